This design comes from an exercise in tuning for a short achievable clock period and few clock cycles per item on the open sky130 flow, not from production work.
RTL that was checked went through simulation tests only; none was proved equivalent to the original.
Runs are listed by start time; runs that overlapped did not see each other's results, and the first one shown may already differ from the original design.
Not every run is shown, and edits may drop behaviour that the tests do not exercise.
No functional check of the RTL was part of runs 3 and 4.
Power figures rest on the tool's default switching activity, not on a simulated workload.

**flow/run.sh**
```bash
#!/bin/bash
# synth_recipe.tcl (not shown) runs the flow's synth.tcl, then flattens the netlist and writes it again
# the make line also repeats each setting of config.mk as NAME=value (left out here)
make -C /OpenROAD-flow-scripts/flow DESIGN_CONFIG=/design/flow/config.mk WORK_HOME=/design/flow/orfs CLKGATE_MAP_FILE= SYNTH_SCRIPT=/design/flow/synth_recipe.tcl finish
```
**flow/config.mk**
```make
export PLATFORM = sky130hd
export DESIGN_NAME = fp_mul_pipe
export DESIGN_NICKNAME = fp_mul_pipe
export VERILOG_FILES = /design/flow/design.v
export SDC_FILE = /design/flow/constraint.sdc
export NUM_CORES = 4
export LEC_CHECK = 0
export CAP_MARGIN = 20
export CORE_MARGIN = 2
export CORE_UTILIZATION = 40
export SLEW_MARGIN = 20
```
**flow/constraint.sdc**
```tcl
create_clock -name core_clock -period 8.5 [get_ports {clk}]
set_input_delay 1.7000 -clock core_clock [delete_from_list [all_inputs] [get_ports {clk}]]
set_output_delay 1.7000 -clock core_clock [all_outputs]
set_load 0.01 [all_outputs]
```
**flow/design.v**
```verilog
package fp_mul_pkg;
  localparam logic RND_HALF_UP      = 1'b0;
  localparam logic RND_NEAREST_EVEN = 1'b1;
  typedef struct packed {
    logic inv;
    logic ovf;
    logic unf;
  } fp_flags_t;
endpackage
module fp_mul_pipe
#(
  parameter int EXP_W = 8,
  parameter int MAN_W = 23,
  localparam int W = 1 + EXP_W + MAN_W
) (
  input  logic         clk,
  input  logic         reset,
  input  logic         in_valid,
  output logic         in_ready,
  input  logic         rnd_mode,
  input  logic [W-1:0] a,
  input  logic [W-1:0] b,
  output logic         out_valid,
  input  logic         out_ready,
  output logic [W-1:0] c,
  output logic         ovf,
  output logic         unf,
  output logic         inv
);
  logic en, out_valid_q;
  assign en       = !out_valid_q | out_ready;
  assign in_ready = en;
  logic [23:0] ma, mb;
  logic [7:0]  ea, eb;
  assign ea = a[30:23];
  assign eb = b[30:23];
  assign ma = {1'b1, a[22:0]};
  assign mb = {1'b1, b[22:0]};
  logic bo0, bt0, bn0;
  logic [25:0] pp0;
  logic bo1, bt1, bn1;
  logic [25:0] pp1;
  logic bo2, bt2, bn2;
  logic [25:0] pp2;
  logic bo3, bt3, bn3;
  logic [25:0] pp3;
  logic bo4, bt4, bn4;
  logic [25:0] pp4;
  logic bo5, bt5, bn5;
  logic [25:0] pp5;
  logic bo6, bt6, bn6;
  logic [25:0] pp6;
  logic bo7, bt7, bn7;
  logic [25:0] pp7;
  logic bo8, bt8, bn8;
  logic [25:0] pp8;
  logic bo9, bt9, bn9;
  logic [25:0] pp9;
  logic bo10, bt10, bn10;
  logic [25:0] pp10;
  logic bo11, bt11, bn11;
  logic [25:0] pp11;
  logic bo12, bt12, bn12;
  logic [25:0] pp12;
  logic ts1;
  logic tc2;
  logic ts3;
  logic tc4;
  logic ts5;
  logic tc6;
  logic ts7;
  logic tc8;
  logic ts9;
  logic tc10;
  logic ts11;
  logic tc12;
  logic ts13;
  logic tc14;
  logic ts15;
  logic tc16;
  logic ts17;
  logic tc18;
  logic ts19;
  logic tc20;
  logic ts21;
  logic tc22;
  logic ts23;
  logic tc24;
  logic ts25;
  logic tc26;
  logic ts27;
  logic tc28;
  logic ts29;
  logic tc30;
  logic ts31;
  logic tc32;
  logic ts33;
  logic tc34;
  logic ts35;
  logic tc36;
  logic ts37;
  logic tc38;
  logic ts39;
  logic tc40;
  logic ts41;
  logic tc42;
  logic ts43;
  logic tc44;
  logic ts45;
  logic tc46;
  logic ts47;
  logic tc48;
  logic ts49;
  logic tc50;
  logic ts51;
  logic tc52;
  logic ts53;
  logic tc54;
  logic ts55;
  logic tc56;
  logic ts57;
  logic tc58;
  logic ts59;
  logic tc60;
  logic ts61;
  logic tc62;
  logic ts63;
  logic tc64;
  logic ts65;
  logic tc66;
  logic ts67;
  logic tc68;
  logic ts69;
  logic tc70;
  logic ts71;
  logic tc72;
  logic ts73;
  logic tc74;
  logic ts75;
  logic tc76;
  logic ts77;
  logic tc78;
  logic ts79;
  logic tc80;
  logic ts81;
  logic tc82;
  logic ts83;
  logic tc84;
  logic ts85;
  logic tc86;
  logic ts87;
  logic tc88;
  logic ts89;
  logic tc90;
  logic ts91;
  logic tc92;
  logic ts93;
  logic tc94;
  logic ts95;
  logic tc96;
  logic ts97;
  logic tc98;
  logic ts99;
  logic tc100;
  logic ts101;
  logic tc102;
  logic ts103;
  logic tc104;
  logic ts105;
  logic tc106;
  logic ts107;
  logic tc108;
  logic ts109;
  logic tc110;
  logic ts111;
  logic tc112;
  logic ts113;
  logic tc114;
  logic ts115;
  logic tc116;
  logic ts117;
  logic tc118;
  logic ts119;
  logic tc120;
  logic ts121;
  logic tc122;
  logic ts123;
  logic tc124;
  logic ts125;
  logic tc126;
  logic ts127;
  logic tc128;
  logic ts129;
  logic tc130;
  logic ts131;
  logic tc132;
  logic ts133;
  logic tc134;
  logic ts135;
  logic tc136;
  logic ts137;
  logic tc138;
  logic ts139;
  logic tc140;
  logic ts141;
  logic tc142;
  logic ts143;
  logic tc144;
  logic ts145;
  logic tc146;
  logic ts147;
  logic tc148;
  logic ts149;
  logic tc150;
  logic ts151;
  logic tc152;
  logic ts153;
  logic tc154;
  logic ts155;
  logic tc156;
  logic ts157;
  logic tc158;
  logic ts159;
  logic tc160;
  logic ts161;
  logic tc162;
  logic ts163;
  logic tc164;
  logic ts165;
  logic tc166;
  logic ts167;
  logic tc168;
  logic ts169;
  logic tc170;
  logic ts171;
  logic tc172;
  logic ts173;
  logic tc174;
  logic ts175;
  logic tc176;
  logic ts177;
  logic tc178;
  logic ts179;
  logic tc180;
  logic ts181;
  logic tc182;
  logic ts183;
  logic tc184;
  logic ts185;
  logic tc186;
  logic ts187;
  logic tc188;
  logic ts189;
  logic tc190;
  logic ts191;
  logic tc192;
  logic ts193;
  logic tc194;
  logic ts195;
  logic tc196;
  logic ts197;
  logic tc198;
  logic ts199;
  logic tc200;
  logic ts201;
  logic tc202;
  logic ts203;
  logic tc204;
  logic ts205;
  logic tc206;
  logic ts207;
  logic tc208;
  logic ts209;
  logic tc210;
  logic ts211;
  logic tc212;
  logic ts213;
  logic tc214;
  logic ts215;
  logic tc216;
  logic ts217;
  logic tc218;
  logic ts219;
  logic tc220;
  logic ts221;
  logic tc222;
  logic ts223;
  logic tc224;
  logic ts225;
  logic tc226;
  logic ts227;
  logic tc228;
  logic ts229;
  logic tc230;
  logic ts231;
  logic tc232;
  logic ts233;
  logic tc234;
  logic ts235;
  logic tc236;
  logic ts237;
  logic tc238;
  logic ts239;
  logic tc240;
  logic ts241;
  logic tc242;
  logic ts243;
  logic tc244;
  logic ts245;
  logic tc246;
  logic ts247;
  logic tc248;
  logic ts249;
  logic tc250;
  logic ts251;
  logic tc252;
  logic ts253;
  logic tc254;
  logic ts255;
  logic tc256;
  logic ts257;
  logic tc258;
  logic ts259;
  logic tc260;
  logic ts261;
  logic tc262;
  logic ts263;
  logic tc264;
  logic ts265;
  logic tc266;
  logic ts267;
  logic tc268;
  logic ts269;
  logic tc270;
  logic ts271;
  logic tc272;
  logic ts273;
  logic tc274;
  logic ts275;
  logic tc276;
  logic ts277;
  logic tc278;
  logic ts279;
  logic tc280;
  logic ts281;
  logic tc282;
  logic ts283;
  logic tc284;
  logic ts285;
  logic tc286;
  logic ts287;
  logic tc288;
  logic ts289;
  logic tc290;
  logic ts291;
  logic tc292;
  logic ts293;
  logic tc294;
  logic ts295;
  logic tc296;
  logic ts297;
  logic tc298;
  logic ts299;
  logic tc300;
  logic ts301;
  logic tc302;
  logic ts303;
  logic tc304;
  logic ts305;
  logic tc306;
  logic ts307;
  logic tc308;
  logic ts309;
  logic tc310;
  logic ts311;
  logic tc312;
  logic ts313;
  logic tc314;
  logic ts315;
  logic tc316;
  logic ts317;
  logic tc318;
  logic ts319;
  logic tc320;
  logic ts321;
  logic tc322;
  logic ts323;
  logic tc324;
  logic ts325;
  logic tc326;
  logic ts327;
  logic tc328;
  logic ts329;
  logic tc330;
  logic ts331;
  logic tc332;
  logic ts333;
  logic tc334;
  logic ts335;
  logic tc336;
  logic ts337;
  logic tc338;
  logic ts339;
  logic tc340;
  logic ts341;
  logic tc342;
  logic ts343;
  logic tc344;
  logic ts345;
  logic tc346;
  logic ts347;
  logic tc348;
  logic ts349;
  logic tc350;
  logic ts351;
  logic tc352;
  logic ts353;
  logic tc354;
  logic ts355;
  logic tc356;
  logic ts357;
  logic tc358;
  logic ts359;
  logic tc360;
  logic ts361;
  logic tc362;
  logic ts363;
  logic tc364;
  logic ts365;
  logic tc366;
  logic ts367;
  logic tc368;
  logic ts369;
  logic tc370;
  logic ts371;
  logic tc372;
  logic ts373;
  logic tc374;
  logic ts375;
  logic tc376;
  logic ts377;
  logic tc378;
  logic ts379;
  logic tc380;
  logic ts381;
  logic tc382;
  logic ts383;
  logic tc384;
  logic ts385;
  logic tc386;
  logic ts387;
  logic tc388;
  logic ts389;
  logic tc390;
  logic ts391;
  logic tc392;
  logic ts393;
  logic tc394;
  logic ts395;
  logic tc396;
  logic ts397;
  logic tc398;
  logic ts399;
  logic tc400;
  logic ts401;
  logic tc402;
  logic ts403;
  logic tc404;
  logic ts405;
  logic tc406;
  logic ts407;
  logic tc408;
  logic ts409;
  logic tc410;
  logic ts411;
  logic tc412;
  logic ts413;
  logic tc414;
  logic ts415;
  logic tc416;
  logic ts417;
  logic tc418;
  logic ts419;
  logic tc420;
  logic ts421;
  logic tc422;
  logic ts423;
  logic tc424;
  logic ts425;
  logic tc426;
  logic ts427;
  logic tc428;
  logic ts429;
  logic tc430;
  logic ts431;
  logic tc432;
  logic ts433;
  logic tc434;
  logic ts435;
  logic tc436;
  logic ts437;
  logic tc438;
  logic ts439;
  logic tc440;
  logic ts441;
  logic tc442;
  logic ts443;
  logic tc444;
  logic ts445;
  logic tc446;
  logic ts447;
  logic tc448;
  logic ts449;
  logic tc450;
  logic ts451;
  logic tc452;
  logic ts453;
  logic tc454;
  logic ts455;
  logic tc456;
  logic ts457;
  logic tc458;
  logic ts459;
  logic tc460;
  logic ts461;
  logic tc462;
  logic ts463;
  logic tc464;
  logic ts465;
  logic tc466;
  logic ts467;
  logic tc468;
  logic ts469;
  logic tc470;
  logic ts471;
  logic tc472;
  logic ts473;
  logic tc474;
  logic ts475;
  logic tc476;
  logic ts477;
  logic tc478;
  logic ts479;
  logic tc480;
  logic ts481;
  logic tc482;
  logic ts483;
  logic tc484;
  logic ts485;
  logic tc486;
  logic ts487;
  logic tc488;
  logic ts489;
  logic tc490;
  logic ts491;
  logic tc492;
  logic ts493;
  logic tc494;
  logic ts495;
  logic tc496;
  logic ts497;
  logic tc498;
  logic ts499;
  logic tc500;
  logic ts501;
  logic tc502;
  logic ts503;
  logic tc504;
  logic ts505;
  logic tc506;
  logic ts507;
  logic tc508;
  logic ts509;
  logic tc510;
  logic ts511;
  logic tc512;
  logic ts513;
  logic tc514;
  logic ts515;
  logic tc516;
  logic ts517;
  logic tc518;
  logic ts519;
  logic tc520;
  logic ts521;
  logic tc522;
  logic ts523;
  logic tc524;
  logic ts525;
  logic tc526;
  logic ts527;
  logic tc528;
  logic ts529;
  logic tc530;
  logic ts531;
  logic tc532;
  logic ts533;
  logic tc534;
  logic ts535;
  logic tc536;
  logic ts537;
  logic tc538;
  logic ts539;
  logic tc540;
  logic ts541;
  logic tc542;
  logic ts543;
  logic tc544;
  logic ts545;
  logic tc546;
  logic ts547;
  logic tc548;
  logic ts549;
  logic tc550;
  logic ts551;
  logic tc552;
  logic ts553;
  logic tc554;
  logic ts555;
  logic tc556;
  logic ts557;
  logic tc558;
  logic ts559;
  logic tc560;
  logic ts561;
  logic tc562;
  logic ts563;
  logic tc564;
  logic ts565;
  logic tc566;
  logic ts567;
  logic tc568;
  logic ts569;
  logic tc570;
  logic ts571;
  logic tc572;
  logic ts573;
  logic tc574;
  logic ts575;
  logic tc576;
  logic ts577;
  logic tc578;
  logic ts579;
  logic tc580;
  logic ts581;
  logic tc582;
  logic ts583;
  logic tc584;
  logic ts585;
  logic tc586;
  logic ts587;
  logic tc588;
  logic ts589;
  logic tc590;
  logic ts591;
  logic tc592;
  logic ts593;
  logic tc594;
  logic ts595;
  logic tc596;
  logic ts597;
  logic tc598;
  logic vs599;
  logic vc600;
  logic vs601;
  logic vc602;
  logic vs603;
  logic vc604;
  logic vs605;
  logic vc606;
  logic vs607;
  logic vc608;
  logic vs609;
  logic vc610;
  logic vs611;
  logic vc612;
  logic vs613;
  logic vc614;
  logic vs615;
  logic vc616;
  logic vs617;
  logic vc618;
  logic vs619;
  logic vc620;
  logic vs621;
  logic vc622;
  logic vs623;
  logic vc624;
  logic vs625;
  logic vc626;
  logic vs627;
  logic vc628;
  logic vs629;
  logic vc630;
  logic vs631;
  logic vc632;
  logic vs633;
  logic vc634;
  logic vs635;
  logic vc636;
  logic vs637;
  logic vc638;
  logic vs639;
  logic vc640;
  logic vs641;
  logic vc642;
  logic vs643;
  logic vc644;
  logic vs645;
  logic vc646;
  logic vs647;
  logic vc648;
  logic vs649;
  logic vc650;
  assign bo0 = mb[0] ^ 1'b0;
  assign bt0 = (mb[1] & ~mb[0] & ~1'b0) | (~mb[1] & mb[0] & 1'b0);
  assign bn0 = mb[1];
  assign pp0[0] = ((bo0 & ma[0])) ^ bn0;
  assign pp0[1] = ((bo0 & ma[1]) | (bt0 & ma[0])) ^ bn0;
  assign pp0[2] = ((bo0 & ma[2]) | (bt0 & ma[1])) ^ bn0;
  assign pp0[3] = ((bo0 & ma[3]) | (bt0 & ma[2])) ^ bn0;
  assign pp0[4] = ((bo0 & ma[4]) | (bt0 & ma[3])) ^ bn0;
  assign pp0[5] = ((bo0 & ma[5]) | (bt0 & ma[4])) ^ bn0;
  assign pp0[6] = ((bo0 & ma[6]) | (bt0 & ma[5])) ^ bn0;
  assign pp0[7] = ((bo0 & ma[7]) | (bt0 & ma[6])) ^ bn0;
  assign pp0[8] = ((bo0 & ma[8]) | (bt0 & ma[7])) ^ bn0;
  assign pp0[9] = ((bo0 & ma[9]) | (bt0 & ma[8])) ^ bn0;
  assign pp0[10] = ((bo0 & ma[10]) | (bt0 & ma[9])) ^ bn0;
  assign pp0[11] = ((bo0 & ma[11]) | (bt0 & ma[10])) ^ bn0;
  assign pp0[12] = ((bo0 & ma[12]) | (bt0 & ma[11])) ^ bn0;
  assign pp0[13] = ((bo0 & ma[13]) | (bt0 & ma[12])) ^ bn0;
  assign pp0[14] = ((bo0 & ma[14]) | (bt0 & ma[13])) ^ bn0;
  assign pp0[15] = ((bo0 & ma[15]) | (bt0 & ma[14])) ^ bn0;
  assign pp0[16] = ((bo0 & ma[16]) | (bt0 & ma[15])) ^ bn0;
  assign pp0[17] = ((bo0 & ma[17]) | (bt0 & ma[16])) ^ bn0;
  assign pp0[18] = ((bo0 & ma[18]) | (bt0 & ma[17])) ^ bn0;
  assign pp0[19] = ((bo0 & ma[19]) | (bt0 & ma[18])) ^ bn0;
  assign pp0[20] = ((bo0 & ma[20]) | (bt0 & ma[19])) ^ bn0;
  assign pp0[21] = ((bo0 & ma[21]) | (bt0 & ma[20])) ^ bn0;
  assign pp0[22] = ((bo0 & ma[22]) | (bt0 & ma[21])) ^ bn0;
  assign pp0[23] = ((bo0 & ma[23]) | (bt0 & ma[22])) ^ bn0;
  assign pp0[24] = ((bt0 & ma[23])) ^ bn0;
  assign pp0[25] = ~bn0;
  assign bo1 = mb[2] ^ mb[1];
  assign bt1 = (mb[3] & ~mb[2] & ~mb[1]) | (~mb[3] & mb[2] & mb[1]);
  assign bn1 = mb[3];
  assign pp1[0] = ((bo1 & ma[0])) ^ bn1;
  assign pp1[1] = ((bo1 & ma[1]) | (bt1 & ma[0])) ^ bn1;
  assign pp1[2] = ((bo1 & ma[2]) | (bt1 & ma[1])) ^ bn1;
  assign pp1[3] = ((bo1 & ma[3]) | (bt1 & ma[2])) ^ bn1;
  assign pp1[4] = ((bo1 & ma[4]) | (bt1 & ma[3])) ^ bn1;
  assign pp1[5] = ((bo1 & ma[5]) | (bt1 & ma[4])) ^ bn1;
  assign pp1[6] = ((bo1 & ma[6]) | (bt1 & ma[5])) ^ bn1;
  assign pp1[7] = ((bo1 & ma[7]) | (bt1 & ma[6])) ^ bn1;
  assign pp1[8] = ((bo1 & ma[8]) | (bt1 & ma[7])) ^ bn1;
  assign pp1[9] = ((bo1 & ma[9]) | (bt1 & ma[8])) ^ bn1;
  assign pp1[10] = ((bo1 & ma[10]) | (bt1 & ma[9])) ^ bn1;
  assign pp1[11] = ((bo1 & ma[11]) | (bt1 & ma[10])) ^ bn1;
  assign pp1[12] = ((bo1 & ma[12]) | (bt1 & ma[11])) ^ bn1;
  assign pp1[13] = ((bo1 & ma[13]) | (bt1 & ma[12])) ^ bn1;
  assign pp1[14] = ((bo1 & ma[14]) | (bt1 & ma[13])) ^ bn1;
  assign pp1[15] = ((bo1 & ma[15]) | (bt1 & ma[14])) ^ bn1;
  assign pp1[16] = ((bo1 & ma[16]) | (bt1 & ma[15])) ^ bn1;
  assign pp1[17] = ((bo1 & ma[17]) | (bt1 & ma[16])) ^ bn1;
  assign pp1[18] = ((bo1 & ma[18]) | (bt1 & ma[17])) ^ bn1;
  assign pp1[19] = ((bo1 & ma[19]) | (bt1 & ma[18])) ^ bn1;
  assign pp1[20] = ((bo1 & ma[20]) | (bt1 & ma[19])) ^ bn1;
  assign pp1[21] = ((bo1 & ma[21]) | (bt1 & ma[20])) ^ bn1;
  assign pp1[22] = ((bo1 & ma[22]) | (bt1 & ma[21])) ^ bn1;
  assign pp1[23] = ((bo1 & ma[23]) | (bt1 & ma[22])) ^ bn1;
  assign pp1[24] = ((bt1 & ma[23])) ^ bn1;
  assign pp1[25] = ~bn1;
  assign bo2 = mb[4] ^ mb[3];
  assign bt2 = (mb[5] & ~mb[4] & ~mb[3]) | (~mb[5] & mb[4] & mb[3]);
  assign bn2 = mb[5];
  assign pp2[0] = ((bo2 & ma[0])) ^ bn2;
  assign pp2[1] = ((bo2 & ma[1]) | (bt2 & ma[0])) ^ bn2;
  assign pp2[2] = ((bo2 & ma[2]) | (bt2 & ma[1])) ^ bn2;
  assign pp2[3] = ((bo2 & ma[3]) | (bt2 & ma[2])) ^ bn2;
  assign pp2[4] = ((bo2 & ma[4]) | (bt2 & ma[3])) ^ bn2;
  assign pp2[5] = ((bo2 & ma[5]) | (bt2 & ma[4])) ^ bn2;
  assign pp2[6] = ((bo2 & ma[6]) | (bt2 & ma[5])) ^ bn2;
  assign pp2[7] = ((bo2 & ma[7]) | (bt2 & ma[6])) ^ bn2;
  assign pp2[8] = ((bo2 & ma[8]) | (bt2 & ma[7])) ^ bn2;
  assign pp2[9] = ((bo2 & ma[9]) | (bt2 & ma[8])) ^ bn2;
  assign pp2[10] = ((bo2 & ma[10]) | (bt2 & ma[9])) ^ bn2;
  assign pp2[11] = ((bo2 & ma[11]) | (bt2 & ma[10])) ^ bn2;
  assign pp2[12] = ((bo2 & ma[12]) | (bt2 & ma[11])) ^ bn2;
  assign pp2[13] = ((bo2 & ma[13]) | (bt2 & ma[12])) ^ bn2;
  assign pp2[14] = ((bo2 & ma[14]) | (bt2 & ma[13])) ^ bn2;
  assign pp2[15] = ((bo2 & ma[15]) | (bt2 & ma[14])) ^ bn2;
  assign pp2[16] = ((bo2 & ma[16]) | (bt2 & ma[15])) ^ bn2;
  assign pp2[17] = ((bo2 & ma[17]) | (bt2 & ma[16])) ^ bn2;
  assign pp2[18] = ((bo2 & ma[18]) | (bt2 & ma[17])) ^ bn2;
  assign pp2[19] = ((bo2 & ma[19]) | (bt2 & ma[18])) ^ bn2;
  assign pp2[20] = ((bo2 & ma[20]) | (bt2 & ma[19])) ^ bn2;
  assign pp2[21] = ((bo2 & ma[21]) | (bt2 & ma[20])) ^ bn2;
  assign pp2[22] = ((bo2 & ma[22]) | (bt2 & ma[21])) ^ bn2;
  assign pp2[23] = ((bo2 & ma[23]) | (bt2 & ma[22])) ^ bn2;
  assign pp2[24] = ((bt2 & ma[23])) ^ bn2;
  assign pp2[25] = ~bn2;
  assign bo3 = mb[6] ^ mb[5];
  assign bt3 = (mb[7] & ~mb[6] & ~mb[5]) | (~mb[7] & mb[6] & mb[5]);
  assign bn3 = mb[7];
  assign pp3[0] = ((bo3 & ma[0])) ^ bn3;
  assign pp3[1] = ((bo3 & ma[1]) | (bt3 & ma[0])) ^ bn3;
  assign pp3[2] = ((bo3 & ma[2]) | (bt3 & ma[1])) ^ bn3;
  assign pp3[3] = ((bo3 & ma[3]) | (bt3 & ma[2])) ^ bn3;
  assign pp3[4] = ((bo3 & ma[4]) | (bt3 & ma[3])) ^ bn3;
  assign pp3[5] = ((bo3 & ma[5]) | (bt3 & ma[4])) ^ bn3;
  assign pp3[6] = ((bo3 & ma[6]) | (bt3 & ma[5])) ^ bn3;
  assign pp3[7] = ((bo3 & ma[7]) | (bt3 & ma[6])) ^ bn3;
  assign pp3[8] = ((bo3 & ma[8]) | (bt3 & ma[7])) ^ bn3;
  assign pp3[9] = ((bo3 & ma[9]) | (bt3 & ma[8])) ^ bn3;
  assign pp3[10] = ((bo3 & ma[10]) | (bt3 & ma[9])) ^ bn3;
  assign pp3[11] = ((bo3 & ma[11]) | (bt3 & ma[10])) ^ bn3;
  assign pp3[12] = ((bo3 & ma[12]) | (bt3 & ma[11])) ^ bn3;
  assign pp3[13] = ((bo3 & ma[13]) | (bt3 & ma[12])) ^ bn3;
  assign pp3[14] = ((bo3 & ma[14]) | (bt3 & ma[13])) ^ bn3;
  assign pp3[15] = ((bo3 & ma[15]) | (bt3 & ma[14])) ^ bn3;
  assign pp3[16] = ((bo3 & ma[16]) | (bt3 & ma[15])) ^ bn3;
  assign pp3[17] = ((bo3 & ma[17]) | (bt3 & ma[16])) ^ bn3;
  assign pp3[18] = ((bo3 & ma[18]) | (bt3 & ma[17])) ^ bn3;
  assign pp3[19] = ((bo3 & ma[19]) | (bt3 & ma[18])) ^ bn3;
  assign pp3[20] = ((bo3 & ma[20]) | (bt3 & ma[19])) ^ bn3;
  assign pp3[21] = ((bo3 & ma[21]) | (bt3 & ma[20])) ^ bn3;
  assign pp3[22] = ((bo3 & ma[22]) | (bt3 & ma[21])) ^ bn3;
  assign pp3[23] = ((bo3 & ma[23]) | (bt3 & ma[22])) ^ bn3;
  assign pp3[24] = ((bt3 & ma[23])) ^ bn3;
  assign pp3[25] = ~bn3;
  assign bo4 = mb[8] ^ mb[7];
  assign bt4 = (mb[9] & ~mb[8] & ~mb[7]) | (~mb[9] & mb[8] & mb[7]);
  assign bn4 = mb[9];
  assign pp4[0] = ((bo4 & ma[0])) ^ bn4;
  assign pp4[1] = ((bo4 & ma[1]) | (bt4 & ma[0])) ^ bn4;
  assign pp4[2] = ((bo4 & ma[2]) | (bt4 & ma[1])) ^ bn4;
  assign pp4[3] = ((bo4 & ma[3]) | (bt4 & ma[2])) ^ bn4;
  assign pp4[4] = ((bo4 & ma[4]) | (bt4 & ma[3])) ^ bn4;
  assign pp4[5] = ((bo4 & ma[5]) | (bt4 & ma[4])) ^ bn4;
  assign pp4[6] = ((bo4 & ma[6]) | (bt4 & ma[5])) ^ bn4;
  assign pp4[7] = ((bo4 & ma[7]) | (bt4 & ma[6])) ^ bn4;
  assign pp4[8] = ((bo4 & ma[8]) | (bt4 & ma[7])) ^ bn4;
  assign pp4[9] = ((bo4 & ma[9]) | (bt4 & ma[8])) ^ bn4;
  assign pp4[10] = ((bo4 & ma[10]) | (bt4 & ma[9])) ^ bn4;
  assign pp4[11] = ((bo4 & ma[11]) | (bt4 & ma[10])) ^ bn4;
  assign pp4[12] = ((bo4 & ma[12]) | (bt4 & ma[11])) ^ bn4;
  assign pp4[13] = ((bo4 & ma[13]) | (bt4 & ma[12])) ^ bn4;
  assign pp4[14] = ((bo4 & ma[14]) | (bt4 & ma[13])) ^ bn4;
  assign pp4[15] = ((bo4 & ma[15]) | (bt4 & ma[14])) ^ bn4;
  assign pp4[16] = ((bo4 & ma[16]) | (bt4 & ma[15])) ^ bn4;
  assign pp4[17] = ((bo4 & ma[17]) | (bt4 & ma[16])) ^ bn4;
  assign pp4[18] = ((bo4 & ma[18]) | (bt4 & ma[17])) ^ bn4;
  assign pp4[19] = ((bo4 & ma[19]) | (bt4 & ma[18])) ^ bn4;
  assign pp4[20] = ((bo4 & ma[20]) | (bt4 & ma[19])) ^ bn4;
  assign pp4[21] = ((bo4 & ma[21]) | (bt4 & ma[20])) ^ bn4;
  assign pp4[22] = ((bo4 & ma[22]) | (bt4 & ma[21])) ^ bn4;
  assign pp4[23] = ((bo4 & ma[23]) | (bt4 & ma[22])) ^ bn4;
  assign pp4[24] = ((bt4 & ma[23])) ^ bn4;
  assign pp4[25] = ~bn4;
  assign bo5 = mb[10] ^ mb[9];
  assign bt5 = (mb[11] & ~mb[10] & ~mb[9]) | (~mb[11] & mb[10] & mb[9]);
  assign bn5 = mb[11];
  assign pp5[0] = ((bo5 & ma[0])) ^ bn5;
  assign pp5[1] = ((bo5 & ma[1]) | (bt5 & ma[0])) ^ bn5;
  assign pp5[2] = ((bo5 & ma[2]) | (bt5 & ma[1])) ^ bn5;
  assign pp5[3] = ((bo5 & ma[3]) | (bt5 & ma[2])) ^ bn5;
  assign pp5[4] = ((bo5 & ma[4]) | (bt5 & ma[3])) ^ bn5;
  assign pp5[5] = ((bo5 & ma[5]) | (bt5 & ma[4])) ^ bn5;
  assign pp5[6] = ((bo5 & ma[6]) | (bt5 & ma[5])) ^ bn5;
  assign pp5[7] = ((bo5 & ma[7]) | (bt5 & ma[6])) ^ bn5;
  assign pp5[8] = ((bo5 & ma[8]) | (bt5 & ma[7])) ^ bn5;
  assign pp5[9] = ((bo5 & ma[9]) | (bt5 & ma[8])) ^ bn5;
  assign pp5[10] = ((bo5 & ma[10]) | (bt5 & ma[9])) ^ bn5;
  assign pp5[11] = ((bo5 & ma[11]) | (bt5 & ma[10])) ^ bn5;
  assign pp5[12] = ((bo5 & ma[12]) | (bt5 & ma[11])) ^ bn5;
  assign pp5[13] = ((bo5 & ma[13]) | (bt5 & ma[12])) ^ bn5;
  assign pp5[14] = ((bo5 & ma[14]) | (bt5 & ma[13])) ^ bn5;
  assign pp5[15] = ((bo5 & ma[15]) | (bt5 & ma[14])) ^ bn5;
  assign pp5[16] = ((bo5 & ma[16]) | (bt5 & ma[15])) ^ bn5;
  assign pp5[17] = ((bo5 & ma[17]) | (bt5 & ma[16])) ^ bn5;
  assign pp5[18] = ((bo5 & ma[18]) | (bt5 & ma[17])) ^ bn5;
  assign pp5[19] = ((bo5 & ma[19]) | (bt5 & ma[18])) ^ bn5;
  assign pp5[20] = ((bo5 & ma[20]) | (bt5 & ma[19])) ^ bn5;
  assign pp5[21] = ((bo5 & ma[21]) | (bt5 & ma[20])) ^ bn5;
  assign pp5[22] = ((bo5 & ma[22]) | (bt5 & ma[21])) ^ bn5;
  assign pp5[23] = ((bo5 & ma[23]) | (bt5 & ma[22])) ^ bn5;
  assign pp5[24] = ((bt5 & ma[23])) ^ bn5;
  assign pp5[25] = ~bn5;
  assign bo6 = mb[12] ^ mb[11];
  assign bt6 = (mb[13] & ~mb[12] & ~mb[11]) | (~mb[13] & mb[12] & mb[11]);
  assign bn6 = mb[13];
  assign pp6[0] = ((bo6 & ma[0])) ^ bn6;
  assign pp6[1] = ((bo6 & ma[1]) | (bt6 & ma[0])) ^ bn6;
  assign pp6[2] = ((bo6 & ma[2]) | (bt6 & ma[1])) ^ bn6;
  assign pp6[3] = ((bo6 & ma[3]) | (bt6 & ma[2])) ^ bn6;
  assign pp6[4] = ((bo6 & ma[4]) | (bt6 & ma[3])) ^ bn6;
  assign pp6[5] = ((bo6 & ma[5]) | (bt6 & ma[4])) ^ bn6;
  assign pp6[6] = ((bo6 & ma[6]) | (bt6 & ma[5])) ^ bn6;
  assign pp6[7] = ((bo6 & ma[7]) | (bt6 & ma[6])) ^ bn6;
  assign pp6[8] = ((bo6 & ma[8]) | (bt6 & ma[7])) ^ bn6;
  assign pp6[9] = ((bo6 & ma[9]) | (bt6 & ma[8])) ^ bn6;
  assign pp6[10] = ((bo6 & ma[10]) | (bt6 & ma[9])) ^ bn6;
  assign pp6[11] = ((bo6 & ma[11]) | (bt6 & ma[10])) ^ bn6;
  assign pp6[12] = ((bo6 & ma[12]) | (bt6 & ma[11])) ^ bn6;
  assign pp6[13] = ((bo6 & ma[13]) | (bt6 & ma[12])) ^ bn6;
  assign pp6[14] = ((bo6 & ma[14]) | (bt6 & ma[13])) ^ bn6;
  assign pp6[15] = ((bo6 & ma[15]) | (bt6 & ma[14])) ^ bn6;
  assign pp6[16] = ((bo6 & ma[16]) | (bt6 & ma[15])) ^ bn6;
  assign pp6[17] = ((bo6 & ma[17]) | (bt6 & ma[16])) ^ bn6;
  assign pp6[18] = ((bo6 & ma[18]) | (bt6 & ma[17])) ^ bn6;
  assign pp6[19] = ((bo6 & ma[19]) | (bt6 & ma[18])) ^ bn6;
  assign pp6[20] = ((bo6 & ma[20]) | (bt6 & ma[19])) ^ bn6;
  assign pp6[21] = ((bo6 & ma[21]) | (bt6 & ma[20])) ^ bn6;
  assign pp6[22] = ((bo6 & ma[22]) | (bt6 & ma[21])) ^ bn6;
  assign pp6[23] = ((bo6 & ma[23]) | (bt6 & ma[22])) ^ bn6;
  assign pp6[24] = ((bt6 & ma[23])) ^ bn6;
  assign pp6[25] = ~bn6;
  assign bo7 = mb[14] ^ mb[13];
  assign bt7 = (mb[15] & ~mb[14] & ~mb[13]) | (~mb[15] & mb[14] & mb[13]);
  assign bn7 = mb[15];
  assign pp7[0] = ((bo7 & ma[0])) ^ bn7;
  assign pp7[1] = ((bo7 & ma[1]) | (bt7 & ma[0])) ^ bn7;
  assign pp7[2] = ((bo7 & ma[2]) | (bt7 & ma[1])) ^ bn7;
  assign pp7[3] = ((bo7 & ma[3]) | (bt7 & ma[2])) ^ bn7;
  assign pp7[4] = ((bo7 & ma[4]) | (bt7 & ma[3])) ^ bn7;
  assign pp7[5] = ((bo7 & ma[5]) | (bt7 & ma[4])) ^ bn7;
  assign pp7[6] = ((bo7 & ma[6]) | (bt7 & ma[5])) ^ bn7;
  assign pp7[7] = ((bo7 & ma[7]) | (bt7 & ma[6])) ^ bn7;
  assign pp7[8] = ((bo7 & ma[8]) | (bt7 & ma[7])) ^ bn7;
  assign pp7[9] = ((bo7 & ma[9]) | (bt7 & ma[8])) ^ bn7;
  assign pp7[10] = ((bo7 & ma[10]) | (bt7 & ma[9])) ^ bn7;
  assign pp7[11] = ((bo7 & ma[11]) | (bt7 & ma[10])) ^ bn7;
  assign pp7[12] = ((bo7 & ma[12]) | (bt7 & ma[11])) ^ bn7;
  assign pp7[13] = ((bo7 & ma[13]) | (bt7 & ma[12])) ^ bn7;
  assign pp7[14] = ((bo7 & ma[14]) | (bt7 & ma[13])) ^ bn7;
  assign pp7[15] = ((bo7 & ma[15]) | (bt7 & ma[14])) ^ bn7;
  assign pp7[16] = ((bo7 & ma[16]) | (bt7 & ma[15])) ^ bn7;
  assign pp7[17] = ((bo7 & ma[17]) | (bt7 & ma[16])) ^ bn7;
  assign pp7[18] = ((bo7 & ma[18]) | (bt7 & ma[17])) ^ bn7;
  assign pp7[19] = ((bo7 & ma[19]) | (bt7 & ma[18])) ^ bn7;
  assign pp7[20] = ((bo7 & ma[20]) | (bt7 & ma[19])) ^ bn7;
  assign pp7[21] = ((bo7 & ma[21]) | (bt7 & ma[20])) ^ bn7;
  assign pp7[22] = ((bo7 & ma[22]) | (bt7 & ma[21])) ^ bn7;
  assign pp7[23] = ((bo7 & ma[23]) | (bt7 & ma[22])) ^ bn7;
  assign pp7[24] = ((bt7 & ma[23])) ^ bn7;
  assign pp7[25] = ~bn7;
  assign bo8 = mb[16] ^ mb[15];
  assign bt8 = (mb[17] & ~mb[16] & ~mb[15]) | (~mb[17] & mb[16] & mb[15]);
  assign bn8 = mb[17];
  assign pp8[0] = ((bo8 & ma[0])) ^ bn8;
  assign pp8[1] = ((bo8 & ma[1]) | (bt8 & ma[0])) ^ bn8;
  assign pp8[2] = ((bo8 & ma[2]) | (bt8 & ma[1])) ^ bn8;
  assign pp8[3] = ((bo8 & ma[3]) | (bt8 & ma[2])) ^ bn8;
  assign pp8[4] = ((bo8 & ma[4]) | (bt8 & ma[3])) ^ bn8;
  assign pp8[5] = ((bo8 & ma[5]) | (bt8 & ma[4])) ^ bn8;
  assign pp8[6] = ((bo8 & ma[6]) | (bt8 & ma[5])) ^ bn8;
  assign pp8[7] = ((bo8 & ma[7]) | (bt8 & ma[6])) ^ bn8;
  assign pp8[8] = ((bo8 & ma[8]) | (bt8 & ma[7])) ^ bn8;
  assign pp8[9] = ((bo8 & ma[9]) | (bt8 & ma[8])) ^ bn8;
  assign pp8[10] = ((bo8 & ma[10]) | (bt8 & ma[9])) ^ bn8;
  assign pp8[11] = ((bo8 & ma[11]) | (bt8 & ma[10])) ^ bn8;
  assign pp8[12] = ((bo8 & ma[12]) | (bt8 & ma[11])) ^ bn8;
  assign pp8[13] = ((bo8 & ma[13]) | (bt8 & ma[12])) ^ bn8;
  assign pp8[14] = ((bo8 & ma[14]) | (bt8 & ma[13])) ^ bn8;
  assign pp8[15] = ((bo8 & ma[15]) | (bt8 & ma[14])) ^ bn8;
  assign pp8[16] = ((bo8 & ma[16]) | (bt8 & ma[15])) ^ bn8;
  assign pp8[17] = ((bo8 & ma[17]) | (bt8 & ma[16])) ^ bn8;
  assign pp8[18] = ((bo8 & ma[18]) | (bt8 & ma[17])) ^ bn8;
  assign pp8[19] = ((bo8 & ma[19]) | (bt8 & ma[18])) ^ bn8;
  assign pp8[20] = ((bo8 & ma[20]) | (bt8 & ma[19])) ^ bn8;
  assign pp8[21] = ((bo8 & ma[21]) | (bt8 & ma[20])) ^ bn8;
  assign pp8[22] = ((bo8 & ma[22]) | (bt8 & ma[21])) ^ bn8;
  assign pp8[23] = ((bo8 & ma[23]) | (bt8 & ma[22])) ^ bn8;
  assign pp8[24] = ((bt8 & ma[23])) ^ bn8;
  assign pp8[25] = ~bn8;
  assign bo9 = mb[18] ^ mb[17];
  assign bt9 = (mb[19] & ~mb[18] & ~mb[17]) | (~mb[19] & mb[18] & mb[17]);
  assign bn9 = mb[19];
  assign pp9[0] = ((bo9 & ma[0])) ^ bn9;
  assign pp9[1] = ((bo9 & ma[1]) | (bt9 & ma[0])) ^ bn9;
  assign pp9[2] = ((bo9 & ma[2]) | (bt9 & ma[1])) ^ bn9;
  assign pp9[3] = ((bo9 & ma[3]) | (bt9 & ma[2])) ^ bn9;
  assign pp9[4] = ((bo9 & ma[4]) | (bt9 & ma[3])) ^ bn9;
  assign pp9[5] = ((bo9 & ma[5]) | (bt9 & ma[4])) ^ bn9;
  assign pp9[6] = ((bo9 & ma[6]) | (bt9 & ma[5])) ^ bn9;
  assign pp9[7] = ((bo9 & ma[7]) | (bt9 & ma[6])) ^ bn9;
  assign pp9[8] = ((bo9 & ma[8]) | (bt9 & ma[7])) ^ bn9;
  assign pp9[9] = ((bo9 & ma[9]) | (bt9 & ma[8])) ^ bn9;
  assign pp9[10] = ((bo9 & ma[10]) | (bt9 & ma[9])) ^ bn9;
  assign pp9[11] = ((bo9 & ma[11]) | (bt9 & ma[10])) ^ bn9;
  assign pp9[12] = ((bo9 & ma[12]) | (bt9 & ma[11])) ^ bn9;
  assign pp9[13] = ((bo9 & ma[13]) | (bt9 & ma[12])) ^ bn9;
  assign pp9[14] = ((bo9 & ma[14]) | (bt9 & ma[13])) ^ bn9;
  assign pp9[15] = ((bo9 & ma[15]) | (bt9 & ma[14])) ^ bn9;
  assign pp9[16] = ((bo9 & ma[16]) | (bt9 & ma[15])) ^ bn9;
  assign pp9[17] = ((bo9 & ma[17]) | (bt9 & ma[16])) ^ bn9;
  assign pp9[18] = ((bo9 & ma[18]) | (bt9 & ma[17])) ^ bn9;
  assign pp9[19] = ((bo9 & ma[19]) | (bt9 & ma[18])) ^ bn9;
  assign pp9[20] = ((bo9 & ma[20]) | (bt9 & ma[19])) ^ bn9;
  assign pp9[21] = ((bo9 & ma[21]) | (bt9 & ma[20])) ^ bn9;
  assign pp9[22] = ((bo9 & ma[22]) | (bt9 & ma[21])) ^ bn9;
  assign pp9[23] = ((bo9 & ma[23]) | (bt9 & ma[22])) ^ bn9;
  assign pp9[24] = ((bt9 & ma[23])) ^ bn9;
  assign pp9[25] = ~bn9;
  assign bo10 = mb[20] ^ mb[19];
  assign bt10 = (mb[21] & ~mb[20] & ~mb[19]) | (~mb[21] & mb[20] & mb[19]);
  assign bn10 = mb[21];
  assign pp10[0] = ((bo10 & ma[0])) ^ bn10;
  assign pp10[1] = ((bo10 & ma[1]) | (bt10 & ma[0])) ^ bn10;
  assign pp10[2] = ((bo10 & ma[2]) | (bt10 & ma[1])) ^ bn10;
  assign pp10[3] = ((bo10 & ma[3]) | (bt10 & ma[2])) ^ bn10;
  assign pp10[4] = ((bo10 & ma[4]) | (bt10 & ma[3])) ^ bn10;
  assign pp10[5] = ((bo10 & ma[5]) | (bt10 & ma[4])) ^ bn10;
  assign pp10[6] = ((bo10 & ma[6]) | (bt10 & ma[5])) ^ bn10;
  assign pp10[7] = ((bo10 & ma[7]) | (bt10 & ma[6])) ^ bn10;
  assign pp10[8] = ((bo10 & ma[8]) | (bt10 & ma[7])) ^ bn10;
  assign pp10[9] = ((bo10 & ma[9]) | (bt10 & ma[8])) ^ bn10;
  assign pp10[10] = ((bo10 & ma[10]) | (bt10 & ma[9])) ^ bn10;
  assign pp10[11] = ((bo10 & ma[11]) | (bt10 & ma[10])) ^ bn10;
  assign pp10[12] = ((bo10 & ma[12]) | (bt10 & ma[11])) ^ bn10;
  assign pp10[13] = ((bo10 & ma[13]) | (bt10 & ma[12])) ^ bn10;
  assign pp10[14] = ((bo10 & ma[14]) | (bt10 & ma[13])) ^ bn10;
  assign pp10[15] = ((bo10 & ma[15]) | (bt10 & ma[14])) ^ bn10;
  assign pp10[16] = ((bo10 & ma[16]) | (bt10 & ma[15])) ^ bn10;
  assign pp10[17] = ((bo10 & ma[17]) | (bt10 & ma[16])) ^ bn10;
  assign pp10[18] = ((bo10 & ma[18]) | (bt10 & ma[17])) ^ bn10;
  assign pp10[19] = ((bo10 & ma[19]) | (bt10 & ma[18])) ^ bn10;
  assign pp10[20] = ((bo10 & ma[20]) | (bt10 & ma[19])) ^ bn10;
  assign pp10[21] = ((bo10 & ma[21]) | (bt10 & ma[20])) ^ bn10;
  assign pp10[22] = ((bo10 & ma[22]) | (bt10 & ma[21])) ^ bn10;
  assign pp10[23] = ((bo10 & ma[23]) | (bt10 & ma[22])) ^ bn10;
  assign pp10[24] = ((bt10 & ma[23])) ^ bn10;
  assign pp10[25] = ~bn10;
  assign bo11 = mb[22] ^ mb[21];
  assign bt11 = (mb[23] & ~mb[22] & ~mb[21]) | (~mb[23] & mb[22] & mb[21]);
  assign bn11 = mb[23];
  assign pp11[0] = ((bo11 & ma[0])) ^ bn11;
  assign pp11[1] = ((bo11 & ma[1]) | (bt11 & ma[0])) ^ bn11;
  assign pp11[2] = ((bo11 & ma[2]) | (bt11 & ma[1])) ^ bn11;
  assign pp11[3] = ((bo11 & ma[3]) | (bt11 & ma[2])) ^ bn11;
  assign pp11[4] = ((bo11 & ma[4]) | (bt11 & ma[3])) ^ bn11;
  assign pp11[5] = ((bo11 & ma[5]) | (bt11 & ma[4])) ^ bn11;
  assign pp11[6] = ((bo11 & ma[6]) | (bt11 & ma[5])) ^ bn11;
  assign pp11[7] = ((bo11 & ma[7]) | (bt11 & ma[6])) ^ bn11;
  assign pp11[8] = ((bo11 & ma[8]) | (bt11 & ma[7])) ^ bn11;
  assign pp11[9] = ((bo11 & ma[9]) | (bt11 & ma[8])) ^ bn11;
  assign pp11[10] = ((bo11 & ma[10]) | (bt11 & ma[9])) ^ bn11;
  assign pp11[11] = ((bo11 & ma[11]) | (bt11 & ma[10])) ^ bn11;
  assign pp11[12] = ((bo11 & ma[12]) | (bt11 & ma[11])) ^ bn11;
  assign pp11[13] = ((bo11 & ma[13]) | (bt11 & ma[12])) ^ bn11;
  assign pp11[14] = ((bo11 & ma[14]) | (bt11 & ma[13])) ^ bn11;
  assign pp11[15] = ((bo11 & ma[15]) | (bt11 & ma[14])) ^ bn11;
  assign pp11[16] = ((bo11 & ma[16]) | (bt11 & ma[15])) ^ bn11;
  assign pp11[17] = ((bo11 & ma[17]) | (bt11 & ma[16])) ^ bn11;
  assign pp11[18] = ((bo11 & ma[18]) | (bt11 & ma[17])) ^ bn11;
  assign pp11[19] = ((bo11 & ma[19]) | (bt11 & ma[18])) ^ bn11;
  assign pp11[20] = ((bo11 & ma[20]) | (bt11 & ma[19])) ^ bn11;
  assign pp11[21] = ((bo11 & ma[21]) | (bt11 & ma[20])) ^ bn11;
  assign pp11[22] = ((bo11 & ma[22]) | (bt11 & ma[21])) ^ bn11;
  assign pp11[23] = ((bo11 & ma[23]) | (bt11 & ma[22])) ^ bn11;
  assign pp11[24] = ((bt11 & ma[23])) ^ bn11;
  assign pp11[25] = ~bn11;
  assign bo12 = 1'b0 ^ mb[23];
  assign bt12 = (1'b0 & ~1'b0 & ~mb[23]) | (~1'b0 & 1'b0 & mb[23]);
  assign bn12 = 1'b0;
  assign pp12[0] = ((bo12 & ma[0])) ^ bn12;
  assign pp12[1] = ((bo12 & ma[1]) | (bt12 & ma[0])) ^ bn12;
  assign pp12[2] = ((bo12 & ma[2]) | (bt12 & ma[1])) ^ bn12;
  assign pp12[3] = ((bo12 & ma[3]) | (bt12 & ma[2])) ^ bn12;
  assign pp12[4] = ((bo12 & ma[4]) | (bt12 & ma[3])) ^ bn12;
  assign pp12[5] = ((bo12 & ma[5]) | (bt12 & ma[4])) ^ bn12;
  assign pp12[6] = ((bo12 & ma[6]) | (bt12 & ma[5])) ^ bn12;
  assign pp12[7] = ((bo12 & ma[7]) | (bt12 & ma[6])) ^ bn12;
  assign pp12[8] = ((bo12 & ma[8]) | (bt12 & ma[7])) ^ bn12;
  assign pp12[9] = ((bo12 & ma[9]) | (bt12 & ma[8])) ^ bn12;
  assign pp12[10] = ((bo12 & ma[10]) | (bt12 & ma[9])) ^ bn12;
  assign pp12[11] = ((bo12 & ma[11]) | (bt12 & ma[10])) ^ bn12;
  assign pp12[12] = ((bo12 & ma[12]) | (bt12 & ma[11])) ^ bn12;
  assign pp12[13] = ((bo12 & ma[13]) | (bt12 & ma[12])) ^ bn12;
  assign pp12[14] = ((bo12 & ma[14]) | (bt12 & ma[13])) ^ bn12;
  assign pp12[15] = ((bo12 & ma[15]) | (bt12 & ma[14])) ^ bn12;
  assign pp12[16] = ((bo12 & ma[16]) | (bt12 & ma[15])) ^ bn12;
  assign pp12[17] = ((bo12 & ma[17]) | (bt12 & ma[16])) ^ bn12;
  assign pp12[18] = ((bo12 & ma[18]) | (bt12 & ma[17])) ^ bn12;
  assign pp12[19] = ((bo12 & ma[19]) | (bt12 & ma[18])) ^ bn12;
  assign pp12[20] = ((bo12 & ma[20]) | (bt12 & ma[19])) ^ bn12;
  assign pp12[21] = ((bo12 & ma[21]) | (bt12 & ma[20])) ^ bn12;
  assign pp12[22] = ((bo12 & ma[22]) | (bt12 & ma[21])) ^ bn12;
  assign pp12[23] = ((bo12 & ma[23]) | (bt12 & ma[22])) ^ bn12;
  assign pp12[24] = ((bt12 & ma[23])) ^ bn12;
  assign pp12[25] = ~bn12;
  assign ts1 = bn1 ^ pp0[2];
  assign tc2 = bn1 & pp0[2];
  assign ts3 = pp0[3] ^ pp1[1];
  assign tc4 = pp0[3] & pp1[1];
  assign ts5 = bn2 ^ pp0[4] ^ pp1[2];
  assign tc6 = (bn2 & pp0[4]) | (bn2 & pp1[2]) | (pp0[4] & pp1[2]);
  assign ts7 = pp2[0] ^ tc4;
  assign tc8 = pp2[0] & tc4;
  assign ts9 = pp0[5] ^ pp1[3] ^ pp2[1];
  assign tc10 = (pp0[5] & pp1[3]) | (pp0[5] & pp2[1]) | (pp1[3] & pp2[1]);
  assign ts11 = tc6 ^ ts9;
  assign tc12 = tc6 & ts9;
  assign ts13 = bn3 ^ pp0[6] ^ pp1[4];
  assign tc14 = (bn3 & pp0[6]) | (bn3 & pp1[4]) | (pp0[6] & pp1[4]);
  assign ts15 = pp2[2] ^ pp3[0] ^ tc10;
  assign tc16 = (pp2[2] & pp3[0]) | (pp2[2] & tc10) | (pp3[0] & tc10);
  assign ts17 = ts13 ^ tc12;
  assign tc18 = ts13 & tc12;
  assign ts19 = pp0[7] ^ pp1[5] ^ pp2[3];
  assign tc20 = (pp0[7] & pp1[5]) | (pp0[7] & pp2[3]) | (pp1[5] & pp2[3]);
  assign ts21 = pp3[1] ^ tc14 ^ ts19;
  assign tc22 = (pp3[1] & tc14) | (pp3[1] & ts19) | (tc14 & ts19);
  assign ts23 = tc16 ^ ts21;
  assign tc24 = tc16 & ts21;
  assign ts25 = bn4 ^ pp0[8] ^ pp1[6];
  assign tc26 = (bn4 & pp0[8]) | (bn4 & pp1[6]) | (pp0[8] & pp1[6]);
  assign ts27 = pp2[4] ^ pp3[2] ^ pp4[0];
  assign tc28 = (pp2[4] & pp3[2]) | (pp2[4] & pp4[0]) | (pp3[2] & pp4[0]);
  assign ts29 = tc20 ^ ts25 ^ ts27;
  assign tc30 = (tc20 & ts25) | (tc20 & ts27) | (ts25 & ts27);
  assign ts31 = tc22 ^ ts29;
  assign tc32 = tc22 & ts29;
  assign ts33 = pp0[9] ^ pp1[7] ^ pp2[5];
  assign tc34 = (pp0[9] & pp1[7]) | (pp0[9] & pp2[5]) | (pp1[7] & pp2[5]);
  assign ts35 = pp3[3] ^ pp4[1] ^ tc26;
  assign tc36 = (pp3[3] & pp4[1]) | (pp3[3] & tc26) | (pp4[1] & tc26);
  assign ts37 = tc28 ^ ts33 ^ ts35;
  assign tc38 = (tc28 & ts33) | (tc28 & ts35) | (ts33 & ts35);
  assign ts39 = tc30 ^ tc32;
  assign tc40 = tc30 & tc32;
  assign ts41 = bn5 ^ pp0[10] ^ pp1[8];
  assign tc42 = (bn5 & pp0[10]) | (bn5 & pp1[8]) | (pp0[10] & pp1[8]);
  assign ts43 = pp2[6] ^ pp3[4] ^ pp4[2];
  assign tc44 = (pp2[6] & pp3[4]) | (pp2[6] & pp4[2]) | (pp3[4] & pp4[2]);
  assign ts45 = pp5[0] ^ tc34 ^ ts41;
  assign tc46 = (pp5[0] & tc34) | (pp5[0] & ts41) | (tc34 & ts41);
  assign ts47 = ts43 ^ tc36 ^ ts45;
  assign tc48 = (ts43 & tc36) | (ts43 & ts45) | (tc36 & ts45);
  assign ts49 = tc38 ^ ts47;
  assign tc50 = tc38 & ts47;
  assign ts51 = pp0[11] ^ pp1[9] ^ pp2[7];
  assign tc52 = (pp0[11] & pp1[9]) | (pp0[11] & pp2[7]) | (pp1[9] & pp2[7]);
  assign ts53 = pp3[5] ^ pp4[3] ^ pp5[1];
  assign tc54 = (pp3[5] & pp4[3]) | (pp3[5] & pp5[1]) | (pp4[3] & pp5[1]);
  assign ts55 = tc42 ^ tc44 ^ ts51;
  assign tc56 = (tc42 & tc44) | (tc42 & ts51) | (tc44 & ts51);
  assign ts57 = ts53 ^ tc46 ^ ts55;
  assign tc58 = (ts53 & tc46) | (ts53 & ts55) | (tc46 & ts55);
  assign ts59 = tc48 ^ ts57;
  assign tc60 = tc48 & ts57;
  assign ts61 = bn6 ^ pp0[12] ^ pp1[10];
  assign tc62 = (bn6 & pp0[12]) | (bn6 & pp1[10]) | (pp0[12] & pp1[10]);
  assign ts63 = pp2[8] ^ pp3[6] ^ pp4[4];
  assign tc64 = (pp2[8] & pp3[6]) | (pp2[8] & pp4[4]) | (pp3[6] & pp4[4]);
  assign ts65 = pp5[2] ^ pp6[0] ^ tc52;
  assign tc66 = (pp5[2] & pp6[0]) | (pp5[2] & tc52) | (pp6[0] & tc52);
  assign ts67 = tc54 ^ ts61 ^ ts63;
  assign tc68 = (tc54 & ts61) | (tc54 & ts63) | (ts61 & ts63);
  assign ts69 = ts65 ^ tc56 ^ ts67;
  assign tc70 = (ts65 & tc56) | (ts65 & ts67) | (tc56 & ts67);
  assign ts71 = tc58 ^ ts69;
  assign tc72 = tc58 & ts69;
  assign ts73 = pp0[13] ^ pp1[11] ^ pp2[9];
  assign tc74 = (pp0[13] & pp1[11]) | (pp0[13] & pp2[9]) | (pp1[11] & pp2[9]);
  assign ts75 = pp3[7] ^ pp4[5] ^ pp5[3];
  assign tc76 = (pp3[7] & pp4[5]) | (pp3[7] & pp5[3]) | (pp4[5] & pp5[3]);
  assign ts77 = pp6[1] ^ tc62 ^ tc64;
  assign tc78 = (pp6[1] & tc62) | (pp6[1] & tc64) | (tc62 & tc64);
  assign ts79 = ts73 ^ ts75 ^ tc66;
  assign tc80 = (ts73 & ts75) | (ts73 & tc66) | (ts75 & tc66);
  assign ts81 = ts77 ^ tc68 ^ ts79;
  assign tc82 = (ts77 & tc68) | (ts77 & ts79) | (tc68 & ts79);
  assign ts83 = tc70 ^ tc72;
  assign tc84 = tc70 & tc72;
  assign ts85 = bn7 ^ pp0[14] ^ pp1[12];
  assign tc86 = (bn7 & pp0[14]) | (bn7 & pp1[12]) | (pp0[14] & pp1[12]);
  assign ts87 = pp2[10] ^ pp3[8] ^ pp4[6];
  assign tc88 = (pp2[10] & pp3[8]) | (pp2[10] & pp4[6]) | (pp3[8] & pp4[6]);
  assign ts89 = pp5[4] ^ pp6[2] ^ pp7[0];
  assign tc90 = (pp5[4] & pp6[2]) | (pp5[4] & pp7[0]) | (pp6[2] & pp7[0]);
  assign ts91 = tc74 ^ tc76 ^ ts85;
  assign tc92 = (tc74 & tc76) | (tc74 & ts85) | (tc76 & ts85);
  assign ts93 = ts87 ^ ts89 ^ tc78;
  assign tc94 = (ts87 & ts89) | (ts87 & tc78) | (ts89 & tc78);
  assign ts95 = ts91 ^ tc80 ^ ts93;
  assign tc96 = (ts91 & tc80) | (ts91 & ts93) | (tc80 & ts93);
  assign ts97 = tc82 ^ ts95;
  assign tc98 = tc82 & ts95;
  assign ts99 = pp0[15] ^ pp1[13] ^ pp2[11];
  assign tc100 = (pp0[15] & pp1[13]) | (pp0[15] & pp2[11]) | (pp1[13] & pp2[11]);
  assign ts101 = pp3[9] ^ pp4[7] ^ pp5[5];
  assign tc102 = (pp3[9] & pp4[7]) | (pp3[9] & pp5[5]) | (pp4[7] & pp5[5]);
  assign ts103 = pp6[3] ^ pp7[1] ^ tc86;
  assign tc104 = (pp6[3] & pp7[1]) | (pp6[3] & tc86) | (pp7[1] & tc86);
  assign ts105 = tc88 ^ tc90 ^ ts99;
  assign tc106 = (tc88 & tc90) | (tc88 & ts99) | (tc90 & ts99);
  assign ts107 = ts101 ^ ts103 ^ tc92;
  assign tc108 = (ts101 & ts103) | (ts101 & tc92) | (ts103 & tc92);
  assign ts109 = ts105 ^ tc94 ^ ts107;
  assign tc110 = (ts105 & tc94) | (ts105 & ts107) | (tc94 & ts107);
  assign ts111 = tc96 ^ ts109;
  assign tc112 = tc96 & ts109;
  assign ts113 = bn8 ^ pp0[16] ^ pp1[14];
  assign tc114 = (bn8 & pp0[16]) | (bn8 & pp1[14]) | (pp0[16] & pp1[14]);
  assign ts115 = pp2[12] ^ pp3[10] ^ pp4[8];
  assign tc116 = (pp2[12] & pp3[10]) | (pp2[12] & pp4[8]) | (pp3[10] & pp4[8]);
  assign ts117 = pp5[6] ^ pp6[4] ^ pp7[2];
  assign tc118 = (pp5[6] & pp6[4]) | (pp5[6] & pp7[2]) | (pp6[4] & pp7[2]);
  assign ts119 = pp8[0] ^ tc100 ^ tc102;
  assign tc120 = (pp8[0] & tc100) | (pp8[0] & tc102) | (tc100 & tc102);
  assign ts121 = ts113 ^ ts115 ^ ts117;
  assign tc122 = (ts113 & ts115) | (ts113 & ts117) | (ts115 & ts117);
  assign ts123 = tc104 ^ ts119 ^ tc106;
  assign tc124 = (tc104 & ts119) | (tc104 & tc106) | (ts119 & tc106);
  assign ts125 = ts121 ^ tc108 ^ ts123;
  assign tc126 = (ts121 & tc108) | (ts121 & ts123) | (tc108 & ts123);
  assign ts127 = tc110 ^ ts125;
  assign tc128 = tc110 & ts125;
  assign ts129 = pp0[17] ^ pp1[15] ^ pp2[13];
  assign tc130 = (pp0[17] & pp1[15]) | (pp0[17] & pp2[13]) | (pp1[15] & pp2[13]);
  assign ts131 = pp3[11] ^ pp4[9] ^ pp5[7];
  assign tc132 = (pp3[11] & pp4[9]) | (pp3[11] & pp5[7]) | (pp4[9] & pp5[7]);
  assign ts133 = pp6[5] ^ pp7[3] ^ pp8[1];
  assign tc134 = (pp6[5] & pp7[3]) | (pp6[5] & pp8[1]) | (pp7[3] & pp8[1]);
  assign ts135 = tc114 ^ tc116 ^ tc118;
  assign tc136 = (tc114 & tc116) | (tc114 & tc118) | (tc116 & tc118);
  assign ts137 = ts129 ^ ts131 ^ ts133;
  assign tc138 = (ts129 & ts131) | (ts129 & ts133) | (ts131 & ts133);
  assign ts139 = tc120 ^ ts135 ^ tc122;
  assign tc140 = (tc120 & ts135) | (tc120 & tc122) | (ts135 & tc122);
  assign ts141 = ts137 ^ tc124 ^ ts139;
  assign tc142 = (ts137 & tc124) | (ts137 & ts139) | (tc124 & ts139);
  assign ts143 = tc126 ^ ts141;
  assign tc144 = tc126 & ts141;
  assign ts145 = bn9 ^ pp0[18] ^ pp1[16];
  assign tc146 = (bn9 & pp0[18]) | (bn9 & pp1[16]) | (pp0[18] & pp1[16]);
  assign ts147 = pp2[14] ^ pp3[12] ^ pp4[10];
  assign tc148 = (pp2[14] & pp3[12]) | (pp2[14] & pp4[10]) | (pp3[12] & pp4[10]);
  assign ts149 = pp5[8] ^ pp6[6] ^ pp7[4];
  assign tc150 = (pp5[8] & pp6[6]) | (pp5[8] & pp7[4]) | (pp6[6] & pp7[4]);
  assign ts151 = pp8[2] ^ pp9[0] ^ tc130;
  assign tc152 = (pp8[2] & pp9[0]) | (pp8[2] & tc130) | (pp9[0] & tc130);
  assign ts153 = tc132 ^ tc134 ^ ts145;
  assign tc154 = (tc132 & tc134) | (tc132 & ts145) | (tc134 & ts145);
  assign ts155 = ts147 ^ ts149 ^ tc136;
  assign tc156 = (ts147 & ts149) | (ts147 & tc136) | (ts149 & tc136);
  assign ts157 = ts151 ^ tc138 ^ ts153;
  assign tc158 = (ts151 & tc138) | (ts151 & ts153) | (tc138 & ts153);
  assign ts159 = ts155 ^ tc140 ^ ts157;
  assign tc160 = (ts155 & tc140) | (ts155 & ts157) | (tc140 & ts157);
  assign ts161 = tc142 ^ ts159;
  assign tc162 = tc142 & ts159;
  assign ts163 = pp0[19] ^ pp1[17] ^ pp2[15];
  assign tc164 = (pp0[19] & pp1[17]) | (pp0[19] & pp2[15]) | (pp1[17] & pp2[15]);
  assign ts165 = pp3[13] ^ pp4[11] ^ pp5[9];
  assign tc166 = (pp3[13] & pp4[11]) | (pp3[13] & pp5[9]) | (pp4[11] & pp5[9]);
  assign ts167 = pp6[7] ^ pp7[5] ^ pp8[3];
  assign tc168 = (pp6[7] & pp7[5]) | (pp6[7] & pp8[3]) | (pp7[5] & pp8[3]);
  assign ts169 = pp9[1] ^ tc146 ^ tc148;
  assign tc170 = (pp9[1] & tc146) | (pp9[1] & tc148) | (tc146 & tc148);
  assign ts171 = tc150 ^ ts163 ^ ts165;
  assign tc172 = (tc150 & ts163) | (tc150 & ts165) | (ts163 & ts165);
  assign ts173 = ts167 ^ tc152 ^ ts169;
  assign tc174 = (ts167 & tc152) | (ts167 & ts169) | (tc152 & ts169);
  assign ts175 = tc154 ^ ts171 ^ tc156;
  assign tc176 = (tc154 & ts171) | (tc154 & tc156) | (ts171 & tc156);
  assign ts177 = tc158 ^ ts173 ^ ts175;
  assign tc178 = (tc158 & ts173) | (tc158 & ts175) | (ts173 & ts175);
  assign ts179 = tc160 ^ tc162;
  assign tc180 = tc160 & tc162;
  assign ts181 = bn10 ^ pp0[20] ^ pp1[18];
  assign tc182 = (bn10 & pp0[20]) | (bn10 & pp1[18]) | (pp0[20] & pp1[18]);
  assign ts183 = pp2[16] ^ pp3[14] ^ pp4[12];
  assign tc184 = (pp2[16] & pp3[14]) | (pp2[16] & pp4[12]) | (pp3[14] & pp4[12]);
  assign ts185 = pp5[10] ^ pp6[8] ^ pp7[6];
  assign tc186 = (pp5[10] & pp6[8]) | (pp5[10] & pp7[6]) | (pp6[8] & pp7[6]);
  assign ts187 = pp8[4] ^ pp9[2] ^ pp10[0];
  assign tc188 = (pp8[4] & pp9[2]) | (pp8[4] & pp10[0]) | (pp9[2] & pp10[0]);
  assign ts189 = tc164 ^ tc166 ^ tc168;
  assign tc190 = (tc164 & tc166) | (tc164 & tc168) | (tc166 & tc168);
  assign ts191 = ts181 ^ ts183 ^ ts185;
  assign tc192 = (ts181 & ts183) | (ts181 & ts185) | (ts183 & ts185);
  assign ts193 = ts187 ^ tc170 ^ ts189;
  assign tc194 = (ts187 & tc170) | (ts187 & ts189) | (tc170 & ts189);
  assign ts195 = tc172 ^ ts191 ^ tc174;
  assign tc196 = (tc172 & ts191) | (tc172 & tc174) | (ts191 & tc174);
  assign ts197 = ts193 ^ tc176 ^ ts195;
  assign tc198 = (ts193 & tc176) | (ts193 & ts195) | (tc176 & ts195);
  assign ts199 = tc178 ^ ts197;
  assign tc200 = tc178 & ts197;
  assign ts201 = pp0[21] ^ pp1[19] ^ pp2[17];
  assign tc202 = (pp0[21] & pp1[19]) | (pp0[21] & pp2[17]) | (pp1[19] & pp2[17]);
  assign ts203 = pp3[15] ^ pp4[13] ^ pp5[11];
  assign tc204 = (pp3[15] & pp4[13]) | (pp3[15] & pp5[11]) | (pp4[13] & pp5[11]);
  assign ts205 = pp6[9] ^ pp7[7] ^ pp8[5];
  assign tc206 = (pp6[9] & pp7[7]) | (pp6[9] & pp8[5]) | (pp7[7] & pp8[5]);
  assign ts207 = pp9[3] ^ pp10[1] ^ tc182;
  assign tc208 = (pp9[3] & pp10[1]) | (pp9[3] & tc182) | (pp10[1] & tc182);
  assign ts209 = tc184 ^ tc186 ^ tc188;
  assign tc210 = (tc184 & tc186) | (tc184 & tc188) | (tc186 & tc188);
  assign ts211 = ts201 ^ ts203 ^ ts205;
  assign tc212 = (ts201 & ts203) | (ts201 & ts205) | (ts203 & ts205);
  assign ts213 = tc190 ^ ts207 ^ ts209;
  assign tc214 = (tc190 & ts207) | (tc190 & ts209) | (ts207 & ts209);
  assign ts215 = tc192 ^ ts211 ^ tc194;
  assign tc216 = (tc192 & ts211) | (tc192 & tc194) | (ts211 & tc194);
  assign ts217 = ts213 ^ tc196 ^ ts215;
  assign tc218 = (ts213 & tc196) | (ts213 & ts215) | (tc196 & ts215);
  assign ts219 = tc198 ^ ts217;
  assign tc220 = tc198 & ts217;
  assign ts221 = ~(bn11 ^ pp0[22]);
  assign tc222 = bn11 | pp0[22];
  assign ts223 = pp1[20] ^ pp2[18] ^ pp3[16];
  assign tc224 = (pp1[20] & pp2[18]) | (pp1[20] & pp3[16]) | (pp2[18] & pp3[16]);
  assign ts225 = pp4[14] ^ pp5[12] ^ pp6[10];
  assign tc226 = (pp4[14] & pp5[12]) | (pp4[14] & pp6[10]) | (pp5[12] & pp6[10]);
  assign ts227 = pp7[8] ^ pp8[6] ^ pp9[4];
  assign tc228 = (pp7[8] & pp8[6]) | (pp7[8] & pp9[4]) | (pp8[6] & pp9[4]);
  assign ts229 = pp10[2] ^ pp11[0] ^ ts221;
  assign tc230 = (pp10[2] & pp11[0]) | (pp10[2] & ts221) | (pp11[0] & ts221);
  assign ts231 = tc202 ^ tc204 ^ tc206;
  assign tc232 = (tc202 & tc204) | (tc202 & tc206) | (tc204 & tc206);
  assign ts233 = ts223 ^ ts225 ^ ts227;
  assign tc234 = (ts223 & ts225) | (ts223 & ts227) | (ts225 & ts227);
  assign ts235 = ts229 ^ tc208 ^ tc210;
  assign tc236 = (ts229 & tc208) | (ts229 & tc210) | (tc208 & tc210);
  assign ts237 = ts231 ^ tc212 ^ ts233;
  assign tc238 = (ts231 & tc212) | (ts231 & ts233) | (tc212 & ts233);
  assign ts239 = ts235 ^ tc214 ^ ts237;
  assign tc240 = (ts235 & tc214) | (ts235 & ts237) | (tc214 & ts237);
  assign ts241 = tc216 ^ ts239 ^ tc218;
  assign tc242 = (tc216 & ts239) | (tc216 & tc218) | (ts239 & tc218);
  assign ts243 = pp0[23] ^ pp1[21] ^ pp2[19];
  assign tc244 = (pp0[23] & pp1[21]) | (pp0[23] & pp2[19]) | (pp1[21] & pp2[19]);
  assign ts245 = pp3[17] ^ pp4[15] ^ pp5[13];
  assign tc246 = (pp3[17] & pp4[15]) | (pp3[17] & pp5[13]) | (pp4[15] & pp5[13]);
  assign ts247 = pp6[11] ^ pp7[9] ^ pp8[7];
  assign tc248 = (pp6[11] & pp7[9]) | (pp6[11] & pp8[7]) | (pp7[9] & pp8[7]);
  assign ts249 = pp9[5] ^ pp10[3] ^ pp11[1];
  assign tc250 = (pp9[5] & pp10[3]) | (pp9[5] & pp11[1]) | (pp10[3] & pp11[1]);
  assign ts251 = tc222 ^ tc224 ^ tc226;
  assign tc252 = (tc222 & tc224) | (tc222 & tc226) | (tc224 & tc226);
  assign ts253 = tc228 ^ ts243 ^ ts245;
  assign tc254 = (tc228 & ts243) | (tc228 & ts245) | (ts243 & ts245);
  assign ts255 = ts247 ^ ts249 ^ tc230;
  assign tc256 = (ts247 & ts249) | (ts247 & tc230) | (ts249 & tc230);
  assign ts257 = tc232 ^ ts251 ^ tc234;
  assign tc258 = (tc232 & ts251) | (tc232 & tc234) | (ts251 & tc234);
  assign ts259 = ts253 ^ ts255 ^ tc236;
  assign tc260 = (ts253 & ts255) | (ts253 & tc236) | (ts255 & tc236);
  assign ts261 = tc238 ^ ts257 ^ ts259;
  assign tc262 = (tc238 & ts257) | (tc238 & ts259) | (ts257 & ts259);
  assign ts263 = tc240 ^ ts261;
  assign tc264 = tc240 & ts261;
  assign ts265 = bn12 ^ pp0[24] ^ pp1[22];
  assign tc266 = (bn12 & pp0[24]) | (bn12 & pp1[22]) | (pp0[24] & pp1[22]);
  assign ts267 = pp2[20] ^ pp3[18] ^ pp4[16];
  assign tc268 = (pp2[20] & pp3[18]) | (pp2[20] & pp4[16]) | (pp3[18] & pp4[16]);
  assign ts269 = pp5[14] ^ pp6[12] ^ pp7[10];
  assign tc270 = (pp5[14] & pp6[12]) | (pp5[14] & pp7[10]) | (pp6[12] & pp7[10]);
  assign ts271 = pp8[8] ^ pp9[6] ^ pp10[4];
  assign tc272 = (pp8[8] & pp9[6]) | (pp8[8] & pp10[4]) | (pp9[6] & pp10[4]);
  assign ts273 = pp11[2] ^ pp12[0] ^ tc244;
  assign tc274 = (pp11[2] & pp12[0]) | (pp11[2] & tc244) | (pp12[0] & tc244);
  assign ts275 = tc246 ^ tc248 ^ tc250;
  assign tc276 = (tc246 & tc248) | (tc246 & tc250) | (tc248 & tc250);
  assign ts277 = ts265 ^ ts267 ^ ts269;
  assign tc278 = (ts265 & ts267) | (ts265 & ts269) | (ts267 & ts269);
  assign ts279 = ts271 ^ tc252 ^ ts273;
  assign tc280 = (ts271 & tc252) | (ts271 & ts273) | (tc252 & ts273);
  assign ts281 = ts275 ^ tc254 ^ ts277;
  assign tc282 = (ts275 & tc254) | (ts275 & ts277) | (tc254 & ts277);
  assign ts283 = tc256 ^ tc258 ^ ts279;
  assign tc284 = (tc256 & tc258) | (tc256 & ts279) | (tc258 & ts279);
  assign ts285 = ts281 ^ tc260 ^ ts283;
  assign tc286 = (ts281 & tc260) | (ts281 & ts283) | (tc260 & ts283);
  assign ts287 = tc262 ^ ts285;
  assign tc288 = tc262 & ts285;
  assign ts289 = ~(pp0[25] ^ pp1[23]);
  assign tc290 = pp0[25] | pp1[23];
  assign ts291 = pp2[21] ^ pp3[19] ^ pp4[17];
  assign tc292 = (pp2[21] & pp3[19]) | (pp2[21] & pp4[17]) | (pp3[19] & pp4[17]);
  assign ts293 = pp5[15] ^ pp6[13] ^ pp7[11];
  assign tc294 = (pp5[15] & pp6[13]) | (pp5[15] & pp7[11]) | (pp6[13] & pp7[11]);
  assign ts295 = pp8[9] ^ pp9[7] ^ pp10[5];
  assign tc296 = (pp8[9] & pp9[7]) | (pp8[9] & pp10[5]) | (pp9[7] & pp10[5]);
  assign ts297 = pp11[3] ^ pp12[1] ^ ts289;
  assign tc298 = (pp11[3] & pp12[1]) | (pp11[3] & ts289) | (pp12[1] & ts289);
  assign ts299 = tc266 ^ tc268 ^ tc270;
  assign tc300 = (tc266 & tc268) | (tc266 & tc270) | (tc268 & tc270);
  assign ts301 = tc272 ^ ts291 ^ ts293;
  assign tc302 = (tc272 & ts291) | (tc272 & ts293) | (ts291 & ts293);
  assign ts303 = ts295 ^ ts297 ^ tc274;
  assign tc304 = (ts295 & ts297) | (ts295 & tc274) | (ts297 & tc274);
  assign ts305 = tc276 ^ ts299 ^ tc278;
  assign tc306 = (tc276 & ts299) | (tc276 & tc278) | (ts299 & tc278);
  assign ts307 = ts301 ^ ts303 ^ tc280;
  assign tc308 = (ts301 & ts303) | (ts301 & tc280) | (ts303 & tc280);
  assign ts309 = tc282 ^ ts305 ^ tc284;
  assign tc310 = (tc282 & ts305) | (tc282 & tc284) | (ts305 & tc284);
  assign ts311 = ts307 ^ tc286 ^ ts309;
  assign tc312 = (ts307 & tc286) | (ts307 & ts309) | (tc286 & ts309);
  assign ts313 = ~(pp1[24] ^ pp2[22]);
  assign tc314 = pp1[24] | pp2[22];
  assign ts315 = pp3[20] ^ pp4[18] ^ pp5[16];
  assign tc316 = (pp3[20] & pp4[18]) | (pp3[20] & pp5[16]) | (pp4[18] & pp5[16]);
  assign ts317 = pp6[14] ^ pp7[12] ^ pp8[10];
  assign tc318 = (pp6[14] & pp7[12]) | (pp6[14] & pp8[10]) | (pp7[12] & pp8[10]);
  assign ts319 = pp9[8] ^ pp10[6] ^ pp11[4];
  assign tc320 = (pp9[8] & pp10[6]) | (pp9[8] & pp11[4]) | (pp10[6] & pp11[4]);
  assign ts321 = pp12[2] ^ tc290 ^ ts313;
  assign tc322 = (pp12[2] & tc290) | (pp12[2] & ts313) | (tc290 & ts313);
  assign ts323 = tc292 ^ tc294 ^ tc296;
  assign tc324 = (tc292 & tc294) | (tc292 & tc296) | (tc294 & tc296);
  assign ts325 = ts315 ^ ts317 ^ ts319;
  assign tc326 = (ts315 & ts317) | (ts315 & ts319) | (ts317 & ts319);
  assign ts327 = tc298 ^ ts321 ^ tc300;
  assign tc328 = (tc298 & ts321) | (tc298 & tc300) | (ts321 & tc300);
  assign ts329 = ts323 ^ tc302 ^ ts325;
  assign tc330 = (ts323 & tc302) | (ts323 & ts325) | (tc302 & ts325);
  assign ts331 = tc304 ^ ts327 ^ tc306;
  assign tc332 = (tc304 & ts327) | (tc304 & tc306) | (ts327 & tc306);
  assign ts333 = ts329 ^ tc308 ^ ts331;
  assign tc334 = (ts329 & tc308) | (ts329 & ts331) | (tc308 & ts331);
  assign ts335 = tc310 ^ ts333;
  assign tc336 = tc310 & ts333;
  assign ts337 = pp1[25] ^ pp2[23] ^ pp3[21];
  assign tc338 = (pp1[25] & pp2[23]) | (pp1[25] & pp3[21]) | (pp2[23] & pp3[21]);
  assign ts339 = pp4[19] ^ pp5[17] ^ pp6[15];
  assign tc340 = (pp4[19] & pp5[17]) | (pp4[19] & pp6[15]) | (pp5[17] & pp6[15]);
  assign ts341 = pp7[13] ^ pp8[11] ^ pp9[9];
  assign tc342 = (pp7[13] & pp8[11]) | (pp7[13] & pp9[9]) | (pp8[11] & pp9[9]);
  assign ts343 = pp10[7] ^ pp11[5] ^ pp12[3];
  assign tc344 = (pp10[7] & pp11[5]) | (pp10[7] & pp12[3]) | (pp11[5] & pp12[3]);
  assign ts345 = tc314 ^ tc316 ^ tc318;
  assign tc346 = (tc314 & tc316) | (tc314 & tc318) | (tc316 & tc318);
  assign ts347 = tc320 ^ ts337 ^ ts339;
  assign tc348 = (tc320 & ts337) | (tc320 & ts339) | (ts337 & ts339);
  assign ts349 = ts341 ^ ts343 ^ tc322;
  assign tc350 = (ts341 & ts343) | (ts341 & tc322) | (ts343 & tc322);
  assign ts351 = tc324 ^ ts345 ^ tc326;
  assign tc352 = (tc324 & ts345) | (tc324 & tc326) | (ts345 & tc326);
  assign ts353 = ts347 ^ ts349 ^ tc328;
  assign tc354 = (ts347 & ts349) | (ts347 & tc328) | (ts349 & tc328);
  assign ts355 = tc330 ^ ts351 ^ tc332;
  assign tc356 = (tc330 & ts351) | (tc330 & tc332) | (ts351 & tc332);
  assign ts357 = ts353 ^ tc334 ^ ts355;
  assign tc358 = (ts353 & tc334) | (ts353 & ts355) | (tc334 & ts355);
  assign ts359 = ~(pp2[24] ^ pp3[22]);
  assign tc360 = pp2[24] | pp3[22];
  assign ts361 = pp4[20] ^ pp5[18] ^ pp6[16];
  assign tc362 = (pp4[20] & pp5[18]) | (pp4[20] & pp6[16]) | (pp5[18] & pp6[16]);
  assign ts363 = pp7[14] ^ pp8[12] ^ pp9[10];
  assign tc364 = (pp7[14] & pp8[12]) | (pp7[14] & pp9[10]) | (pp8[12] & pp9[10]);
  assign ts365 = pp10[8] ^ pp11[6] ^ pp12[4];
  assign tc366 = (pp10[8] & pp11[6]) | (pp10[8] & pp12[4]) | (pp11[6] & pp12[4]);
  assign ts367 = ts359 ^ tc338 ^ tc340;
  assign tc368 = (ts359 & tc338) | (ts359 & tc340) | (tc338 & tc340);
  assign ts369 = tc342 ^ tc344 ^ ts361;
  assign tc370 = (tc342 & tc344) | (tc342 & ts361) | (tc344 & ts361);
  assign ts371 = ts363 ^ ts365 ^ tc346;
  assign tc372 = (ts363 & ts365) | (ts363 & tc346) | (ts365 & tc346);
  assign ts373 = ts367 ^ tc348 ^ ts369;
  assign tc374 = (ts367 & tc348) | (ts367 & ts369) | (tc348 & ts369);
  assign ts375 = tc350 ^ ts371 ^ tc352;
  assign tc376 = (tc350 & ts371) | (tc350 & tc352) | (ts371 & tc352);
  assign ts377 = ts373 ^ tc354 ^ ts375;
  assign tc378 = (ts373 & tc354) | (ts373 & ts375) | (tc354 & ts375);
  assign ts379 = tc356 ^ ts377;
  assign tc380 = tc356 & ts377;
  assign ts381 = pp2[25] ^ pp3[23] ^ pp4[21];
  assign tc382 = (pp2[25] & pp3[23]) | (pp2[25] & pp4[21]) | (pp3[23] & pp4[21]);
  assign ts383 = pp5[19] ^ pp6[17] ^ pp7[15];
  assign tc384 = (pp5[19] & pp6[17]) | (pp5[19] & pp7[15]) | (pp6[17] & pp7[15]);
  assign ts385 = pp8[13] ^ pp9[11] ^ pp10[9];
  assign tc386 = (pp8[13] & pp9[11]) | (pp8[13] & pp10[9]) | (pp9[11] & pp10[9]);
  assign ts387 = pp11[7] ^ pp12[5] ^ tc360;
  assign tc388 = (pp11[7] & pp12[5]) | (pp11[7] & tc360) | (pp12[5] & tc360);
  assign ts389 = tc362 ^ tc364 ^ tc366;
  assign tc390 = (tc362 & tc364) | (tc362 & tc366) | (tc364 & tc366);
  assign ts391 = ts381 ^ ts383 ^ ts385;
  assign tc392 = (ts381 & ts383) | (ts381 & ts385) | (ts383 & ts385);
  assign ts393 = ts387 ^ tc368 ^ ts389;
  assign tc394 = (ts387 & tc368) | (ts387 & ts389) | (tc368 & ts389);
  assign ts395 = tc370 ^ ts391 ^ tc372;
  assign tc396 = (tc370 & ts391) | (tc370 & tc372) | (ts391 & tc372);
  assign ts397 = tc374 ^ ts393 ^ tc376;
  assign tc398 = (tc374 & ts393) | (tc374 & tc376) | (ts393 & tc376);
  assign ts399 = ts395 ^ tc378 ^ ts397;
  assign tc400 = (ts395 & tc378) | (ts395 & ts397) | (tc378 & ts397);
  assign ts401 = ~(pp3[24] ^ pp4[22]);
  assign tc402 = pp3[24] | pp4[22];
  assign ts403 = pp5[20] ^ pp6[18] ^ pp7[16];
  assign tc404 = (pp5[20] & pp6[18]) | (pp5[20] & pp7[16]) | (pp6[18] & pp7[16]);
  assign ts405 = pp8[14] ^ pp9[12] ^ pp10[10];
  assign tc406 = (pp8[14] & pp9[12]) | (pp8[14] & pp10[10]) | (pp9[12] & pp10[10]);
  assign ts407 = pp11[8] ^ pp12[6] ^ ts401;
  assign tc408 = (pp11[8] & pp12[6]) | (pp11[8] & ts401) | (pp12[6] & ts401);
  assign ts409 = tc382 ^ tc384 ^ tc386;
  assign tc410 = (tc382 & tc384) | (tc382 & tc386) | (tc384 & tc386);
  assign ts411 = ts403 ^ ts405 ^ tc388;
  assign tc412 = (ts403 & ts405) | (ts403 & tc388) | (ts405 & tc388);
  assign ts413 = ts407 ^ tc390 ^ ts409;
  assign tc414 = (ts407 & tc390) | (ts407 & ts409) | (tc390 & ts409);
  assign ts415 = tc392 ^ ts411 ^ tc394;
  assign tc416 = (tc392 & ts411) | (tc392 & tc394) | (ts411 & tc394);
  assign ts417 = ts413 ^ tc396 ^ ts415;
  assign tc418 = (ts413 & tc396) | (ts413 & ts415) | (tc396 & ts415);
  assign ts419 = tc398 ^ ts417;
  assign tc420 = tc398 & ts417;
  assign ts421 = pp3[25] ^ pp4[23] ^ pp5[21];
  assign tc422 = (pp3[25] & pp4[23]) | (pp3[25] & pp5[21]) | (pp4[23] & pp5[21]);
  assign ts423 = pp6[19] ^ pp7[17] ^ pp8[15];
  assign tc424 = (pp6[19] & pp7[17]) | (pp6[19] & pp8[15]) | (pp7[17] & pp8[15]);
  assign ts425 = pp9[13] ^ pp10[11] ^ pp11[9];
  assign tc426 = (pp9[13] & pp10[11]) | (pp9[13] & pp11[9]) | (pp10[11] & pp11[9]);
  assign ts427 = pp12[7] ^ tc402 ^ tc404;
  assign tc428 = (pp12[7] & tc402) | (pp12[7] & tc404) | (tc402 & tc404);
  assign ts429 = tc406 ^ ts421 ^ ts423;
  assign tc430 = (tc406 & ts421) | (tc406 & ts423) | (ts421 & ts423);
  assign ts431 = ts425 ^ tc408 ^ tc410;
  assign tc432 = (ts425 & tc408) | (ts425 & tc410) | (tc408 & tc410);
  assign ts433 = ts427 ^ ts429 ^ tc412;
  assign tc434 = (ts427 & ts429) | (ts427 & tc412) | (ts429 & tc412);
  assign ts435 = ts431 ^ tc414 ^ ts433;
  assign tc436 = (ts431 & tc414) | (ts431 & ts433) | (tc414 & ts433);
  assign ts437 = tc416 ^ ts435 ^ tc418;
  assign tc438 = (tc416 & ts435) | (tc416 & tc418) | (ts435 & tc418);
  assign ts439 = ~(pp4[24] ^ pp5[22]);
  assign tc440 = pp4[24] | pp5[22];
  assign ts441 = pp6[20] ^ pp7[18] ^ pp8[16];
  assign tc442 = (pp6[20] & pp7[18]) | (pp6[20] & pp8[16]) | (pp7[18] & pp8[16]);
  assign ts443 = pp9[14] ^ pp10[12] ^ pp11[10];
  assign tc444 = (pp9[14] & pp10[12]) | (pp9[14] & pp11[10]) | (pp10[12] & pp11[10]);
  assign ts445 = pp12[8] ^ ts439 ^ tc422;
  assign tc446 = (pp12[8] & ts439) | (pp12[8] & tc422) | (ts439 & tc422);
  assign ts447 = tc424 ^ tc426 ^ ts441;
  assign tc448 = (tc424 & tc426) | (tc424 & ts441) | (tc426 & ts441);
  assign ts449 = ts443 ^ tc428 ^ ts445;
  assign tc450 = (ts443 & tc428) | (ts443 & ts445) | (tc428 & ts445);
  assign ts451 = tc430 ^ ts447 ^ tc432;
  assign tc452 = (tc430 & ts447) | (tc430 & tc432) | (ts447 & tc432);
  assign ts453 = ts449 ^ tc434 ^ ts451;
  assign tc454 = (ts449 & tc434) | (ts449 & ts451) | (tc434 & ts451);
  assign ts455 = tc436 ^ ts453;
  assign tc456 = tc436 & ts453;
  assign ts457 = pp4[25] ^ pp5[23] ^ pp6[21];
  assign tc458 = (pp4[25] & pp5[23]) | (pp4[25] & pp6[21]) | (pp5[23] & pp6[21]);
  assign ts459 = pp7[19] ^ pp8[17] ^ pp9[15];
  assign tc460 = (pp7[19] & pp8[17]) | (pp7[19] & pp9[15]) | (pp8[17] & pp9[15]);
  assign ts461 = pp10[13] ^ pp11[11] ^ pp12[9];
  assign tc462 = (pp10[13] & pp11[11]) | (pp10[13] & pp12[9]) | (pp11[11] & pp12[9]);
  assign ts463 = tc440 ^ tc442 ^ tc444;
  assign tc464 = (tc440 & tc442) | (tc440 & tc444) | (tc442 & tc444);
  assign ts465 = ts457 ^ ts459 ^ ts461;
  assign tc466 = (ts457 & ts459) | (ts457 & ts461) | (ts459 & ts461);
  assign ts467 = tc446 ^ ts463 ^ tc448;
  assign tc468 = (tc446 & ts463) | (tc446 & tc448) | (ts463 & tc448);
  assign ts469 = ts465 ^ tc450 ^ ts467;
  assign tc470 = (ts465 & tc450) | (ts465 & ts467) | (tc450 & ts467);
  assign ts471 = tc452 ^ ts469 ^ tc454;
  assign tc472 = (tc452 & ts469) | (tc452 & tc454) | (ts469 & tc454);
  assign ts473 = ~(pp5[24] ^ pp6[22]);
  assign tc474 = pp5[24] | pp6[22];
  assign ts475 = pp7[20] ^ pp8[18] ^ pp9[16];
  assign tc476 = (pp7[20] & pp8[18]) | (pp7[20] & pp9[16]) | (pp8[18] & pp9[16]);
  assign ts477 = pp10[14] ^ pp11[12] ^ pp12[10];
  assign tc478 = (pp10[14] & pp11[12]) | (pp10[14] & pp12[10]) | (pp11[12] & pp12[10]);
  assign ts479 = ts473 ^ tc458 ^ tc460;
  assign tc480 = (ts473 & tc458) | (ts473 & tc460) | (tc458 & tc460);
  assign ts481 = tc462 ^ ts475 ^ ts477;
  assign tc482 = (tc462 & ts475) | (tc462 & ts477) | (ts475 & ts477);
  assign ts483 = tc464 ^ ts479 ^ tc466;
  assign tc484 = (tc464 & ts479) | (tc464 & tc466) | (ts479 & tc466);
  assign ts485 = ts481 ^ tc468 ^ ts483;
  assign tc486 = (ts481 & tc468) | (ts481 & ts483) | (tc468 & ts483);
  assign ts487 = tc470 ^ ts485;
  assign tc488 = tc470 & ts485;
  assign ts489 = pp5[25] ^ pp6[23] ^ pp7[21];
  assign tc490 = (pp5[25] & pp6[23]) | (pp5[25] & pp7[21]) | (pp6[23] & pp7[21]);
  assign ts491 = pp8[19] ^ pp9[17] ^ pp10[15];
  assign tc492 = (pp8[19] & pp9[17]) | (pp8[19] & pp10[15]) | (pp9[17] & pp10[15]);
  assign ts493 = pp11[13] ^ pp12[11] ^ tc474;
  assign tc494 = (pp11[13] & pp12[11]) | (pp11[13] & tc474) | (pp12[11] & tc474);
  assign ts495 = tc476 ^ tc478 ^ ts489;
  assign tc496 = (tc476 & tc478) | (tc476 & ts489) | (tc478 & ts489);
  assign ts497 = ts491 ^ ts493 ^ tc480;
  assign tc498 = (ts491 & ts493) | (ts491 & tc480) | (ts493 & tc480);
  assign ts499 = tc482 ^ ts495 ^ ts497;
  assign tc500 = (tc482 & ts495) | (tc482 & ts497) | (ts495 & ts497);
  assign ts501 = tc484 ^ ts499 ^ tc486;
  assign tc502 = (tc484 & ts499) | (tc484 & tc486) | (ts499 & tc486);
  assign ts503 = ~(pp6[24] ^ pp7[22]);
  assign tc504 = pp6[24] | pp7[22];
  assign ts505 = pp8[20] ^ pp9[18] ^ pp10[16];
  assign tc506 = (pp8[20] & pp9[18]) | (pp8[20] & pp10[16]) | (pp9[18] & pp10[16]);
  assign ts507 = pp11[14] ^ pp12[12] ^ ts503;
  assign tc508 = (pp11[14] & pp12[12]) | (pp11[14] & ts503) | (pp12[12] & ts503);
  assign ts509 = tc490 ^ tc492 ^ ts505;
  assign tc510 = (tc490 & tc492) | (tc490 & ts505) | (tc492 & ts505);
  assign ts511 = tc494 ^ ts507 ^ tc496;
  assign tc512 = (tc494 & ts507) | (tc494 & tc496) | (ts507 & tc496);
  assign ts513 = ts509 ^ tc498 ^ ts511;
  assign tc514 = (ts509 & tc498) | (ts509 & ts511) | (tc498 & ts511);
  assign ts515 = tc500 ^ ts513;
  assign tc516 = tc500 & ts513;
  assign ts517 = pp6[25] ^ pp7[23] ^ pp8[21];
  assign tc518 = (pp6[25] & pp7[23]) | (pp6[25] & pp8[21]) | (pp7[23] & pp8[21]);
  assign ts519 = pp9[19] ^ pp10[17] ^ pp11[15];
  assign tc520 = (pp9[19] & pp10[17]) | (pp9[19] & pp11[15]) | (pp10[17] & pp11[15]);
  assign ts521 = pp12[13] ^ tc504 ^ tc506;
  assign tc522 = (pp12[13] & tc504) | (pp12[13] & tc506) | (tc504 & tc506);
  assign ts523 = ts517 ^ ts519 ^ tc508;
  assign tc524 = (ts517 & ts519) | (ts517 & tc508) | (ts519 & tc508);
  assign ts525 = ts521 ^ tc510 ^ ts523;
  assign tc526 = (ts521 & tc510) | (ts521 & ts523) | (tc510 & ts523);
  assign ts527 = tc512 ^ ts525 ^ tc514;
  assign tc528 = (tc512 & ts525) | (tc512 & tc514) | (ts525 & tc514);
  assign ts529 = ~(pp7[24] ^ pp8[22]);
  assign tc530 = pp7[24] | pp8[22];
  assign ts531 = pp9[20] ^ pp10[18] ^ pp11[16];
  assign tc532 = (pp9[20] & pp10[18]) | (pp9[20] & pp11[16]) | (pp10[18] & pp11[16]);
  assign ts533 = pp12[14] ^ ts529 ^ tc518;
  assign tc534 = (pp12[14] & ts529) | (pp12[14] & tc518) | (ts529 & tc518);
  assign ts535 = tc520 ^ ts531 ^ tc522;
  assign tc536 = (tc520 & ts531) | (tc520 & tc522) | (ts531 & tc522);
  assign ts537 = ts533 ^ tc524 ^ ts535;
  assign tc538 = (ts533 & tc524) | (ts533 & ts535) | (tc524 & ts535);
  assign ts539 = tc526 ^ ts537;
  assign tc540 = tc526 & ts537;
  assign ts541 = pp7[25] ^ pp8[23] ^ pp9[21];
  assign tc542 = (pp7[25] & pp8[23]) | (pp7[25] & pp9[21]) | (pp8[23] & pp9[21]);
  assign ts543 = pp10[19] ^ pp11[17] ^ pp12[15];
  assign tc544 = (pp10[19] & pp11[17]) | (pp10[19] & pp12[15]) | (pp11[17] & pp12[15]);
  assign ts545 = tc530 ^ tc532 ^ ts541;
  assign tc546 = (tc530 & tc532) | (tc530 & ts541) | (tc532 & ts541);
  assign ts547 = ts543 ^ tc534 ^ ts545;
  assign tc548 = (ts543 & tc534) | (ts543 & ts545) | (tc534 & ts545);
  assign ts549 = tc536 ^ ts547 ^ tc538;
  assign tc550 = (tc536 & ts547) | (tc536 & tc538) | (ts547 & tc538);
  assign ts551 = ~(pp8[24] ^ pp9[22]);
  assign tc552 = pp8[24] | pp9[22];
  assign ts553 = pp10[20] ^ pp11[18] ^ pp12[16];
  assign tc554 = (pp10[20] & pp11[18]) | (pp10[20] & pp12[16]) | (pp11[18] & pp12[16]);
  assign ts555 = ts551 ^ tc542 ^ tc544;
  assign tc556 = (ts551 & tc542) | (ts551 & tc544) | (tc542 & tc544);
  assign ts557 = ts553 ^ ts555 ^ tc546;
  assign tc558 = (ts553 & ts555) | (ts553 & tc546) | (ts555 & tc546);
  assign ts559 = tc548 ^ ts557;
  assign tc560 = tc548 & ts557;
  assign ts561 = pp8[25] ^ pp9[23] ^ pp10[21];
  assign tc562 = (pp8[25] & pp9[23]) | (pp8[25] & pp10[21]) | (pp9[23] & pp10[21]);
  assign ts563 = pp11[19] ^ pp12[17] ^ tc552;
  assign tc564 = (pp11[19] & pp12[17]) | (pp11[19] & tc552) | (pp12[17] & tc552);
  assign ts565 = tc554 ^ ts561 ^ ts563;
  assign tc566 = (tc554 & ts561) | (tc554 & ts563) | (ts561 & ts563);
  assign ts567 = tc556 ^ ts565 ^ tc558;
  assign tc568 = (tc556 & ts565) | (tc556 & tc558) | (ts565 & tc558);
  assign ts569 = ~(pp9[24] ^ pp10[22]);
  assign tc570 = pp9[24] | pp10[22];
  assign ts571 = pp11[20] ^ pp12[18] ^ ts569;
  assign tc572 = (pp11[20] & pp12[18]) | (pp11[20] & ts569) | (pp12[18] & ts569);
  assign ts573 = tc562 ^ tc564 ^ ts571;
  assign tc574 = (tc562 & tc564) | (tc562 & ts571) | (tc564 & ts571);
  assign ts575 = tc566 ^ ts573;
  assign tc576 = tc566 & ts573;
  assign ts577 = pp9[25] ^ pp10[23] ^ pp11[21];
  assign tc578 = (pp9[25] & pp10[23]) | (pp9[25] & pp11[21]) | (pp10[23] & pp11[21]);
  assign ts579 = pp12[19] ^ tc570 ^ ts577;
  assign tc580 = (pp12[19] & tc570) | (pp12[19] & ts577) | (tc570 & ts577);
  assign ts581 = tc572 ^ ts579 ^ tc574;
  assign tc582 = (tc572 & ts579) | (tc572 & tc574) | (ts579 & tc574);
  assign ts583 = ~(pp10[24] ^ pp11[22]);
  assign tc584 = pp10[24] | pp11[22];
  assign ts585 = pp12[20] ^ ts583 ^ tc578;
  assign tc586 = (pp12[20] & ts583) | (pp12[20] & tc578) | (ts583 & tc578);
  assign ts587 = ts585 ^ tc580;
  assign tc588 = ts585 & tc580;
  assign ts589 = pp10[25] ^ pp11[23] ^ pp12[21];
  assign tc590 = (pp10[25] & pp11[23]) | (pp10[25] & pp12[21]) | (pp11[23] & pp12[21]);
  assign ts591 = tc584 ^ ts589 ^ tc586;
  assign tc592 = (tc584 & ts589) | (tc584 & tc586) | (ts589 & tc586);
  assign ts593 = ~(pp11[24] ^ pp12[22]);
  assign tc594 = pp11[24] | pp12[22];
  assign ts595 = ts593 ^ tc590;
  assign tc596 = ts593 & tc590;
  assign ts597 = pp11[25] ^ pp12[23] ^ tc594;
  assign tc598 = (pp11[25] & pp12[23]) | (pp11[25] & tc594) | (pp12[23] & tc594);
  logic        s_d, inv_d, zero_d;
  logic signed [9:0] e0_d;
  logic [7:0]  ef0_d, ef1_d;
  logic        ones0_d, ones1_d, zer0_d, zer1_d, ovf0_d, ovf1_d, unf0_d, unf1_d;
  always_comb begin
    s_d    = a[31] ^ b[31];
    inv_d  = (ea == 8'hFF) | (eb == 8'hFF);
    zero_d = (ea == 8'h00) | (eb == 8'h00);
    e0_d   = $signed({2'b00, ea}) + $signed({2'b00, eb}) - 10'sd127;
    ef0_d  = e0_d[7:0];
    ef1_d  = e0_d[7:0] + 8'd1;
    ovf0_d = !inv_d && !zero_d && (e0_d >= 10'sd255);
    ovf1_d = !inv_d && !zero_d && (e0_d >= 10'sd254);
    unf0_d = !inv_d && !zero_d && (e0_d <= 10'sd0);
    unf1_d = !inv_d && !zero_d && (e0_d <= -10'sd1);
    ones0_d = inv_d | ovf0_d;
    ones1_d = inv_d | ovf1_d;
    zer0_d  = !inv_d && (zero_d || unf0_d);
    zer1_d  = !inv_d && (zero_d || unf1_d);
  end
  logic [4:0] tza, tzb;
  logic [5:0] tzs;
  logic       tie0_d, tie1_d;
  always_comb begin
    tza = 5'd23;
    for (int i = 22; i >= 0; i--) if (a[i]) tza = 5'(i);
    tzb = 5'd23;
    for (int i = 22; i >= 0; i--) if (b[i]) tzb = 5'(i);
    tzs    = {1'b0, tza} + {1'b0, tzb};
    tie0_d = rnd_mode & (tzs == 6'd22);
    tie1_d = rnd_mode & (tzs == 6'd23);
  end
  logic r_t0_0;
  logic r_t0_1;
  logic r_t1_0;
  logic r_t2_0;
  logic r_t2_1;
  logic r_t3_0;
  logic r_t3_1;
  logic r_t4_0;
  logic r_t4_1;
  logic r_t5_0;
  logic r_t5_1;
  logic r_t6_0;
  logic r_t6_1;
  logic r_t7_0;
  logic r_t7_1;
  logic r_t8_0;
  logic r_t8_1;
  logic r_t9_0;
  logic r_t9_1;
  logic r_t10_0;
  logic r_t10_1;
  logic r_t11_0;
  logic r_t11_1;
  logic r_t12_0;
  logic r_t12_1;
  logic r_t13_0;
  logic r_t13_1;
  logic r_t14_0;
  logic r_t14_1;
  logic r_t15_0;
  logic r_t15_1;
  logic r_t16_0;
  logic r_t16_1;
  logic r_t17_0;
  logic r_t17_1;
  logic r_t18_0;
  logic r_t18_1;
  logic r_t19_0;
  logic r_t19_1;
  logic r_t20_0;
  logic r_t20_1;
  logic r_t21_0;
  logic r_t21_1;
  logic r_t22_0;
  logic r_t22_1;
  logic r_t23_0;
  logic r_t23_1;
  logic r_t24_0;
  logic r_t24_1;
  logic r_t25_0;
  logic r_t25_1;
  logic r_t26_0;
  logic r_t26_1;
  logic r_t27_0;
  logic r_t27_1;
  logic r_t28_0;
  logic r_t28_1;
  logic r_t29_0;
  logic r_t29_1;
  logic r_t30_0;
  logic r_t30_1;
  logic r_t31_0;
  logic r_t31_1;
  logic r_t32_0;
  logic r_t32_1;
  logic r_t33_0;
  logic r_t33_1;
  logic r_t34_0;
  logic r_t34_1;
  logic r_t35_0;
  logic r_t35_1;
  logic r_t36_0;
  logic r_t36_1;
  logic r_t37_0;
  logic r_t37_1;
  logic r_t38_0;
  logic r_t38_1;
  logic r_t39_0;
  logic r_t39_1;
  logic r_t40_0;
  logic r_t40_1;
  logic r_t41_0;
  logic r_t41_1;
  logic r_t42_0;
  logic r_t42_1;
  logic r_t43_0;
  logic r_t43_1;
  logic r_t44_0;
  logic r_t44_1;
  logic r_t45_0;
  logic r_t45_1;
  logic r_t46_0;
  logic r_t46_1;
  logic r_t47_0;
  logic r_t47_1;
  logic r_s, r_inv, r_ones0, r_ones1, r_zer0, r_zer1;
  logic r_ovf0, r_ovf1, r_unf0, r_unf1, r_tie0, r_tie1;
  logic [7:0] r_ef0, r_ef1;
  always_ff @(posedge clk) begin
    if (reset) out_valid_q <= 1'b0;
    else if (en) out_valid_q <= in_valid;
  end
  always_ff @(posedge clk) begin
    if (en) begin
      r_t0_0 <= bn0;
      r_t0_1 <= pp0[0];
      r_t1_0 <= pp0[1];
      r_t2_0 <= pp1[0];
      r_t2_1 <= ts1;
      r_t3_0 <= tc2;
      r_t3_1 <= ts3;
      r_t4_0 <= ts5;
      r_t4_1 <= ts7;
      r_t5_0 <= tc8;
      r_t5_1 <= ts11;
      r_t6_0 <= ts15;
      r_t6_1 <= ts17;
      r_t7_0 <= tc18;
      r_t7_1 <= ts23;
      r_t8_0 <= tc24;
      r_t8_1 <= ts31;
      r_t9_0 <= ts37;
      r_t9_1 <= ts39;
      r_t10_0 <= tc40;
      r_t10_1 <= ts49;
      r_t11_0 <= tc50;
      r_t11_1 <= ts59;
      r_t12_0 <= tc60;
      r_t12_1 <= ts71;
      r_t13_0 <= ts81;
      r_t13_1 <= ts83;
      r_t14_0 <= tc84;
      r_t14_1 <= ts97;
      r_t15_0 <= tc98;
      r_t15_1 <= ts111;
      r_t16_0 <= tc112;
      r_t16_1 <= ts127;
      r_t17_0 <= tc128;
      r_t17_1 <= ts143;
      r_t18_0 <= tc144;
      r_t18_1 <= ts161;
      r_t19_0 <= ts177;
      r_t19_1 <= ts179;
      r_t20_0 <= tc180;
      r_t20_1 <= ts199;
      r_t21_0 <= tc200;
      r_t21_1 <= ts219;
      r_t22_0 <= tc220;
      r_t22_1 <= ts241;
      r_t23_0 <= tc242;
      r_t23_1 <= ts263;
      r_t24_0 <= tc264;
      r_t24_1 <= ts287;
      r_t25_0 <= tc288;
      r_t25_1 <= ts311;
      r_t26_0 <= tc312;
      r_t26_1 <= ts335;
      r_t27_0 <= tc336;
      r_t27_1 <= ts357;
      r_t28_0 <= tc358;
      r_t28_1 <= ts379;
      r_t29_0 <= tc380;
      r_t29_1 <= ts399;
      r_t30_0 <= tc400;
      r_t30_1 <= ts419;
      r_t31_0 <= tc420;
      r_t31_1 <= ts437;
      r_t32_0 <= tc438;
      r_t32_1 <= ts455;
      r_t33_0 <= tc456;
      r_t33_1 <= ts471;
      r_t34_0 <= tc472;
      r_t34_1 <= ts487;
      r_t35_0 <= tc488;
      r_t35_1 <= ts501;
      r_t36_0 <= tc502;
      r_t36_1 <= ts515;
      r_t37_0 <= tc516;
      r_t37_1 <= ts527;
      r_t38_0 <= tc528;
      r_t38_1 <= ts539;
      r_t39_0 <= tc540;
      r_t39_1 <= ts549;
      r_t40_0 <= tc550;
      r_t40_1 <= ts559;
      r_t41_0 <= tc560;
      r_t41_1 <= ts567;
      r_t42_0 <= tc568;
      r_t42_1 <= ts575;
      r_t43_0 <= tc576;
      r_t43_1 <= ts581;
      r_t44_0 <= tc582;
      r_t44_1 <= ts587;
      r_t45_0 <= tc588;
      r_t45_1 <= ts591;
      r_t46_0 <= tc592;
      r_t46_1 <= ts595;
      r_t47_0 <= tc596;
      r_t47_1 <= ts597;
      r_s     <= s_d;
      r_inv   <= inv_d;
      r_ones0 <= ones0_d;
      r_ones1 <= ones1_d;
      r_zer0  <= zer0_d;
      r_zer1  <= zer1_d;
      r_ovf0  <= ovf0_d;
      r_ovf1  <= ovf1_d;
      r_unf0  <= unf0_d;
      r_unf1  <= unf1_d;
      r_tie0  <= tie0_d;
      r_tie1  <= tie1_d;
      r_ef0   <= ef0_d;
      r_ef1   <= ef1_d;
    end
  end
  assign vs599 = ~(r_t22_0 ^ r_t22_1);
  assign vc600 = r_t22_0 | r_t22_1;
  assign vs601 = r_t23_0 ^ r_t23_1;
  assign vc602 = r_t23_0 & r_t23_1;
  assign vs603 = r_t24_0 ^ r_t24_1;
  assign vc604 = r_t24_0 & r_t24_1;
  assign vs605 = r_t25_0 ^ r_t25_1;
  assign vc606 = r_t25_0 & r_t25_1;
  assign vs607 = r_t26_0 ^ r_t26_1;
  assign vc608 = r_t26_0 & r_t26_1;
  assign vs609 = r_t27_0 ^ r_t27_1;
  assign vc610 = r_t27_0 & r_t27_1;
  assign vs611 = r_t28_0 ^ r_t28_1;
  assign vc612 = r_t28_0 & r_t28_1;
  assign vs613 = r_t29_0 ^ r_t29_1;
  assign vc614 = r_t29_0 & r_t29_1;
  assign vs615 = r_t30_0 ^ r_t30_1;
  assign vc616 = r_t30_0 & r_t30_1;
  assign vs617 = r_t31_0 ^ r_t31_1;
  assign vc618 = r_t31_0 & r_t31_1;
  assign vs619 = r_t32_0 ^ r_t32_1;
  assign vc620 = r_t32_0 & r_t32_1;
  assign vs621 = r_t33_0 ^ r_t33_1;
  assign vc622 = r_t33_0 & r_t33_1;
  assign vs623 = r_t34_0 ^ r_t34_1;
  assign vc624 = r_t34_0 & r_t34_1;
  assign vs625 = r_t35_0 ^ r_t35_1;
  assign vc626 = r_t35_0 & r_t35_1;
  assign vs627 = r_t36_0 ^ r_t36_1;
  assign vc628 = r_t36_0 & r_t36_1;
  assign vs629 = r_t37_0 ^ r_t37_1;
  assign vc630 = r_t37_0 & r_t37_1;
  assign vs631 = r_t38_0 ^ r_t38_1;
  assign vc632 = r_t38_0 & r_t38_1;
  assign vs633 = r_t39_0 ^ r_t39_1;
  assign vc634 = r_t39_0 & r_t39_1;
  assign vs635 = r_t40_0 ^ r_t40_1;
  assign vc636 = r_t40_0 & r_t40_1;
  assign vs637 = r_t41_0 ^ r_t41_1;
  assign vc638 = r_t41_0 & r_t41_1;
  assign vs639 = r_t42_0 ^ r_t42_1;
  assign vc640 = r_t42_0 & r_t42_1;
  assign vs641 = r_t43_0 ^ r_t43_1;
  assign vc642 = r_t43_0 & r_t43_1;
  assign vs643 = r_t44_0 ^ r_t44_1;
  assign vc644 = r_t44_0 & r_t44_1;
  assign vs645 = r_t45_0 ^ r_t45_1;
  assign vc646 = r_t45_0 & r_t45_1;
  assign vs647 = r_t46_0 ^ r_t46_1;
  assign vc648 = r_t46_0 & r_t46_1;
  assign vs649 = r_t47_0 ^ r_t47_1;
  assign vc650 = r_t47_0 & r_t47_1;
  logic [47:0] q0, q1;
  assign q0 = {r_t47_0, r_t46_0, r_t45_0, r_t44_0, r_t43_0, r_t42_0, r_t41_0, r_t40_0, r_t39_0, r_t38_0, r_t37_0, r_t36_0, r_t35_0, r_t34_0, r_t33_0, r_t32_0, r_t31_0, r_t30_0, r_t29_0, r_t28_0, r_t27_0, r_t26_0, r_t25_0, r_t24_0, r_t23_0, r_t22_0, r_t21_0, r_t20_0, r_t19_0, r_t18_0, r_t17_0, r_t16_0, r_t15_0, r_t14_0, r_t13_0, r_t12_0, r_t11_0, r_t10_0, r_t9_0, r_t8_0, r_t7_0, r_t6_0, r_t5_0, r_t4_0, r_t3_0, r_t2_0, r_t1_0, r_t0_0} + {r_t47_1, r_t46_1, r_t45_1, r_t44_1, r_t43_1, r_t42_1, r_t41_1, r_t40_1, r_t39_1, r_t38_1, r_t37_1, r_t36_1, r_t35_1, r_t34_1, r_t33_1, r_t32_1, r_t31_1, r_t30_1, r_t29_1, r_t28_1, r_t27_1, r_t26_1, r_t25_1, r_t24_1, r_t23_1, r_t22_1, r_t21_1, r_t20_1, r_t19_1, r_t18_1, r_t17_1, r_t16_1, r_t15_1, r_t14_1, r_t13_1, r_t12_1, r_t11_1, r_t10_1, r_t9_1, r_t8_1, r_t7_1, r_t6_1, r_t5_1, r_t4_1, r_t3_1, r_t2_1, 1'b0, r_t0_1};
  assign q1 = {vc648, vc646, vc644, vc642, vc640, vc638, vc636, vc634, vc632, vc630, vc628, vc626, vc624, vc622, vc620, vc618, vc616, vc614, vc612, vc610, vc608, vc606, vc604, vc602, vc600, vs599, r_t21_0, r_t20_0, r_t19_0, r_t18_0, r_t17_0, r_t16_0, r_t15_0, r_t14_0, r_t13_0, r_t12_0, r_t11_0, r_t10_0, r_t9_0, r_t8_0, r_t7_0, r_t6_0, r_t5_0, r_t4_0, r_t3_0, r_t2_0, r_t1_0, r_t0_0} + {vs649, vs647, vs645, vs643, vs641, vs639, vs637, vs635, vs633, vs631, vs629, vs627, vs625, vs623, vs621, vs619, vs617, vs615, vs613, vs611, vs609, vs607, vs605, vs603, vs601, 1'b0, r_t21_1, r_t20_1, r_t19_1, r_t18_1, r_t17_1, r_t16_1, r_t15_1, r_t14_1, r_t13_1, r_t12_1, r_t11_1, r_t10_1, r_t9_1, r_t8_1, r_t7_1, r_t6_1, r_t5_1, r_t4_1, r_t3_1, r_t2_1, 1'b0, r_t0_1};
  logic        sel;
  logic [22:0] fr0, fr1, frac;
  always_comb begin
    sel = q0[47];
    fr0 = {q0[45:24], q0[23] & ~r_tie0};
    fr1 = {q1[46:25], q1[24] & ~r_tie1};
    if (sel) begin
      c   = r_ones1 ? 32'hFFFFFFFF : r_zer1 ? {r_s, 31'd0} : {r_s, r_ef1, fr1};
      ovf = r_ovf1;
      unf = r_unf1;
    end else begin
      c   = r_ones0 ? 32'hFFFFFFFF : r_zer0 ? {r_s, 31'd0} : {r_s, r_ef0, fr0};
      ovf = r_ovf0;
      unf = r_unf0;
    end
    inv = r_inv;
  end
  assign out_valid = out_valid_q;
endmodule
```
==> results of run 1 <==
==> kinds of logic after synthesis <==
kind of cell               synth area share
buffers and inverters                0.0965
xor gates and xnor gates             0.0292
muxes                               0.00451
and+or+nand+nor                       0.154
AOI/OAI and AO/OA                     0.287
adders and majority gates             0.288
DFF                                   0.141
==> cell usage after synthesis, types with 20 or more instances <==
cell                       count  area share
sky130_fd_sc_hd__fa_1        273        0.21
sky130_fd_sc_hd__nor2b_1      29      0.0069
sky130_fd_sc_hd__a211oi_1     85       0.024
sky130_fd_sc_hd__or3_1        20      0.0047
sky130_fd_sc_hd__and2_1       28      0.0066
sky130_fd_sc_hd__maj3_1       36       0.014
sky130_fd_sc_hd__ha_1        142       0.067
sky130_fd_sc_hd__edfxtp_1    123        0.14
sky130_fd_sc_hd__nor2_1      382       0.054
sky130_fd_sc_hd__buf_1        75       0.011
sky130_fd_sc_hd__a22oi_1      90       0.026
sky130_fd_sc_hd__xnor2_1      51       0.017
sky130_fd_sc_hd__a221oi_1     30       0.010
sky130_fd_sc_hd__o211ai_1     88       0.025
sky130_fd_sc_hd__nor3_1       37      0.0070
sky130_fd_sc_hd__clkbuf_1    280       0.040
sky130_fd_sc_hd__a31oi_1      30      0.0071
sky130_fd_sc_hd__nand2_1     277       0.039
sky130_fd_sc_hd__inv_1       299       0.043
sky130_fd_sc_hd__nand2b_1     23      0.0055
sky130_fd_sc_hd__o21ai_1      22      0.0042
sky130_fd_sc_hd__nand3_1      55       0.010
sky130_fd_sc_hd__xor2_1       37       0.012
sky130_fd_sc_hd__a21oi_1     344       0.065
sky130_fd_sc_hd__o22ai_1      46       0.011
sky130_fd_sc_hd__o21ai_0     327       0.062
sky130_fd_sc_hd__nand4_1      29      0.0069
==> routing by layer <==
metal	vias to the layer above	share of wire
met1	11800	0.45
met4	0	0.029
met3	137	0.096
li1	11800	-
met2	1107	0.43
met5	-	0
==> per-stage QoR <==
step | cell area (sq um) | utilization | worst slack, ps | instances
finish | 28200 | 0.430 | 2230 | 4189
CTS | 28200 | 0.430 | 2210 | 4188
detailed placement | 27500 | 0.420 | 1890 | 4156
global placement | 27500 | 0.420 | 1930 | 4156
global route | 28200 | 0.430 | 2010 | 4189
floorplan | 26400 | - | 2040 | 3481
==> worst max-delay path by stage <==
stage	start	end	cells after the start	slack, ps
floorplan	out_ready	in_ready	1	2040
global placement	b[14]	r_t29_1$_DFFE_PP_	11	1930
detailed placement	b[14]	r_t29_1$_DFFE_PP_	11	1890
CTS	r_t2_0$_DFFE_PP_	c[12]	12	2210
global route	r_t12_1$_DFFE_PP_	c[5]	12	2010
finish	b[14]	r_t29_1$_DFFE_PP_	11	2230
==> power by group <==
group | switching (mW) | internal, mW | total [mW]
clock network | 0.281 | 0.467 | 0.748
registers | 0.133 | 1.23 | 1.36
logic | 3.87 | 2.85 | 6.72
==> critical path, stage by stage <==
cell and delay [ps]:
sky130_fd_sc_hd__clkdlybuf4s50_1 920, sky130_fd_sc_hd__nand2_1 580, sky130_fd_sc_hd__a211oi_1 380, sky130_fd_sc_hd__o21ai_0 140
sky130_fd_sc_hd__fa_1 450, sky130_fd_sc_hd__fa_1 460, sky130_fd_sc_hd__fa_1 470, sky130_fd_sc_hd__fa_1 460
sky130_fd_sc_hd__fa_1 370, sky130_fd_sc_hd__inv_1 80, sky130_fd_sc_hd__fa_1 410
==> layout make-up <==
cell class | instances | area, sq um | area share
Inverter | 307 | 1150 | 0.0409
Multi-Input combinational cell | 2684 | 20100 | 0.715
Timing Repair Buffer | 177 | 1460 | 0.0518
Tap cell | 864 | 1080 | 0.0384
Sequential cell | 124 | 3710 | 0.132
Clock buffer | 18 | 429 | 0.0152
Clock inverter | 14 | 184 | 0.00653
Antenna cell | 1 | 2.50 | 0.0000889
==> flow_summary.toml, run 1 <==
[floorplanning]
dieArea_sq_um = 68000
floorplan.die.height_microns = 261
fp.dieW_microns = 261
floorplan.core_area_sq_um = 65500
io-pin-count = 106
floorplan.initialDensity = 0.403
rows = 94

[clock_tree]
clock_tree.buffer_depth = 2
clock_buffers_created_by_tritoncts = 17
cts-htree-levels = 4
cts_hold_buffers = 0
cts_resized = 0
root_buffer = "sky130_fd_sc_hd__clkbuf_16"
tritoncts_clock_tree = "done"
clock-sinks = 124
insertion_delay_ps = 430
cts.reportedPaths.clkPinSlew_ps = 60
post-cts-setup-buffers = 0

[grt]
grt_antenna_before_repair = 1
vias_in_the_first_global_route = 22700
grt_first_pass_wirelength_mm = 136
grt_start_max_net_pins = 77
use_met3 = 0.0513
grt_util_met1 = 0.371
grt_busiest_layer = "met2"
global_route.usage.met2 = 0.375
globalRouteTotalUtil = 0.255
globalRouteOverflowTotal = 0

[power_and_ir_drop]
total_power_mw = 8.83
cellLeakagePower_nw = 11.2
cellPowerDensity_nw_per_um2 = 314
vdd_drop_max_mv = 0.192

[timing]
worst-slew-pin-transition_ps = 1010
max_freq_ghz = 0.160
final_max_slew_viol_count = 0
grt_setup_unrepaired = "no"
layout_worst_path_cycle_share = 0.737
timing.hold.ws_ps = 995
finalSetupViolations = 0
post-route-min-period_ps = 6270
setup_skew_after_layout_ps = 13.2
finalHoldViolCount = 0
timing.setup.tns_ps = 0
slew_headroom = 0.325

[yosys]
yosys_register_bits = 124
post_synthesis_net_count = 3965
avg_synthesized_cell_area_sq_um = 7.58
postSynth.topFlopCell = "sky130_fd_sc_hd__edfxtp_1"
synth-edff-count = 123
ys_types = 83
cells_after_synth = 3481
synth_area_sq_um = 26400
synth_async_sr_flop_share = 0
ys_seq_area_frac = 0.141
yosysWarnings = 1

[placement]
buffer_ports.inserted = 105
detailed_place_hpwl_mm = 63.9
place_congestion = 0.962

[hold_path]
min_delay_path_depth = 2
min_delay_worst_endpoint = "out_valid_q$_SDFFE_PP0P_"
worst_hold_path_type = "register to register"
hold_path.startpoint = "out_valid_q$_SDFFE_PP0P_"

[setup_path]
setup.reg_to_reg.worst_slack_ps = 6370
worstPathRequired_ps = 8660
critPathArrivalTime_ps = 6430
r2r_cells = 2
critPathLaunchType = "primary input"
path_max_fanout = 19
worst_setup_path_end_kind = "register"
reg2reg_from = "out_valid_q$_SDFFE_PP0P_"
timing.rr.end = "r_s$_DFFE_PP_"
crit_type = "primary input to register"

[cells_and_area]
filler_cell_count = 6622
layout.cells.most_common_list = "sky130_fd_sc_hd__nor2_1, sky130_fd_sc_hd__a21oi_1, sky130_fd_sc_hd__o21ai_0"
commonest_non_fill_non_tap_cell_in_the_layout = "sky130_fd_sc_hd__nor2_1"
layout.nets = 3795
drive_gt1_frac = 0.0532
registers_with_the_most_flip_flops = "r_ef0 x8, r_ef1 x8"
syn_to_final_growth_pct = 6.77

[run_status]
status = "no timing/DRC/antenna violations"

[route]
drt-initial-drc-count = 2865
drtPass1Iterations = 6
route.detailed.vias_per_inst = 5.93
route.antenna.remaining_nets = 0
drc_errors = 0
num_vias = 24800
detail_route.wl_per_cell_microns = 20.9
wirelength_mm = 87.4

[flow_run]
cap_viol_max_count = 0
Testbench counts, summed over its fixed seeds: cycles 8,008, items 8,000.
==> inputs of run 2 (changes only) <==
--- a/flow/config.mk
+++ b/flow/config.mk
@@ -7,2 +7,3 @@
 export LEC_CHECK = 0
+export ABC_CLOCK_PERIOD_IN_PS = 4000
 export CAP_MARGIN = 20
@@ -10,2 +11,3 @@
 export CORE_UTILIZATION = 40
+export SETUP_SLACK_MARGIN = 4
 export SLEW_MARGIN = 20
==> run 2 against run 1 <==
Net effect:
- global-route usage rose by 6.7 points
- cell count rose by 8.5%
- non-clock buffer count rose by 344
- area after synthesis did not move
- core utilization rose by 13 points
- highest routed layer is now met5
==> flow_summary.toml, run 2 <==
[setup_path]
worstPathRequired_ps = 6800
critPathArrivalTime_ps = 3760
setup.reg_to_reg.worst_slack_ps = 6520
crit_type = "register to primary output"
path_max_fanout = 7
worst_setup_path_end_kind = "primary output"
critPathLaunchType = "register"

[yosys]
ys_seq_area_frac = 0.141
yosysWarnings = 1
netlist.area_leader.share = 0.207
avg_synthesized_cell_area_sq_um = 7.58
synthDominantAreaCellType = "sky130_fd_sc_hd__fa_1"
synth_async_sr_flop_share = 0
post_synthesis_net_count = 3965
ys_types = 83
synth_area_sq_um = 26400
synth.top_cells.by_area = "sky130_fd_sc_hd__fa_1, sky130_fd_sc_hd__edfxtp_1, sky130_fd_sc_hd__ha_1"
synth.cells.most_frequent = "sky130_fd_sc_hd__nor2_1, sky130_fd_sc_hd__a21oi_1, sky130_fd_sc_hd__o21ai_0, sky130_fd_sc_hd__inv_1, sky130_fd_sc_hd__clkbuf_1"
postSynth.topFlopCell = "sky130_fd_sc_hd__edfxtp_1"
cells_after_synth = 3481
yosys_register_bits = 124
post-synth-top-count-cell = "sky130_fd_sc_hd__nor2_1"
synth-edff-count = 123

[power_and_ir_drop]
netSwitchingFraction = 0.486
p_clk_frac = 0.067
pwr-share-seq = 0.130
vdd_drop_max_mv = 0.237
p_int_mw = 5.42
cellLeakagePower_nw = 14.7
p_comb_frac = 0.802
cellPowerDensity_nw_per_um2 = 286
total_power_mw = 10.5
power_switching_mw = 5.13

[floorplanning]
dieArea_sq_um = 68000
io-pin-count = 106
floorplan.core_area_sq_um = 65500
fp.dieW_microns = 261
floorplan.die.height_microns = 261
rows = 94
floorplan.initialDensity = 0.403

[grt]
use_met3 = 0.115
vias_in_the_first_global_route = 27000
globalRouteTotalUtil = 0.321
grt_first_pass_wirelength_mm = 166
global_route.usage.met2 = 0.477
grt_start_max_net_pins = 86
grt_busiest_layer = "met2"
grt_antenna_before_repair = 5
globalRouteOverflowTotal = 0
grt_util_met1 = 0.402

[cells_and_area]
layout.nets = 4153
total_area_of_multi_input_combinational_cells_sq_um = 22700
finish.cell_count_without_fillers = 4547
drive_gt1_frac = 0.315
syn_to_final_growth_pct = 39.7
registers_with_the_most_flip_flops = "r_ef0 x8, r_ef1 x8"
regArea_sq_um = 3710
layout.cells.most_common_list = "sky130_fd_sc_hd__nor2_1, sky130_fd_sc_hd__a21oi_1, sky130_fd_sc_hd__nand2_1"
commonest_non_fill_non_tap_cell_in_the_layout = "sky130_fd_sc_hd__nor2_1"
filler_cell_count = 5449

[route]
drtPass1Iterations = 10
wirelength_mm = 118
num_vias = 29100
route.detailed.vias_per_inst = 6.39
drc_errors = 0
drt-initial-drc-count = 4519
route.antenna.remaining_nets = 0
detail_route.wl_per_cell_microns = 25.9

[placement]
post-place-ws_ps = 1840
place_congestion = 0.952
dp_cells = 4147
buffer_ports.inserted = 105
detailed_place_hpwl_mm = 63.1

[timing]
timing.setup.tns_ps = 0
max_freq_ghz = 0.183
slew_headroom = 0.328
grt_setup_unrepaired = "yes"
final_max_slew_viol_count = 0
setup_skew_after_layout_ps = 13.8
worst-slew-pin-transition_ps = 1010
post-route-min-period_ps = 5460
layout_worst_path_cycle_share = 0.643
finalHoldViolCount = 0
fin_ws_ps = 3040
finalSetupViolations = 0

[clock_tree]
root_buffer = "sky130_fd_sc_hd__clkbuf_16"
cts_hold_buffers = 0
clock_buffers_created_by_tritoncts = 17
cts.reportedPaths.clkPinSlew_ps = 60
clock_tree.buffer_depth = 2
insertion_delay_ps = 430
tritoncts_clock_tree = "done"
cts-htree-levels = 4
clock-sinks = 124

[hold_path]
worst_hold_path_type = "register to register"

[run_status]
status = "no timing/DRC/antenna violations"

[flow_run]
cap_viol_max_count = 0
==> run 2: cells by family after synthesis <==
| kind of cell | share of synthesized area |
|---|---|
| simple gates | 0.154 |
| mux | 0.00451 |
| fa+ha+maj | 0.288 |
| flops | 0.141 |
| buf+inv | 0.0965 |
| xor+xnor | 0.0292 |
| compound gates | 0.287 |
==> run 2: critical path: stages (launching register included) <==
cell and delay, ps:
sky130_fd_sc_hd__edfxtp_1 370, sky130_fd_sc_hd__ha_1 310, sky130_fd_sc_hd__a41o_1 220, sky130_fd_sc_hd__a211o_1 370
sky130_fd_sc_hd__a211oi_4 340, sky130_fd_sc_hd__nor3_4 110, sky130_fd_sc_hd__o31ai_4 350, sky130_fd_sc_hd__mux2_4 380
sky130_fd_sc_hd__nor3_4 180, sky130_fd_sc_hd__buf_6 160, sky130_fd_sc_hd__buf_8 130, sky130_fd_sc_hd__buf_16 140
sky130_fd_sc_hd__a32oi_2 120, sky130_fd_sc_hd__buf_2 160
==> run 2: timing repair <==
action	4_1_cts	5_1_grt
endpoints found under the setup margin	119	99
gates cloned	90	10
setup buffers	212	54
resized for setup	1004	281
pin swaps	192	171
==> run 2: cell type report <==
type | count | area share
Inverter | 307 | 0.0353
Timing Repair Buffer | 521 | 0.203
Clock buffer | 18 | 0.0116
Antenna cell | 1 | 0.0000679
Multi-Input combinational cell | 2698 | 0.616
Sequential cell | 124 | 0.101
Clock inverter | 14 | 0.00397
Tap cell | 864 | 0.0293
==> run 2: per-stage QoR <==
stage	hold slack, ps	util	cell area (sq um)
floorplan	1770	-	27600
global placement	986	0.425	27800
detailed placement	990	0.425	27800
CTS	912	0.539	35300
global route	941	0.562	36800
finish	894	0.562	36800
==> run 2: path summary, 6_finish.rpt <==
kind	from	end	cells past startpoint
max reg2reg	out_valid_q$_SDFFE_PP0P_	r_ef0[5]$_DFFE_PP_	3
min reg2reg	out_valid_q$_SDFFE_PP0P_	r_t13_0$_DFFE_PP_	1
min	out_valid_q$_SDFFE_PP0P_	r_t13_0$_DFFE_PP_	1
max	r_t2_0$_DFFE_PP_	c[15]	13
==> run 2: layer usage <==
layer  share of wire  wire (microns)  vias to the layer above
met5          0.0035             409                        -
met1            0.37           43200                    13500
met4           0.077            9100                       16
li1                -               -                    12600
met3            0.14           16400                      665
met2            0.41           48700                     2242
==> run 2: power groups by stage <==
stage | sequential (mW) | combinational, mW | clock, mW
6_report | 1.38 | 8.46 | 0.711
3_5_place_dp | 1.39 | 6.90 | 0
3_3_place_gp | 1.38 | 6.76 | 0
2_1_floorplan | 1.34 | 4.82 | 0
4_1_cts | 1.38 | 7.84 | 0.726
5_1_grt | 1.41 | 9.34 | 0.749
--- run 3: outline of the changes from run 2 ---
flow/design.v: 2010 -> 2011 lines; modules unchanged: 0
  fp_mul_pipe: edited, 2001 -> 2002 lines, shown in part
==> module fp_mul_pipe, changes in run 3, first 110 of 1632 lines <==
@@ -31,2 +31,3 @@
   logic [25:0] pp0;
+  logic [27:26] pp0x;
   logic bo1, bt1, bn1;
@@ -647,60 +648,56 @@
   logic tc592;
-  logic ts593;
-  logic tc594;
-  logic ts595;
-  logic tc596;
-  logic ts597;
-  logic tc598;
-  logic vs599;
-  logic vc600;
-  logic vs601;
-  logic vc602;
-  logic vs603;
-  logic vc604;
-  logic vs605;
-  logic vc606;
-  logic vs607;
-  logic vc608;
-  logic vs609;
-  logic vc610;
-  logic vs611;
-  logic vc612;
-  logic vs613;
-  logic vc614;
-  logic vs615;
-  logic vc616;
-  logic vs617;
-  logic vc618;
-  logic vs619;
-  logic vc620;
-  logic vs621;
-  logic vc622;
-  logic vs623;
-  logic vc624;
-  logic vs625;
-  logic vc626;
-  logic vs627;
-  logic vc628;
-  logic vs629;
-  logic vc630;
-  logic vs631;
-  logic vc632;
-  logic vs633;
-  logic vc634;
-  logic vs635;
-  logic vc636;
-  logic vs637;
-  logic vc638;
-  logic vs639;
-  logic vc640;
-  logic vs641;
-  logic vc642;
-  logic vs643;
-  logic vc644;
-  logic vs645;
-  logic vc646;
-  logic vs647;
-  logic vc648;
-  logic vs649;
-  logic vc650;
+  logic as593;
+  logic ac594;
+  logic as595;
+  logic ac596;
+  logic as597;
+  logic ac598;
+  logic as599;
+  logic ac600;
+  logic as601;
+  logic ac602;
+  logic as603;
+  logic ac604;
+  logic as605;
+  logic ac606;
+  logic as607;
+  logic ac608;
+  logic as609;
+  logic ac610;
+  logic as611;
+  logic ac612;
+  logic as613;
+  logic ac614;
+  logic as615;
+  logic ac616;
+  logic as617;
+  logic ac618;
+  logic as619;
+  logic ac620;
+  logic as621;
+  logic ac622;
+  logic as623;
+  logic ac624;
+  logic as625;
+  logic ac626;
+  logic as627;
+  logic ac628;
+  logic as629;
+  logic ac630;
+  logic as631;
+  logic ac632;
+  logic as633;
+  logic ac634;
+  logic as635;
+  logic ac636;
+  logic as637;
+  logic ac638;
--- a/flow/config.mk
+++ b/flow/config.mk
@@ -7,3 +7,2 @@
 export LEC_CHECK = 0
-export ABC_CLOCK_PERIOD_IN_PS = 4000
 export CAP_MARGIN = 20
@@ -11,2 +10,3 @@
 export CORE_UTILIZATION = 40
+export PLACE_DENSITY = 0.5
 export SETUP_SLACK_MARGIN = 4
==> run 3 against run 2 <==
Net effect:
- cell count fell by 0.42%
- combinational power rose by 2%
- critical path depth is 3 higher
- sequential share of layout area up 0.48 points
- sequential cell count is 3 higher
- largest cell class unchanged
- largest power group unchanged
==> flow_summary.toml, run 3 <==
[clock_tree]
cts.reportedPaths.clkPinSlew_ps = 60
cts_hold_buffers = 0
insertion_delay_ps = 430
clock_tree.buffer_depth = 2
cts-htree-levels = 4
root_buffer = "sky130_fd_sc_hd__clkbuf_16"
tritoncts_clock_tree = "done"
clock-sinks = 127
clock_buffers_created_by_tritoncts = 17

[setup_path]
worst_setup_path_end_kind = "primary output"
worst-path-buf-inv = 6
critical_path.top_delay_family = "buffers and inverters"
cp_slowest_cell = "sky130_fd_sc_hd__edfxtp_1"
crit_type = "register to primary output"
timing.critical_path.cells = "ha_4, and4_4, and3_4, nand3_4, a311oi_4, buf_6, nor4b_4, buf_4, o31ai_4, xnor2_4, buf_12, nor2b_4, buf_6, buf_6, a32oi_2, buf_2"
worstPathRequired_ps = 6800
critPathLaunchType = "register"
path_max_fanout = 7
crit_path_start = "r_t12_0$_DFFE_PP_"
critPathArrivalTime_ps = 3750
reg2reg_from = "out_valid_q$_SDFFE_PP0P_"
critPathMostFrequentCell = "sky130_fd_sc_hd__buf_6"
critical_path.max_stage_delay_ps = 460

[placement]
detailed_place_hpwl_mm = 74.7
post-place-ws_ps = 1690
dpl_cell_area_sq_um = 27700
place_congestion = 0.939
dp_cells = 4173
buffer_ports.inserted = 105

[cells_and_area]
layout.core_utilization = 0.551
postLayoutCellArea_sq_um = 36000
drive_gt1_frac = 0.290
syn_to_final_growth_pct = 36.9
finish.cell_count_without_fillers = 4528
registers_with_the_most_flip_flops = "r_ef0 x8, r_ef1 x8"
layout.cells.most_common_list = "sky130_fd_sc_hd__a21oi_1, sky130_fd_sc_hd__nand2_1, sky130_fd_sc_hd__o21ai_0"
commonest_non_fill_non_tap_cell_in_the_layout = "sky130_fd_sc_hd__a21oi_1"
layout.nets = 4109

[run_status]
status = "no timing/DRC/antenna violations"

[timing]
grt_setup_unrepaired = "yes"
timing.setup.tns_ps = 0
finalHoldViolCount = 0
layout_worst_path_cycle_share = 0.641
max_freq_ghz = 0.184
timing.hold.ws_ps = 836
finalSetupViolations = 0
post-route-min-period_ps = 5450
worst-slew-pin-transition_ps = 809
final_max_slew_viol_count = 0
slew_headroom = 0.447
setup_skew_after_layout_ps = 9.21
fin_ws_ps = 3050

[power_and_ir_drop]
total_power_mw = 10.8
cellLeakagePower_nw = 14.4
cellPowerDensity_nw_per_um2 = 300
vdd_drop_max_mv = 0.219

[route]
route.detailed.vias_per_inst = 6.46
route.antenna.remaining_nets = 0
drc_errors = 0
wirelength_mm = 130
detail_route.wl_per_cell_microns = 28.7
num_vias = 29200
drtPass1Iterations = 8
drt-initial-drc-count = 3708

[yosys]
synth_area_sq_um = 26300
yosysWarnings = 1
netlist.area_leader.share = 0.196
post-synth-top-count-cell = "sky130_fd_sc_hd__o21ai_0"
yosys_register_bits = 127
avg_synthesized_cell_area_sq_um = 7.47
synth-edff-count = 126
ys_seq_area_frac = 0.145
postSynth.topFlopCell = "sky130_fd_sc_hd__edfxtp_1"
synth_compound_area_frac = 0.281
synth.top_cells.by_area = "sky130_fd_sc_hd__fa_1, sky130_fd_sc_hd__edfxtp_1, sky130_fd_sc_hd__o21ai_0"
synthAdderAreaFrac = 0.291
synth_async_sr_flop_share = 0
ys_types = 76
post_synthesis_net_count = 3982
synth.cells.most_frequent = "sky130_fd_sc_hd__o21ai_0, sky130_fd_sc_hd__a21oi_1, sky130_fd_sc_hd__inv_1, sky130_fd_sc_hd__nand2_1, sky130_fd_sc_hd__clkbuf_1"
synthDominantAreaCellType = "sky130_fd_sc_hd__fa_1"
dominant_combinational_cell_family_by_area_after_synthesis = "adder cells"
synth_simple_gate_area_share = 0.146
synthXorXnorAreaFrac = 0.0286
cells_after_synth = 3522
post_synth_mux_area_share = 0.00395

[grt]
globalRouteTotalUtil = 0.370
grt_antenna_before_repair = 5
vias_in_the_first_global_route = 27500
grt_start_max_net_pins = 66
globalRouteOverflowTotal = 0
grt_first_pass_wirelength_mm = 185

[floorplanning]
floorplan.core_area_sq_um = 65400
floorplan.die.height_microns = 260
io-pin-count = 106
floorplan.initialDensity = 0.402
fp.dieW_microns = 260
dieArea_sq_um = 67900
rows = 94

[hold_path]
worst_hold_path_type = "register to register"
hold_path.startpoint = "out_valid_q$_SDFFE_PP0P_"

[flow_run]
cap_viol_max_count = 0
-- run 3: cell types whose count changed in the layout (fill, tap and decap cells not counted), sizes merged, moves of 15 or more --
| cell | previous run | this run |
|---|---|---|
| nor2 | 386 | 288 |
| maj3 | 36 | 84 |
| nand2 | 283 | 323 |
| o22ai | 47 | 85 |
| buf | 437 | 401 |
| o21ai | 351 | 381 |
| a211oi | 87 | 60 |
| o211ai | 89 | 65 |
| nand3 | 55 | 77 |
| a21oi | 346 | 367 |
| inv | 300 | 319 |
| a31oi | 30 | 12 |
| nand4 | 30 | 14 |
| fa | 273 | 258 |
-- run 3: worst paths after layout --
path | slack (ps) | to | cells past startpoint
worst max-delay path | 3050 | c[17] | 16
worst max register to register | 5990 | r_t16_0$_DFFE_PP_ | 4
worst min register to register | 840 | out_valid_q$_SDFFE_PP0P_ | 3
worst min-delay path | 840 | out_valid_q$_SDFFE_PP0P_ | 3
-- run 3: metal layers --
layer	up-vias	track usage	wire, microns
met5	-	0	82
met4	4	0.225	10100
met3	596	0.108	15900
met2	2077	0.558	55000
met1	14000	0.468	49000
li1	12600	-	-
-- run 3: worst min-delay path: cells and delay by family, from the launching register on --
kind            cells  cell delay (ps)
buf+inv             1              230
flops               1              330
simple gates        1              140
compound gates      1               80
-- run 3: cell type report --
cell class              instances  area, sq um
repair inverters                1         8.76
well taps                     864         1080
fillers                      5936        29400
flip-flops and latches        127         3800
clock buffers                  17          425
inverters                     338         1480
repair buffers                483         6960
diodes                          2         5.00
clock inverters                15          183
multi-input cells            2681        22100
-- run 3: cell families after synthesis --
group	after synthesis
AO/OA/AOI/OAI	1226
AND/OR/NAND/NOR	874
buffers and inverters	725
adder cells (fa/ha/maj)	475
flip-flops	127
XOR/XNOR	85
multiplexers	10
-- run 3: power breakdown --
group / internal (mW) / switching, mW
Combinational: 3.77 / 4.84
Sequential: 1.32 / 0.110
Clock: 0.464 / 0.294
Total: 5.55 / 5.24
-- run 3: timing repair --
item | in CTS | in global routing
pin swaps | 184 | 148
setup buffers | 185 | 47
gates resized for setup | 958 | 207
hold endpoints to repair | 0 | 0
gates cloned | 79 | 10
endpoints found under the setup margin | 120 | 101
==> inputs of run 4 (changes only) <==
--- a/flow/config.mk
+++ b/flow/config.mk
@@ -10,3 +10,3 @@
 export CORE_UTILIZATION = 40
-export PLACE_DENSITY = 0.5
+export MIN_ROUTING_LAYER = met2
 export SETUP_SLACK_MARGIN = 4
==> run 4 against run 3 <==
Net effect:
- the flow now stops in global routing (5_1_grt)
- synthesized cell count unchanged
- area after synthesis unchanged
==> flow_summary.toml, run 4 <==
[clock_tree]
clock-sinks = 127
clock_buffers_created_by_tritoncts = 17
root_buffer = "sky130_fd_sc_hd__clkbuf_16"
clock_tree.buffer_depth = 2
cts-htree-levels = 4
cts_hold_buffers = 0

[yosys]
synth_area_sq_um = 26300
post_synthesis_net_count = 3982
ys_types = 76
synth.cells.most_frequent = "sky130_fd_sc_hd__o21ai_0, sky130_fd_sc_hd__a21oi_1, sky130_fd_sc_hd__inv_1, sky130_fd_sc_hd__nand2_1, sky130_fd_sc_hd__clkbuf_1"
post-synth-top-count-cell = "sky130_fd_sc_hd__o21ai_0"
postSynth.topFlopCell = "sky130_fd_sc_hd__edfxtp_1"
synthDominantAreaCellType = "sky130_fd_sc_hd__fa_1"
netlist.area_leader.share = 0.196
yosys_register_bits = 127
synth_async_sr_flop_share = 0
synth-edff-count = 126
cells_after_synth = 3522
avg_synthesized_cell_area_sq_um = 7.47
yosysWarnings = 1
synth.top_cells.by_area = "sky130_fd_sc_hd__fa_1, sky130_fd_sc_hd__edfxtp_1, sky130_fd_sc_hd__o21ai_0"
ys_seq_area_frac = 0.145

[floorplanning]
floorplan.initialDensity = 0.402
floorplan.die.height_microns = 260
rows = 94
io-pin-count = 106
fp.dieW_microns = 260

[run_status]
firstError = "[ERROR GRT-0116] Global routing finished with congestion. Check the congestion regions in the DRC Viewer."
status = "stopped before the end"
stop_stage = "global routing (5_1_grt)"

[grt]
grt_first_pass_wirelength_mm = 223
globalRouteOverflowTotal = 430
vias_in_the_first_global_route = 44100
globalRouteTotalUtil = 0.667
grt_start_max_net_pins = 60

[placement]
buffer_ports.inserted = 105
dpl_cell_area_sq_um = 27700
detailed_place_hpwl_mm = 68.6
place_congestion = 1.09
[run 4: timing repair]
item / CTS
endpoints found under the setup margin: 123
gates cloned: 89
pin swaps: 207
setup buffers: 245
resized for setup: 1044
[run 4: how the worst max path moves through the flow]
stage                            startpoint                end  slack, ps  cells after the start
after global placement                b[14]  r_t22_0$_DFFE_PP_       1640                     16
after CTS                 r_t14_1$_DFFE_PP_              c[15]       3130                     15
after floorplan                       b[20]  r_t23_2$_DFFE_PP_       3070                     17
after detailed placement              b[10]  r_t22_0$_DFFE_PP_       1590                     14
[run 4: logic make-up after synthesis]
kind of cell               synth area share
DFF                                   0.145
and+or+nand+nor                       0.146
muxes                               0.00395
AOI/OAI and AO/OA                     0.281
xor gates and xnor gates             0.0286
buffers and inverters                 0.105
adders and majority gates             0.291
[run 4: power groups by stage]
stage / sequential, mW / combinational (mW) / clock, mW
floorplan: 1.38 / 4.54 / 0
global placement: 1.41 / 6.79 / 0
detailed placement: 1.42 / 6.90 / 0
CTS: 1.42 / 8.03 / 0.697
[run 4: per-stage QoR]
step	cells	setup WS, ps
after CTS	4538	3130
after floorplan	3522	3070
after global placement	4172	1640
after detailed placement	4172	1590
[run 4: routing by layer]
| layer | overflow | GRT usage |
|---|---|---|
| met1 | - | - |
| met2 | 51 | 0.707 |
| met3 | 270 | 0.737 |
| met4 | 52 | 0.492 |
| met5 | 57 | 0.558 |
==> inputs of run 5 (changes only) <==
--- a/flow/design.v
+++ b/flow/design.v
@@ -1874,3 +1874,3 @@
   always_ff @(posedge clk) begin
-    if (en) begin
+    begin
       r_t0_0 <= bn0;
@@ -1994,2 +1994,4 @@
   logic [22:0] fr0, fr1, frac;
+  logic [31:0] c_n;
+  logic        ovf_n, unf_n, inv_n;
   always_comb begin
@@ -1999,12 +2001,27 @@
     if (sel) begin
-      c   = r_ones1 ? 32'hFFFFFFFF : r_zer1 ? {r_s, 31'd0} : {r_s, r_ef1, fr1};
-      ovf = r_ovf1;
-      unf = r_unf1;
+      c_n   = r_ones1 ? 32'hFFFFFFFF : r_zer1 ? {r_s, 31'd0} : {r_s, r_ef1, fr1};
+      ovf_n = r_ovf1;
+      unf_n = r_unf1;
     end else begin
-      c   = r_ones0 ? 32'hFFFFFFFF : r_zer0 ? {r_s, 31'd0} : {r_s, r_ef0, fr0};
-      ovf = r_ovf0;
-      unf = r_unf0;
+      c_n   = r_ones0 ? 32'hFFFFFFFF : r_zer0 ? {r_s, 31'd0} : {r_s, r_ef0, fr0};
+      ovf_n = r_ovf0;
+      unf_n = r_unf0;
     end
-    inv = r_inv;
+    inv_n = r_inv;
   end
+  logic        hold_q;
+  logic [31:0] c_h;
+  logic        ovf_h, unf_h, inv_h;
+  always_ff @(posedge clk) begin
+    if (reset) hold_q <= 1'b0;
+    else       hold_q <= out_valid_q & !out_ready;
+    c_h   <= c;
+    ovf_h <= ovf;
+    unf_h <= unf;
+    inv_h <= inv;
+  end
+  assign c   = hold_q ? c_h   : c_n;
+  assign ovf = hold_q ? ovf_h : ovf_n;
+  assign unf = hold_q ? unf_h : unf_n;
+  assign inv = hold_q ? inv_h : inv_n;
   assign out_valid = out_valid_q;
--- a/flow/config.mk
+++ b/flow/config.mk
@@ -10,3 +10,3 @@
 export CORE_UTILIZATION = 40
-export MIN_ROUTING_LAYER = met2
+export PLACE_DENSITY = 0.5
 export SETUP_SLACK_MARGIN = 4
==> run 5 against run 4 <==
Net effect:
- the run now finishes clean
- area after synthesis down 1.9%
- synthesized cell count up 0.57%
==> flow_summary.toml, run 5 <==
[cells_and_area]
largest_reg_flops = 32
drive_gt1_frac = 0.322
syn_to_final_growth_pct = 42.3
registers_with_the_most_flip_flops = "c_h x32, r_ef0 x8, r_ef1 x8"
layout.core_utilization = 0.573
finish.cell_count_without_fillers = 4623
layout.cells.most_common_list = "sky130_fd_sc_hd__nand2_1, sky130_fd_sc_hd__nor2_1, sky130_fd_sc_hd__a21oi_1"
commonest_non_fill_non_tap_cell_in_the_layout = "sky130_fd_sc_hd__nand2_1"
top_register = "c_h"
layout.nets = 4213

[route]
route.detailed.vias_per_inst = 6.44
drt-initial-drc-count = 3945
detail_route.wl_per_cell_microns = 29.1
wirelength_mm = 134
drtPass1Iterations = 12
num_vias = 29800
route.antenna.remaining_nets = 0
drc_errors = 0

[grt]
grt_start_max_net_pins = 61
globalRouteOverflowTotal = 0
grt_first_pass_wirelength_mm = 188
globalRouteTotalUtil = 0.381
grt_antenna_before_repair = 3
vias_in_the_first_global_route = 28100

[setup_path]
critPathLaunchType = "register"
crit_type = "register to primary output"
worst_setup_path_end_kind = "primary output"
critPathArrivalTime_ps = 3640
path_max_fanout = 4
crit_path_start = "r_t16_1$_DFF_P_"
reg2reg_from = "r_t16_1$_DFF_P_"
worstPathRequired_ps = 6800

[yosys]
synthXorXnorAreaFrac = 0.0343
synth_async_sr_flop_share = 0
synth_compound_area_frac = 0.285
avg_synthesized_cell_area_sq_um = 7.29
synth_simple_gate_area_share = 0.145
yosysWarnings = 1
yosys_register_bits = 163
ys_types = 79
synth_area_sq_um = 25800
post_synth_mux_area_share = 0.00378
synth-edff-count = 0
ys_seq_area_frac = 0.126
post_synthesis_net_count = 4002
post-synth-top-count-cell = "sky130_fd_sc_hd__o21ai_0"
netlist.area_leader.share = 0.200
dominant_combinational_cell_family_by_area_after_synthesis = "adder cells"
synthAdderAreaFrac = 0.301
synth.top_cells.by_area = "sky130_fd_sc_hd__fa_1, sky130_fd_sc_hd__dfxtp_1, sky130_fd_sc_hd__o21ai_0"
synthDominantAreaCellType = "sky130_fd_sc_hd__fa_1"
postSynth.topFlopCell = "sky130_fd_sc_hd__dfxtp_1"
synth.cells.most_frequent = "sky130_fd_sc_hd__o21ai_0, sky130_fd_sc_hd__nand2_1, sky130_fd_sc_hd__inv_1, sky130_fd_sc_hd__a21oi_1, sky130_fd_sc_hd__nor2_1"
cells_after_synth = 3542

[floorplanning]
fp.dieW_microns = 258
dieArea_sq_um = 66600
floorplan.die.height_microns = 258
rows = 93
io-pin-count = 106
floorplan.initialDensity = 0.403
floorplan.core_area_sq_um = 64100

[timing]
finalHoldViolCount = 0
grt_setup_unrepaired = "yes"
setup_skew_after_layout_ps = 21.6
finalSetupViolations = 0
final_max_slew_viol_count = 0
fin_ws_ps = 3160
layout_worst_path_cycle_share = 0.628
max_freq_ghz = 0.187
slew_headroom = 0.340
post-route-min-period_ps = 5340
timing.hold.ws_ps = 457
timing.setup.tns_ps = 0
worst-slew-pin-transition_ps = 989

[run_status]
status = "no timing/DRC/antenna violations"

[clock_tree]
clock-sinks = 163
clock_tree.buffer_depth = 2
clock_buffers_created_by_tritoncts = 17
tritoncts_clock_tree = "done"
cts.reportedPaths.clkPinSlew_ps = 80
insertion_delay_ps = 500
cts_hold_buffers = 0
cts-htree-levels = 4
root_buffer = "sky130_fd_sc_hd__clkbuf_16"

[power_and_ir_drop]
pwr-share-seq = 0.122
vdd_drop_max_mv = 0.205
cellPowerDensity_nw_per_um2 = 307
power_switching_mw = 5.61
netSwitchingFraction = 0.497
p_clk_frac = 0.073
cellLeakagePower_nw = 14.9
p_int_mw = 5.68
p_comb_frac = 0.804

[hold_path]
hold_path.startpoint = "c_h[31]$_DFF_P_"
worst_hold_path_type = "register to register"

[placement]
place_congestion = 0.912
detailed_place_hpwl_mm = 73.4
buffer_ports.inserted = 105
post-place-ws_ps = 1880
dp_cells = 4193

[flow_run]
cap_viol_max_count = 0
run 5: cell count changes after synthesis, moves of 23 or more:
| cell | previous run | this run |
|---|---|---|
| sky130_fd_sc_hd__o21ai_0 | 379 | 408 |
| sky130_fd_sc_hd__nor2_1 | 283 | 306 |
| sky130_fd_sc_hd__dfxtp_1 | 1 | 163 |
| sky130_fd_sc_hd__a21oi_1 | 367 | 321 |
| sky130_fd_sc_hd__nand2b_1 | 36 | 11 |
| sky130_fd_sc_hd__edfxtp_1 | 126 | 0 |
| sky130_fd_sc_hd__clkbuf_1 | 297 | 271 |
run 5: power groups by stage:
stage,clock (mW),combinational (mW),sequential [mW]
finish,0.827,9.08,1.38
global route,0.881,9.94,1.40
CTS,0.851,8.19,1.35
detailed placement,0,6.72,1.33
global placement,0,6.61,1.34
floorplan,0,4.45,1.29
run 5: what timing repair did:
| action | 4_1_cts | 5_1_grt |
|---|---|---|
| resized for setup | 1004 | 333 |
| setup endpoints to repair | 114 | 95 |
| pin swaps | 203 | 208 |
| gates cloned | 84 | 10 |
| setup buffers | 234 | 68 |
run 5: layer usage:
metal,global-route usage,up-vias,part of all wire
met5,0.0121,-,0.0010
met4,0.232,4,0.075
met3,0.131,678,0.13
met2,0.569,2149,0.42
met1,0.472,14300,0.37
li1,-,12700,-
run 5: metrics by stage:
stage | power [mW] | instance area [sq um]
detailed placement | 8.05 | 27100
global route | 12.2 | 36800
global placement | 7.95 | 27100
finish | 11.3 | 36800
floorplan | 5.74 | 27200
CTS | 10.4 | 34800
run 5: logic make-up (layout without fill, tap and decap cells):
| group | after synthesis | count (layout) |
|---|---|---|
| AOI/OAI and AO/OA | 1210 | 1210 |
| and+or+nand+nor | 866 | 881 |
| buffers and inverters | 709 | 918 |
| adders and majority gates | 484 | 484 |
| DFF | 163 | 163 |
| xor gates and xnor gates | 101 | 101 |
| muxes | 9 | 9 |
| other | 0 | 2 |
run 5: layout make-up:
cell class,instances,area [sq um]
repair inverters,1,7.51
flip-flops and latches,163,3280
clock buffers,18,439
repair buffers,544,7460
fillers,5626,27400
inverters,341,1510
multi-input cells,2685,22800
diodes,2,5.00
well taps,855,1070
clock inverters,14,186
run 5: final timing paths:
kind / to / cells after the start / slack, ps
worst max-delay path: c[0] / 16 / 3160
worst min register to register: c_h[31]$_DFF_P_ / 1 / 460
worst max register to register: c_h[17]$_DFF_P_ / 19 / 4900
worst min-delay path: c_h[31]$_DFF_P_ / 1 / 460
run 5: critical path: stages, from the launching register on:
cell,delay [ps]
sky130_fd_sc_hd__dfxtp_2,340
sky130_fd_sc_hd__ha_4,290
sky130_fd_sc_hd__and4_4,250
sky130_fd_sc_hd__nand3_4,80
sky130_fd_sc_hd__or2_4,270
sky130_fd_sc_hd__a211oi_4,220
sky130_fd_sc_hd__nor3_4,80
sky130_fd_sc_hd__buf_6,150
sky130_fd_sc_hd__buf_6,110
sky130_fd_sc_hd__o21a_4,210
sky130_fd_sc_hd__nor4_4,270
sky130_fd_sc_hd__buf_4,190
sky130_fd_sc_hd__buf_8,140
sky130_fd_sc_hd__buf_6,100
sky130_fd_sc_hd__a21oi_2,40
sky130_fd_sc_hd__a22o_1,250
sky130_fd_sc_hd__buf_2,140
Testbench counts for the RTL of run 5, summed over its fixed seeds: cycles 8,008, items 8,000.
==> inputs of run 6 (changes only) <==
--- a/flow/design.v
+++ b/flow/design.v
@@ -711,2 +711,708 @@
   logic bc646;
+  logic gp_g647;
+  logic gp_p648;
+  logic gp_g649;
+  logic gp_p650;
+  logic gp_g651;
+  logic gp_p652;
+  logic gp_g653;
+  logic gp_p654;
+  logic gp_g655;
+  logic gp_p656;
+  logic gp_g657;
+  logic gp_p658;
+  logic gp_g659;
+  logic gp_p660;
+  logic gp_g661;
+  logic gp_p662;
+  logic gp_g663;
+  logic gp_p664;
+  logic gp_g665;
+  logic gp_p666;
+  logic gp_g667;
+  logic gp_p668;
+  logic gp_g669;
+  logic gp_p670;
+  logic gp_g671;
+  logic gp_p672;
+  logic gp_g673;
+  logic gp_p674;
+  logic gp_g675;
+  logic gp_p676;
+  logic gp_g677;
+  logic gp_p678;
+  logic gp_g679;
+  logic gp_p680;
+  logic gp_g681;
+  logic gp_p682;
+  logic gp_g683;
+  logic gp_p684;
+  logic gp_g685;
+  logic gp_p686;
+  logic gp_g687;
+  logic gp_p688;
+  logic cg689;
+  logic cp690;
+  logic cg691;
+  logic cp692;
+  logic cg693;
+  logic cp694;
+  logic cg695;
+  logic cp696;
+  logic cg697;
+  logic cp698;
+  logic cg699;
+  logic cp700;
+  logic cg701;
+  logic cp702;
+  logic cg703;
+  logic cp704;
+  logic cg705;
+  logic cp706;
+  logic cg707;
+  logic cp708;
+  logic cg709;
+  logic cp710;
+  logic cg711;
+  logic cp712;
+  logic cg713;
+  logic cp714;
+  logic cg715;
+  logic cp716;
+  logic cg717;
+  logic cp718;
+  logic cg719;
+  logic cp720;
+  logic cg721;
+  logic cp722;
+  logic cg723;
+  logic cp724;
+  logic cg725;
+  logic cp726;
+  logic cg727;
+  logic cp728;
+  logic cg729;
+  logic cp730;
+  logic cg731;
+  logic cp732;
+  logic cg733;
+  logic cp734;
+  logic cg735;
+  logic cp736;
+  logic cg737;
+  logic cp738;
+  logic kg739;
+  logic kp740;
+  logic kg741;
+  logic kp742;
+  logic kg743;
+  logic kp744;
+  logic kg745;
+  logic kp746;
+  logic kg747;
+  logic kp748;
+  logic kg749;
+  logic kp750;
+  logic kg751;
+  logic kp752;
+  logic kg753;
+  logic kp754;
+  logic kg755;
+  logic kp756;
+  logic kg757;
+  logic kp758;
+  logic kg759;
+  logic kp760;
+  logic kg761;
+  logic kp762;
+  logic kg763;
+  logic kp764;
+  logic kg765;
+  logic kp766;
+  logic kg767;
+  logic kp768;
+  logic kg769;
+  logic kp770;
+  logic kg771;
+  logic kp772;
+  logic kg773;
+  logic kp774;
+  logic kg775;
+  logic kp776;
+  logic kg777;
+  logic kp778;
+  logic kg779;
+  logic kp780;
+  logic kg781;
+  logic kp782;
+  logic kg783;
+  logic kp784;
+  logic kg785;
+  logic kp786;
+  logic kg787;
+  logic kp788;
+  logic kg789;
+  logic kp790;
+  logic kg791;
+  logic kp792;
+  logic kg793;
+  logic kp794;
+  logic kg795;
+  logic kp796;
+  logic kg797;
+  logic kp798;
+  logic kg799;
+  logic kp800;
+  logic kg801;
+  logic kp802;
+  logic kg803;
+  logic kp804;
+  logic kg805;
+  logic kp806;
+  logic kg807;
+  logic kp808;
+  logic kg809;
+  logic kp810;
+  logic kg811;
+  logic kp812;
+  logic kg813;
+  logic kp814;
+  logic kg815;
+  logic kp816;
+  logic kg817;
+  logic kp818;
+  logic kg819;
+  logic kp820;
+  logic kg821;
+  logic kp822;
+  logic kg823;
+  logic kp824;
+  logic kg825;
+  logic kp826;
+  logic kg827;
+  logic kp828;
+  logic kg829;
+  logic kp830;
+  logic kg831;
+  logic kp832;
+  logic kg833;
+  logic kp834;
+  logic kg835;
+  logic kp836;
+  logic kg837;
+  logic kp838;
+  logic kg839;
+  logic kp840;
+  logic kg841;
+  logic kp842;
+  logic kg843;
+  logic kp844;
+  logic kg845;
+  logic kp846;
+  logic kg847;
+  logic kp848;
+  logic kg849;
+  logic kp850;
+  logic kg851;
+  logic kp852;
+  logic kg853;
+  logic kp854;
+  logic kg855;
+  logic kp856;
+  logic kg857;
+  logic kp858;
+  logic kg859;
+  logic kp860;
+  logic kg861;
+  logic kp862;
+  logic kg863;
+  logic kp864;
+  logic kg865;
+  logic kp866;
+  logic kg867;
+  logic kp868;
+  logic kg869;
+  logic kp870;
+  logic kg871;
+  logic kp872;
+  logic kg873;
+  logic kp874;
+  logic kg875;
+  logic kp876;
+  logic kg877;
+  logic kp878;
+  logic kg879;
+  logic kp880;
+  logic kg881;
+  logic kp882;
+  logic kg883;
+  logic kp884;
+  logic kg885;
+  logic kp886;
+  logic kg887;
+  logic kp888;
+  logic kg889;
+  logic kp890;
+  logic kg891;
+  logic kp892;
+  logic kg893;
+  logic kp894;
+  logic kg895;
+  logic kp896;
+  logic kg897;
+  logic kp898;
+  logic kg899;
+  logic kp900;
+  logic kg901;
+  logic kp902;
+  logic kg903;
+  logic kp904;
+  logic kg905;
+  logic kp906;
+  logic kg907;
+  logic kp908;
+  logic kg909;
+  logic kp910;
+  logic kg911;
+  logic kp912;
+  logic kg913;
+  logic kp914;
+  logic kg915;
+  logic kp916;
+  logic kg917;
+  logic kp918;
+  logic kg919;
+  logic kp920;
+  logic kg921;
+  logic kp922;
+  logic kg923;
+  logic kp924;
+  logic kg925;
+  logic kp926;
+  logic kg927;
+  logic kp928;
+  logic kg929;
+  logic kp930;
+  logic kg931;
+  logic kp932;
+  logic kg933;
+  logic kp934;
+  logic kg935;
+  logic kp936;
+  logic kg937;
+  logic kp938;
+  logic kg939;
+  logic kp940;
+  logic kg941;
+  logic kp942;
+  logic kg943;
+  logic kp944;
+  logic kg945;
+  logic kp946;
+  logic kg947;
+  logic kp948;
+  logic kg949;
+  logic kp950;
+  logic kg951;
+  logic kp952;
+  logic kg953;
+  logic kp954;
+  logic kg955;
+  logic kp956;
+  logic kg957;
+  logic kp958;
+  logic kg959;
+  logic kp960;
+  logic kg961;
+  logic kp962;
+  logic kg963;
+  logic kp964;
+  logic kg965;
+  logic kp966;
+  logic kg967;
+  logic kp968;
+  logic kg969;
+  logic kp970;
+  logic kg971;
+  logic kp972;
+  logic kg973;
+  logic kp974;
+  logic kg975;
+  logic kp976;
+  logic kg977;
+  logic kp978;
+  logic kg979;
+  logic kp980;
+  logic kg981;
+  logic kp982;
+  logic kg983;
+  logic kp984;
+  logic kg985;
+  logic kp986;
+  logic kg987;
+  logic kp988;
+  logic kg989;
+  logic kp990;
+  logic kg991;
+  logic kp992;
+  logic kg993;
+  logic kp994;
+  logic kg995;
+  logic kp996;
+  logic kg997;
+  logic kp998;
+  logic kg999;
+  logic kp1000;
+  logic kg1001;
+  logic kp1002;
+  logic kg1003;
+  logic kp1004;
+  logic kg1005;
+  logic kp1006;
+  logic kg1007;
+  logic kp1008;
+  logic kg1009;
+  logic kp1010;
+  logic kg1011;
+  logic kp1012;
+  logic kg1013;
+  logic kp1014;
+  logic kg1015;
+  logic kp1016;
+  logic kg1017;
+  logic kp1018;
+  logic kg1019;
+  logic kp1020;
+  logic kg1021;
+  logic kp1022;
+  logic kg1023;
+  logic kp1024;
+  logic kg1025;
+  logic kp1026;
+  logic kg1027;
+  logic kp1028;
+  logic kg1029;
+  logic kp1030;
+  logic kg1031;
+  logic kp1032;
+  logic kg1033;
+  logic kp1034;
+  logic kg1035;
+  logic kp1036;
+  logic kg1037;
+  logic kp1038;
+  logic kg1039;
+  logic kp1040;
+  logic kg1041;
+  logic kp1042;
+  logic kg1043;
+  logic kp1044;
+  logic kg1045;
+  logic kp1046;
+  logic kg1047;
+  logic kp1048;
+  logic kg1049;
+  logic kp1050;
+  logic kg1051;
+  logic kp1052;
+  logic kg1053;
+  logic kp1054;
+  logic kg1055;
+  logic kp1056;
+  logic kg1057;
+  logic kp1058;
+  logic kg1059;
+  logic kp1060;
+  logic kg1061;
+  logic kp1062;
+  logic kg1063;
+  logic kp1064;
+  logic kg1065;
+  logic kp1066;
+  logic kg1067;
+  logic kp1068;
+  logic kg1069;
+  logic kp1070;
+  logic kg1071;
+  logic kp1072;
+  logic kg1073;
+  logic kp1074;
+  logic kg1075;
+  logic kp1076;
+  logic kg1077;
+  logic kp1078;
+  logic kg1079;
+  logic kp1080;
+  logic kg1081;
+  logic kp1082;
+  logic kg1083;
+  logic kp1084;
+  logic kg1085;
+  logic kp1086;
+  logic kg1087;
+  logic kp1088;
+  logic kg1089;
+  logic kp1090;
+  logic kg1091;
+  logic kp1092;
+  logic kg1093;
+  logic kp1094;
+  logic kg1095;
+  logic kp1096;
+  logic kg1097;
+  logic kp1098;
+  logic kg1099;
+  logic kp1100;
+  logic kg1101;
+  logic kp1102;
+  logic kg1103;
+  logic kp1104;
+  logic kg1105;
+  logic kp1106;
+  logic kg1107;
+  logic kp1108;
+  logic kg1109;
+  logic kp1110;
+  logic kg1111;
+  logic kp1112;
+  logic kg1113;
+  logic kp1114;
+  logic kg1115;
+  logic kp1116;
+  logic kg1117;
+  logic kp1118;
+  logic kg1119;
+  logic kp1120;
+  logic kg1121;
+  logic kp1122;
+  logic kg1123;
+  logic kp1124;
+  logic kg1125;
+  logic kp1126;
+  logic kg1127;
+  logic kp1128;
+  logic kg1129;
+  logic kp1130;
+  logic kg1131;
+  logic kp1132;
+  logic kg1133;
+  logic kp1134;
+  logic kg1135;
+  logic kp1136;
+  logic kg1137;
+  logic kp1138;
+  logic kg1139;
+  logic kp1140;
+  logic kg1141;
+  logic kp1142;
+  logic kg1143;
+  logic kp1144;
+  logic kg1145;
+  logic kp1146;
+  logic kg1147;
+  logic kp1148;
+  logic kg1149;
+  logic kp1150;
+  logic kg1151;
+  logic kp1152;
+  logic kg1153;
+  logic kp1154;
+  logic kg1155;
+  logic kp1156;
+  logic kg1157;
+  logic kp1158;
+  logic kg1159;
+  logic kp1160;
+  logic kg1161;
+  logic kp1162;
+  logic kg1163;
+  logic kp1164;
+  logic kg1165;
+  logic kp1166;
+  logic kg1167;
+  logic kp1168;
+  logic kg1169;
+  logic kp1170;
+  logic kg1171;
+  logic kp1172;
+  logic kg1173;
+  logic kp1174;
+  logic kg1175;
+  logic kp1176;
+  logic kg1177;
+  logic kp1178;
+  logic kg1179;
+  logic kp1180;
+  logic kg1181;
+  logic kp1182;
+  logic kg1183;
+  logic kp1184;
+  logic kg1185;
+  logic kp1186;
+  logic kg1187;
+  logic kp1188;
+  logic cg1189;
+  logic cp1190;
+  logic cg1191;
+  logic cp1192;
+  logic kg1193;
+  logic kp1194;
+  logic kg1195;
+  logic kp1196;
+  logic kg1197;
+  logic kp1198;
+  logic kg1199;
+  logic kp1200;
+  logic kg1201;
+  logic kp1202;
+  logic kg1203;
+  logic kp1204;
+  logic kg1205;
+  logic kp1206;
+  logic kg1207;
+  logic kp1208;
+  logic kg1209;
+  logic kp1210;
+  logic kg1211;
+  logic kp1212;
+  logic kg1213;
+  logic kp1214;
+  logic kg1215;
+  logic kp1216;
+  logic kg1217;
+  logic kp1218;
+  logic kg1219;
+  logic kp1220;
+  logic kg1221;
+  logic kp1222;
+  logic kg1223;
+  logic kp1224;
+  logic kg1225;
+  logic kp1226;
+  logic kg1227;
+  logic kp1228;
+  logic kg1229;
+  logic kp1230;
+  logic kg1231;
+  logic kp1232;
+  logic kg1233;
+  logic kp1234;
+  logic kg1235;
+  logic kp1236;
+  logic kg1237;
+  logic kp1238;
+  logic kg1239;
+  logic kp1240;
+  logic kg1241;
+  logic kp1242;
+  logic kg1243;
+  logic kp1244;
+  logic kg1245;
+  logic kp1246;
+  logic kg1247;
+  logic kp1248;
+  logic kg1249;
+  logic kp1250;
+  logic kg1251;
+  logic kp1252;
+  logic kg1253;
+  logic kp1254;
+  logic kg1255;
+  logic kp1256;
+  logic kg1257;
+  logic kp1258;
+  logic kg1259;
+  logic kp1260;
+  logic kg1261;
+  logic kp1262;
+  logic kg1263;
+  logic kp1264;
+  logic kg1265;
+  logic kp1266;
+  logic kg1267;
+  logic kp1268;
+  logic kg1269;
+  logic kp1270;
+  logic kg1271;
+  logic kp1272;
+  logic kg1273;
+  logic kp1274;
+  logic kg1275;
+  logic kp1276;
+  logic kg1277;
+  logic kp1278;
+  logic kg1279;
+  logic kp1280;
+  logic kg1281;
+  logic kp1282;
+  logic kg1283;
+  logic kp1284;
+  logic kg1285;
+  logic kp1286;
+  logic kg1287;
+  logic kp1288;
+  logic kg1289;
+  logic kp1290;
+  logic kg1291;
+  logic kp1292;
+  logic kg1293;
+  logic kp1294;
+  logic kg1295;
+  logic kp1296;
+  logic kg1297;
+  logic kp1298;
+  logic kg1299;
+  logic kp1300;
+  logic kg1301;
+  logic kp1302;
+  logic kg1303;
+  logic kp1304;
+  logic kg1305;
+  logic kp1306;
+  logic kg1307;
+  logic kp1308;
+  logic kg1309;
+  logic kp1310;
+  logic kg1311;
+  logic kp1312;
+  logic kg1313;
+  logic kp1314;
+  logic kg1315;
+  logic kp1316;
+  logic kg1317;
+  logic kp1318;
+  logic kg1319;
+  logic kp1320;
+  logic kg1321;
+  logic kp1322;
+  logic kg1323;
+  logic kp1324;
+  logic kg1325;
+  logic kp1326;
+  logic kg1327;
+  logic kp1328;
+  logic kg1329;
+  logic kp1330;
+  logic kg1331;
+  logic kp1332;
+  logic kg1333;
+  logic kp1334;
+  logic kg1335;
+  logic kp1336;
+  logic kg1337;
+  logic kp1338;
+  logic kg1339;
+  logic kp1340;
+  logic kg1341;
+  logic kp1342;
+  logic kg1343;
+  logic kp1344;
+  logic kg1345;
+  logic kp1346;
+  logic kg1347;
+  logic kp1348;
+  logic kg1349;
+  logic kp1350;
+  logic kg1351;
+  logic kp1352;
   assign bo0 = mb[0] ^ 1'b0;
@@ -1736,2 +2442,44 @@
   assign bc646 = tc542 | ts543;
+  assign gp_g647 = bn0 & pp0[0];
+  assign gp_p648 = bn0 ^ pp0[0];
+  assign gp_g649 = pp1[0] & ts501;
+  assign gp_p650 = pp1[0] ^ ts501;
+  assign gp_g651 = tc502 & ts503;
+  assign gp_p652 = tc502 ^ ts503;
+  assign gp_g653 = tc504 & ts505;
+  assign gp_p654 = tc504 ^ ts505;
+  assign gp_g655 = tc506 & ts507;
+  assign gp_p656 = tc506 ^ ts507;
+  assign gp_g657 = tc508 & ts509;
+  assign gp_p658 = tc508 ^ ts509;
+  assign gp_g659 = tc510 & ts511;
+  assign gp_p660 = tc510 ^ ts511;
+  assign gp_g661 = tc512 & ts513;
+  assign gp_p662 = tc512 ^ ts513;
+  assign gp_g663 = tc514 & ts515;
+  assign gp_p664 = tc514 ^ ts515;
+  assign gp_g665 = tc516 & ts517;
+  assign gp_p666 = tc516 ^ ts517;
+  assign gp_g667 = tc518 & ts519;
+  assign gp_p668 = tc518 ^ ts519;
+  assign gp_g669 = tc520 & ts521;
+  assign gp_p670 = tc520 ^ ts521;
+  assign gp_g671 = tc522 & ts523;
+  assign gp_p672 = tc522 ^ ts523;
+  assign gp_g673 = tc524 & ts525;
+  assign gp_p674 = tc524 ^ ts525;
+  assign gp_g675 = tc526 & ts527;
+  assign gp_p676 = tc526 ^ ts527;
+  assign gp_g677 = tc528 & ts529;
+  assign gp_p678 = tc528 ^ ts529;
+  assign gp_g679 = tc530 & ts531;
+  assign gp_p680 = tc530 ^ ts531;
+  assign gp_g681 = tc532 & ts533;
+  assign gp_p682 = tc532 ^ ts533;
+  assign gp_g683 = tc534 & ts535;
+  assign gp_p684 = tc534 ^ ts535;
+  assign gp_g685 = tc536 & ts537;
+  assign gp_p686 = tc536 ^ ts537;
+  assign gp_g687 = tc538 & ts539;
+  assign gp_p688 = tc538 ^ ts539;
   logic        s_d, inv_d, zero_d;
@@ -1768,45 +2516,2 @@
   end
-  logic r_t0_0;
-  logic r_t0_1;
-  logic r_t1_0;
-  logic r_t2_0;
-  logic r_t2_1;
-  logic r_t3_0;
-  logic r_t3_1;
-  logic r_t4_0;
-  logic r_t4_1;
-  logic r_t5_0;
-  logic r_t5_1;
-  logic r_t6_0;
-  logic r_t6_1;
-  logic r_t7_0;
-  logic r_t7_1;
-  logic r_t8_0;
-  logic r_t8_1;
-  logic r_t9_0;
-  logic r_t9_1;
-  logic r_t10_0;
-  logic r_t10_1;
-  logic r_t11_0;
-  logic r_t11_1;
-  logic r_t12_0;
-  logic r_t12_1;
-  logic r_t13_0;
-  logic r_t13_1;
-  logic r_t14_0;
-  logic r_t14_1;
-  logic r_t15_0;
-  logic r_t15_1;
-  logic r_t16_0;
-  logic r_t16_1;
-  logic r_t17_0;
-  logic r_t17_1;
-  logic r_t18_0;
-  logic r_t18_1;
-  logic r_t19_0;
-  logic r_t19_1;
-  logic r_t20_0;
-  logic r_t20_1;
-  logic r_t21_0;
-  logic r_t21_1;
   logic r_t22_0;
@@ -1866,2 +2571,45 @@
   logic r_t24_2;
+  logic r_g0;
+  logic r_p0;
+  logic r_p1;
+  logic r_g2;
+  logic r_p2;
+  logic r_g3;
+  logic r_p3;
+  logic r_g4;
+  logic r_p4;
+  logic r_g5;
+  logic r_p5;
+  logic r_g6;
+  logic r_p6;
+  logic r_g7;
+  logic r_p7;
+  logic r_g8;
+  logic r_p8;
+  logic r_g9;
+  logic r_p9;
+  logic r_g10;
+  logic r_p10;
+  logic r_g11;
+  logic r_p11;
+  logic r_g12;
+  logic r_p12;
+  logic r_g13;
+  logic r_p13;
+  logic r_g14;
+  logic r_p14;
+  logic r_g15;
+  logic r_p15;
+  logic r_g16;
+  logic r_p16;
+  logic r_g17;
+  logic r_p17;
+  logic r_g18;
+  logic r_p18;
+  logic r_g19;
+  logic r_p19;
+  logic r_g20;
+  logic r_p20;
+  logic r_g21;
+  logic r_p21;
   logic r_s, r_inv, r_ones0, r_ones1, r_zer0, r_zer1;
@@ -1875,45 +2623,2 @@
     begin
-      r_t0_0 <= bn0;
-      r_t0_1 <= pp0[0];
-      r_t1_0 <= pp0[1];
-      r_t2_0 <= pp1[0];
-      r_t2_1 <= ts501;
-      r_t3_0 <= tc502;
-      r_t3_1 <= ts503;
-      r_t4_0 <= tc504;
-      r_t4_1 <= ts505;
-      r_t5_0 <= tc506;
-      r_t5_1 <= ts507;
-      r_t6_0 <= tc508;
-      r_t6_1 <= ts509;
-      r_t7_0 <= tc510;
-      r_t7_1 <= ts511;
-      r_t8_0 <= tc512;
-      r_t8_1 <= ts513;
-      r_t9_0 <= tc514;
-      r_t9_1 <= ts515;
-      r_t10_0 <= tc516;
-      r_t10_1 <= ts517;
-      r_t11_0 <= tc518;
-      r_t11_1 <= ts519;
-      r_t12_0 <= tc520;
-      r_t12_1 <= ts521;
-      r_t13_0 <= tc522;
-      r_t13_1 <= ts523;
-      r_t14_0 <= tc524;
-      r_t14_1 <= ts525;
-      r_t15_0 <= tc526;
-      r_t15_1 <= ts527;
-      r_t16_0 <= tc528;
-      r_t16_1 <= ts529;
-      r_t17_0 <= tc530;
-      r_t17_1 <= ts531;
-      r_t18_0 <= tc532;
-      r_t18_1 <= ts533;
-      r_t19_0 <= tc534;
-      r_t19_1 <= ts535;
-      r_t20_0 <= tc536;
-      r_t20_1 <= ts537;
-      r_t21_0 <= tc538;
-      r_t21_1 <= ts539;
       r_t22_0 <= as593;
@@ -1973,2 +2678,45 @@
       r_t24_2 <= bc646;
+      r_g0 <= gp_g647;
+      r_p0 <= gp_p648;
+      r_p1 <= pp0[1];
+      r_g2 <= gp_g649;
+      r_p2 <= gp_p650;
+      r_g3 <= gp_g651;
+      r_p3 <= gp_p652;
+      r_g4 <= gp_g653;
+      r_p4 <= gp_p654;
+      r_g5 <= gp_g655;
+      r_p5 <= gp_p656;
+      r_g6 <= gp_g657;
+      r_p6 <= gp_p658;
+      r_g7 <= gp_g659;
+      r_p7 <= gp_p660;
+      r_g8 <= gp_g661;
+      r_p8 <= gp_p662;
+      r_g9 <= gp_g663;
+      r_p9 <= gp_p664;
+      r_g10 <= gp_g665;
+      r_p10 <= gp_p666;
+      r_g11 <= gp_g667;
+      r_p11 <= gp_p668;
+      r_g12 <= gp_g669;
+      r_p12 <= gp_p670;
+      r_g13 <= gp_g671;
+      r_p13 <= gp_p672;
+      r_g14 <= gp_g673;
+      r_p14 <= gp_p674;
+      r_g15 <= gp_g675;
+      r_p15 <= gp_p676;
+      r_g16 <= gp_g677;
+      r_p16 <= gp_p678;
+      r_g17 <= gp_g679;
+      r_p17 <= gp_p680;
+      r_g18 <= gp_g681;
+      r_p18 <= gp_p682;
+      r_g19 <= gp_g683;
+      r_p19 <= gp_p684;
+      r_g20 <= gp_g685;
+      r_p20 <= gp_p686;
+      r_g21 <= gp_g687;
+      r_p21 <= gp_p688;
       r_s     <= s_d;
@@ -1989,5 +2737,763 @@
   end
+  assign cg689 = r_t23_0 & r_t23_1;
+  assign cp690 = r_t23_0 ^ r_t23_1;
+  assign cg691 = r_t24_0 & r_t24_1;
+  assign cp692 = r_t24_0 ^ r_t24_1;
+  assign cg693 = r_t25_0 & r_t25_1;
+  assign cp694 = r_t25_0 ^ r_t25_1;
+  assign cg695 = r_t26_0 & r_t26_1;
+  assign cp696 = r_t26_0 ^ r_t26_1;
+  assign cg697 = r_t27_0 & r_t27_1;
+  assign cp698 = r_t27_0 ^ r_t27_1;
+  assign cg699 = r_t28_0 & r_t28_1;
+  assign cp700 = r_t28_0 ^ r_t28_1;
+  assign cg701 = r_t29_0 & r_t29_1;
+  assign cp702 = r_t29_0 ^ r_t29_1;
+  assign cg703 = r_t30_0 & r_t30_1;
+  assign cp704 = r_t30_0 ^ r_t30_1;
+  assign cg705 = r_t31_0 & r_t31_1;
+  assign cp706 = r_t31_0 ^ r_t31_1;
+  assign cg707 = r_t32_0 & r_t32_1;
+  assign cp708 = r_t32_0 ^ r_t32_1;
+  assign cg709 = r_t33_0 & r_t33_1;
+  assign cp710 = r_t33_0 ^ r_t33_1;
+  assign cg711 = r_t34_0 & r_t34_1;
+  assign cp712 = r_t34_0 ^ r_t34_1;
+  assign cg713 = r_t35_0 & r_t35_1;
+  assign cp714 = r_t35_0 ^ r_t35_1;
+  assign cg715 = r_t36_0 & r_t36_1;
+  assign cp716 = r_t36_0 ^ r_t36_1;
+  assign cg717 = r_t37_0 & r_t37_1;
+  assign cp718 = r_t37_0 ^ r_t37_1;
+  assign cg719 = r_t38_0 & r_t38_1;
+  assign cp720 = r_t38_0 ^ r_t38_1;
+  assign cg721 = r_t39_0 & r_t39_1;
+  assign cp722 = r_t39_0 ^ r_t39_1;
+  assign cg723 = r_t40_0 & r_t40_1;
+  assign cp724 = r_t40_0 ^ r_t40_1;
+  assign cg725 = r_t41_0 & r_t41_1;
+  assign cp726 = r_t41_0 ^ r_t41_1;
+  assign cg727 = r_t42_0 & r_t42_1;
+  assign cp728 = r_t42_0 ^ r_t42_1;
+  assign cg729 = r_t43_0 & r_t43_1;
+  assign cp730 = r_t43_0 ^ r_t43_1;
+  assign cg731 = r_t44_0 & r_t44_1;
+  assign cp732 = r_t44_0 ^ r_t44_1;
+  assign cg733 = r_t45_0 & r_t45_1;
+  assign cp734 = r_t45_0 ^ r_t45_1;
+  assign cg735 = r_t46_0 & r_t46_1;
+  assign cp736 = r_t46_0 ^ r_t46_1;
+  assign cg737 = r_t47_0 & r_t47_1;
+  assign cp738 = r_t47_0 ^ r_t47_1;
+  assign kg739 = 1'b0 | (r_p1 & r_g0);
+  assign kp740 = r_p1 & r_p0;
+  assign kg741 = r_g2 | (r_p2 & 1'b0);
+  assign kp742 = r_p2 & r_p1;
+  assign kg743 = r_g3 | (r_p3 & r_g2);
+  assign kp744 = r_p3 & r_p2;
+  assign kg745 = r_g4 | (r_p4 & r_g3);
+  assign kp746 = r_p4 & r_p3;
+  assign kg747 = r_g5 | (r_p5 & r_g4);
+  assign kp748 = r_p5 & r_p4;
+  assign kg749 = r_g6 | (r_p6 & r_g5);
+  assign kp750 = r_p6 & r_p5;
+  assign kg751 = r_g7 | (r_p7 & r_g6);
+  assign kp752 = r_p7 & r_p6;
+  assign kg753 = r_g8 | (r_p8 & r_g7);
+  assign kp754 = r_p8 & r_p7;
+  assign kg755 = r_g9 | (r_p9 & r_g8);
+  assign kp756 = r_p9 & r_p8;
+  assign kg757 = r_g10 | (r_p10 & r_g9);
+  assign kp758 = r_p10 & r_p9;
+  assign kg759 = r_g11 | (r_p11 & r_g10);
+  assign kp760 = r_p11 & r_p10;
+  assign kg761 = r_g12 | (r_p12 & r_g11);
+  assign kp762 = r_p12 & r_p11;
+  assign kg763 = r_g13 | (r_p13 & r_g12);
+  assign kp764 = r_p13 & r_p12;
+  assign kg765 = r_g14 | (r_p14 & r_g13);
+  assign kp766 = r_p14 & r_p13;
+  assign kg767 = r_g15 | (r_p15 & r_g14);
+  assign kp768 = r_p15 & r_p14;
+  assign kg769 = r_g16 | (r_p16 & r_g15);
+  assign kp770 = r_p16 & r_p15;
+  assign kg771 = r_g17 | (r_p17 & r_g16);
+  assign kp772 = r_p17 & r_p16;
+  assign kg773 = r_g18 | (r_p18 & r_g17);
+  assign kp774 = r_p18 & r_p17;
+  assign kg775 = r_g19 | (r_p19 & r_g18);
+  assign kp776 = r_p19 & r_p18;
+  assign kg777 = r_g20 | (r_p20 & r_g19);
+  assign kp778 = r_p20 & r_p19;
+  assign kg779 = r_g21 | (r_p21 & r_g20);
+  assign kp780 = r_p21 & r_p20;
+  assign kg781 = 1'b0 | (r_t22_0 & r_g21);
+  assign kp782 = r_t22_0 & r_p21;
+  assign kg783 = cg689 | (cp690 & 1'b0);
+  assign kp784 = cp690 & r_t22_0;
+  assign kg785 = cg691 | (cp692 & cg689);
+  assign kp786 = cp692 & cp690;
+  assign kg787 = cg693 | (cp694 & cg691);
+  assign kp788 = cp694 & cp692;
+  assign kg789 = cg695 | (cp696 & cg693);
+  assign kp790 = cp696 & cp694;
+  assign kg791 = cg697 | (cp698 & cg695);
+  assign kp792 = cp698 & cp696;
+  assign kg793 = cg699 | (cp700 & cg697);
+  assign kp794 = cp700 & cp698;
+  assign kg795 = cg701 | (cp702 & cg699);
+  assign kp796 = cp702 & cp700;
+  assign kg797 = cg703 | (cp704 & cg701);
+  assign kp798 = cp704 & cp702;
+  assign kg799 = cg705 | (cp706 & cg703);
+  assign kp800 = cp706 & cp704;
+  assign kg801 = cg707 | (cp708 & cg705);
+  assign kp802 = cp708 & cp706;
+  assign kg803 = cg709 | (cp710 & cg707);
+  assign kp804 = cp710 & cp708;
+  assign kg805 = cg711 | (cp712 & cg709);
+  assign kp806 = cp712 & cp710;
+  assign kg807 = cg713 | (cp714 & cg711);
+  assign kp808 = cp714 & cp712;
+  assign kg809 = cg715 | (cp716 & cg713);
+  assign kp810 = cp716 & cp714;
+  assign kg811 = cg717 | (cp718 & cg715);
+  assign kp812 = cp718 & cp716;
+  assign kg813 = cg719 | (cp720 & cg717);
+  assign kp814 = cp720 & cp718;
+  assign kg815 = cg721 | (cp722 & cg719);
+  assign kp816 = cp722 & cp720;
+  assign kg817 = cg723 | (cp724 & cg721);
+  assign kp818 = cp724 & cp722;
+  assign kg819 = cg725 | (cp726 & cg723);
+  assign kp820 = cp726 & cp724;
+  assign kg821 = cg727 | (cp728 & cg725);
+  assign kp822 = cp728 & cp726;
+  assign kg823 = cg729 | (cp730 & cg727);
+  assign kp824 = cp730 & cp728;
+  assign kg825 = cg731 | (cp732 & cg729);
+  assign kp826 = cp732 & cp730;
+  assign kg827 = cg733 | (cp734 & cg731);
+  assign kp828 = cp734 & cp732;
+  assign kg829 = cg735 | (cp736 & cg733);
+  assign kp830 = cp736 & cp734;
+  assign kg831 = cg737 | (cp738 & cg735);
+  assign kp832 = cp738 & cp736;
+  assign kg833 = kg741 | (kp742 & r_g0);
+  assign kp834 = kp742 & r_p0;
+  assign kg835 = kg743 | (kp744 & kg739);
+  assign kp836 = kp744 & kp740;
+  assign kg837 = kg745 | (kp746 & kg741);
+  assign kp838 = kp746 & kp742;
+  assign kg839 = kg747 | (kp748 & kg743);
+  assign kp840 = kp748 & kp744;
+  assign kg841 = kg749 | (kp750 & kg745);
+  assign kp842 = kp750 & kp746;
+  assign kg843 = kg751 | (kp752 & kg747);
+  assign kp844 = kp752 & kp748;
+  assign kg845 = kg753 | (kp754 & kg749);
+  assign kp846 = kp754 & kp750;
+  assign kg847 = kg755 | (kp756 & kg751);
+  assign kp848 = kp756 & kp752;
+  assign kg849 = kg757 | (kp758 & kg753);
+  assign kp850 = kp758 & kp754;
+  assign kg851 = kg759 | (kp760 & kg755);
+  assign kp852 = kp760 & kp756;
+  assign kg853 = kg761 | (kp762 & kg757);
+  assign kp854 = kp762 & kp758;
+  assign kg855 = kg763 | (kp764 & kg759);
+  assign kp856 = kp764 & kp760;
+  assign kg857 = kg765 | (kp766 & kg761);
+  assign kp858 = kp766 & kp762;
+  assign kg859 = kg767 | (kp768 & kg763);
+  assign kp860 = kp768 & kp764;
+  assign kg861 = kg769 | (kp770 & kg765);
+  assign kp862 = kp770 & kp766;
+  assign kg863 = kg771 | (kp772 & kg767);
+  assign kp864 = kp772 & kp768;
+  assign kg865 = kg773 | (kp774 & kg769);
+  assign kp866 = kp774 & kp770;
+  assign kg867 = kg775 | (kp776 & kg771);
+  assign kp868 = kp776 & kp772;
+  assign kg869 = kg777 | (kp778 & kg773);
+  assign kp870 = kp778 & kp774;
+  assign kg871 = kg779 | (kp780 & kg775);
+  assign kp872 = kp780 & kp776;
+  assign kg873 = kg781 | (kp782 & kg777);
+  assign kp874 = kp782 & kp778;
+  assign kg875 = kg783 | (kp784 & kg779);
+  assign kp876 = kp784 & kp780;
+  assign kg877 = kg785 | (kp786 & kg781);
+  assign kp878 = kp786 & kp782;
+  assign kg879 = kg787 | (kp788 & kg783);
+  assign kp880 = kp788 & kp784;
+  assign kg881 = kg789 | (kp790 & kg785);
+  assign kp882 = kp790 & kp786;
+  assign kg883 = kg791 | (kp792 & kg787);
+  assign kp884 = kp792 & kp788;
+  assign kg885 = kg793 | (kp794 & kg789);
+  assign kp886 = kp794 & kp790;
+  assign kg887 = kg795 | (kp796 & kg791);
+  assign kp888 = kp796 & kp792;
+  assign kg889 = kg797 | (kp798 & kg793);
+  assign kp890 = kp798 & kp794;
+  assign kg891 = kg799 | (kp800 & kg795);
+  assign kp892 = kp800 & kp796;
+  assign kg893 = kg801 | (kp802 & kg797);
+  assign kp894 = kp802 & kp798;
+  assign kg895 = kg803 | (kp804 & kg799);
+  assign kp896 = kp804 & kp800;
+  assign kg897 = kg805 | (kp806 & kg801);
+  assign kp898 = kp806 & kp802;
+  assign kg899 = kg807 | (kp808 & kg803);
+  assign kp900 = kp808 & kp804;
+  assign kg901 = kg809 | (kp810 & kg805);
+  assign kp902 = kp810 & kp806;
+  assign kg903 = kg811 | (kp812 & kg807);
+  assign kp904 = kp812 & kp808;
+  assign kg905 = kg813 | (kp814 & kg809);
+  assign kp906 = kp814 & kp810;
+  assign kg907 = kg815 | (kp816 & kg811);
+  assign kp908 = kp816 & kp812;
+  assign kg909 = kg817 | (kp818 & kg813);
+  assign kp910 = kp818 & kp814;
+  assign kg911 = kg819 | (kp820 & kg815);
+  assign kp912 = kp820 & kp816;
+  assign kg913 = kg821 | (kp822 & kg817);
+  assign kp914 = kp822 & kp818;
+  assign kg915 = kg823 | (kp824 & kg819);
+  assign kp916 = kp824 & kp820;
+  assign kg917 = kg825 | (kp826 & kg821);
+  assign kp918 = kp826 & kp822;
+  assign kg919 = kg827 | (kp828 & kg823);
+  assign kp920 = kp828 & kp824;
+  assign kg921 = kg829 | (kp830 & kg825);
+  assign kp922 = kp830 & kp826;
+  assign kg923 = kg831 | (kp832 & kg827);
+  assign kp924 = kp832 & kp828;
+  assign kg925 = kg837 | (kp838 & r_g0);
+  assign kp926 = kp838 & r_p0;
+  assign kg927 = kg839 | (kp840 & kg739);
+  assign kp928 = kp840 & kp740;
+  assign kg929 = kg841 | (kp842 & kg833);
+  assign kp930 = kp842 & kp834;
+  assign kg931 = kg843 | (kp844 & kg835);
+  assign kp932 = kp844 & kp836;
+  assign kg933 = kg845 | (kp846 & kg837);
+  assign kp934 = kp846 & kp838;
+  assign kg935 = kg847 | (kp848 & kg839);
+  assign kp936 = kp848 & kp840;
+  assign kg937 = kg849 | (kp850 & kg841);
+  assign kp938 = kp850 & kp842;
+  assign kg939 = kg851 | (kp852 & kg843);
+  assign kp940 = kp852 & kp844;
+  assign kg941 = kg853 | (kp854 & kg845);
+  assign kp942 = kp854 & kp846;
+  assign kg943 = kg855 | (kp856 & kg847);
+  assign kp944 = kp856 & kp848;
+  assign kg945 = kg857 | (kp858 & kg849);
+  assign kp946 = kp858 & kp850;
+  assign kg947 = kg859 | (kp860 & kg851);
+  assign kp948 = kp860 & kp852;
+  assign kg949 = kg861 | (kp862 & kg853);
+  assign kp950 = kp862 & kp854;
+  assign kg951 = kg863 | (kp864 & kg855);
+  assign kp952 = kp864 & kp856;
+  assign kg953 = kg865 | (kp866 & kg857);
+  assign kp954 = kp866 & kp858;
+  assign kg955 = kg867 | (kp868 & kg859);
+  assign kp956 = kp868 & kp860;
+  assign kg957 = kg869 | (kp870 & kg861);
+  assign kp958 = kp870 & kp862;
+  assign kg959 = kg871 | (kp872 & kg863);
+  assign kp960 = kp872 & kp864;
+  assign kg961 = kg873 | (kp874 & kg865);
+  assign kp962 = kp874 & kp866;
+  assign kg963 = kg875 | (kp876 & kg867);
+  assign kp964 = kp876 & kp868;
+  assign kg965 = kg877 | (kp878 & kg869);
+  assign kp966 = kp878 & kp870;
+  assign kg967 = kg879 | (kp880 & kg871);
+  assign kp968 = kp880 & kp872;
+  assign kg969 = kg881 | (kp882 & kg873);
+  assign kp970 = kp882 & kp874;
+  assign kg971 = kg883 | (kp884 & kg875);
+  assign kp972 = kp884 & kp876;
+  assign kg973 = kg885 | (kp886 & kg877);
+  assign kp974 = kp886 & kp878;
+  assign kg975 = kg887 | (kp888 & kg879);
+  assign kp976 = kp888 & kp880;
+  assign kg977 = kg889 | (kp890 & kg881);
+  assign kp978 = kp890 & kp882;
+  assign kg979 = kg891 | (kp892 & kg883);
+  assign kp980 = kp892 & kp884;
+  assign kg981 = kg893 | (kp894 & kg885);
+  assign kp982 = kp894 & kp886;
+  assign kg983 = kg895 | (kp896 & kg887);
+  assign kp984 = kp896 & kp888;
+  assign kg985 = kg897 | (kp898 & kg889);
+  assign kp986 = kp898 & kp890;
+  assign kg987 = kg899 | (kp900 & kg891);
+  assign kp988 = kp900 & kp892;
+  assign kg989 = kg901 | (kp902 & kg893);
+  assign kp990 = kp902 & kp894;
+  assign kg991 = kg903 | (kp904 & kg895);
+  assign kp992 = kp904 & kp896;
+  assign kg993 = kg905 | (kp906 & kg897);
+  assign kp994 = kp906 & kp898;
+  assign kg995 = kg907 | (kp908 & kg899);
+  assign kp996 = kp908 & kp900;
+  assign kg997 = kg909 | (kp910 & kg901);
+  assign kp998 = kp910 & kp902;
+  assign kg999 = kg911 | (kp912 & kg903);
+  assign kp1000 = kp912 & kp904;
+  assign kg1001 = kg913 | (kp914 & kg905);
+  assign kp1002 = kp914 & kp906;
+  assign kg1003 = kg915 | (kp916 & kg907);
+  assign kp1004 = kp916 & kp908;
+  assign kg1005 = kg917 | (kp918 & kg909);
+  assign kp1006 = kp918 & kp910;
+  assign kg1007 = kg919 | (kp920 & kg911);
+  assign kp1008 = kp920 & kp912;
+  assign kg1009 = kg921 | (kp922 & kg913);
+  assign kp1010 = kp922 & kp914;
+  assign kg1011 = kg923 | (kp924 & kg915);
+  assign kp1012 = kp924 & kp916;
+  assign kg1013 = kg933 | (kp934 & r_g0);
+  assign kp1014 = kp934 & r_p0;
+  assign kg1015 = kg935 | (kp936 & kg739);
+  assign kp1016 = kp936 & kp740;
+  assign kg1017 = kg937 | (kp938 & kg833);
+  assign kp1018 = kp938 & kp834;
+  assign kg1019 = kg939 | (kp940 & kg835);
+  assign kp1020 = kp940 & kp836;
+  assign kg1021 = kg941 | (kp942 & kg925);
+  assign kp1022 = kp942 & kp926;
+  assign kg1023 = kg943 | (kp944 & kg927);
+  assign kp1024 = kp944 & kp928;
+  assign kg1025 = kg945 | (kp946 & kg929);
+  assign kp1026 = kp946 & kp930;
+  assign kg1027 = kg947 | (kp948 & kg931);
+  assign kp1028 = kp948 & kp932;
+  assign kg1029 = kg949 | (kp950 & kg933);
+  assign kp1030 = kp950 & kp934;
+  assign kg1031 = kg951 | (kp952 & kg935);
+  assign kp1032 = kp952 & kp936;
+  assign kg1033 = kg953 | (kp954 & kg937);
+  assign kp1034 = kp954 & kp938;
+  assign kg1035 = kg955 | (kp956 & kg939);
+  assign kp1036 = kp956 & kp940;
+  assign kg1037 = kg957 | (kp958 & kg941);
+  assign kp1038 = kp958 & kp942;
+  assign kg1039 = kg959 | (kp960 & kg943);
+  assign kp1040 = kp960 & kp944;
+  assign kg1041 = kg961 | (kp962 & kg945);
+  assign kp1042 = kp962 & kp946;
+  assign kg1043 = kg963 | (kp964 & kg947);
+  assign kp1044 = kp964 & kp948;
+  assign kg1045 = kg965 | (kp966 & kg949);
+  assign kp1046 = kp966 & kp950;
+  assign kg1047 = kg967 | (kp968 & kg951);
+  assign kp1048 = kp968 & kp952;
+  assign kg1049 = kg969 | (kp970 & kg953);
+  assign kp1050 = kp970 & kp954;
+  assign kg1051 = kg971 | (kp972 & kg955);
+  assign kp1052 = kp972 & kp956;
+  assign kg1053 = kg973 | (kp974 & kg957);
+  assign kp1054 = kp974 & kp958;
+  assign kg1055 = kg975 | (kp976 & kg959);
+  assign kp1056 = kp976 & kp960;
+  assign kg1057 = kg977 | (kp978 & kg961);
+  assign kp1058 = kp978 & kp962;
+  assign kg1059 = kg979 | (kp980 & kg963);
+  assign kp1060 = kp980 & kp964;
+  assign kg1061 = kg981 | (kp982 & kg965);
+  assign kp1062 = kp982 & kp966;
+  assign kg1063 = kg983 | (kp984 & kg967);
+  assign kp1064 = kp984 & kp968;
+  assign kg1065 = kg985 | (kp986 & kg969);
+  assign kp1066 = kp986 & kp970;
+  assign kg1067 = kg987 | (kp988 & kg971);
+  assign kp1068 = kp988 & kp972;
+  assign kg1069 = kg989 | (kp990 & kg973);
+  assign kp1070 = kp990 & kp974;
+  assign kg1071 = kg991 | (kp992 & kg975);
+  assign kp1072 = kp992 & kp976;
+  assign kg1073 = kg993 | (kp994 & kg977);
+  assign kp1074 = kp994 & kp978;
+  assign kg1075 = kg995 | (kp996 & kg979);
+  assign kp1076 = kp996 & kp980;
+  assign kg1077 = kg997 | (kp998 & kg981);
+  assign kp1078 = kp998 & kp982;
+  assign kg1079 = kg999 | (kp1000 & kg983);
+  assign kp1080 = kp1000 & kp984;
+  assign kg1081 = kg1001 | (kp1002 & kg985);
+  assign kp1082 = kp1002 & kp986;
+  assign kg1083 = kg1003 | (kp1004 & kg987);
+  assign kp1084 = kp1004 & kp988;
+  assign kg1085 = kg1005 | (kp1006 & kg989);
+  assign kp1086 = kp1006 & kp990;
+  assign kg1087 = kg1007 | (kp1008 & kg991);
+  assign kp1088 = kp1008 & kp992;
+  assign kg1089 = kg1009 | (kp1010 & kg993);
+  assign kp1090 = kp1010 & kp994;
+  assign kg1091 = kg1011 | (kp1012 & kg995);
+  assign kp1092 = kp1012 & kp996;
+  assign kg1093 = kg1029 | (kp1030 & r_g0);
+  assign kp1094 = kp1030 & r_p0;
+  assign kg1095 = kg1031 | (kp1032 & kg739);
+  assign kp1096 = kp1032 & kp740;
+  assign kg1097 = kg1033 | (kp1034 & kg833);
+  assign kp1098 = kp1034 & kp834;
+  assign kg1099 = kg1035 | (kp1036 & kg835);
+  assign kp1100 = kp1036 & kp836;
+  assign kg1101 = kg1037 | (kp1038 & kg925);
+  assign kp1102 = kp1038 & kp926;
+  assign kg1103 = kg1039 | (kp1040 & kg927);
+  assign kp1104 = kp1040 & kp928;
+  assign kg1105 = kg1041 | (kp1042 & kg929);
+  assign kp1106 = kp1042 & kp930;
+  assign kg1107 = kg1043 | (kp1044 & kg931);
+  assign kp1108 = kp1044 & kp932;
+  assign kg1109 = kg1045 | (kp1046 & kg1013);
+  assign kp1110 = kp1046 & kp1014;
+  assign kg1111 = kg1047 | (kp1048 & kg1015);
+  assign kp1112 = kp1048 & kp1016;
+  assign kg1113 = kg1049 | (kp1050 & kg1017);
+  assign kp1114 = kp1050 & kp1018;
+  assign kg1115 = kg1051 | (kp1052 & kg1019);
+  assign kp1116 = kp1052 & kp1020;
+  assign kg1117 = kg1053 | (kp1054 & kg1021);
+  assign kp1118 = kp1054 & kp1022;
+  assign kg1119 = kg1055 | (kp1056 & kg1023);
+  assign kp1120 = kp1056 & kp1024;
+  assign kg1121 = kg1057 | (kp1058 & kg1025);
+  assign kp1122 = kp1058 & kp1026;
+  assign kg1123 = kg1059 | (kp1060 & kg1027);
+  assign kp1124 = kp1060 & kp1028;
+  assign kg1125 = kg1061 | (kp1062 & kg1029);
+  assign kp1126 = kp1062 & kp1030;
+  assign kg1127 = kg1063 | (kp1064 & kg1031);
+  assign kp1128 = kp1064 & kp1032;
+  assign kg1129 = kg1065 | (kp1066 & kg1033);
+  assign kp1130 = kp1066 & kp1034;
+  assign kg1131 = kg1067 | (kp1068 & kg1035);
+  assign kp1132 = kp1068 & kp1036;
+  assign kg1133 = kg1069 | (kp1070 & kg1037);
+  assign kp1134 = kp1070 & kp1038;
+  assign kg1135 = kg1071 | (kp1072 & kg1039);
+  assign kp1136 = kp1072 & kp1040;
+  assign kg1137 = kg1073 | (kp1074 & kg1041);
+  assign kp1138 = kp1074 & kp1042;
+  assign kg1139 = kg1075 | (kp1076 & kg1043);
+  assign kp1140 = kp1076 & kp1044;
+  assign kg1141 = kg1077 | (kp1078 & kg1045);
+  assign kp1142 = kp1078 & kp1046;
+  assign kg1143 = kg1079 | (kp1080 & kg1047);
+  assign kp1144 = kp1080 & kp1048;
+  assign kg1145 = kg1081 | (kp1082 & kg1049);
+  assign kp1146 = kp1082 & kp1050;
+  assign kg1147 = kg1083 | (kp1084 & kg1051);
+  assign kp1148 = kp1084 & kp1052;
+  assign kg1149 = kg1085 | (kp1086 & kg1053);
+  assign kp1150 = kp1086 & kp1054;
+  assign kg1151 = kg1087 | (kp1088 & kg1055);
+  assign kp1152 = kp1088 & kp1056;
+  assign kg1153 = kg1089 | (kp1090 & kg1057);
+  assign kp1154 = kp1090 & kp1058;
+  assign kg1155 = kg1091 | (kp1092 & kg1059);
+  assign kp1156 = kp1092 & kp1060;
+  assign kg1157 = kg1125 | (kp1126 & r_g0);
+  assign kp1158 = kp1126 & r_p0;
+  assign kg1159 = kg1127 | (kp1128 & kg739);
+  assign kp1160 = kp1128 & kp740;
+  assign kg1161 = kg1129 | (kp1130 & kg833);
+  assign kp1162 = kp1130 & kp834;
+  assign kg1163 = kg1131 | (kp1132 & kg835);
+  assign kp1164 = kp1132 & kp836;
+  assign kg1165 = kg1133 | (kp1134 & kg925);
+  assign kp1166 = kp1134 & kp926;
+  assign kg1167 = kg1135 | (kp1136 & kg927);
+  assign kp1168 = kp1136 & kp928;
+  assign kg1169 = kg1137 | (kp1138 & kg929);
+  assign kp1170 = kp1138 & kp930;
+  assign kg1171 = kg1139 | (kp1140 & kg931);
+  assign kp1172 = kp1140 & kp932;
+  assign kg1173 = kg1141 | (kp1142 & kg1013);
+  assign kp1174 = kp1142 & kp1014;
+  assign kg1175 = kg1143 | (kp1144 & kg1015);
+  assign kp1176 = kp1144 & kp1016;
+  assign kg1177 = kg1145 | (kp1146 & kg1017);
+  assign kp1178 = kp1146 & kp1018;
+  assign kg1179 = kg1147 | (kp1148 & kg1019);
+  assign kp1180 = kp1148 & kp1020;
+  assign kg1181 = kg1149 | (kp1150 & kg1021);
+  assign kp1182 = kp1150 & kp1022;
+  assign kg1183 = kg1151 | (kp1152 & kg1023);
+  assign kp1184 = kp1152 & kp1024;
+  assign kg1185 = kg1153 | (kp1154 & kg1025);
+  assign kp1186 = kp1154 & kp1026;
+  assign kg1187 = kg1155 | (kp1156 & kg1027);
+  assign kp1188 = kp1156 & kp1028;
+  assign cg1189 = r_t22_1 & r_t22_2;
+  assign cp1190 = r_t22_1 ^ r_t22_2;
+  assign cg1191 = r_t24_2 & r_t24_1;
+  assign cp1192 = r_t24_2 ^ r_t24_1;
+  assign kg1193 = cg1189 | (cp1190 & r_g21);
+  assign kp1194 = cp1190 & r_p21;
+  assign kg1195 = 1'b0 | (r_t23_2 & cg1189);
+  assign kp1196 = r_t23_2 & cp1190;
+  assign kg1197 = cg1191 | (cp1192 & 1'b0);
+  assign kp1198 = cp1192 & r_t23_2;
+  assign kg1199 = cg693 | (cp694 & cg1191);
+  assign kp1200 = cp694 & cp1192;
+  assign kg1201 = kg1193 | (kp1194 & kg777);
+  assign kp1202 = kp1194 & kp778;
+  assign kg1203 = kg1195 | (kp1196 & kg779);
+  assign kp1204 = kp1196 & kp780;
+  assign kg1205 = kg1197 | (kp1198 & kg1193);
+  assign kp1206 = kp1198 & kp1194;
+  assign kg1207 = kg1199 | (kp1200 & kg1195);
+  assign kp1208 = kp1200 & kp1196;
+  assign kg1209 = kg789 | (kp790 & kg1197);
+  assign kp1210 = kp790 & kp1198;
+  assign kg1211 = kg791 | (kp792 & kg1199);
+  assign kp1212 = kp792 & kp1200;
+  assign kg1213 = kg1201 | (kp1202 & kg865);
+  assign kp1214 = kp1202 & kp866;
+  assign kg1215 = kg1203 | (kp1204 & kg867);
+  assign kp1216 = kp1204 & kp868;
+  assign kg1217 = kg1205 | (kp1206 & kg869);
+  assign kp1218 = kp1206 & kp870;
+  assign kg1219 = kg1207 | (kp1208 & kg871);
+  assign kp1220 = kp1208 & kp872;
+  assign kg1221 = kg1209 | (kp1210 & kg1201);
+  assign kp1222 = kp1210 & kp1202;
+  assign kg1223 = kg1211 | (kp1212 & kg1203);
+  assign kp1224 = kp1212 & kp1204;
+  assign kg1225 = kg885 | (kp886 & kg1205);
+  assign kp1226 = kp886 & kp1206;
+  assign kg1227 = kg887 | (kp888 & kg1207);
+  assign kp1228 = kp888 & kp1208;
+  assign kg1229 = kg889 | (kp890 & kg1209);
+  assign kp1230 = kp890 & kp1210;
+  assign kg1231 = kg891 | (kp892 & kg1211);
+  assign kp1232 = kp892 & kp1212;
+  assign kg1233 = kg1213 | (kp1214 & kg945);
+  assign kp1234 = kp1214 & kp946;
+  assign kg1235 = kg1215 | (kp1216 & kg947);
+  assign kp1236 = kp1216 & kp948;
+  assign kg1237 = kg1217 | (kp1218 & kg949);
+  assign kp1238 = kp1218 & kp950;
+  assign kg1239 = kg1219 | (kp1220 & kg951);
+  assign kp1240 = kp1220 & kp952;
+  assign kg1241 = kg1221 | (kp1222 & kg953);
+  assign kp1242 = kp1222 & kp954;
+  assign kg1243 = kg1223 | (kp1224 & kg955);
+  assign kp1244 = kp1224 & kp956;
+  assign kg1245 = kg1225 | (kp1226 & kg957);
+  assign kp1246 = kp1226 & kp958;
+  assign kg1247 = kg1227 | (kp1228 & kg959);
+  assign kp1248 = kp1228 & kp960;
+  assign kg1249 = kg1229 | (kp1230 & kg1213);
+  assign kp1250 = kp1230 & kp1214;
+  assign kg1251 = kg1231 | (kp1232 & kg1215);
+  assign kp1252 = kp1232 & kp1216;
+  assign kg1253 = kg981 | (kp982 & kg1217);
+  assign kp1254 = kp982 & kp1218;
+  assign kg1255 = kg983 | (kp984 & kg1219);
+  assign kp1256 = kp984 & kp1220;
+  assign kg1257 = kg985 | (kp986 & kg1221);
+  assign kp1258 = kp986 & kp1222;
+  assign kg1259 = kg987 | (kp988 & kg1223);
+  assign kp1260 = kp988 & kp1224;
+  assign kg1261 = kg989 | (kp990 & kg1225);
+  assign kp1262 = kp990 & kp1226;
+  assign kg1263 = kg991 | (kp992 & kg1227);
+  assign kp1264 = kp992 & kp1228;
+  assign kg1265 = kg993 | (kp994 & kg1229);
+  assign kp1266 = kp994 & kp1230;
+  assign kg1267 = kg995 | (kp996 & kg1231);
+  assign kp1268 = kp996 & kp1232;
+  assign kg1269 = kg1233 | (kp1234 & kg929);
+  assign kp1270 = kp1234 & kp930;
+  assign kg1271 = kg1235 | (kp1236 & kg931);
+  assign kp1272 = kp1236 & kp932;
+  assign kg1273 = kg1237 | (kp1238 & kg1013);
+  assign kp1274 = kp1238 & kp1014;
+  assign kg1275 = kg1239 | (kp1240 & kg1015);
+  assign kp1276 = kp1240 & kp1016;
+  assign kg1277 = kg1241 | (kp1242 & kg1017);
+  assign kp1278 = kp1242 & kp1018;
+  assign kg1279 = kg1243 | (kp1244 & kg1019);
+  assign kp1280 = kp1244 & kp1020;
+  assign kg1281 = kg1245 | (kp1246 & kg1021);
+  assign kp1282 = kp1246 & kp1022;
+  assign kg1283 = kg1247 | (kp1248 & kg1023);
+  assign kp1284 = kp1248 & kp1024;
+  assign kg1285 = kg1249 | (kp1250 & kg1025);
+  assign kp1286 = kp1250 & kp1026;
+  assign kg1287 = kg1251 | (kp1252 & kg1027);
+  assign kp1288 = kp1252 & kp1028;
+  assign kg1289 = kg1253 | (kp1254 & kg1029);
+  assign kp1290 = kp1254 & kp1030;
+  assign kg1291 = kg1255 | (kp1256 & kg1031);
+  assign kp1292 = kp1256 & kp1032;
+  assign kg1293 = kg1257 | (kp1258 & kg1033);
+  assign kp1294 = kp1258 & kp1034;
+  assign kg1295 = kg1259 | (kp1260 & kg1035);
+  assign kp1296 = kp1260 & kp1036;
+  assign kg1297 = kg1261 | (kp1262 & kg1037);
+  assign kp1298 = kp1262 & kp1038;
+  assign kg1299 = kg1263 | (kp1264 & kg1039);
+  assign kp1300 = kp1264 & kp1040;
+  assign kg1301 = kg1265 | (kp1266 & kg1233);
+  assign kp1302 = kp1266 & kp1234;
+  assign kg1303 = kg1267 | (kp1268 & kg1235);
+  assign kp1304 = kp1268 & kp1236;
+  assign kg1305 = kg1077 | (kp1078 & kg1237);
+  assign kp1306 = kp1078 & kp1238;
+  assign kg1307 = kg1079 | (kp1080 & kg1239);
+  assign kp1308 = kp1080 & kp1240;
+  assign kg1309 = kg1081 | (kp1082 & kg1241);
+  assign kp1310 = kp1082 & kp1242;
+  assign kg1311 = kg1083 | (kp1084 & kg1243);
+  assign kp1312 = kp1084 & kp1244;
+  assign kg1313 = kg1085 | (kp1086 & kg1245);
+  assign kp1314 = kp1086 & kp1246;
+  assign kg1315 = kg1087 | (kp1088 & kg1247);
+  assign kp1316 = kp1088 & kp1248;
+  assign kg1317 = kg1089 | (kp1090 & kg1249);
+  assign kp1318 = kp1090 & kp1250;
+  assign kg1319 = kg1091 | (kp1092 & kg1251);
+  assign kp1320 = kp1092 & kp1252;
+  assign kg1321 = kg1289 | (kp1290 & r_g0);
+  assign kp1322 = kp1290 & r_p0;
+  assign kg1323 = kg1291 | (kp1292 & kg739);
+  assign kp1324 = kp1292 & kp740;
+  assign kg1325 = kg1293 | (kp1294 & kg833);
+  assign kp1326 = kp1294 & kp834;
+  assign kg1327 = kg1295 | (kp1296 & kg835);
+  assign kp1328 = kp1296 & kp836;
+  assign kg1329 = kg1297 | (kp1298 & kg925);
+  assign kp1330 = kp1298 & kp926;
+  assign kg1331 = kg1299 | (kp1300 & kg927);
+  assign kp1332 = kp1300 & kp928;
+  assign kg1333 = kg1301 | (kp1302 & kg929);
+  assign kp1334 = kp1302 & kp930;
+  assign kg1335 = kg1303 | (kp1304 & kg931);
+  assign kp1336 = kp1304 & kp932;
+  assign kg1337 = kg1305 | (kp1306 & kg1013);
+  assign kp1338 = kp1306 & kp1014;
+  assign kg1339 = kg1307 | (kp1308 & kg1015);
+  assign kp1340 = kp1308 & kp1016;
+  assign kg1341 = kg1309 | (kp1310 & kg1017);
+  assign kp1342 = kp1310 & kp1018;
+  assign kg1343 = kg1311 | (kp1312 & kg1019);
+  assign kp1344 = kp1312 & kp1020;
+  assign kg1345 = kg1313 | (kp1314 & kg1021);
+  assign kp1346 = kp1314 & kp1022;
+  assign kg1347 = kg1315 | (kp1316 & kg1023);
+  assign kp1348 = kp1316 & kp1024;
+  assign kg1349 = kg1317 | (kp1318 & kg1025);
+  assign kp1350 = kp1318 & kp1026;
+  assign kg1351 = kg1319 | (kp1320 & kg1027);
+  assign kp1352 = kp1320 & kp1028;
   logic [47:0] q0, q1;
-  assign q0 = {r_t47_0, r_t46_0, r_t45_0, r_t44_0, r_t43_0, r_t42_0, r_t41_0, r_t40_0, r_t39_0, r_t38_0, r_t37_0, r_t36_0, r_t35_0, r_t34_0, r_t33_0, r_t32_0, r_t31_0, r_t30_0, r_t29_0, r_t28_0, r_t27_0, r_t26_0, r_t25_0, r_t24_0, r_t23_0, r_t22_0, r_t21_0, r_t20_0, r_t19_0, r_t18_0, r_t17_0, r_t16_0, r_t15_0, r_t14_0, r_t13_0, r_t12_0, r_t11_0, r_t10_0, r_t9_0, r_t8_0, r_t7_0, r_t6_0, r_t5_0, r_t4_0, r_t3_0, r_t2_0, r_t1_0, r_t0_0} + {r_t47_1, r_t46_1, r_t45_1, r_t44_1, r_t43_1, r_t42_1, r_t41_1, r_t40_1, r_t39_1, r_t38_1, r_t37_1, r_t36_1, r_t35_1, r_t34_1, r_t33_1, r_t32_1, r_t31_1, r_t30_1, r_t29_1, r_t28_1, r_t27_1, r_t26_1, r_t25_1, r_t24_1, r_t23_1, 1'b0, r_t21_1, r_t20_1, r_t19_1, r_t18_1, r_t17_1, r_t16_1, r_t15_1, r_t14_1, r_t13_1, r_t12_1, r_t11_1, r_t10_1, r_t9_1, r_t8_1, r_t7_1, r_t6_1, r_t5_1, r_t4_1, r_t3_1, r_t2_1, 1'b0, r_t0_1};
-  assign q1 = {r_t47_0, r_t46_0, r_t45_0, r_t44_0, r_t43_0, r_t42_0, r_t41_0, r_t40_0, r_t39_0, r_t38_0, r_t37_0, r_t36_0, r_t35_0, r_t34_0, r_t33_0, r_t32_0, r_t31_0, r_t30_0, r_t29_0, r_t28_0, r_t27_0, r_t26_0, r_t25_0, r_t24_2, r_t23_2, r_t22_1, r_t21_0, r_t20_0, r_t19_0, r_t18_0, r_t17_0, r_t16_0, r_t15_0, r_t14_0, r_t13_0, r_t12_0, r_t11_0, r_t10_0, r_t9_0, r_t8_0, r_t7_0, r_t6_0, r_t5_0, r_t4_0, r_t3_0, r_t2_0, r_t1_0, r_t0_0} + {r_t47_1, r_t46_1, r_t45_1, r_t44_1, r_t43_1, r_t42_1, r_t41_1, r_t40_1, r_t39_1, r_t38_1, r_t37_1, r_t36_1, r_t35_1, r_t34_1, r_t33_1, r_t32_1, r_t31_1, r_t30_1, r_t29_1, r_t28_1, r_t27_1, r_t26_1, r_t25_1, r_t24_1, 1'b0, r_t22_2, r_t21_1, r_t20_1, r_t19_1, r_t18_1, r_t17_1, r_t16_1, r_t15_1, r_t14_1, r_t13_1, r_t12_1, r_t11_1, r_t10_1, r_t9_1, r_t8_1, r_t7_1, r_t6_1, r_t5_1, r_t4_1, r_t3_1, r_t2_1, 1'b0, r_t0_1};
+  assign q0[0] = r_p0;
+  assign q0[1] = (r_p1 ^ r_g0);
+  assign q0[2] = (r_p2 ^ kg739);
+  assign q0[3] = (r_p3 ^ kg833);
+  assign q0[4] = (r_p4 ^ kg835);
+  assign q0[5] = (r_p5 ^ kg925);
+  assign q0[6] = (r_p6 ^ kg927);
+  assign q0[7] = (r_p7 ^ kg929);
+  assign q0[8] = (r_p8 ^ kg931);
+  assign q0[9] = (r_p9 ^ kg1013);
+  assign q0[10] = (r_p10 ^ kg1015);
+  assign q0[11] = (r_p11 ^ kg1017);
+  assign q0[12] = (r_p12 ^ kg1019);
+  assign q0[13] = (r_p13 ^ kg1021);
+  assign q0[14] = (r_p14 ^ kg1023);
+  assign q0[15] = (r_p15 ^ kg1025);
+  assign q0[16] = (r_p16 ^ kg1027);
+  assign q0[17] = (r_p17 ^ kg1093);
+  assign q0[18] = (r_p18 ^ kg1095);
+  assign q0[19] = (r_p19 ^ kg1097);
+  assign q0[20] = (r_p20 ^ kg1099);
+  assign q0[21] = (r_p21 ^ kg1101);
+  assign q0[22] = (r_t22_0 ^ kg1103);
+  assign q0[23] = (cp690 ^ kg1105);
+  assign q0[24] = (cp692 ^ kg1107);
+  assign q0[25] = (cp694 ^ kg1109);
+  assign q0[26] = (cp696 ^ kg1111);
+  assign q0[27] = (cp698 ^ kg1113);
+  assign q0[28] = (cp700 ^ kg1115);
+  assign q0[29] = (cp702 ^ kg1117);
+  assign q0[30] = (cp704 ^ kg1119);
+  assign q0[31] = (cp706 ^ kg1121);
+  assign q0[32] = (cp708 ^ kg1123);
+  assign q0[33] = (cp710 ^ kg1157);
+  assign q0[34] = (cp712 ^ kg1159);
+  assign q0[35] = (cp714 ^ kg1161);
+  assign q0[36] = (cp716 ^ kg1163);
+  assign q0[37] = (cp718 ^ kg1165);
+  assign q0[38] = (cp720 ^ kg1167);
+  assign q0[39] = (cp722 ^ kg1169);
+  assign q0[40] = (cp724 ^ kg1171);
+  assign q0[41] = (cp726 ^ kg1173);
+  assign q0[42] = (cp728 ^ kg1175);
+  assign q0[43] = (cp730 ^ kg1177);
+  assign q0[44] = (cp732 ^ kg1179);
+  assign q0[45] = (cp734 ^ kg1181);
+  assign q0[46] = (cp736 ^ kg1183);
+  assign q0[47] = (cp738 ^ kg1185);
+  assign q1[0] = r_p0;
+  assign q1[1] = (r_p1 ^ r_g0);
+  assign q1[2] = (r_p2 ^ kg739);
+  assign q1[3] = (r_p3 ^ kg833);
+  assign q1[4] = (r_p4 ^ kg835);
+  assign q1[5] = (r_p5 ^ kg925);
+  assign q1[6] = (r_p6 ^ kg927);
+  assign q1[7] = (r_p7 ^ kg929);
+  assign q1[8] = (r_p8 ^ kg931);
+  assign q1[9] = (r_p9 ^ kg1013);
+  assign q1[10] = (r_p10 ^ kg1015);
+  assign q1[11] = (r_p11 ^ kg1017);
+  assign q1[12] = (r_p12 ^ kg1019);
+  assign q1[13] = (r_p13 ^ kg1021);
+  assign q1[14] = (r_p14 ^ kg1023);
+  assign q1[15] = (r_p15 ^ kg1025);
+  assign q1[16] = (r_p16 ^ kg1027);
+  assign q1[17] = (r_p17 ^ kg1093);
+  assign q1[18] = (r_p18 ^ kg1095);
+  assign q1[19] = (r_p19 ^ kg1097);
+  assign q1[20] = (r_p20 ^ kg1099);
+  assign q1[21] = (r_p21 ^ kg1101);
+  assign q1[22] = (cp1190 ^ kg1103);
+  assign q1[23] = (r_t23_2 ^ kg1269);
+  assign q1[24] = (cp1192 ^ kg1271);
+  assign q1[25] = (cp694 ^ kg1273);
+  assign q1[26] = (cp696 ^ kg1275);
+  assign q1[27] = (cp698 ^ kg1277);
+  assign q1[28] = (cp700 ^ kg1279);
+  assign q1[29] = (cp702 ^ kg1281);
+  assign q1[30] = (cp704 ^ kg1283);
+  assign q1[31] = (cp706 ^ kg1285);
+  assign q1[32] = (cp708 ^ kg1287);
+  assign q1[33] = (cp710 ^ kg1321);
+  assign q1[34] = (cp712 ^ kg1323);
+  assign q1[35] = (cp714 ^ kg1325);
+  assign q1[36] = (cp716 ^ kg1327);
+  assign q1[37] = (cp718 ^ kg1329);
+  assign q1[38] = (cp720 ^ kg1331);
+  assign q1[39] = (cp722 ^ kg1333);
+  assign q1[40] = (cp724 ^ kg1335);
+  assign q1[41] = (cp726 ^ kg1337);
+  assign q1[42] = (cp728 ^ kg1339);
+  assign q1[43] = (cp730 ^ kg1341);
+  assign q1[44] = (cp732 ^ kg1343);
+  assign q1[45] = (cp734 ^ kg1345);
+  assign q1[46] = (cp736 ^ kg1347);
+  assign q1[47] = (cp738 ^ kg1349);
   logic        sel;
==> run 6 against run 5 <==
Net effect:
- still clean on timing, DRC and antenna
- power shrank 0.63%
- register-to-register slack gained 550 ps
- first-iteration DRC count shrank 14%
- via count shrank 5.4%
- critical endpoint is now c[21]
- largest cell class unchanged
==> flow_summary.toml, run 6 <==
[cells_and_area]
layout.nets = 4019
top_register = "c_h"
commonest_non_fill_non_tap_cell_in_the_layout = "sky130_fd_sc_hd__a21oi_1"
registers_with_the_most_flip_flops = "c_h x32, r_ef0 x8, r_ef1 x8"
largest_reg_flops = 32
syn_to_final_growth_pct = 43.5
layout.cells.most_common_list = "sky130_fd_sc_hd__a21oi_1, sky130_fd_sc_hd__nor2_1, sky130_fd_sc_hd__nand2_1, sky130_fd_sc_hd__inv_1, sky130_fd_sc_hd__buf_4"
filler_cell_count = 5531
drive_gt1_frac = 0.347
layout.core_utilization = 0.580

[clock_tree]
clock-sinks = 162
cts_hold_buffers = 0
clock_buffers_created_by_tritoncts = 17
root_buffer = "sky130_fd_sc_hd__clkbuf_16"
insertion_delay_ps = 490
cts.reportedPaths.clkPinSlew_ps = 80
tritoncts_clock_tree = "done"
cts-htree-levels = 4
clock_tree.buffer_depth = 2

[power_and_ir_drop]
vdd_drop_max_mv = 0.215
power_switching_mw = 5.45
p_clk_frac = 0.077
cellLeakagePower_nw = 14.4
total_power_mw = 11.2
cellPowerDensity_nw_per_um2 = 314
netSwitchingFraction = 0.486
p_int_mw = 5.77
pwr-share-seq = 0.123
p_comb_frac = 0.800

[grt]
grt_antenna_before_repair = 1
globalRouteTotalUtil = 0.367
grt_first_pass_wirelength_mm = 174
vias_in_the_first_global_route = 26700
globalRouteOverflowTotal = 0
grt_start_max_net_pins = 72

[setup_path]
r2r_cells = 15
setup.reg_to_reg.worst_slack_ps = 5450
critPathLaunchType = "register"
worstPathRequired_ps = 6800
critPathArrivalTime_ps = 3520
crit_type = "register to primary output"
worst_setup_path_end_kind = "primary output"
path_max_fanout = 6
timing.rr.end = "c_h[26]$_DFF_P_"
reg2reg_from = "r_p16$_DFF_P_"

[yosys]
cells_after_synth = 3379
ys_types = 74
synth-edff-count = 0
yosys_register_bits = 162
synth_async_sr_flop_share = 0
synth.top_cells.by_area = "sky130_fd_sc_hd__fa_1, sky130_fd_sc_hd__dfxtp_1, sky130_fd_sc_hd__a21oi_1"
synthDominantAreaCellType = "sky130_fd_sc_hd__fa_1"
post-synth-top-count-cell = "sky130_fd_sc_hd__a21oi_1"
netlist.area_leader.share = 0.207
avg_synthesized_cell_area_sq_um = 7.37
synth.cells.most_frequent = "sky130_fd_sc_hd__a21oi_1, sky130_fd_sc_hd__inv_1, sky130_fd_sc_hd__clkbuf_1, sky130_fd_sc_hd__nor2_1, sky130_fd_sc_hd__o21ai_0"
postSynth.topFlopCell = "sky130_fd_sc_hd__dfxtp_1"
ys_seq_area_frac = 0.130
yosysWarnings = 1
post_synthesis_net_count = 3839
synth_area_sq_um = 24900

[timing]
post-route-min-period_ps = 5220
layout_worst_path_cycle_share = 0.614
final_max_slew_viol_count = 0
worst-slew-pin-transition_ps = 1140
setup_skew_after_layout_ps = 19.4
finalSetupViolations = 0
max_freq_ghz = 0.192
finalHoldViolCount = 0
timing.setup.tns_ps = 0
slew_headroom = 0.241
grt_setup_unrepaired = "yes"

[route]
drc_errors = 0
drtPass1Iterations = 7
route.antenna.remaining_nets = 0
detail_route.wl_per_cell_microns = 27.5
num_vias = 28100
wirelength_mm = 121
drt-initial-drc-count = 3374
route.detailed.vias_per_inst = 6.38

[floorplanning]
floorplan.core_area_sq_um = 61600
rows = 91
dieArea_sq_um = 64300
io-pin-count = 106
floorplan.die.height_microns = 254
fp.dieW_microns = 254
floorplan.initialDensity = 0.404

[flow_run]
cap_viol_max_count = 0

[run_status]
status = "no timing/DRC/antenna violations"

[placement]
buffer_ports.inserted = 105
place_congestion = 0.922
detailed_place_hpwl_mm = 71.9

[hold_path]
min_delay_path_depth = 2
worst_hold_path_type = "register to register"
min_delay_worst_endpoint = "c_h[24]$_DFF_P_"
hold_path.startpoint = "c_h[24]$_DFF_P_"
[run 6: changes by cell type in the layout (fill, tap and decap cells not counted), moves of 18 or more]
| cell | before | now |
|---|---|---|
| sky130_fd_sc_hd__a211oi_1 | 50 | 68 |
| sky130_fd_sc_hd__inv_2 | 67 | 87 |
| sky130_fd_sc_hd__nand2_1 | 308 | 231 |
| sky130_fd_sc_hd__a22oi_1 | 52 | 73 |
| sky130_fd_sc_hd__fa_2 | 93 | 116 |
| sky130_fd_sc_hd__a22oi_2 | 11 | 35 |
| sky130_fd_sc_hd__o211ai_1 | 80 | 34 |
| sky130_fd_sc_hd__a21oi_1 | 267 | 362 |
| sky130_fd_sc_hd__o21ai_0 | 259 | 148 |
| sky130_fd_sc_hd__fa_1 | 165 | 142 |
| sky130_fd_sc_hd__maj3_1 | 77 | 19 |
| sky130_fd_sc_hd__nor2_1 | 276 | 241 |
[run 6: worst max-delay path, stage by stage, from the launching register on]
cell                        delay, ps
sky130_fd_sc_hd__dfxtp_2          340
sky130_fd_sc_hd__a2111oi_4        360
sky130_fd_sc_hd__o21ai_2          130
sky130_fd_sc_hd__a32oi_2          190
sky130_fd_sc_hd__buf_6            180
sky130_fd_sc_hd__a21oi_4           80
sky130_fd_sc_hd__o2111ai_4        240
sky130_fd_sc_hd__a22oi_2          130
sky130_fd_sc_hd__xnor2_4          300
sky130_fd_sc_hd__buf_6            150
sky130_fd_sc_hd__buf_12           110
sky130_fd_sc_hd__nor2_4            60
sky130_fd_sc_hd__a21boi_0         190
sky130_fd_sc_hd__o31ai_1          360
sky130_fd_sc_hd__buf_2            200
[run 6: final cells by class]
cell class | count | area, sq um | share of cell area
multi-input combinational | 2501 | 22100 | 0.617
antenna | 1 | 2.50 | 0.0000700
inverter | 350 | 1540 | 0.0432
sequential | 162 | 3250 | 0.0910
clock buffer | 18 | 439 | 0.0123
tap | 837 | 1050 | 0.0293
timing repair inverter | 2 | 16.3 | 0.000455
clock inverter | 14 | 211 | 0.00592
timing repair buffer | 525 | 7160 | 0.200
[run 6: metal layers]
| layer | vias up | part of all wire | global-route usage |
|---|---|---|---|
| li1 | 12100 | - | - |
| met1 | 13500 | 0.38 | 0.466 |
| met2 | 1952 | 0.43 | 0.560 |
| met3 | 544 | 0.12 | 0.104 |
| met4 | 0 | 0.069 | 0.202 |
| met5 | - | 0 | 0 |
[run 6: stage by stage]
step	setup WS (ps)	cell area (sq um)	hold WS, ps	std cells
2_1_floorplan	3130	26500	460	3379
3_3_place_gp	1420	26500	436	4012
3_5_place_dp	1420	26500	438	4012
4_1_cts	3030	34300	449	4343
5_1_grt	3100	35700	479	4409
6_report	3280	35700	449	4410
[run 6: worst max path at each step]
stage	from	slack [ps]	depth (start not counted)	endpoint
detailed placement	b[16]	1420	16	r_t23_2$_DFF_P_
global route	r_t40_1$_DFF_P_	3100	16	c[8]
global placement	b[16]	1420	16	r_t23_2$_DFF_P_
floorplan	b[19]	3130	14	r_t28_1$_DFF_P_
CTS	r_t40_1$_DFF_P_	3030	15	c[17]
finish	r_p16$_DFF_P_	3280	14	c[21]
[run 6: timing repair]
item / in CTS / in global routing
pin swaps: 256 / 217
cloned: 75 / 5
gates resized for setup: 1045 / 313
endpoints found under the setup margin: 120 / 101
setup buffers: 224 / 61
[run 6: kinds of logic after synthesis]
kind of cell | after synthesis | synth area share
AND/OR/NAND/NOR | 709 | 0.121
AO/OA/AOI/OAI | 1246 | 0.309
multiplexers | 11 | 0.00487
buffers and inverters | 727 | 0.111
adder cells (fa/ha/maj) | 419 | 0.285
flip-flops | 162 | 0.130
XOR/XNOR | 105 | 0.0377
[run 6: power groups by stage]
stage          registers, mW  clock network, mW  logic (mW)
2_1_floorplan           1.30                  0        4.56
3_3_place_gp            1.35                  0        6.69
3_5_place_dp            1.35                  0        6.81
4_1_cts                 1.37              0.885        8.31
5_1_grt                 1.41              0.915        9.95
6_report                1.38              0.861        8.97
Testbench counts for the RTL of run 6, summed over its fixed seeds: cycles 8,008, items 8,000.
## Run 7: large edit since run 6, in outline
flow/design.v: 3534 -> 3990 lines; modules unchanged: 0
  fp_mul_pipe: edited, 3525 -> 3981 lines, shown in part
==> module fp_mul_pipe, changes in run 7, first 111 of 3194 lines <==
@@ -648,54 +648,54 @@
   logic tc592;
-  logic as593;
-  logic ac594;
-  logic as595;
-  logic ac596;
-  logic as597;
-  logic ac598;
-  logic as599;
-  logic ac600;
-  logic as601;
-  logic ac602;
-  logic as603;
-  logic ac604;
-  logic as605;
-  logic ac606;
-  logic as607;
-  logic ac608;
-  logic as609;
-  logic ac610;
-  logic as611;
-  logic ac612;
-  logic as613;
-  logic ac614;
-  logic as615;
-  logic ac616;
-  logic as617;
-  logic ac618;
-  logic as619;
-  logic ac620;
-  logic as621;
-  logic ac622;
-  logic as623;
-  logic ac624;
-  logic as625;
-  logic ac626;
-  logic as627;
-  logic ac628;
-  logic as629;
-  logic ac630;
-  logic as631;
-  logic ac632;
-  logic as633;
-  logic ac634;
-  logic as635;
-  logic ac636;
-  logic as637;
-  logic ac638;
-  logic as639;
-  logic ac640;
-  logic as641;
-  logic ac642;
-  logic as643;
-  logic ac644;
+  logic ts593;
+  logic tc594;
+  logic bs595;
+  logic bc596;
+  logic bs597;
+  logic bc598;
+  logic bs599;
+  logic bc600;
+  logic bs601;
+  logic bc602;
+  logic bs603;
+  logic bc604;
+  logic bs605;
+  logic bc606;
+  logic bs607;
+  logic bc608;
+  logic bs609;
+  logic bc610;
+  logic bs611;
+  logic bc612;
+  logic bs613;
+  logic bc614;
+  logic bs615;
+  logic bc616;
+  logic bs617;
+  logic bc618;
+  logic bs619;
+  logic bc620;
+  logic bs621;
+  logic bc622;
+  logic bs623;
+  logic bc624;
+  logic bs625;
+  logic bc626;
+  logic bs627;
+  logic bc628;
+  logic bs629;
+  logic bc630;
+  logic bs631;
+  logic bc632;
+  logic bs633;
+  logic bc634;
+  logic bs635;
+  logic bc636;
+  logic bs637;
+  logic bc638;
+  logic bs639;
+  logic bc640;
+  logic bs641;
+  logic bc642;
+  logic bs643;
+  logic bc644;
   logic bs645;
@@ -744,54 +744,54 @@
   logic gp_p688;
-  logic cg689;
-  logic cp690;
==> run 7 against run 6 <==
Net effect:
- core utilization increased by 1.3 points
- cell count increased by 7.7%
- non-clock buffer count increased by 49
- clock skew decreased by 5.4 ps
- hold slack got worse by 5.6 ps
- first-iteration DRC count increased by 10%
- sequential cell count decreased by 2
- via count increased by 6.2%
- worst setup slack improved by 21 ps
- clock-buffer cell count unchanged
- maximum frequency increased by 0.39%
- area after synthesis increased by 4.1%
- critical endpoint is now c[10]
- highest routed layer is now met5
==> flow_summary.toml, run 7 <==
[run_status]
status = "no timing/DRC/antenna violations"

[setup_path]
critPathArrivalTime_ps = 3500
setup.reg_to_reg.worst_slack_ps = 5300
r2r_cells = 14
worst_setup_path_end_kind = "primary output"
crit_type = "register to primary output"
timing.rr.end = "c_h[31]$_DFF_P_"
reg2reg_from = "r_t34_1$_DFF_P_"
path_max_fanout = 9
critPathLaunchType = "register"
worstPathRequired_ps = 6800

[floorplanning]
floorplan.core_area_sq_um = 64200
dieArea_sq_um = 66800
rows = 93
io-pin-count = 106
fp.dieW_microns = 259
floorplan.initialDensity = 0.403
floorplan.die.height_microns = 259

[cells_and_area]
regArea_sq_um = 3250
syn_to_final_growth_pct = 46.9
layout.nets = 4339
commonest_non_fill_non_tap_cell_in_the_layout = "sky130_fd_sc_hd__nor2_1"
largest_reg_flops = 32
filler_cell_count = 5682
layout.cells.most_common_list = "sky130_fd_sc_hd__nor2_1, sky130_fd_sc_hd__a21oi_1, sky130_fd_sc_hd__nand2_1"
postLayoutCellArea_sq_um = 38100
drive_gt1_frac = 0.344
top_register = "c_h"
registers_with_the_most_flip_flops = "c_h x32, r_ef0 x8, r_ef1 x8"
total_area_of_multi_input_combinational_cells_sq_um = 23400

[yosys]
synth_async_sr_flop_share = 0
post-synth-top-count-cell = "sky130_fd_sc_hd__nor2_1"
synth-edff-count = 0
avg_synthesized_cell_area_sq_um = 7.11
synth_area_sq_um = 25900
yosysWarnings = 1
synth.top_cells.by_area = "sky130_fd_sc_hd__fa_1, sky130_fd_sc_hd__dfxtp_1, sky130_fd_sc_hd__a21oi_1"
post_synthesis_net_count = 4103
postSynth.topFlopCell = "sky130_fd_sc_hd__dfxtp_1"
yosys_register_bits = 160
ys_types = 72
synth.cells.most_frequent = "sky130_fd_sc_hd__nor2_1, sky130_fd_sc_hd__a21oi_1, sky130_fd_sc_hd__o21ai_0, sky130_fd_sc_hd__inv_1, sky130_fd_sc_hd__nand2_1"
ys_seq_area_frac = 0.124
netlist.area_leader.share = 0.199
cells_after_synth = 3645
synthDominantAreaCellType = "sky130_fd_sc_hd__fa_1"

[power_and_ir_drop]
cellPowerDensity_nw_per_um2 = 293
cellLeakagePower_nw = 15.3
netSwitchingFraction = 0.492
p_comb_frac = 0.789
p_clk_frac = 0.073
pwr-share-seq = 0.138
vdd_drop_max_mv = 0.275
power_switching_mw = 5.49
total_power_mw = 11.1
p_int_mw = 5.66

[hold_path]
min_delay_worst_endpoint = "c_h[0]$_DFF_P_"
hold_path.startpoint = "c_h[0]$_DFF_P_"
min_delay_path_depth = 2
worst_hold_path_type = "register to register"

[grt]
vias_in_the_first_global_route = 28000
globalRouteOverflowTotal = 0
grt_antenna_before_repair = 2
globalRouteTotalUtil = 0.363
grt_first_pass_wirelength_mm = 183
grt_start_max_net_pins = 66

[clock_tree]
clock_tree.buffer_depth = 2
tritoncts_clock_tree = "done"
cts-htree-levels = 4
clock_buffers_created_by_tritoncts = 17
cts_hold_buffers = 0
clock-sinks = 160
cts.reportedPaths.clkPinSlew_ps = 70
root_buffer = "sky130_fd_sc_hd__clkbuf_16"
insertion_delay_ps = 450

[timing]
grt_setup_unrepaired = "yes"
max_freq_ghz = 0.192
layout_worst_path_cycle_share = 0.611
setup_skew_after_layout_ps = 14.0
slew_headroom = 0.247
timing.setup.tns_ps = 0
post-route-min-period_ps = 5200
finalHoldViolCount = 0
worst-slew-pin-transition_ps = 1120
finalSetupViolations = 0
fin_ws_ps = 3300
final_max_slew_viol_count = 0

[route]
route.antenna.remaining_nets = 0
num_vias = 29900
route.detailed.vias_per_inst = 6.29
drc_errors = 0
detail_route.wl_per_cell_microns = 26.7
drtPass1Iterations = 6
drt-initial-drc-count = 3728
wirelength_mm = 127

[placement]
dpl_cell_area_sq_um = 27400
place_congestion = 0.922
buffer_ports.inserted = 105
post-place-ws_ps = 1640
detailed_place_hpwl_mm = 72.9

[flow_run]
cap_viol_max_count = 0
[run 7: changes by cell type in the layout (fill, tap and decap cells not counted), moves of 25 or more]
cell / delta
sky130_fd_sc_hd__nor2_1: +132
sky130_fd_sc_hd__nand2_1: +56
sky130_fd_sc_hd__o22ai_1: -35
sky130_fd_sc_hd__a22oi_2: -25
sky130_fd_sc_hd__nand3_1: +37
sky130_fd_sc_hd__a21oi_2: +26
sky130_fd_sc_hd__o211ai_1: +45
sky130_fd_sc_hd__a21oi_1: -56
sky130_fd_sc_hd__o21ai_1: +36
[run 7: stage by stage]
| stage | util | std cells | hold WS [ps] |
|---|---|---|---|
| floorplan | - | 3645 | 488 |
| global placement | 0.426 | 4309 | 437 |
| detailed placement | 0.426 | 4309 | 445 |
| CTS | 0.562 | 4672 | 457 |
| global route | 0.593 | 4749 | 476 |
| finish | 0.593 | 4750 | 443 |
[run 7: how the worst max path moves through the flow]
stage          slack (ps)              end            start  cells after the start
2_1_floorplan        3130  r_t27_1$_DFF_P_            b[20]                     14
3_3_place_gp         1730  r_t26_1$_DFF_P_            b[16]                     14
3_5_place_dp         1640  r_t26_1$_DFF_P_            b[16]                     14
4_1_cts              3290            c[17]     r_p9$_DFF_P_                     11
5_1_grt              3170            c[21]  r_t32_1$_DFF_P_                     12
6_report             3300            c[10]  r_t34_1$_DFF_P_                     12
[run 7: power by group through the flow]
stage	clock, mW	sequential [mW]	combinational, mW
2_1_floorplan	0	1.38	4.36
6_report	0.818	1.53	8.79
4_1_cts	0.838	1.51	8.03
3_5_place_dp	0	1.49	6.50
3_3_place_gp	0	1.49	6.37
5_1_grt	0.867	1.58	9.75
[run 7: logic make-up after synthesis]
group / share of synthesized area
fa+ha+maj: 0.280
flops: 0.124
mux: 0.00203
simple gates: 0.161
compound gates: 0.299
buf+inv: 0.103
xor+xnor: 0.0311
[run 7: metal layers]
metal  track usage  vias up  part of all wire
met5             0        -           0.00038
met2         0.552     1954              0.43
met4         0.203        4             0.071
li1              -    13200                 -
met1         0.475    14200              0.39
met3        0.0805      520              0.11
[run 7: worst max-delay path, stage by stage, from the launching register on]
cell and delay (ps):
sky130_fd_sc_hd__dfxtp_2 370, sky130_fd_sc_hd__ha_1 250, sky130_fd_sc_hd__nor2_2 170, sky130_fd_sc_hd__a21oi_2 90, sky130_fd_sc_hd__o21a_1 230, sky130_fd_sc_hd__o21ai_2 170, sky130_fd_sc_hd__mux2_4 320, sky130_fd_sc_hd__a31o_4 230
sky130_fd_sc_hd__or3_4 430, sky130_fd_sc_hd__buf_12 160, sky130_fd_sc_hd__a311o_1 330, sky130_fd_sc_hd__o211a_1 160, sky130_fd_sc_hd__buf_2 160
[run 7: what timing repair did]
action | CTS | global route
gates cloned | 83 | 7
pin swaps | 284 | 215
setup buffers | 248 | 70
resized for setup | 1315 | 302
setup endpoints to repair | 115 | 107
[run 7: area by class of cell]
class	count	share of cell area
Sequential cell	160	0.0853
Tap cell	855	0.0281
Clock inverter	14	0.00529
Antenna cell	1	0.0000657
Clock buffer	18	0.0113
Timing Repair Buffer	574	0.216
Multi-Input combinational cell	2782	0.615
Timing Repair inverter	1	0.000296
Inverter	345	0.0385
Testbench counts for the RTL of run 7, summed over its fixed seeds: cycles 8,008, items 8,000.
==> inputs of run 8 (changes only) <==
--- a/flow/design.v
+++ b/flow/design.v
@@ -3954,6 +3954,8 @@
   assign q1[47] = (cp1240 ^ kg1529);
+  logic        hold_q;
+  logic [31:0] c_h;
+  logic        ovf_h, unf_h, inv_h;
   logic        sel;
-  logic [22:0] fr0, fr1, frac;
-  logic [31:0] c_n;
-  logic        ovf_n, unf_n, inv_n;
+  logic [22:0] fr0, fr1;
+  logic [34:0] x0, x1;
   always_comb begin
@@ -3962,16 +3964,20 @@
     fr1 = {q1[46:25], q1[24] & ~r_tie1};
-    if (sel) begin
-      c_n   = r_ones1 ? 32'hFFFFFFFF : r_zer1 ? {r_s, 31'd0} : {r_s, r_ef1, fr1};
-      ovf_n = r_ovf1;
-      unf_n = r_unf1;
-    end else begin
-      c_n   = r_ones0 ? 32'hFFFFFFFF : r_zer0 ? {r_s, 31'd0} : {r_s, r_ef0, fr0};
-      ovf_n = r_ovf0;
-      unf_n = r_unf0;
-    end
-    inv_n = r_inv;
+    if (hold_q)
+      x0 = {c_h, inv_h, ovf_h, unf_h};
+    else if (r_ones0)
+      x0 = {32'hFFFFFFFF, r_inv, r_ovf0, r_unf0};
+    else if (r_zer0)
+      x0 = {r_s, 31'd0, r_inv, r_ovf0, r_unf0};
+    else
+      x0 = {r_s, r_ef0, fr0, r_inv, r_ovf0, r_unf0};
+    if (hold_q)
+      x1 = {c_h, inv_h, ovf_h, unf_h};
+    else if (r_ones1)
+      x1 = {32'hFFFFFFFF, r_inv, r_ovf1, r_unf1};
+    else if (r_zer1)
+      x1 = {r_s, 31'd0, r_inv, r_ovf1, r_unf1};
+    else
+      x1 = {r_s, r_ef1, fr1, r_inv, r_ovf1, r_unf1};
+    {c, inv, ovf, unf} = sel ? x1 : x0;
   end
-  logic        hold_q;
-  logic [31:0] c_h;
-  logic        ovf_h, unf_h, inv_h;
   always_ff @(posedge clk) begin
@@ -3984,6 +3990,2 @@
   end
-  assign c   = hold_q ? c_h   : c_n;
-  assign ovf = hold_q ? ovf_h : ovf_n;
-  assign unf = hold_q ? unf_h : unf_n;
-  assign inv = hold_q ? inv_h : inv_n;
   assign out_valid = out_valid_q;
==> run 8 against run 7 <==
Net effect:
- first-iteration DRC count down 7.3%
- sequential share of layout area is 0.18 points higher
- die area down 0.67%
- clock skew fell by 5.7 ps
- clock-buffer cell count fell by 1
- combinational power decreased by 3.3%
- area after synthesis shrank 0.68%
- critical path depth is 2 higher
- largest cell class unchanged
==> flow_summary.toml, run 8 <==
[run_status]
status = "no timing/DRC/antenna violations"

[cells_and_area]
syn_to_final_growth_pct = 45.2
drive_gt1_frac = 0.343
layout.nets = 4293
commonest_non_fill_non_tap_cell_in_the_layout = "sky130_fd_sc_hd__nor2_1"
layout.cells.most_common_list = "sky130_fd_sc_hd__nor2_1, sky130_fd_sc_hd__a21oi_1, sky130_fd_sc_hd__nand2_1"
registers_with_the_most_flip_flops = "c_h x32, r_ef0 x8, r_ef1 x8"
top_register = "c_h"
layout.core_utilization = 0.590
largest_reg_flops = 32

[route]
num_vias = 29400
wirelength_mm = 124
drtPass1Iterations = 6
detail_route.wl_per_cell_microns = 26.5
drt-initial-drc-count = 3455
drc_errors = 0
route.antenna.remaining_nets = 0
route.detailed.vias_per_inst = 6.26

[floorplanning]
floorplan.initialDensity = 0.407
dieArea_sq_um = 66400
rows = 92
io-pin-count = 106
fp.dieW_microns = 258
floorplan.die.height_microns = 258
floorplan.core_area_sq_um = 63300

[yosys]
synthDominantAreaCellType = "sky130_fd_sc_hd__fa_1"
postSynth.topFlopCell = "sky130_fd_sc_hd__dfxtp_1"
synth_async_sr_flop_share = 0
post-synth-top-count-cell = "sky130_fd_sc_hd__nor2_1"
cells_after_synth = 3571
synth-edff-count = 0
yosysWarnings = 1
ys_seq_area_frac = 0.124
ys_types = 81
synth.top_cells.by_area = "sky130_fd_sc_hd__fa_1, sky130_fd_sc_hd__dfxtp_1, sky130_fd_sc_hd__o21ai_0"
synth.cells.most_frequent = "sky130_fd_sc_hd__nor2_1, sky130_fd_sc_hd__o21ai_0, sky130_fd_sc_hd__a21oi_1, sky130_fd_sc_hd__inv_1, sky130_fd_sc_hd__nand2_1"
synth_area_sq_um = 25700
netlist.area_leader.share = 0.201
yosys_register_bits = 160
avg_synthesized_cell_area_sq_um = 7.21
post_synthesis_net_count = 4029

[timing]
layout_worst_path_cycle_share = 0.605
slew_headroom = 0.309
finalSetupViolations = 0
fin_ws_ps = 3360
post-route-min-period_ps = 5140
max_freq_ghz = 0.194
finalHoldViolCount = 0
grt_setup_unrepaired = "yes"
final_max_slew_viol_count = 0
timing.setup.tns_ps = 0
worst-slew-pin-transition_ps = 1020
setup_skew_after_layout_ps = 8.26

[setup_path]
crit_type = "register to primary output"
worst_setup_path_end_kind = "primary output"
r2r_cells = 15
reg2reg_from = "r_t42_1$_DFF_P_"
crit_path_end = "c[18]"
critPathLaunchType = "register"
critical_path.top_delay_family = "compound AO/OA/AOI/OAI gates"
critical_path.max_stage_delay_ps = 420
cp.depth = 14
critPathMostFrequentCell = "sky130_fd_sc_hd__buf_6"
setup.reg_to_reg.worst_slack_ps = 5350
worst-path-buf-inv = 4
path_max_fanout = 4
critPathArrivalTime_ps = 3440
timing.rr.end = "c_h[15]$_DFF_P_"
worstPathRequired_ps = 6800
cp_slowest_cell = "sky130_fd_sc_hd__or3_4"
crit_path_start = "r_t42_1$_DFF_P_"
timing.critical_path.cells = "ha_4, o211ai_1, o311ai_2, a311oi_2, buf_4, a21o_1, o211ai_4, buf_6, or3_4, nor2_4, buf_6, o21ai_2, and3_1, buf_2"

[clock_tree]
tritoncts_clock_tree = "done"
root_buffer = "sky130_fd_sc_hd__clkbuf_16"
clock_tree.buffer_depth = 2
cts.reportedPaths.clkPinSlew_ps = 70
insertion_delay_ps = 450
clock_buffers_created_by_tritoncts = 17
cts-htree-levels = 4
clock-sinks = 160

[power_and_ir_drop]
p_clk_frac = 0.073
p_int_mw = 5.53
netSwitchingFraction = 0.487
vdd_drop_max_mv = 0.224
cellPowerDensity_nw_per_um2 = 289
cellLeakagePower_nw = 15.0
total_power_mw = 10.8
pwr-share-seq = 0.140
p_comb_frac = 0.788
power_switching_mw = 5.26

[placement]
detailed_place_hpwl_mm = 72.8
buffer_ports.inserted = 105
place_congestion = 0.941
post-place-ws_ps = 1580

[grt]
grt_first_pass_wirelength_mm = 183
globalRouteOverflowTotal = 0
globalRouteTotalUtil = 0.364
vias_in_the_first_global_route = 28200
grt_start_max_net_pins = 78
grt_antenna_before_repair = 1

[hold_path]
worst_hold_path_type = "register to register"

[flow_run]
cap_viol_max_count = 0
-- run 8: logic make-up after synthesis --
kind of cell	Yosys count	synth area share
buffers and inverters	702	0.104
AO/OA/AOI/OAI	1215	0.290
adder cells (fa/ha/maj)	445	0.286
flip-flops	160	0.124
AND/OR/NAND/NOR	938	0.156
XOR/XNOR	97	0.0330
multiplexers	14	0.00588
-- run 8: repair_timing --
item | in CTS | in global routing
hold buffers | 0 | 0
gates resized for setup | 1240 | 212
endpoints found under the setup margin | 122 | 112
cloned | 80 | 2
setup buffers | 311 | 42
pin swaps | 285 | 200
-- run 8: through the flow --
| step | hold WS [ps] | instance area [sq um] | std cells |
|---|---|---|---|
| 2_1_floorplan | 479 | 27000 | 3571 |
| 3_3_place_gp | 445 | 27200 | 4227 |
| 3_5_place_dp | 448 | 27200 | 4227 |
| 4_1_cts | 455 | 36200 | 4650 |
| 5_1_grt | 487 | 37400 | 4694 |
| 6_report | 450 | 37400 | 4696 |
-- run 8: worst min path at each step --
stage,startpoint,cells after the start,to,slack [ps]
2_1_floorplan,c_h[15]$_DFF_P_,2,c_h[15]$_DFF_P_,480
3_3_place_gp,c_h[31]$_DFF_P_,2,c_h[31]$_DFF_P_,450
3_5_place_dp,c_h[31]$_DFF_P_,2,c_h[31]$_DFF_P_,450
4_1_cts,c_h[31]$_DFF_P_,2,c_h[31]$_DFF_P_,460
5_1_grt,c_h[28]$_DFF_P_,2,c_h[28]$_DFF_P_,490
6_report,c_h[31]$_DFF_P_,2,c_h[31]$_DFF_P_,450
-- run 8: layout make-up --
| class | count | area [sq um] |
|---|---|---|
| Tap cell | 846 | 1060 |
| Fill cell | 5508 | 25900 |
| Timing Repair inverter | 1 | 5.00 |
| Clock buffer | 17 | 425 |
| Inverter | 343 | 1440 |
| Multi-Input combinational cell | 2722 | 23000 |
| Clock inverter | 15 | 194 |
| Antenna cell | 2 | 5.00 |
| Timing Repair Buffer | 590 | 8000 |
| Sequential cell | 160 | 3250 |
-- run 8: power groups by stage --
stage | Sequential [mW] | Clock, mW | Combinational, mW
after global routing | 1.55 | 0.837 | 9.44
final | 1.51 | 0.784 | 8.50
after detailed placement | 1.48 | 0 | 6.34
after floorplan | 1.37 | 0 | 4.30
after CTS | 1.49 | 0.803 | 7.88
after global placement | 1.48 | 0 | 6.21
-- run 8: worst min-delay path: stages, from the launching register on --
cell                      delay (ps)
sky130_fd_sc_hd__dfxtp_1         300
sky130_fd_sc_hd__inv_1            40
sky130_fd_sc_hd__a21oi_1          60
-- run 8: metal layers --
| metal | track usage | routed length [microns] |
|---|---|---|
| met1 | 0.459 | 48300 |
| met2 | 0.561 | 53500 |
| met3 | 0.101 | 13800 |
| met4 | 0.210 | 8810 |
| met5 | 0 | 0 |
Testbench counts for the RTL of run 8, summed over its fixed seeds: cycles 8,008, items 8,000.
## Run 9: large edit since run 8, in outline
flow/design.v: 3992 -> 3978 lines; modules unchanged: 0
  fp_mul_pipe: edited, 3983 -> 3969 lines, shown in part
==> module fp_mul_pipe, changes in run 9, first 110 of 2358 lines <==
@@ -650,54 +650,54 @@
   logic tc594;
-  logic bs595;
-  logic bc596;
-  logic bs597;
-  logic bc598;
-  logic bs599;
-  logic bc600;
-  logic bs601;
-  logic bc602;
-  logic bs603;
-  logic bc604;
-  logic bs605;
-  logic bc606;
-  logic bs607;
-  logic bc608;
-  logic bs609;
-  logic bc610;
-  logic bs611;
-  logic bc612;
-  logic bs613;
-  logic bc614;
-  logic bs615;
-  logic bc616;
-  logic bs617;
-  logic bc618;
-  logic bs619;
-  logic bc620;
-  logic bs621;
-  logic bc622;
-  logic bs623;
-  logic bc624;
-  logic bs625;
-  logic bc626;
-  logic bs627;
-  logic bc628;
-  logic bs629;
-  logic bc630;
-  logic bs631;
-  logic bc632;
-  logic bs633;
-  logic bc634;
-  logic bs635;
-  logic bc636;
-  logic bs637;
-  logic bc638;
-  logic bs639;
-  logic bc640;
-  logic bs641;
-  logic bc642;
-  logic bs643;
-  logic bc644;
-  logic bs645;
-  logic bc646;
+  logic ts595;
+  logic tc596;
+  logic ts597;
+  logic tc598;
+  logic ts599;
+  logic tc600;
+  logic ts601;
+  logic tc602;
+  logic ts603;
+  logic tc604;
+  logic ts605;
+  logic tc606;
+  logic ts607;
+  logic tc608;
+  logic ts609;
+  logic tc610;
+  logic ts611;
+  logic tc612;
+  logic ts613;
+  logic tc614;
+  logic ts615;
+  logic tc616;
+  logic ts617;
+  logic tc618;
+  logic ts619;
+  logic tc620;
+  logic ts621;
+  logic tc622;
+  logic ts623;
+  logic tc624;
+  logic ts625;
+  logic tc626;
+  logic ts627;
+  logic tc628;
+  logic ts629;
+  logic tc630;
+  logic ts631;
+  logic tc632;
+  logic ts633;
+  logic tc634;
+  logic ts635;
+  logic tc636;
+  logic gp_g637;
+  logic gp_p638;
+  logic gp_g639;
+  logic gp_p640;
+  logic gp_g641;
+  logic gp_p642;
+  logic gp_g643;
+  logic gp_p644;
+  logic gp_g645;
+  logic gp_p646;
   logic gp_g647;
@@ -734,12 +734,12 @@
   logic gp_p678;
-  logic gp_g679;
==> run 9 against run 8 <==
Net effect:
- sequential cell count is 12 higher
- core utilization is 0.26 points lower
- via count is 1.5% higher
- clock-buffer cell count stayed put
- synthesized cell count is 1.2% lower
- clock power is 2% higher
- die area is 1.2% higher
- combinational power is 6.1% higher
- hold slack worse by 4.9 ps
- clock skew is 3.2 ps higher
==> flow_summary.toml, run 9 <==
[run_status]
status = "no timing/DRC/antenna violations"

[placement]
detailed_place_hpwl_mm = 73.0
place_congestion = 0.903
buffer_ports.inserted = 105

[setup_path]
critical_path.max_stage_delay_ps = 660
critPathMostFrequentCell = "sky130_fd_sc_hd__fa_2"
crit_type = "primary input to register"
r2r_cells = 17
critical_path.top_delay_family = "adder cells"
setup.reg_to_reg.worst_slack_ps = 5530
critPathLaunchType = "primary input"
reg2reg_from = "r_p18$_DFF_P_"
timing.critical_path.cells = "buf_12, buf_16, maj3_1, o22ai_1, a21oi_1, fa_2, fa_2, buf_6, fa_2, inv_2, fa_1, fa_1, inv_1, ha_2"
crit_path_end = "r_p1_24$_DFF_P_"
crit_path_start = "b[10]"
worstPathRequired_ps = 8900
cp.depth = 14
worst_setup_path_end_kind = "register"
critPathArrivalTime_ps = 5550
path_max_fanout = 34
timing.rr.end = "c_h[5]$_DFF_P_"
worst-path-buf-inv = 5
cp_slowest_cell = "sky130_fd_sc_hd__fa_2"

[clock_tree]
clock_tree.buffer_depth = 2
cts-htree-levels = 4
clock-sinks = 172
cts.reportedPaths.clkPinSlew_ps = 70
root_buffer = "sky130_fd_sc_hd__clkbuf_16"
clock_buffers_created_by_tritoncts = 17
insertion_delay_ps = 450
cts_hold_buffers = 0
tritoncts_clock_tree = "done"

[timing]
setup_skew_after_layout_ps = 11.5
layout_worst_path_cycle_share = 0.607
max_freq_ghz = 0.194
grt_setup_unrepaired = "yes"
final_max_slew_viol_count = 0
timing.setup.tns_ps = 0
post-route-min-period_ps = 5160
finalSetupViolations = 0
worst-slew-pin-transition_ps = 1010
finalHoldViolCount = 0
slew_headroom = 0.329

[route]
wirelength_mm = 127
drc_errors = 0
drtPass1Iterations = 9
route.detailed.vias_per_inst = 6.41
detail_route.wl_per_cell_microns = 27.4
route.antenna.remaining_nets = 0
num_vias = 29800
drt-initial-drc-count = 4180

[yosys]
synth.cells.most_frequent = "sky130_fd_sc_hd__inv_1, sky130_fd_sc_hd__a21oi_1, sky130_fd_sc_hd__nor2_1, sky130_fd_sc_hd__o21ai_0, sky130_fd_sc_hd__clkbuf_1"
cells_after_synth = 3527
ys_types = 99
ys_seq_area_frac = 0.132
synthDominantAreaCellType = "sky130_fd_sc_hd__fa_1"
post_synthesis_net_count = 3986
yosysWarnings = 1
synth.top_cells.by_area = "sky130_fd_sc_hd__fa_1, sky130_fd_sc_hd__dfxtp_1, sky130_fd_sc_hd__a21oi_1"
synth_async_sr_flop_share = 0
avg_synthesized_cell_area_sq_um = 7.38
yosys_register_bits = 172
post-synth-top-count-cell = "sky130_fd_sc_hd__inv_1"
synth_area_sq_um = 26000
synth-edff-count = 0
postSynth.topFlopCell = "sky130_fd_sc_hd__dfxtp_1"
netlist.area_leader.share = 0.212

[floorplanning]
floorplan.die.height_microns = 259
fp.dieW_microns = 259
dieArea_sq_um = 67200
floorplan.initialDensity = 0.404
floorplan.core_area_sq_um = 64500
rows = 93
io-pin-count = 106

[power_and_ir_drop]
total_power_mw = 11.5
vdd_drop_max_mv = 0.277
cellPowerDensity_nw_per_um2 = 305
cellLeakagePower_nw = 15.5

[cells_and_area]
syn_to_final_growth_pct = 45.5
layout.nets = 4242
registers_with_the_most_flip_flops = "c_h x32, r_ef0 x8, r_ef1 x8"
filler_cell_count = 5638
top_register = "c_h"
layout.cells.most_common_list = "sky130_fd_sc_hd__nor2_1, sky130_fd_sc_hd__a21oi_1, sky130_fd_sc_hd__inv_1"
largest_reg_flops = 32
drive_gt1_frac = 0.364
commonest_non_fill_non_tap_cell_in_the_layout = "sky130_fd_sc_hd__nor2_1"

[grt]
vias_in_the_first_global_route = 28100
globalRouteOverflowTotal = 0
grt_first_pass_wirelength_mm = 182
grt_start_max_net_pins = 53
globalRouteTotalUtil = 0.361
grt_antenna_before_repair = 2

[hold_path]
worst_hold_path_type = "register to register"

[flow_run]
cap_viol_max_count = 0
run 9: cell types whose count changed after synthesis, moves of 26 or more:
| cell | change |
|---|---|
| sky130_fd_sc_hd__o22ai_1 | +32 |
| sky130_fd_sc_hd__xnor2_1 | -32 |
| sky130_fd_sc_hd__nor2_1 | -29 |
| sky130_fd_sc_hd__inv_1 | +26 |
| sky130_fd_sc_hd__o21ai_0 | -62 |
| sky130_fd_sc_hd__nand2_1 | -40 |
| sky130_fd_sc_hd__nand3_1 | -27 |
run 9: cell families after synthesis:
group	after synthesis	share of synthesized area
simple gates	887	0.152
mux	26	0.0111
buf+inv	740	0.109
flops	172	0.132
fa+ha+maj	422	0.279
xor+xnor	49	0.0165
compound gates	1231	0.301
run 9: routing by layer:
layer | routed length (microns) | vias to the layer above | share of wire | track usage
li1 | - | 12900 | - | -
met4 | 8800 | 2 | 0.069 | 0.198
met5 | 19 | - | 0.00015 | 0
met1 | 48900 | 14300 | 0.38 | 0.465
met2 | 54700 | 2090 | 0.43 | 0.556
met3 | 14900 | 532 | 0.12 | 0.0870
run 9: power by group:
part           internal (mW)  switching, mW  total [mW]
clock network          0.444          0.355       0.798
logic                   4.07           4.95        9.02
registers               1.35          0.369        1.72
run 9: what timing repair did:
item	in CTS	in global routing
setup buffers	264	91
pin swaps	299	241
cloned	75	8
setup endpoints to repair	126	121
gates resized for setup	1218	325
run 9: worst min path at each step:
| stage | from | end | slack [ps] | depth (start not counted) |
|---|---|---|---|---|
| 6_report | c_h[23]$_DFF_P_ | c_h[23]$_DFF_P_ | 450 | 2 |
| 2_1_floorplan | c_h[23]$_DFF_P_ | c_h[23]$_DFF_P_ | 460 | 2 |
| 5_1_grt | c_h[26]$_DFF_P_ | c_h[26]$_DFF_P_ | 480 | 2 |
| 4_1_cts | c_h[23]$_DFF_P_ | c_h[23]$_DFF_P_ | 450 | 2 |
| 3_5_place_dp | c_h[23]$_DFF_P_ | c_h[23]$_DFF_P_ | 440 | 2 |
| 3_3_place_gp | c_h[23]$_DFF_P_ | c_h[23]$_DFF_P_ | 430 | 2 |
run 9: area by class of cell:
class	count	area (sq um)	share of cell area
clock inverter	15	183	0.00482
multi-input combinational	2630	23200	0.612
antenna	3	7.51	0.000198
timing repair inverter	2	17.5	0.000462
clock buffer	17	425	0.0112
sequential	172	3550	0.0938
inverter	374	1580	0.0417
timing repair buffer	586	7870	0.208
tap	855	1070	0.0282
run 9: per-stage QoR:
step / instance area (sq um) / instances / utilization / setup slack (ps) / hold WS [ps]
final: 37900 / 4654 / 0.588 / 3340 / 445
after global routing: 37900 / 4651 / 0.588 / 3280 / 482
after CTS: 35800 / 4552 / 0.555 / 3340 / 451
after detailed placement: 27600 / 4181 / 0.428 / 1800 / 436
after global placement: 27600 / 4181 / 0.428 / 1770 / 430
after floorplan: 27600 / 3527 / - / 3050 / 460
run 9: worst reg2reg max path, stage by stage (launching register included):
cell                        delay [ps]
sky130_fd_sc_hd__dfxtp_4           370
sky130_fd_sc_hd__nand4_1           160
sky130_fd_sc_hd__nor3_4            230
sky130_fd_sc_hd__buf_6             130
sky130_fd_sc_hd__o2111ai_2         110
sky130_fd_sc_hd__o211ai_1          100
sky130_fd_sc_hd__buf_4             190
sky130_fd_sc_hd__nand4_1           150
sky130_fd_sc_hd__a21o_4            290
sky130_fd_sc_hd__buf_12            150
sky130_fd_sc_hd__nor2_4            130
sky130_fd_sc_hd__buf_12            130
sky130_fd_sc_hd__o31a_1            150
sky130_fd_sc_hd__o31ai_2            70
sky130_fd_sc_hd__buf_4             160
sky130_fd_sc_hd__buf_4             120
sky130_fd_sc_hd__buf_4             120
sky130_fd_sc_hd__buf_4             120
Testbench counts for the RTL of run 9, summed over its fixed seeds: cycles 8,008, items 8,000.

[afterwards: timing with drivers on the ports]
Ports are ideal in the flow. The routed layouts listed here were re-timed in OpenROAD. Step 1 assumes that a clkbuf_16 drives the clock port and a buf_2 every other input. Step 2, shift: input delay + t, output delay - t, t = (earliest + latest rising clock arrival at the registers) / 2. This alone moves slack from input paths to output paths. a / b / c = ideal / step 1 / step 2; a / b = the first two.
run	t, ns	slack for setup (ns)	worst setup path after step 2	clock arrival spread, ns
run 1	0.472	2.231 / 2.182 / 1.772	input to register	0.015 / 0.014
run 2	0.471	3.036 / 2.989 / 2.729	input to register	0.016 / 0.016
run 3	0.478	3.053 / 3.002 / 2.566	input to register	0.013 / 0.012
run 5	0.543	3.161 / 3.076 / 2.533	input to register	0.026 / 0.026
run 6	0.538	3.282 / 3.223 / 2.739	input to register	0.019 / 0.019
run 7	0.493	3.303 / 3.168 / 2.675	input to register	0.014 / 0.014
run 8	0.497	3.357 / 3.212 / 2.714	input to register	0.009 / 0.009
run 9	0.497	3.342 / 3.195 / 2.697	input to register	0.012 / 0.011
After both steps every run listed still meets setup and hold. For run 9, which loses most, drivers alone change the setup slack by -0.147 ns; drivers and shift together by -0.645 ns.
